This design comes from an exercise in tuning for small area, a short achievable clock period and few clock cycles per item on the open sky130 flow, not from production work. At most, simulation tests tie the RTL to the original design; equivalence was not proved. The runs stand in the order in which they began. Some may have run side by side, so a run need not build on the results above it, and the first need not be the original design. Some runs may be left out. An edit can pass the tests and still lose a function that they never use. No functional check of the RTL was part of runs 4 to 7, 10 to 12, 23 and 24.

<file path="run.sh">
#!/bin/bash
# synth_recipe.tcl (not shown) runs the flow's synth.tcl, then flattens the netlist and writes it again
# the make line also repeats each setting of config.mk as NAME=value (left out here)
make -C /OpenROAD-flow-scripts/flow DESIGN_CONFIG=/design/flow/config.mk WORK_HOME=/design/flow/orfs CLKGATE_MAP_FILE= SYNTH_SCRIPT=/design/flow/synth_recipe.tcl finish
</file>
<file path="config.mk">
export PLATFORM = sky130hd
export DESIGN_NAME = mulDivHazardUnit
export DESIGN_NICKNAME = mulDivHazardUnit
export VERILOG_FILES = /design/flow/design.v
export SDC_FILE = /design/flow/constraint.sdc
export NUM_CORES = 4
export LEC_CHECK = 0
export CAP_MARGIN = 20
export CORE_MARGIN = 2
export CORE_UTILIZATION = 40
export SLEW_MARGIN = 20
</file>
<file path="constraint.sdc">
create_clock -name core_clock -period 6.0 [get_ports {clock}]
set_input_delay 1.2000 -clock core_clock [delete_from_list [all_inputs] [get_ports {clock}]]
set_output_delay 1.2000 -clock core_clock [all_outputs]
set_load 0.01 [all_outputs]
</file>
<file path="design.v">
`timescale 1ns/1ps
module hazardScoreboard (
	input logic clock,
	input logic rst,
	input logic ctrlMult,
	input logic ctrlDiv,
	input logic [32-1:0] operandA,
	input logic [32-1:0] operandB,
	input logic [5-1:0] rdIn,
	input logic [5-1:0] rs1,
	input logic [5-1:0] rs2,
	input logic [5-1:0] rd,
	output logic stall,
	output logic busStart,
	output logic busKind,
	output logic [32-1:0] busA,
	output logic [32-1:0] busB,
	output logic busSignA,
	output logic busSignB,
	input logic busDone,
	input logic busRetire
);
	localparam int W = 32;
	localparam logic OP_MUL = 1'b0;
	localparam logic OP_DIV = 1'b1;
	logic startReq;
	logic accept;
	logic pending;
	logic issued;
	logic [5-1:0] pendingDest;
	logic issueKind;
	logic [W-1:0] issueA;
	logic [W-1:0] issueB;
	logic destHit;
	logic dataHazard;
	logic busyHazard;
	assign startReq = ctrlMult | ctrlDiv;
	assign accept = startReq & ~pending;
	always_ff @(posedge clock) begin
		if (rst) begin
			pending <= 1'b0;
			issued <= 1'b0;
		end else begin
			issued <= accept;
			if (accept) begin
				pending <= 1'b1;
			end else if (busDone) begin
				pending <= 1'b0;
			end
		end
	end
	always_ff @(posedge clock) begin
		if (rst) begin
			pendingDest <= '0;
		end else if (accept) begin
			pendingDest <= rdIn;
		end else if (busRetire) begin
			pendingDest <= '0;
		end
	end
	always_ff @(posedge clock) begin
		if (accept) begin
			issueKind <= ctrlMult ? OP_MUL : OP_DIV;
			issueA <= operandA;
			issueB <= operandB;
		end
	end
	always_ff @(posedge clock) begin
		if (rst) begin
			busStart <= 1'b0;
		end else begin
			busStart <= issued;
		end
	end
	always_ff @(posedge clock) begin
		if (issued) begin
			busKind <= issueKind;
			busSignA <= issueA[W-1];
			busSignB <= issueB[W-1];
			busA <= issueA[W-1] ? -issueA : issueA;
			busB <= issueB[W-1] ? -issueB : issueB;
		end
	end
	assign destHit = (rs1 == pendingDest) | (rs2 == pendingDest) | (rd == pendingDest);
	assign dataHazard = pending & (pendingDest != '0) & destHit;
	assign busyHazard = pending & startReq;
	assign stall = dataHazard | busyHazard;
endmodule
`timescale 1ns/1ps
module iterativeMulDiv (
	input logic clock,
	input logic rst,
	input logic busStart,
	input logic busKind,
	input logic [32-1:0] busA,
	input logic [32-1:0] busB,
	output logic busDone,
	output logic [2*32-1:0] busMagResult,
	output logic busDivZero
);
	localparam int W = 32;
	localparam int CNT_W = $clog2(32);
	localparam logic [CNT_W-1:0] LAST_STEP = CNT_W'(32 - 1);
	localparam logic OP_MUL = 1'b0;
	logic busy;
	logic [CNT_W-1:0] count;
	logic kind;
	logic [W-1:0] operand;
	logic [2*W-1:0] work;
	logic stepKind;
	logic [W-1:0] stepOperand;
	logic [2*W-1:0] stepIn;
	logic [2*W-1:0] nextWork;
	function automatic logic [2*W-1:0] mulStep(logic [2*W-1:0] acc, logic [W-1:0] mcand);
		logic [W:0] sum;
		sum = {1'b0, acc[2*W-1:W]} + (acc[0] ? {1'b0, mcand} : '0);
		mulStep = {sum, acc[W-1:1]};
	endfunction
	function automatic logic [2*W-1:0] divStep(logic [2*W-1:0] acc, logic [W-1:0] divisor);
		logic [W:0] shifted;
		logic [W:0] trial;
		shifted = acc[2*W-1:W-1];
		trial = shifted - {1'b0, divisor};
		if (trial[W]) begin
			divStep = {shifted[W-1:0], acc[W-2:0], 1'b0};
		end else begin
			divStep = {trial[W-1:0], acc[W-2:0], 1'b1};
		end
	endfunction
	always_comb begin
		if (busStart) begin
			stepKind = busKind;
			if (busKind == OP_MUL) begin
				stepOperand = busA;
				stepIn = {{W{1'b0}}, busB};
			end else begin
				stepOperand = busB;
				stepIn = {{W{1'b0}}, busA};
			end
		end else begin
			stepKind = kind;
			stepOperand = operand;
			stepIn = work;
		end
	end
	always_comb begin
		if (stepKind == OP_MUL) begin
			nextWork = mulStep(stepIn, stepOperand);
		end else begin
			nextWork = divStep(stepIn, stepOperand);
		end
	end
	always_ff @(posedge clock) begin
		if (rst) begin
			busy <= 1'b0;
			count <= '0;
			busDone <= 1'b0;
		end else begin
			busDone <= 1'b0;
			if (busStart) begin
				busy <= 1'b1;
				count <= CNT_W'(1);
			end else if (busy) begin
				count <= count + 1'b1;
				if (count == LAST_STEP) begin
					busy <= 1'b0;
					busDone <= 1'b1;
				end
			end
		end
	end
	always_ff @(posedge clock) begin
		if (busStart) begin
			kind <= busKind;
			operand <= stepOperand;
			busDivZero <= (busKind != OP_MUL) && (busB == '0);
		end
		if (busStart | busy) begin
			work <= nextWork;
		end
	end
	assign busMagResult = work;
endmodule
`timescale 1ns/1ps
module resultFormat (
	input logic clock,
	input logic rst,
	input logic busKind,
	input logic busSignA,
	input logic busSignB,
	input logic busDone,
	input logic [2*32-1:0] busMagResult,
	input logic busDivZero,
	output logic busRetire,
	output logic [32-1:0] result,
	output logic exception,
	output logic resultRdy
);
	localparam int W = 32;
	localparam logic OP_MUL = 1'b0;
	logic negate;
	logic [2*W-1:0] signedProduct;
	logic mulOverflow;
	logic [W-1:0] quotient;
	logic [W-1:0] signedQuotient;
	logic [W-1:0] resultNext;
	logic excNext;
	assign negate = busSignA ^ busSignB;
	assign signedProduct = negate ? -busMagResult : busMagResult;
	assign mulOverflow = signedProduct != {{W{signedProduct[W-1]}}, signedProduct[W-1:0]};
	assign quotient = busMagResult[W-1:0];
	assign signedQuotient = negate ? -quotient : quotient;
	always_comb begin
		if (busKind == OP_MUL) begin
			resultNext = signedProduct[W-1:0];
			excNext = mulOverflow;
		end else if (busDivZero) begin
			resultNext = '0;
			excNext = 1'b1;
		end else begin
			resultNext = signedQuotient;
			excNext = 1'b0;
		end
	end
	always_ff @(posedge clock) begin
		if (rst) begin
			resultRdy <= 1'b0;
			exception <= 1'b0;
		end else begin
			resultRdy <= busDone;
			exception <= busDone & excNext;
		end
	end
	always_ff @(posedge clock) begin
		if (busDone) begin
			result <= resultNext;
		end
	end
	assign busRetire = resultRdy;
endmodule
`timescale 1ns/1ps
module mulDivHazardUnit (
	input logic clock,
	input logic rst,
	input logic ctrlMult,
	input logic ctrlDiv,
	input logic [32-1:0] operandA,
	input logic [32-1:0] operandB,
	input logic [5-1:0] rdIn,
	input logic [5-1:0] rs1,
	input logic [5-1:0] rs2,
	input logic [5-1:0] rd,
	output logic [32-1:0] result,
	output logic exception,
	output logic resultRdy,
	output logic stall
);
	logic busStart;
	logic busKind;
	logic [32-1:0] busA;
	logic [32-1:0] busB;
	logic busSignA;
	logic busSignB;
	logic busDone;
	logic [2*32-1:0] busMagResult;
	logic busDivZero;
	logic busRetire;
	hazardScoreboard scoreboard (
		.clock(clock),
		.rst(rst),
		.ctrlMult(ctrlMult),
		.ctrlDiv(ctrlDiv),
		.operandA(operandA),
		.operandB(operandB),
		.rdIn(rdIn),
		.rs1(rs1),
		.rs2(rs2),
		.rd(rd),
		.stall(stall),
		.busStart(busStart),
		.busKind(busKind),
		.busA(busA),
		.busB(busB),
		.busSignA(busSignA),
		.busSignB(busSignB),
		.busDone(busDone),
		.busRetire(busRetire)
	);
	iterativeMulDiv datapath (
		.clock(clock),
		.rst(rst),
		.busStart(busStart),
		.busKind(busKind),
		.busA(busA),
		.busB(busB),
		.busDone(busDone),
		.busMagResult(busMagResult),
		.busDivZero(busDivZero)
	);
	resultFormat formatter (
		.clock(clock),
		.rst(rst),
		.busKind(busKind),
		.busSignA(busSignA),
		.busSignB(busSignB),
		.busDone(busDone),
		.busMagResult(busMagResult),
		.busDivZero(busDivZero),
		.busRetire(busRetire),
		.result(result),
		.exception(exception),
		.resultRdy(resultRdy)
	);
endmodule
</file>
==> results of run 1 <==
how the worst max path moves through the flow:
stage / end / slack, ns
after floorplan: datapath.work[44] / 0.40
after CTS: datapath.work[46] / 0.89
final: datapath.work[54] / 0.87
after detailed placement: datapath.work[46] / 0.95
after global placement: datapath.work[52] / 1.04
after global routing: datapath.work[47] / 0.53
kinds of logic (layout without fill, tap and decap cells):
group / after synthesis / count (layout) / share of synthesized area (%)
flip-flops: 279 / 279 / 45.53
buffers and inverters: 156 / 270 / 3.314
multiplexers: 106 / 106 / 5.906
AND/OR/NAND/NOR: 590 / 590 / 16.25
AO/OA/AOI/OAI: 415 / 415 / 14.80
adder cells (fa/ha/maj): 71 / 71 / 5.017
XOR/XNOR: 189 / 189 / 9.193
final cells by class:
cell class / instances / area, sq um / share of cell area, %
clock buffers: 43 / 830.8 / 3.979
well taps: 592 / 740.7 / 3.548
multi-input cells: 1371 / 9250 / 44.31
repair buffers: 146 / 1414 / 6.772
inverters: 66 / 247.7 / 1.187
flip-flops and latches: 279 / 8203 / 39.29
clock inverters: 15 / 191.4 / 0.9169
Yosys cell counts (8+ instances only):
master    number  area share, %
nor3b_1        8           0.33
o21bai_1      12           0.50
xnor2_1      131            6.4
buf_1         15           0.31
ha_1          69            4.8
o21ai_0      128            3.6
nand4_1       17           0.59
o41ai_1       14           0.68
nor2b_1       40            1.4
o21a_1         8           0.33
a21oi_1       91            2.5
xor2_1        58            2.8
o31ai_1       38            1.6
nand2_1      158            3.3
mux2i_1      104            5.8
nor4_1        27           0.94
edfxtp_1     261             44
a211oi_1      10           0.42
a31oi_1       23           0.80
nor2_1       158            3.3
a21o_1        22           0.92
nand2b_1      17           0.59
inv_1         65            1.4
or3_1         26           0.90
or4_1         16           0.67
nor3_1        56            1.6
nand3_1       25           0.69
dfxtp_1       18            2.0
clkbuf_1      71            1.5
layer usage:
layer,GRT usage [%],wire length [microns]
met5,0,0
met3,2.105,2763
met4,5.479,1305
met2,31.03,20850
met1,30.92,23360
flip-flops by register name (all words and copies together), names as in the netlist, 5 cells and up:
register	count
datapath.count	5
datapath.work	64
scoreboard.busB	32
scoreboard.issueA	32
datapath.operand	32
scoreboard.pendingDest	5
scoreboard.issueB	32
scoreboard.busA	32
formatter.result	32
per-stage QoR:
step | utilization (%) | std cells | hold slack (ns)
finish | 47.11 | 2512 | 0.4946
CTS | 47.11 | 2512 | 0.4863
floorplan | - | 1806 | 0.4003
global route | 47.11 | 2512 | 0.4969
global placement | 44.80 | 2454 | 0.4730
detailed placement | 44.80 | 2454 | 0.4720
==> results.txt, run 1 <==
Hold EP scoreboard.busA[0]; GRT overflow 0; CTS-repair resized insts 0; Post-CTS Setup Repair Bufs 0; initial antenna violation count 3; CTS Buffer Depth 3; Max Clk Rate 0.1948 GHz; Hold Fails Final Rpt 0; Synth Flop Type edfxtp_1; most common cell after layout, fill and taps aside edfxtp_1; port buffer count 122; cts hold-fix bufs 0; synth unique cells 77; max-slew violation count 0; Placement Setup Slack 0.9476 ns; Max Cap Viol 0; Final Instance Area 20880 sq um; EDFF count, synth around 260; Tmin final between 5 and 6 ns; Clk Latency, worst-skew pair 0.59 ns; Syn Area/Cell ~10 sq um; CTS root buffer clkbuf_16; # DRC 0; DR iter-0 viols between 1000 and 1500; share of cells above drive strength 1 4.948%; Final nets 2054; worst min path class reg2reg; FF-to-FF setup slack 0.87 ns; Worst-Margin Slew around 1 ns; Worst setup EP type register; syn nets 1965; cts bufs inserted 31; H-tree depth 1; Tot GR Track Use about a fifth; WS Path Type reg2reg; normalized max-slew margin 34.27%; crit path cell chain buf_4 > mux2i_1 > nand2_1 > o21ai_0 > ha_1 > a211o_1 > a21oi_1 > o21a_1 > nand3b_1 > a21oi_1 > o311ai_1 > a31oi_1 > xor2_1 > buf_4 > nor2_1 > a221o_1; Reg2Reg Capture Point datapath.work[54]; Synth Warn # 3; Final Cycle Share 85.56%; cell family with most CP delay compound AO/OA/AOI/OAI gates; die footprint 46730 sq um; startpoint types register; status finished clean; CTS tree built; vias in the first global route between 10000 and 15000; setup TNS 0 ns; Worst Hold Launch scoreboard.issueA[0]; Layout area overhead 15.94%; Initial Util 40.63%; WP data required ~6.3 ns; Critical Path Stages 16; Avg WL per Cell 19.22 microns; Async SR Flop Fraction 0%; I/O pins 123; Cell Area, Placed 19860 sq um; start point of the critical path scoreboard.busKind; clk slew on worst S/H paths 0.06 ns; chip height between 200 and 250 microns; clk sinks ~280; Synth Register Bits roughly 280; DR pass1 iterations 5; vias 14070; first-pass GRT wire length about 76 mm; reg2reg start scoreboard.busKind; Worst Path Arrival 5.45 ns; Die Width 216.2 microns; Routed Antenna Nets 0; largest net degree at the start of global routing 71; RSZ-0062 raised after global routing no; CP Max Fanout 22; hold depth 0; DP Wirelength 37.59 mm; most frequent cells in the layout edfxtp_1, nand2_1, nor2_1; Seq/Total Area, Yosys a little under half; clock skew 0.01762 ns; R2R cell count 16; Setup WS post-layout between 0.8 and 0.9 ns; crit path buf inv count 2; Mapped Area around 18000 sq um; RePlAce Congestion 0.9112; CP max stage delay 0.79 ns; WL final 48.28 mm; crit path max-delay cell type edfxtp_1; Fillers 4122; via/cell ratio 5.603; num rows 77; Syn Inst Count 1806; final setup violation count 0; Placeable Area 44320 sq um; antenna diode count 0
Testbench counts, summed over its fixed seeds: cycles 17,928, ops 512.
Power of run 1 is not shown: the default activity estimate is doubtful for this run.
==> run 2: changes to the inputs <==
==> design.v (replaced) <==
`timescale 1ns/1ps
module mulDivHazardUnit (
	input logic clock,
	input logic rst,
	input logic ctrlMult,
	input logic ctrlDiv,
	input logic [31:0] operandA,
	input logic [31:0] operandB,
	input logic [4:0] rdIn,
	input logic [4:0] rs1,
	input logic [4:0] rs2,
	input logic [4:0] rd,
	output logic [31:0] result,
	output logic exception,
	output logic resultRdy,
	output logic stall
);
	localparam logic [1:0] PH_MUL = 2'd0;
	localparam logic [1:0] PH_DSHIFT = 2'd1;
	localparam logic [1:0] PH_DIV = 2'd2;
	localparam logic [1:0] PH_DFIN = 2'd3;
	function automatic logic [4:0] nbits(logic [31:0] x);
		nbits = 5'd0;
		for (int i = 0; i < 31; i++) begin
			if (x[i]) nbits = 5'(i + 1);
		end
	endfunction
	logic busy;
	logic hazEn;
	logic [4:0] dest;
	logic [1:0] phase;
	logic [4:0] cnt;
	logic inv;
	logic negq;
	logic ovf;
	logic sOvf;
	logic [31:0] R;
	logic [32:0] S;
	logic [31:0] Q;
	logic req;
	logic accept;
	logic sa;
	logic sb;
	logic [31:0] absA;
	logic [31:0] absB;
	logic [4:0] nbA;
	logic [4:0] nbB;
	logic swap;
	logic [6:0] dRaw;
	logic [4:0] dClamp;
	logic aZero;
	logic bZero;
	logic mulTrivial;
	logic divTrivial;
	logic trivial;
	assign req = ctrlMult | ctrlDiv;
	assign accept = req & ~busy;
	assign sa = operandA[31];
	assign sb = operandB[31];
	assign absA = sa ? -operandA : operandA;
	assign absB = sb ? -operandB : operandB;
	assign nbA = nbits(operandA ^ {32{sa}});
	assign nbB = nbits(operandB ^ {32{sb}});
	assign swap = nbA < nbB;
	assign dRaw = {2'b00, nbA} + {6'b0, sa} - {2'b00, nbB};
	assign dClamp = dRaw[5] ? 5'd31 : dRaw[4:0];
	assign aZero = operandA == 32'd0;
	assign bZero = operandB == 32'd0;
	assign mulTrivial = aZero | bZero;
	assign divTrivial = bZero | dRaw[6];
	assign trivial = ctrlMult ? mulTrivial : divTrivial;
	logic isMul;
	logic isFin;
	logic q0;
	logic q1;
	logic [34:0] x;
	logic [34:0] y;
	logic [34:0] z;
	logic [34:0] csaS;
	logic [34:0] csaC;
	logic [34:0] sum;
	logic sumOut;
	logic divBit;
	assign isMul = phase == PH_MUL;
	assign isFin = phase == PH_DFIN;
	assign q0 = Q[0];
	assign q1 = Q[1];
	always_comb begin
		if (isFin) begin
			x = '0;
			y = {3'b000, Q} ^ {35{inv}};
			z = '0;
		end else if (isMul) begin
			x = {{3{R[31]}}, R};
			y = ({{2{S[32]}}, S} & {35{q0}}) ^ {35{inv}};
			z = ({S[32], S, 1'b0} & {35{q1}}) ^ {35{inv}};
		end else begin
			x = {3'b000, R};
			y = {{2{S[32]}}, S} ^ {35{inv}};
			z = '0;
		end
	end
	assign csaS = x ^ y ^ z;
	assign csaC = {(x[33:0] & y[33:0]) | (x[33:0] & z[33:0]) | (y[33:0] & z[33:0]), inv};
	assign sum = csaS + csaC + {34'd0, inv & isMul};
	assign sumOut = ~((sum[34] == sum[33]) & (sum[33] == sum[32]) & (sum[32] == sum[31]));
	assign divBit = ~sum[34];
	logic [4:0] shAmt;
	logic [32:0] sShl;
	assign shAmt = isMul ? 5'd2 : cnt;
	assign sShl = S << shAmt;
	logic mulLast;
	assign mulLast = Q[31:2] == 30'd0;
	always_ff @(posedge clock) begin
		if (rst) begin
			busy <= 1'b0;
			hazEn <= 1'b0;
			resultRdy <= 1'b0;
		end else begin
			resultRdy <= 1'b0;
			if (!busy) begin
				if (req) begin
					busy <= ~trivial;
					hazEn <= ~trivial & (rdIn != 5'd0);
					resultRdy <= trivial;
				end
			end else begin
				if ((isMul & mulLast) | isFin) begin
					busy <= 1'b0;
					hazEn <= 1'b0;
					resultRdy <= 1'b1;
				end
			end
		end
	end
	always_ff @(posedge clock) begin
		if (!busy) begin
			dest <= rdIn;
			ovf <= 1'b0;
			sOvf <= 1'b0;
			negq <= sa ^ sb;
			cnt <= dClamp;
			exception <= ~ctrlMult & bZero;
			if (ctrlMult) begin
				phase <= PH_MUL;
				inv <= swap ? sa : sb;
				S <= swap ? {sb, operandB} : {sa, operandA};
				Q <= swap ? absA : absB;
				R <= '0;
			end else begin
				phase <= PH_DSHIFT;
				inv <= ~sb;
				S <= {sb, operandB};
				Q <= '0;
				R <= divTrivial ? 32'd0 : absA;
			end
		end else begin
			case (phase)
				PH_MUL: begin
					R <= sum[31:0];
					ovf <= ovf | ((q0 | q1) & sOvf) | sumOut;
					exception <= ovf | ((q0 | q1) & sOvf) | sumOut;
					sOvf <= sOvf | ~((S[32] == S[31]) & (S[31] == S[30]));
					S <= sShl;
					Q <= {2'b00, Q[31:2]};
				end
				PH_DSHIFT: begin
					S <= sShl;
					phase <= PH_DIV;
				end
				PH_DIV: begin
					if (divBit) R <= sum[31:0];
					Q <= {Q[30:0], divBit};
					S <= {S[32], S[32:1]};
					cnt <= cnt - 5'd1;
					if (cnt == 5'd0) begin
						phase <= PH_DFIN;
						inv <= negq;
					end
				end
				default: begin
					R <= sum[31:0];
					exception <= 1'b0;
				end
			endcase
		end
	end
	assign result = R;
	assign stall = (busy & req) |
		(hazEn & ((rs1 == dest) | (rs2 == dest) | (rd == dest)));
endmodule
==> results.txt, run 2 <==
Layout area overhead 17.85%; Syn Area/Cell 8.043 sq um; first-pass GRT wire length slightly below 80 mm; normalized max-slew margin 27.52%; num rows 70; register area 3465 sq um; clk slew on worst S/H paths 0.06 ns; Final Instance Area between 15000 and 20000 sq um; most instantiated library cell after synthesis nand2_1; met2 WL 22.61 mm; H-tree depth 4; crit path cell chain inv_1 > ha_2 > nor2_1 > o22ai_1 > xor2_1 > fa_1 > inv_1 > fa_1 > fa_1 > a211oi_1 > o21ai_0 > o211ai_1 > a21bo_2 > a21oi_1 > mux2i_1 > nor2_1 > or4_1 > a211oi_1 > o21ai_0; Die Width 196.1 microns; cts bufs inserted 17; # DRC 0; EDFF count, synth 112; most frequent cells in the layout nand2_1, mux2i_1, clkdlybuf4s50_1; syn nets around 2000; startpoint types register; status finished clean; crit path buf inv count 2; register with the most flip-flops S; DR iter-0 viols roughly 1300; CP most frequent cell fa_1; top sig layer met4; Area contributors post-synth edfxtp_1, mux2i_1, nand2_1, xnor2_1, fa_1; Routed Antenna Nets 0; commonest cells in the netlist nand2_1, mux2i_1, clkbuf_1; Hold WS 0.5018 ns; GRT overflow 0; die footprint 38450 sq um; clk sinks 117; Max Cap Viol 0; I/O pins 123; Cell Area, Placed 16890 sq um; Synth top area share 22.79%; Tmin final 5.587 ns; Clk Latency, worst-skew pair 0.44 ns; cts hold-fix bufs 0; Syn Inst Count 1835; RePlAce Congestion 0.9694; share of cells above drive strength 1 9.619%; CTS Buffer Depth 2; Mapped Area ~15000 sq um; wire length on met3 between 3 and 4 mm; chip height between 150 and 200 microns; synth unique cells 76; Initial Util 40.51%; cell taking the most area after synthesis edfxtp_1; final setup violation count 0; initial antenna violation count 0; largest net degree at the start of global routing 65; Critical Path Stages 19; clock skew 0.009833 ns; vias approximately 14000; hold depth 2; Final Cycle Share 93.12%; Synth Flop Type edfxtp_1; cell family with most CP delay compound AO/OA/AOI/OAI gates; Largest register FFs 33; crit path max-delay cell type or4_1; Worst Path Arrival 5.75 ns; Avg WL per Cell 21.54 microns; Async SR Flop Fraction 0%; Worst-Margin Slew about 1.1 ns; footprint of the multi-input gates 10300 sq um; CTS tree built; via/cell ratio 5.907; Seq/Total Area, Yosys 23.47%; CP Max Fanout 6; WS Path Type reg2reg; WL final approximately 52 mm; antenna diode count 0; DR pass1 iterations 6; port buffer count roughly 120; R2R cell count 19; DRT met1 WL 24.42 mm; Synth Warn # 1; worst min path class reg2reg; Hold Fails Final Rpt 0; Final nets 2112; Synth Register Bits about 120; DP Wirelength a little over 40 mm; WP data required 6.16 ns; Fillers 3656; CP max stage delay about 0.54 ns; most common cell after layout, fill and taps aside nand2_1; vias in the first global route 13380; Max Clk Rate ~0.18 GHz; largest registers S: 33 flops, Q: 32 flops, R: 32 flops; Placeable Area 36430 sq um; CTS root buffer clkbuf_16; Worst setup EP type register; Tot GR Track Use 26.76%; max-slew violation count 0
==> run 2: kinds of logic after synthesis <==
group                      Yosys count  synth area share [%]
and+or+nand+nor                    553                 18.06
AOI/OAI and AO/OA                  488                 21.62
buffers and inverters              267                 6.994
xor gates and xnor gates           179                 10.62
muxes                              139                 9.461
DFF                                117                 23.47
adders and majority gates           92                 9.783
==> run 2: worst register-to-register path, cell delays in order (launching register included) <==
cell      delay (ns)
edfxtp_1        0.44
inv_1           0.12
ha_2            0.30
nor2_1          0.08
o22ai_1         0.19
xor2_1          0.12
fa_1            0.53
inv_1           0.05
fa_1            0.42
fa_1            0.44
a211oi_1        0.30
o21ai_0         0.20
o211ai_1        0.37
a21bo_2         0.23
a21oi_1         0.12
mux2i_1         0.27
nor2_1          0.10
or4_1           0.54
a211oi_1        0.35
o21ai_0         0.15
==> run 2: final timing paths <==
kind / from / slack [ns] / endpoint
worst max-delay path: phase[0] / 0.41 / exception
worst min-delay path: sOvf / 0.50 / sOvf
worst max register to register: phase[0] / 0.41 / exception
worst min register to register: sOvf / 0.50 / sOvf
==> run 2: metrics by stage <==
stage / utilization [%] / TNS (ns) / cells / setup WS, ns
finish: 47.74 / 0 / 2412 / 0.4128
global route: 47.74 / -0.1246 / 2412 / -0.02662
global placement: 46.35 / -6.793 / 2381 / -0.2187
detailed placement: 46.35 / -6.136 / 2381 / -0.2279
floorplan: - / 0 / 1835 / 0.04743
CTS: 47.72 / 0 / 2412 / 0.1760
==> run 2: repair_timing <==
item,CTS,global route
gates resized for setup,0,5
setup buffers,0,0
endpoints found under the hold margin,0,0
setup endpoints to repair,0,36
==> run 2: layout make-up <==
| type | count | share of cell area (%) |
|---|---|---|
| multi-input combinational | 1451 | 59.20 |
| sequential | 117 | 19.92 |
| timing repair buffer | 235 | 12.27 |
| tap | 468 | 3.366 |
| clock buffer | 19 | 2.489 |
| inverter | 110 | 2.374 |
| clock inverter | 12 | 0.3812 |
==> run 2: per-layer routing <==
metal  GRT usage [%]  up-vias
met3           3.644       72
met5               0        -
li1                -     6799
met1           38.86     6836
met4           9.596        0
met2           40.49      541
Testbench counts for the RTL of run 2, summed over its fixed seeds: cycles 4,139, ops 512.
Power of run 2 is not shown: the default activity estimate is doubtful for this run.
==> run 3: changes to the inputs <==
--- a/config.mk
+++ b/config.mk
@@ -9,3 +9,4 @@
 export CORE_MARGIN = 2
 export CORE_UTILIZATION = 40
+export SETUP_SLACK_MARGIN = 2.5
 export SLEW_MARGIN = 20
==> results.txt, run 3 <==
status finished clean; Synth Flop Type edfxtp_1; H-tree depth 4; antenna diode count 0; Routed Antenna Nets 0; vias in the first global route ~14000; Synth Warn # 1; Setup WS post-layout 0.8337 ns; EDFF count, synth 112; Worst Hold Launch sOvf; port buffer count 122; most frequent cells in the layout nand2_1, buf_4, mux2i_1; # DRC 0; Synth Register Bits 117; num rows 70; initial antenna violation count 0; most instantiated library cell after synthesis nand2_1; Worst setup EP type register; worst min path class reg2reg; clock skew around 0.011 ns; reg2reg start phase[0]; startpoint types input port; Avg WL per Cell 23.24 microns; cts bufs inserted 17; CP Max Fanout 8; Layout area overhead 39.56%; Seq/Total Area, Yosys about a quarter; CP max stage delay between 0.4 and 0.5 ns; cell taking the most area after synthesis edfxtp_1; Die Width between 150 and 200 microns; share of cells above drive strength 1 27.44%; max-slew violation count 0; Clk Latency, worst-skew pair about 0.43 ns; first-pass GRT wire length roughly 87 mm; syn nets 2015; I/O pins 123; commonest cells in the netlist nand2_1, mux2i_1, clkbuf_1; CTS Buffer Depth 2; DP Wirelength 41.16 mm; Hold Fails Final Rpt 0; Largest register FFs 33; Mapped Area between 10000 and 15000 sq um; Synth top area share 22.79%; vias 15040; chip height 196.1 microns; crit path buf inv count 7; WL final 58.22 mm; Syn Inst Count 1835; Worst Path Arrival 5.43 ns; Syn Area/Cell 8.043 sq um; WS Path Type in2reg; Max Cap Viol 0; Tot GR Track Use between 20 and 30%; Area contributors post-synth edfxtp_1, mux2i_1, nand2_1, xnor2_1, fa_1; Max Clk Rate 0.1936 GHz; Tmin final 5.166 ns; Final Cycle Share ~86%; Worst-Margin Slew 1.045 ns; RSZ-0062 raised after global routing yes; Final nets 2204; Initial Util 40.51%; Placeable Area 36430 sq um; synth unique cells 76; DR iter-0 viols 1597; CTS root buffer clkbuf_16; Fillers 3283; most common cell after layout, fill and taps aside nand2_1; largest registers S: 33 flops, Q: 32 flops, R: 32 flops; via/cell ratio 6.004; normalized max-slew margin roughly 30%; clk sinks 117; Async SR Flop Fraction 0%; die footprint 38450 sq um; CTS tree built; RePlAce Congestion 0.9819; largest net degree at the start of global routing 70; start point of the critical path operandB[31]; cell family with most CP delay compound AO/OA/AOI/OAI gates; final setup violation count 0; WP data required 6.27 ns; Placement Setup Slack -0.04113 ns; crit path max-delay cell type or4_4; clk slew on worst S/H paths 0.06 ns; register with the most flip-flops S; DR pass1 iterations 6; GRT overflow 0
run 3: cell counts after synthesis:
Identical to the previous run, type by type.
run 3: timing repair:
action	4_1_cts	5_1_grt
cloned	19	0
setup buffers	62	26
pin swaps	107	75
hold buffers	0	0
endpoints found under the setup margin	141	140
gates resized for setup	407	112
run 3: worst paths after layout:
path          endpoint  cells past startpoint  slack [ns]
min reg2reg       sOvf                      2        0.49
min               sOvf                      2        0.49
max              R[28]                     25        0.83
max reg2reg  exception                     21        1.13
run 3: cells by family (layout without fill, tap and decap cells):
| group | after synthesis | in the layout | synth area share [%] |
|---|---|---|---|
| and+or+nand+nor | 553 | 554 | 18.06 |
| AOI/OAI and AO/OA | 488 | 488 | 21.62 |
| buffers and inverters | 267 | 468 | 6.994 |
| xor gates and xnor gates | 179 | 179 | 10.62 |
| muxes | 139 | 139 | 9.461 |
| DFF | 117 | 117 | 23.47 |
| adders and majority gates | 92 | 92 | 9.783 |
run 3: cell type report:
type                    count  area (sq um)  area share (%)
clock buffers              18         429.2           2.084
clock inverters            14         88.84          0.4313
inverters                 110         412.9           2.005
multi-input cells        1452         12150           59.00
flip-flops and latches    117          3465           16.82
well taps                 468         585.6           2.843
repair buffers            326          3463           16.81
run 3: worst min-delay path: cells and delay by family (launching register included):
family | cells | cell delay, ns
compound gates | 1 | 0.04
flops | 1 | 0.33
simple gates | 1 | 0.07
run 3: metal layers:
layer	up-vias	global-route usage, %	share of wire, %
li1	6999	-	-
met1	7287	41.32	44
met2	659	46.57	46
met3	95	3.799	6.5
met4	0	10.35	3.4
met5	-	0	0
run 3: metrics by stage:
step | instance area [sq um] | std cells | hold WS, ns | setup TNS, ns | utilization (%)
3_3_place_gp | 17060 | 2365 | 0.4511 | -0.3984 | 46.82
2_1_floorplan | 15380 | 1835 | 0.4373 | 0 | -
6_report | 20600 | 2505 | 0.4851 | 0 | 56.53
4_1_cts | 19810 | 2478 | 0.4800 | 0 | 54.38
3_5_place_dp | 17060 | 2365 | 0.4666 | -0.3696 | 46.82
5_1_grt | 20600 | 2505 | 0.5265 | 0 | 56.53
Power of run 3 is not shown: the default activity estimate is doubtful for this run.
==> run 4: changes to the inputs <==
==> design.v (replaced) <==
`timescale 1ns/1ps
module mulDivHazardUnit (
	input logic clock,
	input logic rst,
	input logic ctrlMult,
	input logic ctrlDiv,
	input logic [31:0] operandA,
	input logic [31:0] operandB,
	input logic [4:0] rdIn,
	input logic [4:0] rs1,
	input logic [4:0] rs2,
	input logic [4:0] rd,
	output logic [31:0] result,
	output logic exception,
	output logic resultRdy,
	output logic stall
);
	function automatic logic [4:0] nbits(logic [31:0] x);
		nbits = 5'd0;
		for (int i = 0; i < 31; i++) begin
			if (x[i]) nbits = 5'(i + 1);
		end
	endfunction
	logic busy;
	logic hazEn;
	logic [4:0] dest;
	logic phMul;
	logic phShift;
	logic phDiv;
	logic phFin;
	logic mulRes;
	logic zeroRes;
	logic [4:0] cnt;
	logic [4:0] nbAr;
	logic [4:0] nbBr;
	logic saR;
	logic inv;
	logic negq;
	logic ovf;
	logic sOvf;
	logic excReg;
	logic [35:0] R;
	logic [32:0] S;
	logic [31:0] Q;
	logic req;
	logic sa;
	logic sb;
	logic [31:0] absA;
	logic [31:0] absB;
	logic [31:0] magA;
	logic [31:0] magB;
	logic [31:0] maskA;
	logic swap;
	logic dNeg;
	logic aZero;
	logic bZero;
	logic divTrivial;
	logic trivial;
	assign req = ctrlMult | ctrlDiv;
	assign sa = operandA[31];
	assign sb = operandB[31];
	assign absA = sa ? -operandA : operandA;
	assign absB = sb ? -operandB : operandB;
	assign magA = operandA ^ {32{sa}};
	assign magB = operandB ^ {32{sb}};
	always_comb begin
		maskA[31] = magA[31];
		for (int i = 30; i >= 0; i--) begin
			maskA[i] = maskA[i + 1] | magA[i];
		end
	end
	assign swap = |(magB & ~maskA);
	assign dNeg = sa ? |(magB & ~{maskA[30:0], 1'b1}) : swap;
	assign aZero = operandA == 32'd0;
	assign bZero = operandB == 32'd0;
	assign divTrivial = bZero | dNeg;
	assign trivial = ctrlMult ? (aZero | bZero) : divTrivial;
	logic rBad;
	logic gy;
	logic fy;
	logic gz;
	logic fz;
	logic [35:0] x;
	logic [35:0] ySrc;
	logic [35:0] y;
	logic [35:0] z;
	logic [35:0] csaS;
	logic [35:0] csaC;
	logic [36:0] sumW;
	logic [35:0] sum;
	assign rBad = ~((R[35:31] == 5'b00000) | (R[35:31] == 5'b11111));
	assign gy = phMul ? Q[0] : 1'b1;
	assign fy = phMul ? inv : (phFin ? negq : ~R[35]);
	assign gz = phMul & Q[1];
	assign fz = phMul & inv;
	assign x = phFin ? 36'd0 : R;
	assign ySrc = phFin ? {4'b0000, Q} : {3'b000, S};
	assign y = (ySrc & {36{gy}}) ^ {36{fy}};
	assign z = ({2'b00, S, 1'b0} & {36{gz}}) ^ {36{fz}};
	assign csaS = x ^ y ^ z;
	assign csaC = {(x[34:0] & y[34:0]) | (x[34:0] & z[34:0]) | (y[34:0] & z[34:0]), fy};
	assign sumW = {csaS, fz} + {csaC, fz};
	assign sum = sumW[36:1];
	logic [5:0] dRaw;
	logic [4:0] dAmt;
	logic [4:0] shAmt;
	logic [32:0] sShl;
	assign dRaw = {1'b0, nbAr} + {5'b0, saR} - {1'b0, nbBr};
	assign dAmt = dRaw[5] ? 5'd31 : dRaw[4:0];
	assign shAmt = phMul ? 5'd2 : dAmt;
	assign sShl = S << shAmt;
	logic mulLast;
	logic done;
	assign mulLast = Q[31:2] == 30'd0;
	assign done = (phMul & mulLast) | phFin;
	always_ff @(posedge clock) begin
		if (rst) begin
			busy <= 1'b0;
			hazEn <= 1'b0;
			resultRdy <= 1'b0;
			phMul <= 1'b0;
			phShift <= 1'b0;
			phDiv <= 1'b0;
			phFin <= 1'b0;
		end else begin
			resultRdy <= 1'b0;
			if (!busy) begin
				if (req) begin
					busy <= ~trivial;
					hazEn <= ~trivial & (rdIn != 5'd0);
					resultRdy <= trivial;
					phMul <= ~trivial & ctrlMult;
					phShift <= ~trivial & ~ctrlMult;
				end
			end else begin
				if (done) begin
					busy <= 1'b0;
					hazEn <= 1'b0;
					resultRdy <= 1'b1;
					phMul <= 1'b0;
					phFin <= 1'b0;
				end
				if (phShift) begin
					phShift <= 1'b0;
					phDiv <= 1'b1;
				end
				if (phDiv && cnt == 5'd0) begin
					phDiv <= 1'b0;
					phFin <= 1'b1;
				end
			end
		end
	end
	always_ff @(posedge clock) begin
		if (!busy) begin
			dest <= rdIn;
			ovf <= 1'b0;
			sOvf <= 1'b0;
			inv <= sa ^ sb;
			negq <= sa ^ sb;
			nbAr <= nbits(magA);
			nbBr <= nbits(magB);
			saR <= sa;
			mulRes <= ctrlMult;
			zeroRes <= ~ctrlMult & divTrivial;
			excReg <= ~ctrlMult & bZero;
			if (ctrlMult) begin
				S <= {1'b0, swap ? absB : absA};
				Q <= swap ? absA : absB;
				R <= '0;
			end else begin
				S <= {1'b0, absB};
				Q <= '0;
				R <= {4'b0000, absA};
			end
		end else begin
			if (phMul) begin
				R <= sum;
				ovf <= ovf | rBad | ((Q[0] | Q[1]) & sOvf);
				excReg <= ovf | rBad | ((Q[0] | Q[1]) & sOvf);
				sOvf <= sOvf | S[32] | S[31];
				S <= sShl;
				Q <= {2'b00, Q[31:2]};
			end
			if (phShift) begin
				S <= sShl;
				cnt <= dAmt;
			end
			if (phDiv) begin
				R <= sum;
				Q <= {Q[30:0], ~sum[35]};
				S <= {1'b0, S[32:1]};
				cnt <= cnt - 5'd1;
			end
			if (phFin) begin
				R <= sum;
			end
		end
	end
	assign result = R[31:0] & {32{~zeroRes}};
	assign exception = excReg | (mulRes & rBad);
	assign stall = (busy & req) |
		(hazEn & ((rs1 == dest) | (rs2 == dest) | (rd == dest)));
endmodule
==> results.txt, run 4 <==
status finished clean; Worst Path Arrival 4.34 ns; Max Clk Rate ~0.24 GHz; Tot GR Track Use 31.10%; Mapped Area 17250 sq um; final core occ 57.79%; Max Cap Viol 0; CTS Buffer Depth 2; register area just under 4000 sq um; Async SR Flop Fraction 0%; CP most frequent cell o31a_1; CTS root buffer clkbuf_16; Die Width 211.6 microns; Routed Antenna Nets 0; WP data required 6.21 ns; Synth Warn # 1; Synth top area share 21.94%; synth unique cells 92; share of cells above drive strength 1 33.77%; CP Max Fanout 8; crit path cell chain nor2_4 > mux2i_4 > buf_6 > buf_16 > xnor2_2 > fa_1 > ha_4 > o21ai_1 > nand2b_1 > o31a_1 > a311o_2 > a21oi_4 > o31a_1 > a31o_2 > nor2_2 > o2111ai_1 > o211ai_1; most common cell after layout, fill and taps aside nand2_1; via/cell ratio 6.263; Synth Register Bits between 100 and 150; Hold WS 0.4542 ns; commonest cells in the netlist nand2_1, nor2_1, mux2i_1; DR pass1 iterations 6; worst min path class reg2reg; WL final between 70 and 80 mm; Avg WL per Cell 24.93 microns; Fillers 3677; cts hold-fix bufs 0; normalized max-slew margin approximately a third; vias in the first global route 17230; Final nets 2532; die footprint 44790 sq um; Syn Inst Count 2095; RSZ-0062 raised after global routing yes; DR iter-0 viols 2208; reg2reg start phFin; largest registers R: 36 flops, S: 33 flops, Q: 32 flops; footprint of the multi-input gates approximately 15000 sq um; Syn Area/Cell 8.232 sq um; Clk Latency, worst-skew pair 0.47 ns; startpoint types register; I/O pins around 120; Worst setup EP type register; CP max stage delay 0.59 ns; vias 18260; setup TNS 0 ns; Layout area overhead 43.38%; start point of the critical path phFin; crit path max-delay cell type fa_1; num rows 76; Hold Fails Final Rpt 0; first-pass GRT wire length 105.4 mm; Worst-Margin Slew 1.027 ns; cts bufs inserted 17; antenna diode count 0; RePlAce Congestion 0.9679; Largest register FFs 36; Initial Util 40.30%; most instantiated library cell after synthesis nand2_1; WS Path Type reg2reg; Final Cycle Share between 60 and 70%; DP Wirelength 49.19 mm; port buffer count 122; register with the most flip-flops R; clk slew on worst S/H paths 0.07 ns; largest net degree at the start of global routing 63; Tmin final 4.127 ns; CTS tree built; H-tree depth 4; cell taking the most area after synthesis edfxtp_1; # DRC 0; Synth Flop Type edfxtp_1; initial antenna violation count 1; EDFF count, synth roughly 130; Worst Hold Launch sOvf; Seq/Total Area, Yosys about 23%; syn nets around 2300; clk sinks ~140; Area contributors post-synth edfxtp_1, mux2i_1, xnor2_1, xor2_1, nand2_1; Placeable Area 42790 sq um; chip height 211.6 microns; clock skew 0.008468 ns; GRT overflow 0; most frequent cells in the layout nand2_1, buf_4, nor2_1; max-slew violation count 0; final setup violation count 0
[run 4: cell count changes in the layout (fill, tap and decap cells not counted), moves of 18 or more]
cell,change
clkdlybuf4s50_1,-19
nor2_1,+79
buf_4,+61
nor2b_1,+67
nand3_1,+18
xnor2_2,+22
o21ai_0,+24
mux2_4,+22
nand2b_1,-32
o211ai_1,+24
o22ai_2,-22
mux2i_4,+35
inv_1,-45
[run 4: layout make-up]
class | instances | share of cell area (%)
clock buffers | 19 | 1.791
inverters | 72 | 1.255
multi-input cells | 1733 | 61.64
clock inverters | 13 | 0.6932
flip-flops and latches | 135 | 16.07
well taps | 546 | 2.763
repair buffers | 397 | 15.79
[run 4: cells by family (layout without fill, tap and decap cells)]
kind of cell | after synthesis | count (layout) | share of synthesized area, %
and+or+nand+nor | 695 | 697 | 19.51
AOI/OAI and AO/OA | 529 | 532 | 20.72
buffers and inverters | 232 | 501 | 5.572
muxes | 210 | 210 | 12.76
xor gates and xnor gates | 206 | 206 | 10.55
DFF | 135 | 135 | 22.98
adders and majority gates | 88 | 88 | 7.908
[run 4: worst paths after layout]
check / end / slack, ns / cells past startpoint
setup / recovery: Q[0] / 1.87 / 17
setup reg to reg: Q[0] / 1.87 / 17
hold reg to reg: sOvf / 0.45 / 2
hold / removal: sOvf / 0.45 / 2
[run 4: stage by stage]
step	worst slack, ns	cell area (sq um)	std cells
after CTS	1.997	23220	2855
after global routing	1.770	24730	2915
after floorplan	2.133	17850	2095
after global placement	0.6293	19240	2645
after detailed placement	0.5963	19250	2645
final	1.873	24730	2915
[run 4: layer usage]
| layer | wire (microns) | GRT usage [%] | part of all wire (%) |
|---|---|---|---|
| met3 | 6703 | 5.444 | 9.2 |
| met4 | 3607 | 14.33 | 5.0 |
| met2 | 32530 | 48.23 | 45 |
| met1 | 29750 | 42.20 | 41 |
| met5 | 96 | 0 | 0.13 |
[run 4: timing repair]
action                     in CTS  in global routing
pin swaps                     136                148
hold endpoints to repair        0                  0
resized for setup             549                279
setup buffers                 166                 58
gates cloned                   12                  2
setup endpoints to repair     112                103
[run 4: worst max-delay path, delay by kind of cell (launching register included)]
family / cells / cell delay, ns
xor+xnor: 1 / 0.08
simple gates: 3 / 0.31
fa+ha+maj: 2 / 0.82
buf+inv: 2 / 0.28
compound gates: 8 / 1.72
mux: 1 / 0.27
flops: 1 / 0.39
Power of run 4 is not shown: the default activity estimate is doubtful for this run.
==> run 5: changes to the inputs <==
--- a/config.mk
+++ b/config.mk
@@ -9,4 +9,3 @@
 export CORE_MARGIN = 2
 export CORE_UTILIZATION = 40
-export SETUP_SLACK_MARGIN = 2.5
 export SLEW_MARGIN = 20
==> results.txt, run 5 <==
Clk Latency, worst-skew pair roughly 0.46 ns; Synth Warn # 1; Layout area overhead 12.84%; vias between 15000 and 20000; I/O pins 123; syn nets between 2000 and 2500; Fillers 4205; final setup violation count 0; setup TNS 0 ns; Largest register FFs 36; Tot GR Track Use a little over a quarter; RSZ-0062 raised after global routing no; CP most frequent cell o31a_1; Initial Util between 40 and 50%; Async SR Flop Fraction 0%; num rows between 70 and 80; Hold Fails Final Rpt 0; port buffer count around 120; Placed Cells 2647; crit path cell chain nor2_1 > mux2i_4 > buf_4 > xnor2_1 > fa_1 > ha_1 > o21ai_0 > nand2b_1 > o31a_1 > a311o_1 > a21oi_1 > o31a_1 > nand2_1 > and3_1 > nor3b_1 > o22ai_1; vias in the first global route 15140; Worst-Margin Slew 0.9715 ns; commonest cells in the netlist nand2_1, nor2_1, mux2i_1; clk sinks 135; DR iter-0 viols 1665; clk slew on worst S/H paths about 0.06 ns; Tmin final 5.156 ns; max-slew violation count 0; Syn Inst Count 2095; Worst setup EP type register; status finished clean; chip height 211.6 microns; Placeable Area 42790 sq um; Die Width 211.6 microns; share of cells above drive strength 1 about 7.4%; CTS root buffer clkbuf_16; reg2reg start phFin; Worst Path Arrival 5.33 ns; Synth top area share 21.94%; most common cell after layout, fill and taps aside nand2_1; Max Cap Viol 0; final core occ 45.48%; CP Max Fanout 33; RePlAce Congestion 0.9562; most instantiated library cell after synthesis nand2_1; antenna diode count 0; DR pass1 iterations 6; cts bufs inserted 17; # DRC 0; via/cell ratio 6.076; register with the most flip-flops R; CTS-repair resized insts 0; clock skew 0.01401 ns; CTS Buffer Depth 2; Routed Antenna Nets 0; startpoint types register; WP data required 6.17 ns; DP Wirelength ~47 mm; Mapped Area 17250 sq um; Synth Register Bits 135; Avg WL per Cell around 23 microns; Post-CTS Setup Repair Bufs 0; die footprint 44790 sq um; Area contributors post-synth edfxtp_1, mux2i_1, xnor2_1, xor2_1, nand2_1; Synth Flop Type edfxtp_1; largest registers R: 36 flops, S: 33 flops, Q: 32 flops; final cell count without fillers 2680; WS Path Type reg2reg; EDFF count, synth 126; Final Cycle Share 85.94%; WL final 60.82 mm; initial antenna violation count 0; crit path max-delay cell type dfxtp_4; Max Clk Rate 0.1939 GHz; start point of the critical path phFin; Final nets 2297; CTS tree built; Worst Hold Launch sOvf; cts hold-fix bufs 0; worst min path class reg2reg; cell taking the most area after synthesis edfxtp_1; CP max stage delay 0.48 ns; Syn Area/Cell 8.232 sq um; Seq/Total Area, Yosys 22.98%; first-pass GRT wire length around 90 mm; most frequent cells in the layout nand2_1, nor2_1, mux2i_1; H-tree depth 4; normalized max-slew margin 34.63%; largest net degree at the start of global routing between 50 and 60; GRT overflow 0; synth unique cells 92
-- run 5: cell counts after synthesis --
Identical to the previous run, type by type.
-- run 5: worst max-delay path: cells and delay by family, from the launching register on --
family	cells	cell delay, ns
compound gates	6	1.65
simple gates	5	0.95
fa+ha+maj	2	0.79
flops	1	0.48
buf+inv	1	0.47
mux	1	0.31
xor+xnor	1	0.21
-- run 5: final timing paths --
path / end / slack [ns] / cells after the start
max: R[29] / 0.84 / 16
max reg2reg: R[29] / 0.84 / 16
min reg2reg: sOvf / 0.46 / 2
min: sOvf / 0.46 / 2
-- run 5: final cells by class --
| cell class | count | area [sq um] | share of cell area [%] |
|---|---|---|---|
| timing repair buffer | 167 | 1559 | 8.011 |
| clock inverter | 9 | 57.56 | 0.2957 |
| inverter | 72 | 270.3 | 1.389 |
| multi-input combinational | 1728 | 12380 | 63.60 |
| clock buffer | 23 | 543.0 | 2.790 |
| sequential | 135 | 3970 | 20.40 |
| tap | 546 | 683.2 | 3.510 |
-- run 5: stage by stage --
step / cell area (sq um) / setup slack [ns] / hold WS (ns)
after global routing: 19460 / 0.5664 / 0.4739
after detailed placement: 18850 / 0.5143 / 0.4495
after global placement: 18850 / 0.6131 / 0.4423
after floorplan: 17250 / 1.426 / 0.4321
final: 19460 / 0.8439 / 0.4592
after CTS: 19450 / 0.8945 / 0.4582
-- run 5: logic make-up (layout without fill, tap and decap cells) --
kind of cell	count (synthesis)	after routing	synth area share, %
DFF	135	135	22.98
xor gates and xnor gates	206	206	10.55
and+or+nand+nor	695	695	19.51
AOI/OAI and AO/OA	529	529	20.72
muxes	210	210	12.76
buffers and inverters	232	271	5.572
adders and majority gates	88	88	7.908
-- run 5: per-layer routing --
| metal | track usage, % | wire length (microns) | vias up |
|---|---|---|---|
| met1 | 38.43 | 27950 | 7834 |
| li1 | - | - | 7668 |
| met4 | 9.203 | 1793 | 0 |
| met5 | 0 | 0 | - |
| met3 | 3.145 | 4083 | 89 |
| met2 | 41.47 | 26990 | 694 |
Power of run 5 is not shown: the default activity estimate is doubtful for this run.
==> run 6: changes to the inputs <==
--- a/config.mk
+++ b/config.mk
@@ -6,4 +6,5 @@
 export NUM_CORES = 4
 export LEC_CHECK = 0
+export ABC_AREA = 1
 export CAP_MARGIN = 20
 export CORE_MARGIN = 2
==> results.txt, run 6 <==
setup TNS 0 ns; Hold Fails Final Rpt 0; Seq/Total Area, Yosys 24.90%; CTS root buffer clkbuf_16; Max Cap Viol 0; most frequent cells in the layout nand2_1, inv_1, nor2_1; RePlAce Congestion 0.9726; vias 16450; DR pass1 iterations 5; worst min path class reg2reg; Die Width 203.5 microns; die footprint around 41000 sq um; Routed Antenna Nets 0; clk sinks about 140; Avg WL per Cell 20.08 microns; vias in the first global route between 15000 and 20000; share of cells above drive strength 1 5.148%; antenna diode count 0; Placeable Area about 40000 sq um; most common cell after layout, fill and taps aside nand2_1; chip height 203.5 microns; commonest cells in the netlist nand2_1, inv_1, nor2_1; CTS tree built; Worst setup EP type register; num rows 73; Final Cycle Share 84.51%; DP Wirelength 48.53 mm; CP Max Fanout 6; Cell Area, Placed 17600 sq um; synth unique cells 65; WL final 60.07 mm; syn nets 2556; most instantiated library cell after synthesis nand2_1; cts hold-fix bufs 0; Max Clk Rate 0.1972 GHz; Fillers 4147; cell taking the most area after synthesis edfxtp_1; Post-CTS Setup Repair Bufs 0; normalized max-slew margin 30.44%; Final nets around 2600; Layout area overhead 14.59%; Initial Util 40.25%; clk slew on worst S/H paths 0.07 ns; Synth top area share 23.77%; largest net degree at the start of global routing 100; cts bufs inserted 17; CTS-repair resized insts 0; Async SR Flop Fraction 0%; RSZ-0062 raised after global routing no; Syn Inst Count around 2400; WP data required between 6 and 7 ns; I/O pins 123; Worst-Margin Slew roughly 1.0 ns; port buffer count 122; Synth Register Bits 135; Tot GR Track Use slightly below 30%; register with the most flip-flops R; Tmin final slightly above 5 ns; final setup violation count 0; # DRC 0; Mapped Area 15920 sq um; largest registers R: 36 flops, S: 33 flops, Q: 32 flops; first-pass GRT wire length 91.98 mm; DR iter-0 viols between 1500 and 2000; Area contributors post-synth edfxtp_1, nand2_1, o21ai_0, inv_1, nor2_1; max-slew violation count 0; Syn Area/Cell about 6.7 sq um; Final Instance Area between 15000 and 20000 sq um; Synth Flop Type edfxtp_1; startpoint types register; EDFF count, synth between 100 and 150; register area 3966 sq um; via/cell ratio 5.498; GRT overflow 0; Placed Cells 2960; final cell count without fillers 2992; Largest register FFs 36; clock skew roughly 0.023 ns; Hold WS 0.4577 ns; WS Path Type reg2reg; H-tree depth 4; Clk Latency, worst-skew pair roughly 0.48 ns; CTS Buffer Depth 2; Synth Warn # 1; initial antenna violation count 0; Worst Path Arrival 5.20 ns; status finished clean; footprint of the multi-input gates 10350 sq um
## run 6: path summary, 6_finish.rpt
| kind | startpoint | end | slack [ns] | cells after the start |
|---|---|---|---|---|
| setup / recovery | phFin | R[30] | 0.93 | 17 |
| hold / removal | ovf | ovf | 0.46 | 2 |
| setup reg to reg | phFin | R[30] | 0.93 | 17 |
| hold reg to reg | ovf | ovf | 0.46 | 2 |
## run 6: kinds of logic (layout without fill, tap and decap cells)
family          Yosys count  in the layout  synth area share [%]
flops                   135            135                 24.90
mux                       6              6                0.3773
buf+inv                 401            488                 10.15
compound gates          505            505                 19.00
fa+ha+maj                88             88                 8.567
simple gates           1087           1087                 28.14
xor+xnor                158            158                 8.881
## run 6: per-layer routing
metal,global-route usage [%],up-vias,part of all wire [%]
li1,-,8074,-
met1,40.53,7645,44
met2,46.54,663,45
met3,4.314,67,7.5
met4,10.66,0,3.2
met5,0,-,0
## run 6: per-stage QoR
step,util (%),setup WS (ns)
after floorplan,-,1.700
after global placement,44.50,1.012
after detailed placement,44.50,0.9843
after CTS,46.13,1.046
after global routing,46.13,0.6991
final,46.13,0.9295
## run 6: area by class of cell
cell class              instances  area share [%]
inverters                     295           6.083
clock buffers                  18           2.352
clock inverters                14           1.173
well taps                     525           3.601
multi-input cells            1844           56.74
repair buffers                161           8.312
flip-flops and latches        135           21.74
## run 6: critical path, cell delays in order (launching register included)
cell and delay, ns:
dfxtp_2 0.34, nor2_1 0.43, nand2_1 0.13, o21ai_2 0.18, xor2_1 0.24, fa_1 0.46, ha_1 0.37, a21o_1 0.18
a31oi_1 0.19, inv_1 0.09, a21oi_1 0.26, o21ai_0 0.19, a21oi_1 0.40, o21ai_0 0.30, nand3_1 0.14, nand3b_1 0.14
o21ai_0 0.35, o21ai_0 0.33
Power of run 6 is not shown: the default activity estimate is doubtful for this run.
==> run 7: changes to the inputs <==
==> design.v (replaced) <==
`timescale 1ns/1ps
module mulDivHazardUnit (
	input logic clock,
	input logic rst,
	input logic ctrlMult,
	input logic ctrlDiv,
	input logic [31:0] operandA,
	input logic [31:0] operandB,
	input logic [4:0] rdIn,
	input logic [4:0] rs1,
	input logic [4:0] rs2,
	input logic [4:0] rd,
	output logic [31:0] result,
	output logic exception,
	output logic resultRdy,
	output logic stall
);
	function automatic logic [4:0] thermLen(logic [31:0] m);
		logic [32:0] t;
		t = {1'b0, m};
		for (int k = 0; k < 5; k++) begin
			thermLen[k] = 1'b0;
			for (int j = 1; (j << k) < 32; j += 2) begin
				thermLen[k] = thermLen[k] | (t[(j << k) - 1] & ~t[((j + 1) << k) - 1]);
			end
		end
	endfunction
	logic busy;
	logic hazEn;
	logic [4:0] dest;
	logic phMul;
	logic phShift;
	logic phDiv;
	logic phFin;
	logic mulRes;
	logic zeroRes;
	logic [4:0] cnt;
	logic inv;
	logic divSb;
	logic negq;
	logic look;
	logic ovf;
	logic sOvf;
	logic excReg;
	logic [37:0] R;
	logic [33:0] S;
	logic [31:0] Q;
	logic req;
	logic sa;
	logic sb;
	logic [31:0] magA;
	logic [31:0] magB;
	logic [31:0] maskA;
	logic [31:0] maskB;
	logic swap;
	logic dNeg;
	logic bZero;
	logic divTrivial;
	logic [31:0] negIn;
	logic [31:0] negOut;
	logic [5:0] dRaw;
	assign req = ctrlMult | ctrlDiv;
	assign sa = operandA[31];
	assign sb = operandB[31];
	assign magA = operandA ^ {32{sa}};
	assign magB = operandB ^ {32{sb}};
	always_comb begin
		maskA[31] = magA[31];
		maskB[31] = magB[31];
		for (int i = 30; i >= 0; i--) begin
			maskA[i] = maskA[i + 1] | magA[i];
			maskB[i] = maskB[i + 1] | magB[i];
		end
	end
	assign swap = |(maskB & ~maskA);
	assign dNeg = sa ? |(maskB & ~{maskA[30:0], 1'b1}) : swap;
	assign bZero = operandB == 32'd0;
	assign divTrivial = bZero | dNeg;
	assign dRaw = {1'b0, thermLen(maskA)} + {5'b0, sa} - {1'b0, thermLen(maskB)};
	assign negIn = (ctrlMult & ~swap) ? operandB : operandA;
	assign negOut = negIn[31] ? -negIn : negIn;
	logic one0;
	logic two0;
	logic neg0;
	logic one1;
	logic two1;
	logic neg1;
	logic rBadLoose;
	logic rBadStrict;
	logic selQ;
	logic selS1;
	logic selS2;
	logic selZ1;
	logic selZ2;
	logic fy;
	logic fz;
	logic [37:0] sExt;
	logic [37:0] x;
	logic [37:0] y;
	logic [37:0] z;
	logic [37:0] csaS;
	logic [37:0] csaC;
	logic [38:0] sumW;
	logic [37:0] sum;
	assign one0 = Q[0] ^ look;
	assign two0 = (Q[1] & ~Q[0] & ~look) | (~Q[1] & Q[0] & look);
	assign neg0 = Q[1] & ~(Q[0] & look);
	assign one1 = Q[2] ^ Q[1];
	assign two1 = (Q[3] & ~Q[2] & ~Q[1]) | (~Q[3] & Q[2] & Q[1]);
	assign neg1 = Q[3] & ~(Q[2] & Q[1]);
	assign rBadLoose = ~((R[37:31] == 7'h00) | (R[37:31] == 7'h7f) |
		(R[37:0] == 38'h0080000000));
	assign rBadStrict = ~((R[37:31] == 7'h00) | (R[37:31] == 7'h7f));
	assign selQ = phFin;
	assign selS1 = phDiv | (phMul & one0);
	assign selS2 = phMul & two0;
	assign selZ1 = phMul & one1;
	assign selZ2 = phMul & two1;
	assign fy = phMul ? (neg0 ^ inv) : (phFin ? negq : (~R[37] ^ divSb));
	assign fz = phMul & (neg1 ^ inv);
	assign sExt = {{4{S[33]}}, S};
	assign x = phFin ? 38'd0 : R;
	assign y = (({6'd0, Q} & {38{selQ}}) | (sExt & {38{selS1}}) |
		({sExt[36:0], 1'b0} & {38{selS2}})) ^ {38{fy}};
	assign z = (({sExt[35:0], 2'b00} & {38{selZ1}}) |
		({sExt[34:0], 3'b000} & {38{selZ2}})) ^ {38{fz}};
	assign csaS = x ^ y ^ z;
	assign csaC = {(x[36:0] & y[36:0]) | (x[36:0] & z[36:0]) | (y[36:0] & z[36:0]), fy};
	assign sumW = {csaS, fz} + {csaC, fz};
	assign sum = sumW[38:1];
	logic [4:0] shAmt;
	logic [33:0] sShl;
	assign shAmt = phMul ? 5'd4 : cnt;
	assign sShl = S << shAmt;
	logic mulLast;
	logic done;
	logic ovfNext;
	assign mulLast = Q[31:3] == 29'd0;
	assign done = (phMul & mulLast) | phFin;
	assign ovfNext = ovf | rBadLoose | (sOvf & (one0 | two0 | one1 | two1));
	always_ff @(posedge clock) begin
		if (rst) begin
			busy <= 1'b0;
			hazEn <= 1'b0;
			resultRdy <= 1'b0;
			phMul <= 1'b0;
			phShift <= 1'b0;
			phDiv <= 1'b0;
			phFin <= 1'b0;
		end else begin
			resultRdy <= 1'b0;
			if (!busy) begin
				if (req) begin
					busy <= ctrlMult | ~divTrivial;
					hazEn <= (ctrlMult | ~divTrivial) & (rdIn != 5'd0);
					resultRdy <= ~ctrlMult & divTrivial;
					phMul <= ctrlMult;
					phShift <= ~ctrlMult & ~divTrivial;
				end
			end else begin
				if (done) begin
					busy <= 1'b0;
					hazEn <= 1'b0;
					resultRdy <= 1'b1;
					phMul <= 1'b0;
					phFin <= 1'b0;
				end
				if (phShift) begin
					phShift <= 1'b0;
					phDiv <= 1'b1;
				end
				if (phDiv && cnt == 5'd0) begin
					phDiv <= 1'b0;
					phFin <= 1'b1;
				end
			end
		end
	end
	always_ff @(posedge clock) begin
		if (!busy) begin
			dest <= rdIn;
			ovf <= 1'b0;
			sOvf <= 1'b0;
			look <= 1'b0;
			inv <= swap ? sa : sb;
			divSb <= sb;
			negq <= sa ^ sb;
			cnt <= dRaw[5] ? 5'd31 : dRaw[4:0];
			mulRes <= ctrlMult;
			zeroRes <= ~ctrlMult & divTrivial;
			excReg <= ~ctrlMult & bZero;
			S <= (~ctrlMult | swap) ? {{2{sb}}, operandB} : {{2{sa}}, operandA};
			if (ctrlMult) begin
				Q <= negOut;
				R <= '0;
			end else begin
				Q <= '0;
				R <= {6'd0, negOut};
			end
		end else begin
			if (phMul) begin
				R <= sum;
				ovf <= ovfNext;
				excReg <= ovfNext;
				sOvf <= sOvf | ~((S[33:29] == 5'h00) | (S[33:29] == 5'h1f));
				S <= sShl;
				Q <= {4'h0, Q[31:4]};
				look <= Q[3];
			end
			if (phShift) begin
				S <= sShl;
			end
			if (phDiv) begin
				R <= sum;
				Q <= {Q[30:0], ~sum[37]};
				S <= {S[33], S[33:1]};
				cnt <= cnt - 5'd1;
			end
			if (phFin) begin
				R <= sum;
			end
		end
	end
	assign result = R[31:0] & {32{~zeroRes}};
	assign exception = excReg | (mulRes & rBadStrict);
	assign stall = (busy & req) |
		(hazEn & ((rs1 == dest) | (rs2 == dest) | (rd == dest)));
endmodule
==> results.txt, run 7 <==
status finished clean; Largest register FFs 38; most instantiated library cell after synthesis nand2_1; Syn Inst Count 2389; WS Path Type in2reg; DP Wirelength 55.13 mm; largest net degree at the start of global routing roughly 70; Tmin final 5.786 ns; final cell count without fillers 3324; Placed Cells 3231; cts bufs inserted 17; via/cell ratio 5.579; vias in the first global route 17930; I/O pins 123; cts hold-fix bufs 0; Seq/Total Area, Yosys a little under a quarter; Syn Area/Cell 6.822 sq um; Avg WL per Cell 20.70 microns; Area contributors post-synth edfxtp_1, nand2_1, o21ai_0, inv_1, xor2_1; max-slew violation count 0; # DRC 0; synth unique cells 59; footprint of the multi-input gates 11480 sq um; Tot GR Track Use around 32%; CP max stage delay 0.16 ns; Placeable Area 40010 sq um; commonest cells in the netlist nand2_1, inv_1, nor2_1, o21ai_0, xor2_1; Synth Register Bits 130; Layout area overhead 33.86%; initial antenna violation count 1; CTS tree built; crit path max-delay cell type a21oi_1; GRT overflow 0; syn nets 2570; normalized max-slew margin 24.75%; DR iter-0 viols approximately 2000; CTS root buffer clkbuf_16; num rows 73; clock skew 0.01466 ns; Hold Fails Final Rpt 0; most frequent cells in the layout nand2_1, buf_4, inv_1; chip height around 210 microns; CTS Buffer Depth 2; startpoint types input port; Max Clk Rate around 0.17 GHz; EDFF count, synth 120; Final Cycle Share 96.43%; final core occ between 50% and 60%; worst min path class reg2reg; Die Width 205.9 microns; port buffer count 122; vias 18550; Synth Flop Type edfxtp_1; register area 3806 sq um; cell family with most CP delay buffers and inverters; cell taking the most area after synthesis edfxtp_1; Max Cap Viol 0; Synth top area share 22.11%; share of cells above drive strength 1 21.34%; CP most frequent cell buf_4; H-tree depth 4; clk slew on worst S/H paths 0.07 ns; crit path buf inv count 32; clk sinks 130; first-pass GRT wire length 103.8 mm; most common cell after layout, fill and taps aside nand2_1; DR pass1 iterations 6; Worst-Margin Slew about 1.1 ns; CP Max Fanout 4; Initial Util approximately two fifths; Synth Warn # 1; die footprint ~42000 sq um; WP data required 6.39 ns; largest registers R: 38 flops, S: 34 flops, Q: 32 flops; WL final 68.81 mm; register with the most flip-flops R; Clk Latency, worst-skew pair between 0.4 and 0.5 ns; Final nets 2966; Routed Antenna Nets 0; Fillers 3932; Mapped Area roughly 16000 sq um; Worst setup EP type register; final setup violation count 0; Async SR Flop Fraction 0%; RePlAce Congestion 1.007; Worst Path Arrival 6.18 ns
-- run 7: changes by cell type in the layout (fill, tap and decap cells not counted), moves of 22 or more --
| cell | change |
|---|---|
| o211ai_1 | -38 |
| buf_4 | +312 |
| nor2_1 | -38 |
| nand4_1 | +26 |
| o21ai_0 | +23 |
| o22ai_1 | +34 |
| nand2_1 | -194 |
| a22oi_1 | +51 |
| nand2_2 | +27 |
| xor2_1 | +32 |
| o221ai_1 | -22 |
| xnor2_1 | -31 |
-- run 7: worst min-delay path: stages, from the launching register on --
cell	delay, ns
dfxtp_1	0.32
nand2_1	0.06
a21oi_1	0.06
-- run 7: worst paths after layout --
| kind | startpoint | end | slack, ns | cells after the start |
|---|---|---|---|---|
| hold reg to reg | hazEn | hazEn | 0.49 | 2 |
| setup reg to reg | Q[0] | Q[0] | 0.45 | 33 |
| hold / removal | hazEn | hazEn | 0.49 | 2 |
| setup / recovery | operandB[26] | hazEn | 0.21 | 41 |
-- run 7: what timing repair did --
item | in CTS | in global routing
pin swaps | 41 | 59
hold endpoints to repair | 0 | 0
gates resized for setup | 94 | 111
setup endpoints to repair | 49 | 84
setup buffers | 44 | 14
cloned | 2 | 0
-- run 7: per-stage QoR --
stage	setup slack (ns)	setup TNS (ns)	hold slack, ns	instance area (sq um)
global placement	-0.8381	-37.10	0.4545	20020
floorplan	0.2936	0	0.4363	16300
finish	0.2143	0	0.4898	21820
CTS	0.01852	0	0.4821	21370
detailed placement	-0.8420	-38.56	0.4725	20040
global route	-0.06334	-1.040	0.5054	21810
-- run 7: cell type report --
type,count,share of cell area (%)
antenna,1,0.01147
clock buffer,17,1.950
clock inverter,15,0.7341
inverter,308,5.345
multi-input combinational,1838,52.61
sequential,130,17.45
tap,525,3.011
timing repair buffer,490,18.89
-- run 7: kinds of logic (layout without fill, tap and decap cells) --
group,Yosys count,after routing,synth area share (%)
AO/OA/AOI/OAI,611,611,22.07
XOR/XNOR,158,158,8.491
adder cells (fa/ha/maj),93,93,8.890
buffers and inverters,421,830,10.17
flip-flops,130,130,23.34
multiplexers,17,17,1.044
other,0,1,0
AND/OR/NAND/NOR,959,959,25.99
-- run 7: routing by layer --
metal  track usage, %  wire [microns]  vias to the layer above
li1                 -               -                     8922
met1            42.53           28800                     8689
met2            54.52           32470                      812
met3            3.769            4907                      123
met4            12.27            2630                        0
met5                0               0                        -
Power of run 7 is not shown: the default activity estimate is doubtful for this run.
==> run 8: changes to the inputs <==
--- a/design.v
+++ b/design.v
@@ -40,4 +40,5 @@
 	logic negq;
 	logic look;
+	logic saR;
 	logic ovf;
 	logic sOvf;
@@ -57,7 +58,7 @@
 	logic bZero;
 	logic divTrivial;
-	logic [31:0] negIn;
-	logic [31:0] negOut;
-	logic [5:0] dRaw;
+	logic [4:0] lenA;
+	logic [4:0] lenB;
+	logic [6:0] dRaw;
 	assign req = ctrlMult | ctrlDiv;
 	assign sa = operandA[31];
@@ -73,11 +74,11 @@
 		end
 	end
-	assign swap = |(maskB & ~maskA);
-	assign dNeg = sa ? |(maskB & ~{maskA[30:0], 1'b1}) : swap;
+	assign lenA = thermLen(maskA);
+	assign lenB = thermLen(maskB);
+	assign swap = lenA < lenB;
+	assign dRaw = {2'b00, lenA} + {6'b0, sa} - {2'b00, lenB};
+	assign dNeg = dRaw[6];
 	assign bZero = operandB == 32'd0;
 	assign divTrivial = bZero | dNeg;
-	assign dRaw = {1'b0, thermLen(maskA)} + {5'b0, sa} - {1'b0, thermLen(maskB)};
-	assign negIn = (ctrlMult & ~swap) ? operandB : operandA;
-	assign negOut = negIn[31] ? -negIn : negIn;
 	logic one0;
 	logic two0;
@@ -95,4 +96,5 @@
 	logic fy;
 	logic fz;
+	logic cz;
 	logic [37:0] sExt;
 	logic [37:0] x;
@@ -117,6 +119,7 @@
 	assign selZ1 = phMul & one1;
 	assign selZ2 = phMul & two1;
-	assign fy = phMul ? (neg0 ^ inv) : (phFin ? negq : (~R[37] ^ divSb));
+	assign fy = (phMul & (neg0 ^ inv)) | (phFin & negq) | (phDiv & (~R[37] ^ divSb));
 	assign fz = phMul & (neg1 ^ inv);
+	assign cz = fz | (phShift & saR);
 	assign sExt = {{4{S[33]}}, S};
 	assign x = phFin ? 38'd0 : R;
@@ -127,5 +130,5 @@
 	assign csaS = x ^ y ^ z;
 	assign csaC = {(x[36:0] & y[36:0]) | (x[36:0] & z[36:0]) | (y[36:0] & z[36:0]), fy};
-	assign sumW = {csaS, fz} + {csaC, fz};
+	assign sumW = {csaS, cz} + {csaC, cz};
 	assign sum = sumW[38:1];
 	logic [4:0] shAmt;
@@ -182,6 +185,7 @@
 			ovf <= 1'b0;
 			sOvf <= 1'b0;
-			look <= 1'b0;
+			look <= swap ? sa : sb;
 			inv <= swap ? sa : sb;
+			saR <= sa;
 			divSb <= sb;
 			negq <= sa ^ sb;
@@ -190,33 +194,29 @@
 			zeroRes <= ~ctrlMult & divTrivial;
 			excReg <= ~ctrlMult & bZero;
-			S <= (~ctrlMult | swap) ? {{2{sb}}, operandB} : {{2{sa}}, operandA};
-			if (ctrlMult) begin
-				Q <= negOut;
-				R <= '0;
-			end else begin
-				Q <= '0;
-				R <= {6'd0, negOut};
-			end
 		end else begin
 			if (phMul) begin
-				R <= sum;
 				ovf <= ovfNext;
 				excReg <= ovfNext;
 				sOvf <= sOvf | ~((S[33:29] == 5'h00) | (S[33:29] == 5'h1f));
+				look <= Q[3];
+			end
+			if (phDiv) begin
+				cnt <= cnt - 5'd1;
+			end
+		end
+	end
+	always_ff @(posedge clock) begin
+		if (!busy) begin
+			S <= (~ctrlMult | swap) ? {{2{sb}}, operandB} : {{2{sa}}, operandA};
+			Q <= ctrlMult ? (swap ? magA : magB) : 32'd0;
+			R <= ctrlMult ? 38'd0 : {6'd0, magA};
+		end else begin
+			R <= sum;
+			if (phMul) begin
 				S <= sShl;
 				Q <= {4'h0, Q[31:4]};
-				look <= Q[3];
-			end
-			if (phShift) begin
-				S <= sShl;
-			end
-			if (phDiv) begin
-				R <= sum;
-				Q <= {Q[30:0], ~sum[37]};
-				S <= {S[33], S[33:1]};
-				cnt <= cnt - 5'd1;
-			end
-			if (phFin) begin
-				R <= sum;
+			end else begin
+				S <= phShift ? sShl : {S[33], S[33:1]};
+				Q <= {Q[30:0], phDiv & ~sum[37]};
 			end
 		end
==> results.txt, run 8 <==
status finished clean; CTS Buffer Depth 2; DR pass1 iterations 6; Post-CTS Setup Repair Bufs 0; R2R cell count 16; CTS root buffer clkbuf_16; largest registers R: 38 flops, S: 34 flops, Q: 32 flops; Reg2Reg Capture Point R[25]; Clk Latency, worst-skew pair 0.46 ns; Largest register FFs 38; share of cells above drive strength 1 between 5 and 6%; final cell count without fillers 2824; WL final roughly 66 mm; most instantiated library cell after synthesis nand2_1; Mapped Area 14320 sq um; synth unique cells 53; Syn Area/Cell roughly 6.3 sq um; startpoint types register; max-slew violation count 0; CTS-repair resized insts 0; Async SR Flop Fraction 0%; Worst setup EP type register; num rows 69; Initial Util 40.45%; Max Clk Rate 0.1843 GHz; Worst-Margin Slew 1.056 ns; I/O pins ~120; clk slew on worst S/H paths around 0.080 ns; Synth Warn # 1; antenna diode count 0; Tot GR Track Use 35.50%; Area contributors post-synth dfxtp_1, nand2_1, o21ai_0, nor2_1, inv_1; vias in the first global route 15090; die footprint 37320 sq um; WP data required ~6.3 ns; normalized max-slew margin between 20% and 30%; Synth Flop Type dfxtp_1; RSZ-0062 raised after global routing no; Placeable Area roughly 35000 sq um; Worst Setup EP R[25]; GRT overflow 0; Placed Cells approximately 2800; Syn Inst Count 2263; most common cell after layout, fill and taps aside nand2_1; Worst Path Arrival 5.68 ns; Synth top area share 15.66%; Hold Fails Final Rpt 0; H-tree depth 4; reg2reg start Q[1]; cell taking the most area after synthesis dfxtp_1; via/cell ratio 5.718; final setup violation count 0; first-pass GRT wire length 95.92 mm; Die Width roughly 190 microns; cts hold-fix bufs 0; Tmin final 5.427 ns; final core occ around 47%; CTS tree built; RePlAce Congestion between 1 and 1.5; Final nets 2531; Max Cap Viol 0; most frequent cells in the layout nand2_1, o21ai_0, nor2_1; setup TNS 0 ns; Hold WS approximately 0.48 ns; DP Wirelength 54.52 mm; EDFF count, synth 19; cts bufs inserted 17; Layout area overhead 16.28%; initial antenna violation count 1; worst min path class reg2reg; port buffer count 122; largest net degree at the start of global routing 66; Routed Antenna Nets 0; # DRC 0; vias 16150; syn nets 2444; register with the most flip-flops R; clock skew ~0.013 ns; Seq/Total Area, Yosys 19.65%; Avg WL per Cell around 23 microns; CP Max Fanout 16; Synth Register Bits 131; FF-to-FF setup slack 0.57 ns; start point of the critical path Q[1]; commonest cells in the netlist nand2_1, o21ai_0, nor2_1; Final Cycle Share roughly 90%; WS Path Type reg2reg; DR iter-0 viols 1857; chip height 193.2 microns; clk sinks approximately 130
-- run 8: logic make-up after synthesis --
kind of cell	after synthesis	share of synthesized area (%)
buf+inv	381	10.63
fa+ha+maj	93	10.28
flops	131	19.65
compound gates	604	23.49
mux	6	0.4195
xor+xnor	161	10.01
simple gates	887	25.54
-- run 8: per-stage QoR --
step / setup slack (ns) / cell area, sq um
final: 0.5726 / 16650
after global routing: 0.2988 / 16650
after CTS: 0.6986 / 16650
after detailed placement: 0.3158 / 16030
after global placement: 0.3752 / 16030
after floorplan: 1.410 / 14320
-- run 8: how the worst min path moves through the flow --
stage / startpoint / to / slack, ns / cells after the start
6_report: sOvf / sOvf / 0.48 / 2
5_1_grt: sOvf / sOvf / 0.50 / 2
4_1_cts: sOvf / sOvf / 0.48 / 2
3_5_place_dp: sOvf / sOvf / 0.47 / 2
3_3_place_gp: sOvf / sOvf / 0.44 / 2
2_1_floorplan: sOvf / sOvf / 0.43 / 2
-- run 8: critical path, stage by stage, from the launching register on --
cell	delay (ns)
dfxtp_1	0.67
ha_1	0.35
nand2_1	0.50
inv_1	0.30
nand2_1	0.14
xor2_1	0.24
fa_1	0.45
ha_1	0.39
a21oi_1	0.23
nand2_1	0.28
nand2_1	0.13
nand2_1	0.19
a21oi_1	0.22
buf_4	0.16
nor3_1	0.07
nor3_1	0.56
o22ai_1	0.34
-- run 8: layout make-up --
type	instances	area, sq um
Multi-Input combinational cell	1751	9988
Clock inverter	15	191.4
Timing Repair Buffer	175	1622
Sequential cell	131	2816
Clock buffer	17	425.4
Tap cell	461	576.8
Inverter	274	1028
Fill cell	3806	18750
-- run 8: layer usage --
| metal | vias up | wire length (microns) | GRT usage, % |
|---|---|---|---|
| met3 | 104 | 5493 | 6.443 |
| met4 | 0 | 2707 | 13.81 |
| met5 | - | 0 | 0 |
| met1 | 7614 | 28510 | 47.85 |
| li1 | 7661 | - | - |
| met2 | 770 | 29570 | 56.28 |
Testbench counts for the RTL of run 8, summed over its fixed seeds: cycles 3,242, ops 512.
Power of run 8 is not shown: the default activity estimate is doubtful for this run.
==> run 9: changes to the inputs <==
--- a/config.mk
+++ b/config.mk
@@ -10,3 +10,4 @@
 export CORE_MARGIN = 2
 export CORE_UTILIZATION = 40
+export SETUP_SLACK_MARGIN = 1.0
 export SLEW_MARGIN = 20
==> results.txt, run 9 <==
status finished clean; Layout area overhead 18.60%; Tmin final 4.900 ns; Setup WS post-layout 1.100 ns; chip height 193.2 microns; share of cells above drive strength 1 6.899%; startpoint types input port; Cell Area, Placed between 15000 and 20000 sq um; WS Path Type in2reg; worst min path class reg2reg; I/O pins 123; initial antenna violation count 1; crit path max-delay cell type xnor2_1; # DRC 0; Area contributors post-synth dfxtp_1, nand2_1, o21ai_0, nor2_1, inv_1; WL final roughly 67 mm; cts hold-fix bufs 0; GRT overflow 0; normalized max-slew margin 31.44%; Routed Antenna Nets 0; Worst Path Arrival 5.28 ns; port buffer count between 100 and 150; Final nets between 2000 and 3000; Syn Inst Count 2263; syn nets approximately 2400; clock skew 0.01250 ns; largest net degree at the start of global routing 66; Max Cap Viol 0; register with the most flip-flops R; clk sinks 131; most instantiated library cell after synthesis nand2_1; final core occ 47.97%; via/cell ratio 5.740; WP data required between 6 and 7 ns; die footprint 37320 sq um; commonest cells in the netlist nand2_1, o21ai_0, nor2_1; Worst setup EP type register; num rows 69; max-slew violation count 0; Synth Register Bits 131; Placement Setup Slack 0.3158 ns; Syn Area/Cell 6.327 sq um; cts bufs inserted 17; CTS root buffer clkbuf_16; Clk Latency, worst-skew pair between 0.4 and 0.5 ns; Mapped Area 14320 sq um; largest registers R: 38 flops, S: 34 flops, Q: 32 flops; CP max stage delay roughly 0.55 ns; Synth top area share 15.66%; Synth Flop Type dfxtp_1; most frequent cells in the layout nand2_1, o21ai_0, nor2_1; EDFF count, synth 19; CTS Buffer Depth 2; Avg WL per Cell 23.47 microns; CP most frequent cell nor2_1; clk slew on worst S/H paths 0.07 ns; DR pass1 iterations 6; CP Max Fanout 20; Initial Util 40.45%; most common cell after layout, fill and taps aside nand2_1; Max Clk Rate 0.2041 GHz; RSZ-0062 raised after global routing no; Synth Warn # 1; synth unique cells 53; Worst Hold Launch sOvf; cell taking the most area after synthesis dfxtp_1; Async SR Flop Fraction 0%; Largest register FFs 38; H-tree depth 4; start point of the critical path operandA[31]; DR iter-0 viols 1819; vias between 15000 and 20000; first-pass GRT wire length 95.99 mm; Hold Fails Final Rpt 0; Worst-Margin Slew 1.026 ns; DP Wirelength 54.52 mm; RePlAce Congestion 1.009; Tot GR Track Use 35.52%; vias in the first global route 15100; Placeable Area 35400 sq um; reg2reg start look; Final Cycle Share about four fifths; Seq/Total Area, Yosys 19.65%; final setup violation count 0; antenna diode count 0; Die Width a little under 200 microns; setup TNS 0 ns; CTS tree built; Final Instance Area 16980 sq um
run 9: cell counts after synthesis:
Identical to the previous run, type by type.
run 9: through the flow:
stage | hold WS [ns] | std cells
6_report | 0.4776 | 2838
3_3_place_gp | 0.4400 | 2792
3_5_place_dp | 0.4678 | 2792
2_1_floorplan | 0.4300 | 2263
4_1_cts | 0.4781 | 2824
5_1_grt | 0.5014 | 2838
run 9: what timing repair did:
action,4_1_cts,5_1_grt
pin swaps,0,16
setup endpoints to repair,10,16
setup buffers,0,14
gates resized for setup,7,35
run 9: final cells by class:
class / instances / area [sq um]
timing repair buffer: 189 / 1743
clock inverter: 15 / 191.4
fill: 3776 / 18420
sequential: 131 / 2818
inverter: 274 / 1028
tap: 461 / 576.8
clock buffer: 17 / 425.4
multi-input combinational: 1751 / 10200
run 9: cells by family after synthesis:
group,share of synthesized area [%]
simple gates,25.54
compound gates,23.49
buf+inv,10.63
xor+xnor,10.01
flops,19.65
fa+ha+maj,10.28
mux,0.4195
run 9: worst paths after layout:
| path | to | slack [ns] | depth (start not counted) |
|---|---|---|---|
| setup / recovery | resultRdy | 1.10 | 26 |
| hold / removal | sOvf | 0.48 | 2 |
| setup reg to reg | Q[0] | 1.24 | 22 |
| hold reg to reg | sOvf | 0.48 | 2 |
run 9: worst max-delay path: cells and delay by family:
family | cells | cell delay [ns]
and+or+nand+nor | 13 | 1.26
buffers and inverters | 7 | 1.00
adders and majority gates | 3 | 0.92
xor gates and xnor gates | 1 | 0.55
AOI/OAI and AO/OA | 2 | 0.32
run 9: metal layers:
metal,global-route usage (%),up-vias,part of all wire (%)
met3,6.063,115,8.1
met2,56.26,782,44
met1,48.04,7709,43
li1,-,7683,-
met4,14.10,0,4.4
met5,0,-,0
Power of run 9 is not shown: the default activity estimate is doubtful for this run.
==> run 10: changes to the inputs <==
--- a/design.v
+++ b/design.v
@@ -26,4 +26,9 @@
 		end
 	endfunction
+	function automatic logic [2:0] booth(logic b1, logic b0, logic bm);
+		booth[0] = b0 ^ bm;
+		booth[1] = (b1 & ~b0 & ~bm) | (~b1 & b0 & bm);
+		booth[2] = b1 & ~(b0 & bm);
+	endfunction
 	logic busy;
 	logic hazEn;
@@ -39,5 +44,4 @@
 	logic divSb;
 	logic negq;
-	logic look;
 	logic saR;
 	logic ovf;
@@ -81,10 +85,4 @@
 	assign bZero = operandB == 32'd0;
 	assign divTrivial = bZero | dNeg;
-	logic one0;
-	logic two0;
-	logic neg0;
-	logic one1;
-	logic two1;
-	logic neg1;
 	logic rBadLoose;
 	logic rBadStrict;
@@ -97,4 +95,5 @@
 	logic fz;
 	logic cz;
+	logic nz;
 	logic [37:0] sExt;
 	logic [37:0] x;
@@ -105,23 +104,9 @@
 	logic [38:0] sumW;
 	logic [37:0] sum;
-	assign one0 = Q[0] ^ look;
-	assign two0 = (Q[1] & ~Q[0] & ~look) | (~Q[1] & Q[0] & look);
-	assign neg0 = Q[1] & ~(Q[0] & look);
-	assign one1 = Q[2] ^ Q[1];
-	assign two1 = (Q[3] & ~Q[2] & ~Q[1]) | (~Q[3] & Q[2] & Q[1]);
-	assign neg1 = Q[3] & ~(Q[2] & Q[1]);
 	assign rBadLoose = ~((R[37:31] == 7'h00) | (R[37:31] == 7'h7f) |
 		(R[37:0] == 38'h0080000000));
 	assign rBadStrict = ~((R[37:31] == 7'h00) | (R[37:31] == 7'h7f));
-	assign selQ = phFin;
-	assign selS1 = phDiv | (phMul & one0);
-	assign selS2 = phMul & two0;
-	assign selZ1 = phMul & one1;
-	assign selZ2 = phMul & two1;
-	assign fy = (phMul & (neg0 ^ inv)) | (phFin & negq) | (phDiv & (~R[37] ^ divSb));
-	assign fz = phMul & (neg1 ^ inv);
-	assign cz = fz | (phShift & saR);
 	assign sExt = {{4{S[33]}}, S};
-	assign x = phFin ? 38'd0 : R;
+	assign x = selQ ? 38'd0 : R;
 	assign y = (({6'd0, Q} & {38{selQ}}) | (sExt & {38{selS1}}) |
 		({sExt[36:0], 1'b0} & {38{selS2}})) ^ {38{fy}};
@@ -131,4 +116,19 @@
 	assign csaC = {(x[36:0] & y[36:0]) | (x[36:0] & z[36:0]) | (y[36:0] & z[36:0]), fy};
 	assign sumW = {csaS, cz} + {csaC, cz};
+	assign nz = selS1 | selS2 | selZ1 | selZ2;
+	logic [31:0] qAcc;
+	logic lookAcc;
+	logic [2:0] dA0;
+	logic [2:0] dA1;
+	logic [2:0] dM0;
+	logic [2:0] dM1;
+	logic fyDiv;
+	assign qAcc = swap ? magA : magB;
+	assign lookAcc = swap ? sa : sb;
+	assign dA0 = booth(qAcc[1], qAcc[0], lookAcc);
+	assign dA1 = booth(qAcc[3], qAcc[2], qAcc[1]);
+	assign dM0 = booth(Q[5], Q[4], Q[3]);
+	assign dM1 = booth(Q[7], Q[6], Q[5]);
+	assign fyDiv = ~sum[37] ^ divSb;
 	assign sum = sumW[38:1];
 	logic [4:0] shAmt;
@@ -141,5 +141,5 @@
 	assign mulLast = Q[31:3] == 29'd0;
 	assign done = (phMul & mulLast) | phFin;
-	assign ovfNext = ovf | rBadLoose | (sOvf & (one0 | two0 | one1 | two1));
+	assign ovfNext = ovf | rBadLoose | (sOvf & nz);
 	always_ff @(posedge clock) begin
 		if (rst) begin
@@ -185,5 +185,4 @@
 			ovf <= 1'b0;
 			sOvf <= 1'b0;
-			look <= swap ? sa : sb;
 			inv <= swap ? sa : sb;
 			saR <= sa;
@@ -199,9 +198,38 @@
 				excReg <= ovfNext;
 				sOvf <= sOvf | ~((S[33:29] == 5'h00) | (S[33:29] == 5'h1f));
-				look <= Q[3];
 			end
 			if (phDiv) begin
 				cnt <= cnt - 5'd1;
 			end
+		end
+	end
+	always_ff @(posedge clock) begin
+		if (!busy) begin
+			selQ <= 1'b0;
+			selS1 <= ctrlMult & dA0[0];
+			selS2 <= ctrlMult & dA0[1];
+			selZ1 <= ctrlMult & dA1[0];
+			selZ2 <= ctrlMult & dA1[1];
+			fy <= ctrlMult & (dA0[2] ^ lookAcc);
+			fz <= ctrlMult & (dA1[2] ^ lookAcc);
+			cz <= ctrlMult ? (dA1[2] ^ lookAcc) : sa;
+		end else if (phMul) begin
+			selQ <= 1'b0;
+			selS1 <= dM0[0];
+			selS2 <= dM0[1];
+			selZ1 <= dM1[0];
+			selZ2 <= dM1[1];
+			fy <= dM0[2] ^ inv;
+			fz <= dM1[2] ^ inv;
+			cz <= dM1[2] ^ inv;
+		end else begin
+			selQ <= phDiv & (cnt == 5'd0);
+			selS1 <= phShift | (phDiv & (cnt != 5'd0));
+			selS2 <= 1'b0;
+			selZ1 <= 1'b0;
+			selZ2 <= 1'b0;
+			fy <= phShift ? ~divSb : ((cnt == 5'd0) ? negq : fyDiv);
+			fz <= 1'b0;
+			cz <= 1'b0;
 		end
 	end
--- a/config.mk
+++ b/config.mk
@@ -10,4 +10,4 @@
 export CORE_MARGIN = 2
 export CORE_UTILIZATION = 40
-export SETUP_SLACK_MARGIN = 1.0
+export SETUP_SLACK_MARGIN = 2.0
 export SLEW_MARGIN = 20
==> results.txt, run 10 <==
antenna diode count 0; cell family with most CP delay buffers and inverters; most common cell after layout, fill and taps aside nand2_1; initial antenna violation count 2; I/O pins 123; final setup violation count 0; Reg2Reg Capture Point fy; # DRC 0; CTS Buffer Depth 2; Worst Path Arrival 4.59 ns; Max Clk Rate 0.2329 GHz; synth unique cells 56; most frequent cells in the layout nand2_1, inv_1, nor2_1; commonest cells in the netlist nand2_1, inv_1, nor2_1; max-slew violation count 0; register with the most flip-flops R; CP most frequent cell buf_4; WP data required 6.30 ns; Tmin final 4.293 ns; Area contributors post-synth dfxtp_1, nand2_1, inv_1, nor2_1, o21ai_0; Synth top area share 16.42%; Mapped Area between 10000 and 15000 sq um; Layout area overhead 31.16%; CTS tree built; crit path cell chain buf_16 > xnor2_4 > nand2_2 > nor2_4 > buf_4 > buf_4 > nand3_1 > o21a_1 > nand2_1 > inv_1 > o21ai_4 > buf_4 > ha_4 > nand4_1 > nand2_4 > buf_6 > nand2_8 > buf_4 > clkinvlp_4 > buf_4 > nor2_1 > nor2_1 > o21ai_1 > o221ai_1; cell taking the most area after synthesis dfxtp_1; clock skew between 0.01 and 0.015 ns; RePlAce Congestion about 1.0; num rows 70; Max Cap Viol 0; Tot GR Track Use 34.99%; Initial Util 40.26%; Async SR Flop Fraction 0%; DP Wirelength 53.83 mm; reg2reg start selS2; syn nets 2464; CTS root buffer clkbuf_16; CP max stage delay 0.33 ns; setup TNS 0 ns; first-pass GRT wire length between 90 and 100 mm; crit path buf inv count 9; port buffer count about 120; Hold Fails Final Rpt 0; CP Max Fanout 9; final core occ roughly 53%; EDFF count, synth 17; Clk Latency, worst-skew pair 0.46 ns; Die Width 195.3 microns; clk sinks 137; Syn Inst Count 2279; normalized max-slew margin 34.32%; Final Cycle Share between 70% and 80%; hold depth 2; cts bufs inserted 17; worst min path class reg2reg; Worst-Margin Slew approximately 1 ns; Hold EP sOvf; Worst Hold Launch sOvf; GRT overflow 0; Synth Flop Type dfxtp_1; DR iter-0 viols 2036; die footprint between 30000 and 40000 sq um; status finished clean; WS Path Type in2reg; Syn Area/Cell approximately 6.4 sq um; Final nets between 2000 and 3000; vias in the first global route 16140; vias ~17000; WL final just under 70 mm; Placeable Area 36350 sq um; Avg WL per Cell 23.18 microns; RSZ-0062 raised after global routing yes; Routed Antenna Nets 0; most instantiated library cell after synthesis nand2_1; largest registers R: 38 flops, S: 34 flops, Q: 32 flops; cts hold-fix bufs 0; Synth Register Bits around 140; FF-to-FF setup slack roughly 2.1 ns; Seq/Total Area, Yosys about 20%; largest net degree at the start of global routing 53; chip height 195.3 microns; DR pass1 iterations 6; clk slew on worst S/H paths 0.07 ns; Synth Warn # 1; H-tree depth 4; startpoint types input port; share of cells above drive strength 1 between 10% and 20%; via/cell ratio 5.831; crit path max-delay cell type o21a_1; Largest register FFs 38; R2R cell count 17; Worst setup EP type register
[run 10: through the flow]
stage	cell area (sq um)	worst slack [ns]	hold WS, ns	cells
2_1_floorplan	14970	1.700	0.4301	2279
3_3_place_gp	16520	0.5153	0.4398	2803
3_5_place_dp	16530	0.4753	0.4441	2803
4_1_cts	18220	1.887	0.4563	2904
5_1_grt	19190	1.648	0.4937	2942
6_report	19190	1.707	0.4576	2942
[run 10: logic make-up after synthesis]
logic type               Yosys count  share of synthesized area [%]
adder cells (fa/ha/maj)           97                          10.40
flip-flops                       137                          19.90
multiplexers                       6                         0.4104
AND/OR/NAND/NOR                  926                          26.49
AO/OA/AOI/OAI                    563                          22.60
XOR/XNOR                         153                          9.414
buffers and inverters            397                          10.79
[run 10: metal layers]
metal | up-vias | GRT usage, % | routed length [microns]
li1 | 7962 | - | -
met1 | 8023 | 47.98 | 29070
met2 | 978 | 53.66 | 29190
met3 | 191 | 5.803 | 6171
met4 | 0 | 16.51 | 3761
met5 | - | 0 | 0
[run 10: how the worst max path moves through the flow]
| stage | depth (start not counted) | from | slack [ns] | to |
|---|---|---|---|---|
| 2_1_floorplan | 26 | operandA[31] | 1.70 | cz |
| 3_3_place_gp | 26 | operandA[27] | 0.52 | fy |
| 3_5_place_dp | 26 | operandA[28] | 0.48 | fy |
| 4_1_cts | 24 | operandB[31] | 1.89 | cnt[2] |
| 5_1_grt | 26 | operandB[28] | 1.65 | S[14] |
| 6_report | 24 | operandA[31] | 1.71 | S[14] |
[run 10: repair_timing]
item / CTS / global route
gates resized for setup: 200 / 170
setup buffers: 66 / 35
hold endpoints to repair: 0 / 0
gates cloned: 3 / 2
pin swaps: 73 / 62
endpoints found under the setup margin: 87 / 99
[run 10: tightest hold or removal path: cells and delay by family, from the launching register on]
| kind | cells | cell delay [ns] |
|---|---|---|
| compound gates | 1 | 0.05 |
| buf+inv | 1 | 0.05 |
| flops | 1 | 0.31 |
[run 10: layout make-up]
cell class | instances | area (sq um)
clock buffers | 18 | 439.2
clock inverters | 14 | 150.1
fillers | 3607 | 17150
inverters | 293 | 1124
multi-input cells | 1745 | 11420
flip-flops and latches | 137 | 2918
well taps | 468 | 585.6
repair buffers | 267 | 2554
Power of run 10 is not shown: the default activity estimate is doubtful for this run.
==> run 11: changes to the inputs <==
--- a/config.mk
+++ b/config.mk
@@ -10,4 +10,4 @@
 export CORE_MARGIN = 2
 export CORE_UTILIZATION = 40
-export SETUP_SLACK_MARGIN = 2.0
+export SETUP_SLACK_MARGIN = 1.0
 export SLEW_MARGIN = 20
==> results.txt, run 11 <==
status finished clean; clk sinks around 140; Placeable Area ~36000 sq um; Largest register FFs 38; Synth Register Bits between 100 and 150; Routed Antenna Nets 0; I/O pins 123; Area contributors post-synth dfxtp_1, nand2_1, inv_1, nor2_1, o21ai_0; Seq/Total Area, Yosys 19.90%; Max Cap Viol 0; Worst setup EP type register; via/cell ratio just under 6; DR iter-0 viols between 1500 and 2000; startpoint types input port; cell family with most CP delay simple AND/OR/NAND/NOR gates; Worst Hold Launch phFin; DR pass1 iterations 6; crit path max-delay cell type clkdlybuf4s50_1; CP most frequent cell nor2_4; GRT overflow 0; WL final 68.54 mm; Clk Latency, worst-skew pair 0.46 ns; first-pass GRT wire length 99.47 mm; synth unique cells 56; Final nets between 2000 and 3000; CTS root buffer clkbuf_16; DP Wirelength 55.72 mm; Tmin final 4.822 ns; largest registers R: 38 flops, S: 34 flops, Q: 32 flops; Avg WL per Cell 24.02 microns; RSZ-0062 raised after global routing yes; cts hold-fix bufs 0; vias 16650; CP max stage delay between 0.4 and 0.5 ns; worst min path class reg2reg; Reg2Reg Capture Point R[29]; CP Max Fanout 13; final setup violation count 0; WS Path Type in2reg; antenna diode count 0; crit path buf inv count 5; Syn Inst Count 2279; share of cells above drive strength 1 under 10%; Syn Area/Cell 6.421 sq um; # DRC 0; setup TNS 0 ns; Tot GR Track Use 35.05%; port buffer count 122; hold depth 2; chip height 195.3 microns; H-tree depth 4; Async SR Flop Fraction 0%; Synth Flop Type dfxtp_1; register with the most flip-flops R; Synth top area share 16.42%; Synth Warn # 1; die footprint about 38000 sq um; Worst Path Arrival 5.13 ns; Hold EP phFin; syn nets 2464; clock skew 0.01442 ns; max-slew violation count 0; crit path cell chain clkdlybuf4s50_1 > inv_1 > ha_1 > nand3b_2 > nor2_4 > nand4_4 > nor2_4 > nand4_4 > nor2_4 > nand4_1 > nand2_1 > inv_1 > ha_1 > nand4_1 > buf_4 > nand2_4 > nand2_8 > clkbuf_16 > o21ai_0 > o221ai_1; Die Width slightly below 200 microns; vias in the first global route about 16000; Fillers 3895; most common cell after layout, fill and taps aside nand2_1; cell taking the most area after synthesis dfxtp_1; reg2reg start selQ; largest net degree at the start of global routing 65; initial antenna violation count 3; CTS tree built; Hold Fails Final Rpt 0; FF-to-FF setup slack 1.59 ns; normalized max-slew margin 24.61%; Worst-Margin Slew 1.128 ns; Final Cycle Share between 80% and 90%; Max Clk Rate 0.2074 GHz; Layout area overhead 16.91%; Initial Util 40.26%; CTS Buffer Depth 2; WP data required 6.30 ns; most frequent cells in the layout nand2_1, inv_1, nor2_1; num rows 70; commonest cells in the netlist nand2_1, inv_1, nor2_1; most instantiated library cell after synthesis nand2_1; cts bufs inserted 17; EDFF count, synth 17; R2R cell count 17; Mapped Area 14630 sq um; RePlAce Congestion 1.047; clk slew on worst S/H paths 0.07 ns
run 11: cell counts after synthesis:
No cell type changed its count.
run 11: logic make-up (layout without fill, tap and decap cells):
family          Yosys count  after routing  synth area share, %
simple gates            926            927                26.49
buf+inv                 397            503                10.79
fa+ha+maj                97             97                10.40
compound gates          563            563                22.60
mux                       6              6               0.4104
xor+xnor                153            153                9.414
flops                   137            137                19.90
run 11: how the worst max path moves through the flow:
stage	from	to	slack (ns)	depth (start not counted)
detailed placement	operandB[30]	cnt[2]	0.42	21
CTS	operandB[30]	S[11]	1.08	26
floorplan	operandA[31]	cz	1.29	27
global placement	operandB[30]	cnt[2]	0.48	21
finish	operandB[30]	S[12]	1.18	20
global route	operandA[29]	cz	0.98	24
run 11: cell type report:
class | count | area, sq um | share of cell area [%]
Tap cell | 468 | 585.6 | 3.423
Inverter | 293 | 1104 | 6.450
Clock buffer | 18 | 429.2 | 2.508
Timing Repair Buffer | 178 | 1702 | 9.946
Clock inverter | 14 | 136.4 | 0.7971
Multi-Input combinational cell | 1746 | 10230 | 59.82
Sequential cell | 137 | 2918 | 17.05
run 11: metal layers:
layer / track usage (%) / wire (microns) / up-vias
met4: 13.34 / 2844 / 6
met2: 55.12 / 29970 / 883
li1: - / - / 7783
met5: 0 / 31 / -
met1: 47.39 / 29100 / 7862
met3: 6.960 / 6590 / 120
run 11: worst reg2reg max path: cells and delay by family, from the launching register on:
kind / cells / cell delay, ns
AOI/OAI and AO/OA: 6 / 1.25
buffers and inverters: 4 / 0.77
DFF: 1 / 0.76
and+or+nand+nor: 4 / 0.68
adders and majority gates: 2 / 0.65
xor gates and xnor gates: 1 / 0.22
run 11: per-stage QoR:
stage | hold slack, ns | utilization (%) | setup slack [ns] | instances | cell area, sq um
after global placement | 0.4567 | 44.81 | 0.4847 | 2805 | 16290
after CTS | 0.4846 | 46.44 | 1.076 | 2839 | 16880
final | 0.4803 | 47.07 | 1.178 | 2854 | 17110
after detailed placement | 0.4737 | 44.81 | 0.4243 | 2805 | 16290
after floorplan | 0.4301 | - | 1.289 | 2279 | 14630
after global routing | 0.5185 | 47.07 | 0.9820 | 2854 | 17110
run 11: repair_timing:
item,CTS,global route
resized for setup,4,19
cloned,0,3
hold endpoints to repair,0,0
pin swaps,0,7
endpoints found under the setup margin,8,22
setup buffers,2,11
Power of run 11 is not shown: the default activity estimate is doubtful for this run.
==> run 12: changes to the inputs <==
--- a/design.v
+++ b/design.v
@@ -124,8 +124,16 @@
 	logic [2:0] dM1;
 	logic fyDiv;
+	logic [2:0] dAa0;
+	logic [2:0] dAa1;
+	logic [2:0] dAb0;
+	logic [2:0] dAb1;
 	assign qAcc = swap ? magA : magB;
 	assign lookAcc = swap ? sa : sb;
-	assign dA0 = booth(qAcc[1], qAcc[0], lookAcc);
-	assign dA1 = booth(qAcc[3], qAcc[2], qAcc[1]);
+	assign dAa0 = booth(magA[1], magA[0], sa) ^ {sa, 2'b00};
+	assign dAa1 = booth(magA[3], magA[2], magA[1]) ^ {sa, 2'b00};
+	assign dAb0 = booth(magB[1], magB[0], sb) ^ {sb, 2'b00};
+	assign dAb1 = booth(magB[3], magB[2], magB[1]) ^ {sb, 2'b00};
+	assign dA0 = swap ? dAa0 : dAb0;
+	assign dA1 = swap ? dAa1 : dAb1;
 	assign dM0 = booth(Q[5], Q[4], Q[3]);
 	assign dM1 = booth(Q[7], Q[6], Q[5]);
@@ -211,7 +219,7 @@
 			selZ1 <= ctrlMult & dA1[0];
 			selZ2 <= ctrlMult & dA1[1];
-			fy <= ctrlMult & (dA0[2] ^ lookAcc);
-			fz <= ctrlMult & (dA1[2] ^ lookAcc);
-			cz <= ctrlMult ? (dA1[2] ^ lookAcc) : sa;
+			fy <= ctrlMult & dA0[2];
+			fz <= ctrlMult & dA1[2];
+			cz <= ctrlMult ? dA1[2] : sa;
 		end else if (phMul) begin
 			selQ <= 1'b0;
--- a/config.mk
+++ b/config.mk
@@ -10,4 +10,4 @@
 export CORE_MARGIN = 2
 export CORE_UTILIZATION = 40
-export SETUP_SLACK_MARGIN = 1.0
+export SETUP_SLACK_MARGIN = 2.0
 export SLEW_MARGIN = 20
==> results.txt, run 12 <==
Hold Fails Final Rpt 0; status finished clean; Largest register FFs 38; Fillers 3641; cell taking the most area after synthesis dfxtp_1; max-slew violation count 0; I/O pins 123; largest registers R: 38 flops, S: 34 flops, Q: 32 flops; setup TNS 0 ns; clk slew on worst S/H paths 0.07 ns; DR iter-0 viols between 2000 and 2500; Hold EP Q[1]; initial antenna violation count 1; DR pass1 iterations 8; Mapped Area 14610 sq um; EDFF count, synth 17; clock skew 0.01620 ns; Placeable Area 36260 sq um; via/cell ratio 6.025; Worst setup EP type register; vias 17680; Die Width 195.1 microns; Worst Path Arrival 4.72 ns; first-pass GRT wire length 103.4 mm; R2R cell count 15; Max Cap Viol 0; Tmin final 4.389 ns; most common cell after layout, fill and taps aside nand2_1; Async SR Flop Fraction 0%; Worst-Margin Slew 1.022 ns; syn nets 2464; Layout area overhead 32.39%; startpoint types input port; Seq/Total Area, Yosys 19.93%; # DRC 0; antenna diode count 0; Final nets 2639; chip height 195.1 microns; RSZ-0062 raised after global routing yes; Initial Util between 40% and 50%; Max Clk Rate 0.2279 GHz; hold depth 2; Routed Antenna Nets 0; register with the most flip-flops R; vias in the first global route 16270; RePlAce Congestion ~1.0; WL final 71.95 mm; worst min path class reg2reg; Syn Area/Cell between 6 and 7 sq um; clk sinks 137; synth unique cells 62; cts hold-fix bufs 0; commonest cells in the netlist nand2_1, inv_1, nor2_1; Syn Inst Count approximately 2300; final setup violation count 0; port buffer count 122; GRT overflow 0; Placed Cells around 2800; reg2reg start selQ; final cell count without fillers slightly below 3000; Area contributors post-synth dfxtp_1, nand2_1, o21ai_0, inv_1, nor2_1; Synth Flop Type dfxtp_1; Cell Area, Placed 16330 sq um; CP Max Fanout 14; CTS tree built; Synth Warn # 1; WS Path Type in2reg; num rows 70; CTS root buffer clkbuf_16; Synth Register Bits 137; Final Cycle Share 73.14%; share of cells above drive strength 1 18.45%; Avg WL per Cell 24.52 microns; final core occ 53.36%; die footprint ~38000 sq um; most frequent cells in the layout nand2_1, inv_1, nor2_1; Synth top area share 16.44%; FF-to-FF setup slack about 2.1 ns; Tot GR Track Use 36.48%; normalized max-slew margin 31.62%; cts bufs inserted 17; Worst Hold Launch Q[0]; register area slightly below 3000 sq um; DP Wirelength 55.07 mm; largest net degree at the start of global routing 67; most instantiated library cell after synthesis nand2_1; footprint of the multi-input gates 11360 sq um; H-tree depth 4; Final Instance Area approximately 19000 sq um; Clk Latency, worst-skew pair 0.47 ns; Reg2Reg Capture Point Q[0]; CTS Buffer Depth 2; WP data required 6.33 ns
run 12: changes by cell type in the layout (fill, tap and decap cells not counted), moves of 16 or more:
cell	delta
nand2_1	-68
buf_4	+51
clkdlybuf4s50_1	-43
nand2_2	+34
a21oi_1	-30
dlygate4sd2_1	+26
a21oi_2	+25
o21ai_1	-24
inv_1	-23
nor2_2	+23
xnor2_1	-23
o221ai_1	-18
o21ai_2	+16
run 12: through the flow:
| step | hold WS (ns) | setup WS, ns |
|---|---|---|
| finish | 0.4716 | 1.611 |
| global route | 0.5027 | 1.529 |
| CTS | 0.4778 | 1.764 |
| detailed placement | 0.4638 | 0.4715 |
| global placement | 0.4529 | 0.4876 |
| floorplan | 0.4360 | 1.454 |
run 12: how the worst max path moves through the flow:
stage,startpoint,to,cells past startpoint
floorplan,operandB[31],cnt[2],25
global placement,operandA[29],busy,26
detailed placement,operandA[28],Q[18],20
CTS,operandB[31],cnt[2],24
global route,operandB[31],cnt[3],24
finish,operandB[31],S[17],26
run 12: repair_timing:
| action | 4_1_cts | 5_1_grt |
|---|---|---|
| cloned | 10 | 3 |
| pin swaps | 59 | 59 |
| gates resized for setup | 245 | 140 |
| setup endpoints to repair | 96 | 94 |
| setup buffers | 66 | 27 |
run 12: cell type report:
type,instances,area share (%)
clock inverters,13,0.6532
repair buffers,264,14.42
well taps,468,3.027
clock buffers,19,2.399
multi-input cells,1751,58.72
flip-flops and latches,137,15.11
inverters,282,5.678
run 12: metal layers:
| layer | wire length [microns] | share of wire (%) | track usage, % |
|---|---|---|---|
| met5 | 11 | 0.015 | 0 |
| met4 | 3851 | 5.4 | 17.16 |
| met1 | 29220 | 41 | 49.26 |
| met3 | 8101 | 11 | 8.428 |
| met2 | 30760 | 43 | 55.01 |
run 12: critical path, cell delays in order:
cell and delay, ns:
buf_16 0.13, buf_16 0.17, nand2_2 0.10, nand2_1 0.09, nor2_2 0.16, nand4_4 0.14
nor2_4 0.18, nand4_4 0.17, nor3_4 0.24, nand3_2 0.14, buf_6 0.14, nand2_2 0.06
nand2_2 0.05, inv_2 0.06, ha_4 0.12, inv_2 0.03, fa_2 0.32, inv_2 0.07
nor2_2 0.03, nand2_2 0.09, inv_4 0.05, nor2_4 0.16, clkinv_4 0.15, buf_12 0.18
o211ai_1 0.33, o21ai_1 0.11
run 12: cell families after synthesis:
group                      count (synthesis)  synth area share (%)
and+or+nand+nor                          912                 26.22
AOI/OAI and AO/OA                        586                 23.51
buffers and inverters                    390                 10.51
xor gates and xnor gates                 149                 8.930
DFF                                      137                 19.93
adders and majority gates                 98                 10.50
muxes                                      6                0.4110
Power of run 12 is not shown: the default activity estimate is doubtful for this run.
==> run 13: changes to the inputs <==
--- a/design.v
+++ b/design.v
@@ -80,5 +80,18 @@
 	assign lenA = thermLen(maskA);
 	assign lenB = thermLen(maskB);
-	assign swap = lenA < lenB;
+	logic [7:0] nibA;
+	logic [7:0] nibB;
+	logic [7:0] nibMaskA;
+	always_comb begin
+		for (int k = 0; k < 8; k++) begin
+			nibA[k] = |magA[4 * k +: 4];
+			nibB[k] = |magB[4 * k +: 4];
+		end
+		nibMaskA[7] = nibA[7];
+		for (int k = 6; k >= 0; k--) begin
+			nibMaskA[k] = nibMaskA[k + 1] | nibA[k];
+		end
+	end
+	assign swap = |(nibB & ~nibMaskA);
 	assign dRaw = {2'b00, lenA} + {6'b0, sa} - {2'b00, lenB};
 	assign dNeg = dRaw[6];
==> results.txt, run 13 <==
Synth Flop Type dfxtp_1; CTS Buffer Depth 2; Hold Fails Final Rpt 0; Clk Latency, worst-skew pair 0.45 ns; Tot GR Track Use between 30% and 40%; DR pass1 iterations 6; first-pass GRT wire length 100.7 mm; crit path cell chain clkdlybuf4s15_1 > xnor2_2 > nand2_2 > nor2_4 > nand3b_1 > nor3_4 > nand2_2 > inv_2 > nand3b_1 > buf_4 > a21oi_2 > nor2_1 > ha_1 > ha_1 > nand3_2 > and2_4 > inv_2 > a21oi_2 > nor2_2 > nor2_2 > xnor2_2 > nand3_1 > o21ai_1 > inv_1; most frequent cells in the layout nand2_1, inv_1, nor2_1; Async SR Flop Fraction 0%; Synth top area share 16.13%; max-slew violation count 0; Syn Inst Count between 2000 and 2500; FF-to-FF setup slack 2.11 ns; commonest cells in the netlist nand2_1, inv_1, nor2_1; antenna diode count 0; Syn Area/Cell 6.276 sq um; initial antenna violation count 2; Final nets between 2000 and 3000; footprint of the multi-input gates 11260 sq um; Reg2Reg Capture Point R[25]; worst min path class reg2reg; setup TNS 0 ns; status finished clean; Final Cycle Share 72.63%; Worst Path Arrival ~4.6 ns; crit path buf inv count 5; cell taking the most area after synthesis dfxtp_1; Worst setup EP type register; CTS tree built; most common cell after layout, fill and taps aside nand2_1; Largest register FFs 38; largest net degree at the start of global routing 62; Routed Antenna Nets 0; RePlAce Congestion roughly 1.0; Die Width roughly 200 microns; clk slew on worst S/H paths 0.07 ns; Max Cap Viol 0; DR iter-0 viols 1830; WP data required 6.21 ns; startpoint types input port; RSZ-0062 raised after global routing yes; crit path max-delay cell type ha_1; reg2reg start selS1; Placeable Area 36610 sq um; syn nets about 2600; via/cell ratio 5.761; CP Max Fanout 5; Worst Setup EP cnt[2]; WL final between 60 and 70 mm; most instantiated library cell after synthesis nand2_1; Fillers between 3000 and 4000; synth unique cells 56; Synth Register Bits 137; Max Clk Rate 0.2295 GHz; CTS root buffer clkbuf_16; cts bufs inserted 17; I/O pins 123; port buffer count 122; register area 2923 sq um; # DRC 0; vias in the first global route around 16000; Seq/Total Area, Yosys 19.56%; clock skew 0.01843 ns; cts hold-fix bufs 0; DP Wirelength 52.80 mm; WS Path Type in2reg; cell family with most CP delay simple AND/OR/NAND/NOR gates; H-tree depth 4; Tmin final 4.358 ns; Layout area overhead 26.39%; R2R cell count 14; GRT overflow 0; CP max stage delay 0.31 ns; Initial Util between 40% and 50%; Avg WL per Cell about 22 microns; start point of the critical path operandB[26]; num rows 70; EDFF count, synth 17; Mapped Area 14890 sq um; die footprint 38790 sq um; Worst-Margin Slew about 1.0 ns; chip height 197.0 microns; Area contributors post-synth dfxtp_1, nand2_1, inv_1, o21ai_0, nand3_1; Synth Warn # 1; Critical Path Stages 24; register with the most flip-flops R; normalized max-slew margin 31.02%; share of cells above drive strength 1 ~14%; largest registers R: 38 flops, S: 34 flops, Q: 32 flops; final setup violation count 0; vias roughly 17000; clk sinks 137
## run 13: changes by cell type after synthesis, sizes merged, moves of 6 or more
cell    previous run  this run
o221ai            58        36
a21oi            138        88
nand3             89       185
nor3              17        11
inv              276       286
nand2            480       632
nor2             266       223
a31oi             18        10
o21ai            254       197
o211ai            23        34
xnor2             56        62
## run 13: layout make-up
cell class	instances	share of cell area, %
clock buffer	20	2.546
clock inverter	12	0.7112
inverter	292	5.956
multi-input combinational	1831	59.80
sequential	137	15.53
tap	468	3.111
timing repair buffer	252	12.35
## run 13: stage by stage
| stage | utilization [%] | instances | worst slack [ns] | hold slack [ns] | instance area (sq um) |
|---|---|---|---|---|---|
| detailed placement | 45.15 | 2890 | 0.3884 | 0.4543 | 16530 |
| floorplan | - | 2373 | 1.172 | 0.4352 | 14970 |
| finish | 51.41 | 3012 | 1.642 | 0.4587 | 18820 |
| global placement | 45.15 | 2890 | 0.4765 | 0.4530 | 16530 |
| global route | 51.41 | 3012 | 1.422 | 0.4908 | 18820 |
| CTS | 50.27 | 2995 | 1.773 | 0.4631 | 18400 |
## run 13: cells by family after synthesis
logic type	Yosys count	share of synthesized area, %
AO/OA/AOI/OAI	461	18.33
buffers and inverters	405	10.89
XOR/XNOR	157	9.611
adder cells (fa/ha/maj)	97	10.17
AND/OR/NAND/NOR	1110	31.04
flip-flops	137	19.56
multiplexers	6	0.4033
## run 13: timing repair
| action | in CTS | in global routing |
|---|---|---|
| setup buffers | 71 | 16 |
| setup endpoints to repair | 41 | 28 |
| pin swaps | 76 | 61 |
| resized for setup | 204 | 113 |
| cloned | 2 | 1 |
## run 13: worst min path at each step
stage                      from     to  slack, ns  cells past startpoint
after floorplan           Q[30]  Q[31]       0.44                      2
after global placement    hazEn  hazEn       0.45                      2
after detailed placement   sOvf   sOvf       0.45                      2
after CTS                  sOvf   sOvf       0.46                      2
after global routing      phFin  phFin       0.49                      2
final                      sOvf   sOvf       0.46                      2
## run 13: worst reg2reg max path: stages (launching register included)
cell and delay (ns):
dfxtp_1 0.39, inv_4 0.11, buf_4 0.22, o221ai_1 0.25, xor2_1 0.25, fa_1 0.45, ha_1 0.36, a21oi_1 0.26
o21ai_1 0.19, nor2_1 0.21, o21ai_0 0.14, a21oi_2 0.28, o21bai_2 0.12, o21ai_2 0.25, o21ai_0 0.24
## run 13: per-layer routing
layer / vias up / GRT usage [%] / share of wire, %
met2: 896 / 53.67 / 44
li1: 8151 / - / -
met4: 0 / 13.31 / 4.3
met1: 8169 / 47.94 / 43
met5: - / 0 / 0
met3: 136 / 5.373 / 9.2
Testbench counts for the RTL of run 13, summed over its fixed seeds: cycles 3,245, ops 512.
Power of run 13 is not shown: the default activity estimate is doubtful for this run.
==> run 14: changes to the inputs <==
--- a/config.mk
+++ b/config.mk
@@ -10,4 +10,5 @@
 export CORE_MARGIN = 2
 export CORE_UTILIZATION = 40
+export GPL_TIMING_DRIVEN = 0
 export SETUP_SLACK_MARGIN = 2.0
 export SLEW_MARGIN = 20
==> results.txt, run 14 <==
DR iter-0 viols 1763; clock skew 0.01260 ns; most common cell after layout, fill and taps aside nand2_1; CTS root buffer clkbuf_16; Worst-Margin Slew 1.201 ns; I/O pins approximately 120; Async SR Flop Fraction 0%; Syn Inst Count 2373; Synth Flop Type dfxtp_1; met3 Use GR 5.955%; Placeable Area roughly 37000 sq um; clk slew on worst S/H paths 0.07 ns; final setup violation count 0; most frequent cells in the layout nand2_1, inv_1, nor2_1; Max Cap Viol 0; WP data required 6.22 ns; RePlAce Congestion 1.021; Worst setup EP type register; worst min path class reg2reg; vias 17830; # DRC 0; Largest register FFs 38; crit path max-delay cell type ha_1; Worst Hold Launch sOvf; H-tree depth 4; GR Layer Usage met2 60.07%; WL final 72.23 mm; DP Wirelength 59.49 mm; clk sinks 137; Seq/Total Area, Yosys 19.56%; WS Path Type in2reg; Final Instance Area roughly 19000 sq um; DR pass1 iterations 6; CTS tree built; cts bufs inserted 17; most instantiated library cell after synthesis nand2_1; share of cells above drive strength 1 13.41%; crit path buf inv count 8; port buffer count 121; Area contributors post-synth dfxtp_1, nand2_1, inv_1, o21ai_0, nand3_1; Synth Register Bits 137; max-slew violation count 0; synth unique cells between 50 and 60; Synth Warn # 1; via/cell ratio 5.820; Most Crowded Layer GR met2; Syn Area/Cell 6.276 sq um; Worst Path Arrival 4.91 ns; largest registers R: 38 flops, S: 34 flops, Q: 32 flops; die footprint 38790 sq um; startpoint types input port; status finished clean; num rows 70; syn nets roughly 2600; largest net degree at the start of global routing 20; Hold WS around 0.47 ns; FF-to-FF setup slack 2.06 ns; Avg WL per Cell around 24 microns; CTS Buffer Depth 2; Synth top area share 16.13%; CP max stage delay 0.31 ns; Hold Fails Final Rpt 0; Tot GR Track Use 36.77%; Max Clk Rate 0.2133 GHz; Mapped Area 14890 sq um; commonest cells in the netlist nand2_1, inv_1, nor2_1; Final nets 2767; Final Cycle Share 78.15%; hold depth 2; Reg2Reg Capture Point R[29]; met1 Use GR ~48%; Die Width 197.0 microns; chip height 197.0 microns; CP most frequent cell buf_12; Cell Area, Placed 16770 sq um; Clk Latency, worst-skew pair roughly 0.46 ns; EDFF count, synth 17; Tmin final 4.689 ns; first-pass GRT wire length 104.8 mm; GRT overflow 0; Routed Antenna Nets 0; RSZ-0062 raised after global routing yes; normalized max-slew margin roughly 20%; Hold EP sOvf; Layout area overhead 27.52%; reg2reg start selS1; cell taking the most area after synthesis dfxtp_1; R2R cell count 17; initial antenna violation count 1; register with the most flip-flops R; Initial Util 40.68%; cell family with most CP delay simple AND/OR/NAND/NOR gates; vias in the first global route between 15000 and 20000; CP Max Fanout 5
[run 14: changes by cell type in the layout (fill, tap and decap cells not counted), sizes merged, moves of 14 or more]
cell	delta
buf	-17
clkbuf	+54
clkdlybuf4s50	+30
dlygate4sd2	-14
[run 14: worst register-to-register path, delay by kind of cell (launching register included)]
family / cells / cell delay (ns)
adders and majority gates: 2 / 0.88
AOI/OAI and AO/OA: 7 / 1.19
buffers and inverters: 2 / 0.43
and+or+nand+nor: 5 / 0.62
xor gates and xnor gates: 1 / 0.28
DFF: 1 / 0.41
[run 14: how the worst max path moves through the flow]
stage | from | to | cells past startpoint
2_1_floorplan | operandB[31] | cnt[2] | 27
3_3_place_gp | operandB[31] | hazEn | 27
3_5_place_dp | operandB[31] | hazEn | 27
4_1_cts | operandB[31] | cnt[2] | 28
5_1_grt | operandB[31] | cnt[2] | 28
6_report | operandB[31] | cnt[2] | 28
[run 14: cell type report]
type / count / area (sq um)
Buffer: 113 / 643.1
Timing Repair Buffer: 190 / 1749
Multi-Input combinational cell: 1831 / 11400
Fill cell: 3850 / 17620
Antenna cell: 1 / 2.502
Sequential cell: 137 / 2913
Tap cell: 468 / 585.6
Inverter: 292 / 1120
Clock inverter: 15 / 151.4
Clock buffer: 17 / 425.4
[run 14: stage by stage]
step	setup WS (ns)	utilization, %	cells	setup TNS (ns)
after floorplan	1.172	-	2373	0
after detailed placement	-0.5144	45.80	2962	-2.176
final	1.311	51.88	3064	0
after CTS	1.373	50.23	3044	0
after global routing	1.082	51.87	3063	0
after global placement	-0.4837	45.79	2962	-1.990
[run 14: what timing repair did]
item                                    in CTS  in global routing
resized for setup                          180                132
hold endpoints to repair                     0                  0
hold buffers                                 0                  0
pin swaps                                   49                 45
endpoints found under the setup margin     102                 28
setup buffers                               50                 19
[run 14: kinds of logic after synthesis]
family	synth area share (%)
AND/OR/NAND/NOR	31.04
multiplexers	0.4033
AO/OA/AOI/OAI	18.33
buffers and inverters	10.89
adder cells (fa/ha/maj)	10.17
XOR/XNOR	9.611
flip-flops	19.56
[run 14: routing by layer]
metal  routed length [microns]  vias to the layer above  part of all wire, %
li1                          -                     8263                    -
met1                     29800                     8528                   41
met2                     32920                      871                   46
met3                      6116                      168                  8.5
met4                      3314                        2                  4.6
met5                        77                        -                 0.11
Power of run 14 is not shown: the default activity estimate is doubtful for this run.
==> run 15: changes to the inputs <==
--- a/config.mk
+++ b/config.mk
@@ -10,5 +10,4 @@
 export CORE_MARGIN = 2
 export CORE_UTILIZATION = 40
-export GPL_TIMING_DRIVEN = 0
-export SETUP_SLACK_MARGIN = 2.0
+export SETUP_SLACK_MARGIN = 2.5
 export SLEW_MARGIN = 20
==> results.txt, run 15 <==
Max Cap Viol 0; max-slew violation count 0; clk sinks 137; # DRC 0; WP data required 6.38 ns; Async SR Flop Fraction 0%; WL final 71.93 mm; Largest register FFs 38; vias in the first global route 16680; Clk Latency, worst-skew pair between 0.4 and 0.5 ns; Tot GR Track Use a little over a third; Worst-Margin Slew 1.036 ns; GRT overflow 0; Synth Register Bits ~140; R2R cell count 16; num rows 70; Hold Fails Final Rpt 0; Max Clk Rate 0.2288 GHz; status finished clean; WS Path Type in2reg; Hold EP sOvf; CTS Buffer Depth 2; Synth Flop Type dfxtp_1; register with the most flip-flops R; normalized max-slew margin 30.75%; Initial Util 40.68%; Placeable Area between 30000 and 40000 sq um; share of cells above drive strength 1 24.62%; setup TNS 0 ns; Final nets 2767; Avg WL per Cell 23.47 microns; cts bufs inserted 17; Final Cycle Share 72.84%; Mapped Area 14890 sq um; initial antenna violation count 2; hold depth 2; Reg2Reg Capture Point R[28]; FF-to-FF setup slack 2.45 ns; most common cell after layout, fill and taps aside nand2_1; Die Width 197.0 microns; via/cell ratio about 5.9; Worst Hold Launch sOvf; EDFF count, synth 17; met3 Use GR 5.955%; vias 17950; CP Max Fanout 4; cts hold-fix bufs 0; DP Wirelength 52.80 mm; reg2reg start selZ1; I/O pins 123; cell taking the most area after synthesis dfxtp_1; Tmin final about 4.4 ns; Worst Path Arrival 4.75 ns; clk slew on worst S/H paths 0.07 ns; CTS tree built; Synth top area share 16.13%; worst min path class reg2reg; most frequent cells in the layout nand2_1, inv_1, nor2_1; port buffer count 122; Seq/Total Area, Yosys roughly a fifth; syn nets 2558; chip height 197.0 microns; Routed Antenna Nets 0; RSZ-0062 raised after global routing yes; Most Crowded Layer GR met2; H-tree depth 4; die footprint 38790 sq um; commonest cells in the netlist nand2_1, inv_1, nor2_1; startpoint types input port; RePlAce Congestion between 1 and 1.5; Syn Inst Count 2373; synth unique cells 56; first-pass GRT wire length 102.8 mm; largest net degree at the start of global routing 62; clock skew 0.02009 ns; Synth Warn # 1; most instantiated library cell after synthesis nand2_1; Layout area overhead 41.53%; met1 Use GR 48.22%; final setup violation count 0; Area contributors post-synth dfxtp_1, nand2_1, inv_1, o21ai_0, nand3_1; DR pass1 iterations 6; DR iter-0 viols 1802; GR Layer Usage met2 54.68%; CTS root buffer clkbuf_16; Syn Area/Cell between 6 and 7 sq um; largest registers R: 38 flops, S: 34 flops, Q: 32 flops; Worst setup EP type register
run 15: cell count changes in the layout (fill, tap and decap cells not counted), moves of 29 or more:
| cell | change |
|---|---|
| ha_4 | +29 |
| clkdlybuf4s50_1 | -35 |
| clkbuf_1 | -49 |
| nand2_1 | -30 |
| o22ai_1 | -29 |
| buf_4 | +82 |
run 15: worst max-delay path, cell delays in order:
cell,delay (ns)
clkdlybuf4s50_1,0.64
xnor2_2,0.16
inv_1,0.11
nor3_1,0.36
o211ai_1,0.16
and3_1,0.22
ha_1,0.30
inv_1,0.08
ha_2,0.20
inv_2,0.05
fa_2,0.39
o21ai_2,0.16
a21boi_2,0.12
nor2_2,0.16
nor2_2,0.06
nor2_2,0.12
o311ai_1,0.10
a21oi_1,0.16
run 15: worst max-delay path by stage:
| stage | start | endpoint | slack, ns | cells after the start |
|---|---|---|---|---|
| 2_1_floorplan | operandB[31] | cnt[2] | 1.17 | 27 |
| 3_3_place_gp | operandB[29] | hazEn | 0.48 | 23 |
| 3_5_place_dp | operandB[29] | hazEn | 0.39 | 23 |
| 4_1_cts | operandA[31] | hazEn | 1.77 | 26 |
| 5_1_grt | operandB[26] | cnt[2] | 1.41 | 23 |
| 6_report | operandA[3] | hazEn | 1.63 | 18 |
run 15: stage by stage:
step                std cells  cell area [sq um]  utilization (%)  setup WS (ns)  hold WS, ns
detailed placement       2890              16530            45.15         0.3884       0.4543
global route             3063              21070            57.56          1.407       0.4908
floorplan                2373              14970                -          1.172       0.4352
CTS                      3009              19030            51.99          1.773       0.4631
global placement         2890              16530            45.15         0.4765       0.4530
finish                   3065              21080            57.57          1.629       0.4600
run 15: timing repair:
item / 4_1_cts / 5_1_grt
resized for setup: 323 / 342
setup endpoints to repair: 113 / 94
setup buffers: 82 / 49
pin swaps: 104 / 147
cloned: 5 / 5
run 15: logic make-up (layout without fill, tap and decap cells):
group	Yosys count	in the layout	synth area share, %
AND/OR/NAND/NOR	1110	1113	31.04
multiplexers	6	6	0.4033
AO/OA/AOI/OAI	461	461	18.33
buffers and inverters	405	624	10.89
XOR/XNOR	157	157	9.611
flip-flops	137	137	19.56
adder cells (fa/ha/maj)	97	97	10.17
other	0	2	0
run 15: area by class of cell:
class | instances | area, sq um
Fill cell | 3525 | 15530
Timing Repair Buffer | 299 | 2816
Clock buffer | 20 | 479.2
Inverter | 292 | 1147
Sequential cell | 137 | 2937
Antenna cell | 2 | 5.005
Timing Repair inverter | 1 | 6.256
Multi-Input combinational cell | 1834 | 12970
Tap cell | 468 | 585.6
Clock inverter | 12 | 133.9
run 15: routing by layer:
layer	vias to the layer above	share of wire [%]	routed length [microns]
li1	8232	-	-
met3	232	9.1	6529
met5	-	0	0
met1	8518	42	29940
met4	0	5.4	3915
met2	972	44	31550
Power of run 15 is not shown: the default activity estimate is doubtful for this run.
==> run 16: changes to the inputs <==
--- a/config.mk
+++ b/config.mk
@@ -9,5 +9,5 @@
 export CAP_MARGIN = 20
 export CORE_MARGIN = 2
-export CORE_UTILIZATION = 40
-export SETUP_SLACK_MARGIN = 2.5
+export CORE_UTILIZATION = 50
+export SETUP_SLACK_MARGIN = 2.0
 export SLEW_MARGIN = 20
==> results.txt, run 16 <==
cts hold-fix bufs 0; WS Path Type in2reg; Layout area overhead 27.34%; DP Wirelength 49.33 mm; normalized max-slew margin 37.05%; simple-gate portion of the synthesized area just over 30%; worst min path class reg2reg; Synth Warn # 1; setup TNS 0 ns; top sig layer met4; cts bufs inserted 17; Final Cycle Share 72.62%; vias 17830; Mapped Area 14890 sq um; H-tree depth 4; EDFF count, synth 17; Async SR Flop Fraction 0%; chip height 176.6 microns; hold depth 2; Synth top area share 16.13%; Initial Util 50.52%; DR iter-0 viols 2453; most frequent cells in the layout nand2_1, inv_1, nor2_1; antenna diode count 0; num rows 63; post-synthesis adder-cell area fraction 10.17%; Tmin final 4.357 ns; port buffer count 122; clock skew 0.01373 ns; RSZ-0062 raised after global routing yes; Final nets 2747; CP Max Fanout 7; die footprint 31180 sq um; WL final 65.30 mm; GRT overflow 0; Synth Register Bits about 140; commonest cells in the netlist nand2_1, inv_1, nor2_1; Worst Path Arrival 4.56 ns; Syn Area/Cell 6.276 sq um; Seq/Total Area, Yosys 19.56%; WP data required 6.21 ns; Syn Inst Count 2373; Routed Antenna Nets 0; first-pass GRT wire length 96.52 mm; I/O pins around 120; vias in the first global route 16480; Placement Setup Slack 0.4651 ns; initial antenna violation count 0; startpoint types input port; most common cell after layout, fill and taps aside nand2_1; most instantiated library cell after synthesis nand2_1; Setup WS post-layout 1.643 ns; met2 WL 28.88 mm; Worst setup EP type register; Placeable Area about 29000 sq um; register with the most flip-flops R; Synth Flop Type dfxtp_1; share of cells above drive strength 1 between 10 and 15%; Max Clk Rate 0.2295 GHz; start point of the critical path operandB[31]; Tot GR Track Use between 40% and 50%; clk slew on worst S/H paths ~0.070 ns; Die Width 176.6 microns; compound-cell area share of the yosys netlist 18.33%; CTS Buffer Depth 2; Avg WL per Cell 22.02 microns; xor and xnor area share after synthesis 9.611%; clk sinks between 100 and 150; syn nets 2558; # DRC 0; RePlAce Congestion 1.054; largest family of logic cells by synthesized area simple AND/OR/NAND/NOR gates; Largest register FFs 38; cell taking the most area after synthesis dfxtp_1; Max Cap Viol 0; reg2reg start selS2; Clk Latency, worst-skew pair between 0.4 and 0.5 ns; status finished clean; mux cell area share after synthesis less than 1%; Area contributors post-synth dfxtp_1, nand2_1, inv_1, o21ai_0, nand3_1; via/cell ratio between 6 and 7; max-slew violation count 0; Worst Hold Launch hazEn; DRT met1 WL 26.14 mm; largest net degree at the start of global routing 62; R2R cell count 15; largest registers R: 38 flops, S: 34 flops, Q: 32 flops; synth unique cells 56; CTS root buffer clkbuf_16; DR pass1 iterations 9; wire length on met3 7.091 mm; Hold WS 0.4649 ns; Worst-Margin Slew 0.9420 ns; final setup violation count 0; CTS tree built; Hold Fails Final Rpt 0
[run 16: cell counts after synthesis]
Identical to the previous run, type by type.
[run 16: cell type report]
class	instances	area, sq um
fillers	2780	10520
repair buffers	281	2679
clock inverters	14	157.7
flip-flops and latches	137	2925
inverters	292	1111
clock buffers	18	439.2
well taps	390	488.0
multi-input cells	1833	11160
[run 16: cell families (layout without fill, tap and decap cells)]
group                    after synthesis  count (layout)
flip-flops                           137             137
adder cells (fa/ha/maj)               97              97
AO/OA/AOI/OAI                        461             461
XOR/XNOR                             157             157
multiplexers                           6               6
AND/OR/NAND/NOR                     1110            1112
buffers and inverters                405             605
[run 16: worst paths after layout]
check | slack (ns) | endpoint
hold reg to reg | 0.46 | hazEn
setup reg to reg | 2.13 | R[28]
setup / recovery | 1.64 | cnt[1]
hold / removal | 0.46 | hazEn
[run 16: per-layer routing]
metal  vias to the layer above  track usage, %
li1                       8205               -
met1                      8258           54.84
met2                      1163           65.15
met3                       206           6.977
met4                         0           17.67
met5                         -               0
[run 16: stage by stage]
step	cells	utilization, %	area (sq um)
final	2965	64.33	18960
after global routing	2965	64.33	18960
after floorplan	2373	-	14970
after detailed placement	2807	55.59	16390
after global placement	2807	55.59	16390
after CTS	2945	62.98	18570
[run 16: worst max-delay path, cell delays in order]
cell	delay, ns
buf_16	0.13
buf_4	0.17
xnor2_4	0.17
nand4_1	0.16
nand3b_1	0.26
nor3_4	0.24
nand2_1	0.09
inv_1	0.07
nand3b_1	0.13
o211ai_1	0.21
nor2_1	0.07
ha_1	0.33
ha_4	0.29
nand3_1	0.06
and2_4	0.14
inv_2	0.05
a21oi_2	0.04
nor2_1	0.11
nor2_2	0.07
xnor2_2	0.29
nand3_1	0.14
nand2_1	0.11
inv_1	0.04
[run 16: what timing repair did]
action	4_1_cts	5_1_grt
endpoints found under the setup margin	26	74
gates resized for setup	219	69
setup buffers	102	17
cloned	4	2
pin swaps	76	41
Power of run 16 is not shown: the default activity estimate is doubtful for this run.
==> run 17: changes to the inputs <==
--- a/design.v
+++ b/design.v
@@ -30,4 +30,23 @@
 		booth[1] = (b1 & ~b0 & ~bm) | (~b1 & b0 & bm);
 		booth[2] = b1 & ~(b0 & bm);
+	endfunction
+	function automatic logic [38:0] addSk(logic [38:0] a, logic [38:0] b);
+		logic [38:0] g;
+		logic [38:0] p;
+		logic [38:0] gg;
+		logic [38:0] pp;
+		g = a & b;
+		p = a ^ b;
+		gg = g;
+		pp = p;
+		for (int k = 1; k < 39; k <<= 1) begin
+			for (int i = 0; i < 39; i++) begin
+				if ((i & k) != 0) begin
+					gg[i] = gg[i] | (pp[i] & gg[(i & ~(k - 1)) - 1]);
+					pp[i] = pp[i] & pp[(i & ~(k - 1)) - 1];
+				end
+			end
+		end
+		addSk = p ^ {gg[37:0], 1'b0};
 	endfunction
 	logic busy;
@@ -128,5 +147,5 @@
 	assign csaS = x ^ y ^ z;
 	assign csaC = {(x[36:0] & y[36:0]) | (x[36:0] & z[36:0]) | (y[36:0] & z[36:0]), fy};
-	assign sumW = {csaS, cz} + {csaC, cz};
+	assign sumW = addSk({csaS, cz}, {csaC, cz});
 	assign nz = selS1 | selS2 | selZ1 | selZ2;
 	logic [31:0] qAcc;
--- a/config.mk
+++ b/config.mk
@@ -9,5 +9,5 @@
 export CAP_MARGIN = 20
 export CORE_MARGIN = 2
-export CORE_UTILIZATION = 50
+export CORE_UTILIZATION = 40
 export SETUP_SLACK_MARGIN = 2.0
 export SLEW_MARGIN = 20
==> results.txt, run 17 <==
status finished clean; largest net degree at the start of global routing 61; vias in the first global route 15280; footprint of the multi-input gates 10600 sq um; RePlAce Congestion 1.027; CTS Buffer Depth 2; Final nets ~2500; initial antenna violation count 0; DR pass1 iterations 6; most common cell after layout, fill and taps aside nand2_1; chip height approximately 190 microns; Max Clk Rate 0.2263 GHz; Synth Register Bits ~140; Layout area overhead 25.34%; CP max stage delay 0.35 ns; num rows 69; worst min path class reg2reg; final setup violation count 0; Worst setup EP type register; normalized max-slew margin 31.71%; setup TNS 0 ns; Largest register FFs 38; Synth top area share 16.75%; antenna diode count 0; cell taking the most area after synthesis dfxtp_1; share of cells above drive strength 1 13.51%; CTS tree built; met1 Use GR approximately 45%; GRT overflow 0; Placeable Area approximately 35000 sq um; Async SR Flop Fraction 0%; max-slew violation count 0; startpoint types input port; Max Cap Viol 0; register area 2920 sq um; register with the most flip-flops R; GR Layer Usage met2 49.72%; Syn Area/Cell 6.483 sq um; met3 Use GR 7.584%; CP Max Fanout 8; CP most frequent cell nor2_2; synth unique cells 55; RSZ-0062 raised after global routing yes; Most Crowded Layer GR met2; CTS root buffer clkbuf_16; vias 16010; DR iter-0 viols 1779; Tot GR Track Use 32.79%; Syn Inst Count 2212; Routed Antenna Nets 0; commonest cells in the netlist nand2_1, inv_1, o21ai_0; via/cell ratio 5.674; clk slew on worst S/H paths 0.07 ns; DP Wirelength 48.72 mm; Worst-Margin Slew 1.023 ns; Tmin final 4.418 ns; Initial Util 40.52%; Synth Warn # 1; first-pass GRT wire length 92.98 mm; Die Width roughly 190 microns; syn nets 2401; Synth Flop Type dfxtp_1; die footprint 37380 sq um; Seq/Total Area, Yosys just over 20%; cts bufs inserted 17; Mapped Area around 14000 sq um; port buffer count approximately 120; clock skew 0.01491 ns; cts hold-fix bufs 0; crit path buf inv count 6; crit path max-delay cell type fa_2; clk sinks 137; H-tree depth 4; Final Cycle Share 73.64%; largest registers R: 38 flops, S: 34 flops, Q: 32 flops; Fillers ~3700; WL final 62.61 mm; cell family with most CP delay simple AND/OR/NAND/NOR gates; Clk Latency, worst-skew pair 0.44 ns; Hold Fails Final Rpt 0; EDFF count, synth 17; most frequent cells in the layout nand2_1, inv_1, o21ai_0; I/O pins around 120; most instantiated library cell after synthesis nand2_1; Avg WL per Cell 22.19 microns; Area contributors post-synth dfxtp_1, nand2_1, inv_1, fa_1, o21ai_0; # DRC 0; Worst Path Arrival 4.79 ns; WS Path Type in2reg; WP data required ~6.4 ns
## run 17: routing by layer
metal	up-vias	wire (microns)
met4	0	2499
met5	-	0
met1	7546	27200
met2	785	26840
met3	113	6070
li1	7568	-
## run 17: metrics by stage
stage / util, % / instance area [sq um] / hold WS [ns] / setup WS [ns] / instances
final: 50.78 / 17980 / 0.4790 / 1.582 / 2822
after global routing: 50.78 / 17980 / 0.4998 / 1.376 / 2822
after CTS: 50.07 / 17720 / 0.4755 / 1.653 / 2809
after detailed placement: 45.05 / 15950 / 0.4602 / 0.2385 / 2711
after global placement: 45.05 / 15950 / 0.4571 / 0.2305 / 2711
after floorplan: - / 14470 / 0.4347 / 1.413 / 2212
## run 17: what timing repair did
item	CTS	global route
setup buffers	64	12
cloned	2	0
pin swaps	65	36
setup endpoints to repair	65	64
hold endpoints to repair	0	0
resized for setup	179	35
## run 17: worst paths after layout
path | startpoint | depth (start not counted) | slack, ns | to
max | operandA[31] | 25 | 1.58 | hazEn
min reg2reg | phFin | 2 | 0.48 | phFin
max reg2reg | selS1 | 16 | 2.14 | R[27]
min | phFin | 2 | 0.48 | phFin
## run 17: layout make-up
| type | instances | area share (%) |
|---|---|---|
| tap | 461 | 3.209 |
| clock inverter | 14 | 0.8840 |
| multi-input combinational | 1681 | 58.99 |
| clock buffer | 18 | 2.506 |
| timing repair buffer | 231 | 12.28 |
| inverter | 280 | 5.889 |
| sequential | 137 | 16.25 |
## run 17: worst register-to-register path, cell delays in order, from the launching register on
cell	delay, ns
dfxtp_1	0.34
clkinv_1	0.07
buf_6	0.19
o221ai_1	0.23
xor2_1	0.26
fa_1	0.47
ha_1	0.33
a21o_1	0.18
a21boi_0	0.15
nand2_1	0.15
nand2_1	0.11
nand2_2	0.12
a21oi_4	0.23
inv_1	0.09
a21oi_1	0.28
nor2_1	0.19
o22ai_2	0.32
## run 17: cells by family after synthesis
kind of cell	Yosys count	synth area share, %
and+or+nand+nor	1012	30.37
AOI/OAI and AO/OA	413	17.04
buffers and inverters	394	11.11
xor gates and xnor gates	153	9.867
DFF	137	20.31
adders and majority gates	101	11.17
muxes	2	0.1396
Testbench counts for the RTL of run 17, summed over its fixed seeds: cycles 3,245, ops 512.
Power of run 17 is not shown: the default activity estimate is doubtful for this run.
==> run 18: changes to the inputs <==
--- a/config.mk
+++ b/config.mk
@@ -10,4 +10,4 @@
 export CORE_MARGIN = 2
 export CORE_UTILIZATION = 40
-export SETUP_SLACK_MARGIN = 2.0
+export SETUP_SLACK_MARGIN = 1.5
 export SLEW_MARGIN = 20
==> results.txt, run 18 <==
Worst Path Arrival slightly below 5 ns; startpoint types input port; via/cell ratio 5.711; CTS root buffer clkbuf_16; Placement Setup Slack approximately 0.35 ns; num rows 69; GRT overflow 0; Area contributors post-synth dfxtp_1, nand2_1, inv_1, fa_1, o21ai_0; final setup violation count 0; Async SR Flop Fraction 0%; Initial Util 40.52%; H-tree depth 4; Syn Area/Cell 6.483 sq um; WP data required 6.39 ns; Tmin final around 4.5 ns; DP Wirelength 47.98 mm; WL final 61.07 mm; commonest cells in the netlist nand2_1, inv_1, o21ai_0; die footprint 37380 sq um; Final Cycle Share 74.30%; CTS Buffer Depth 2; status finished clean; cell taking the most area after synthesis dfxtp_1; clk sinks ~140; I/O pins 123; reg2reg start selS1; DR pass1 iterations 6; normalized max-slew margin 38.25%; cts hold-fix bufs 0; Final nets approximately 2500; max-slew violation count 0; Synth top area share 16.75%; Die Width 193.4 microns; Max Clk Rate 0.2243 GHz; CP Max Fanout 4; Routed Antenna Nets 0; Fillers 3674; port buffer count 122; Mapped Area 14340 sq um; largest net degree at the start of global routing between 60 and 70; CP max stage delay 0.39 ns; Synth Flop Type dfxtp_1; CTS tree built; CP most frequent cell nor2_2; worst min path class reg2reg; clk slew on worst S/H paths 0.07 ns; Synth Register Bits 137; share of cells above drive strength 1 11.73%; Clk Latency, worst-skew pair 0.46 ns; Syn Inst Count 2212; WS Path Type in2reg; cts bufs inserted 17; RePlAce Congestion 1.060; RSZ-0062 raised after global routing yes; Final Instance Area between 15000 and 20000 sq um; Tot GR Track Use 32.05%; Largest register FFs 38; vias 16070; syn nets 2401; most common cell after layout, fill and taps aside nand2_1; Worst Hold Launch ovf; Layout area overhead 22.56%; crit path max-delay cell type fa_2; Setup WS post-layout 1.542 ns; register with the most flip-flops R; DR iter-0 viols 2019; Placeable Area 35400 sq um; chip height 193.4 microns; most frequent cells in the layout nand2_1, inv_1, o21ai_0; first-pass GRT wire length 91.96 mm; crit path cell chain dlygate4sd2_1 > xnor2_2 > nand2_2 > nor2_4 > nand4_1 > nor2_4 > nand2_2 > inv_2 > nand3_1 > o221ai_2 > nor2_2 > ha_1 > inv_1 > ha_2 > inv_1 > fa_2 > o21ai_2 > a21boi_2 > nor2_1 > buf_4 > nor2_2 > nor2_2 > o31ai_2 > a21oi_1; vias in the first global route 15110; Worst-Margin Slew 0.9263 ns; Cell Area, Placed about 16000 sq um; Avg WL per Cell 21.70 microns; Worst setup EP type register; largest registers R: 38 flops, S: 34 flops, Q: 32 flops; Max Cap Viol 0; antenna diode count 0; most instantiated library cell after synthesis nand2_1; Synth Warn # 1; clock skew 0.01206 ns; EDFF count, synth 17; initial antenna violation count 5; # DRC 0; setup TNS 0 ns; Seq/Total Area, Yosys 20.31%; Hold Fails Final Rpt 0; start point of the critical path operandA[15]; synth unique cells 55
run 18: cell types whose count changed in the layout (fill, tap and decap cells not counted), moves of 5 or more:
cell,delta
buf_12,-8
dlymetal6s2s_1,+13
o21ai_0,+11
buf_4,+5
clkbuf_2,+6
o21ai_2,-9
dlygate4sd2_1,-15
run 18: per-stage QoR:
| stage | utilization, % | cells | hold WS, ns |
|---|---|---|---|
| global route | 49.66 | 2814 | 0.5033 |
| finish | 49.66 | 2814 | 0.4836 |
| detailed placement | 45.24 | 2721 | 0.4691 |
| CTS | 48.11 | 2779 | 0.4823 |
| global placement | 45.24 | 2721 | 0.4567 |
| floorplan | - | 2212 | 0.4347 |
run 18: final timing paths:
path / endpoint / slack, ns / cells past startpoint
max: hazEn / 1.54 / 24
min: ovf / 0.48 / 2
max reg2reg: R[14] / 1.74 / 19
min reg2reg: ovf / 0.48 / 2
run 18: metal layers:
metal	part of all wire (%)	GRT usage (%)	routed length [microns]
met5	0.021	0	13
met4	3.0	9.500	1815
met3	9.5	5.997	5830
met2	42	48.31	25940
met1	45	46.34	27470
run 18: what timing repair did:
action / 4_1_cts / 5_1_grt
cloned: 0 / 1
gates resized for setup: 72 / 81
endpoints found under the hold margin: 0 / 0
setup endpoints to repair: 10 / 15
pin swaps: 27 / 50
setup buffers: 26 / 34
run 18: worst max-delay path, delay by kind of cell:
| family | cells | cell delay [ns] |
|---|---|---|
| AOI/OAI and AO/OA | 5 | 0.62 |
| adders and majority gates | 3 | 0.85 |
| xor gates and xnor gates | 1 | 0.24 |
| buffers and inverters | 5 | 0.60 |
| and+or+nand+nor | 10 | 1.31 |
run 18: final cells by class:
cell class	count	area (sq um)	area share [%]
well taps	461	576.8	3.282
clock buffers	19	454.2	2.584
multi-input cells	1681	10400	59.15
repair buffers	223	2037	11.59
clock inverters	13	133.9	0.7617
inverters	280	1059	6.022
flip-flops and latches	137	2920	16.61
run 18: kinds of logic after synthesis:
logic type	Yosys count	synth area share (%)
XOR/XNOR	153	9.867
AND/OR/NAND/NOR	1012	30.37
AO/OA/AOI/OAI	413	17.04
flip-flops	137	20.31
adder cells (fa/ha/maj)	101	11.17
multiplexers	2	0.1396
buffers and inverters	394	11.11
Power of run 18 is not shown: the default activity estimate is doubtful for this run.
==> run 19: changes to the inputs <==
--- a/design.v
+++ b/design.v
@@ -84,4 +84,7 @@
 	logic [4:0] lenB;
 	logic [6:0] dRaw;
+	logic [4:0] lenAr;
+	logic [4:0] lenBr;
+	logic [4:0] dAmt;
 	assign req = ctrlMult | ctrlDiv;
 	assign sa = operandA[31];
@@ -113,8 +116,9 @@
 	end
 	assign swap = |(nibB & ~nibMaskA);
-	assign dRaw = {2'b00, lenA} + {6'b0, sa} - {2'b00, lenB};
+	assign dRaw = {2'b00, lenAr} + {6'b0, saR} - {2'b00, lenBr};
+	assign dAmt = dRaw[5] ? 5'd31 : dRaw[4:0];
 	assign dNeg = dRaw[6];
 	assign bZero = operandB == 32'd0;
-	assign divTrivial = bZero | dNeg;
+	assign divTrivial = bZero;
 	logic rBadLoose;
 	logic rBadStrict;
@@ -174,5 +178,5 @@
 	logic [4:0] shAmt;
 	logic [33:0] sShl;
-	assign shAmt = phMul ? 5'd4 : cnt;
+	assign shAmt = phMul ? 5'd4 : dAmt;
 	assign sShl = S << shAmt;
 	logic mulLast;
@@ -211,5 +215,8 @@
 				if (phShift) begin
 					phShift <= 1'b0;
-					phDiv <= 1'b1;
+					phDiv <= ~dNeg;
+					busy <= ~dNeg;
+					hazEn <= hazEn & ~dNeg;
+					resultRdy <= dNeg;
 				end
 				if (phDiv && cnt == 5'd0) begin
@@ -229,5 +236,6 @@
 			divSb <= sb;
 			negq <= sa ^ sb;
-			cnt <= dRaw[5] ? 5'd31 : dRaw[4:0];
+			lenAr <= lenA;
+			lenBr <= lenB;
 			mulRes <= ctrlMult;
 			zeroRes <= ~ctrlMult & divTrivial;
@@ -239,4 +247,8 @@
 				sOvf <= sOvf | ~((S[33:29] == 5'h00) | (S[33:29] == 5'h1f));
 			end
+			if (phShift) begin
+				cnt <= dAmt;
+				zeroRes <= dNeg;
+			end
 			if (phDiv) begin
 				cnt <= cnt - 5'd1;
--- a/config.mk
+++ b/config.mk
@@ -10,4 +10,4 @@
 export CORE_MARGIN = 2
 export CORE_UTILIZATION = 40
-export SETUP_SLACK_MARGIN = 1.5
+export SETUP_SLACK_MARGIN = 2.5
 export SLEW_MARGIN = 20
==> results.txt, run 19 <==
status finished clean; Syn Area/Cell between 6 and 7 sq um; share of cells above drive strength 1 16.25%; crit path buf inv count 4; most common cell after layout, fill and taps aside nand2_1; cts bufs inserted 17; EDFF count, synth 28; Reg2Reg Capture Point R[16]; GRT overflow 0; clk sinks 148; die footprint just under 40000 sq um; largest registers R: 38 flops, S: 34 flops, Q: 32 flops; normalized max-slew margin between 30 and 40%; start point of the critical path selZ1; clock skew between 0.015 and 0.02 ns; largest family of logic cells by synthesized area simple AND/OR/NAND/NOR gates; Critical Path Stages 16; Async SR Flop Fraction 0%; antenna diode count 0; crit path max-delay cell type fa_1; Clk Latency, worst-skew pair 0.46 ns; most instantiated library cell after synthesis nand2_1; worst min path class reg2reg; vias in the first global route about 17000; cell family with most CP delay adder cells; CP Max Fanout 18; Synth top area share 16.38%; I/O pins 123; crit path cell chain clkinvlp_4 > buf_12 > o22ai_2 > xor2_1 > fa_1 > ha_4 > nand2_1 > inv_1 > nand2_1 > nor2_4 > nand2_4 > nand2_8 > inv_1 > fa_2 > xor2_4 > o22ai_4; Initial Util just over 40%; Worst Path Arrival 3.93 ns; chip height roughly 200 microns; simple-gate portion of the synthesized area 37.64%; first-pass GRT wire length 105.8 mm; # DRC 0; H-tree depth 4; Final Cycle Share 60.69%; synth unique cells between 50 and 60; max-slew violation count 0; post-synthesis adder-cell area fraction 10.47%; CTS Buffer Depth 2; WP data required 6.29 ns; Tot GR Track Use 36.49%; RSZ-0062 raised after global routing yes; Layout area overhead 29.92%; setup TNS 0 ns; commonest cells in the netlist nand2_1, nand3_1, inv_1; Max Clk Rate 0.2746 GHz; Mapped Area 15170 sq um; clk slew on worst S/H paths 0.07 ns; most frequent cells in the layout nand2_1, nand3_1, inv_1; largest net degree at the start of global routing 65; Worst-Margin Slew 1.010 ns; Max Cap Viol 0; Routed Antenna Nets 0; Final nets between 2000 and 3000; port buffer count about 120; Synth Flop Type dfxtp_1; CTS tree built; final setup violation count 0; FF-to-FF setup slack roughly 2.4 ns; Synth Register Bits 148; Syn Inst Count 2396; DP Wirelength 54.10 mm; Tmin final 3.642 ns; Worst Setup EP R[16]; initial antenna violation count 0; WL final 74.08 mm; startpoint types register; vias roughly 18000; Largest register FFs 38; xor and xnor area share after synthesis 9.169%; via/cell ratio 5.894; cts hold-fix bufs 0; WS Path Type reg2reg; R2R cell count 16; DR iter-0 viols 2068; mux cell area share after synthesis 0.1319%; Worst setup EP type register; Avg WL per Cell 24.22 microns; CP max stage delay 0.49 ns; Seq/Total Area, Yosys 21.37%; Die Width 198.8 microns; cell taking the most area after synthesis nand2_1; num rows between 70 and 80; DR pass1 iterations 6; register with the most flip-flops R; reg2reg start selZ1; RePlAce Congestion 1.053; compound-cell area share of the yosys netlist 10.60%; syn nets 2584; Area contributors post-synth nand2_1, dfxtp_1, nand3_1, inv_1, fa_1; Placeable Area 37490 sq um; Synth Warn # 1; Hold Fails Final Rpt 0; CTS root buffer clkbuf_16
[run 19: logic make-up (layout without fill, tap and decap cells)]
logic type      Yosys count  in the layout
flops                   148            148
simple gates           1327           1329
fa+ha+maj               100            100
buf+inv                 402            552
compound gates          265            265
xor+xnor                152            152
mux                       2              2
[run 19: what timing repair did]
item / in CTS / in global routing
setup endpoints to repair: 107 / 100
pin swaps: 25 / 60
endpoints found under the hold margin: 0 / 0
resized for setup: 154 / 214
setup buffers: 31 / 45
cloned: 3 / 8
[run 19: worst min-delay path by stage]
stage,startpoint,endpoint,cells after the start
after floorplan,Q[30],Q[31],2
after global placement,sOvf,sOvf,2
after detailed placement,sOvf,sOvf,2
after CTS,sOvf,sOvf,2
after global routing,sOvf,sOvf,2
final,sOvf,sOvf,2
[run 19: per-stage QoR]
| step | util (%) | cells | hold slack, ns | setup slack (ns) | area (sq um) |
|---|---|---|---|---|---|
| after global placement | 44.68 | 2940 | 0.4485 | 1.282 | 16750 |
| after CTS | 48.66 | 3006 | 0.4660 | 2.470 | 18240 |
| after global routing | 52.59 | 3059 | 0.4792 | 2.256 | 19720 |
| final | 52.59 | 3059 | 0.4695 | 2.358 | 19720 |
| after floorplan | - | 2396 | 0.4347 | 2.507 | 15210 |
| after detailed placement | 44.68 | 2940 | 0.4538 | 1.172 | 16750 |
[run 19: routing by layer]
layer	global-route usage [%]	vias up	share of wire [%]	routed length (microns)
met4	23.33	0	7.2	5347
met1	46.22	8540	39	28650
met5	0	-	0	0
met3	7.325	274	9.7	7175
met2	56.66	1051	44	32910
li1	-	8164	-	-
[run 19: layout make-up]
cell class	instances	area (sq um)
clock buffer	18	439.2
clock inverter	14	112.6
fill	3756	17770
inverter	279	1122
multi-input combinational	1848	11640
sequential	148	3298
tap	511	639.4
timing repair buffer	237	2435
timing repair inverter	4	28.78
[run 19: tightest hold or removal path, stage by stage (launching register included)]
cell and delay, ns:
dfxtp_1 0.30, inv_1 0.06, a21oi_1 0.06
Testbench counts for the RTL of run 19, summed over its fixed seeds: cycles 3,349, ops 512.
Power of run 19 is not shown: the default activity estimate is doubtful for this run.
==> run 20: changes to the inputs <==
--- a/config.mk
+++ b/config.mk
@@ -10,4 +10,4 @@
 export CORE_MARGIN = 2
 export CORE_UTILIZATION = 40
-export SETUP_SLACK_MARGIN = 2.5
+export SETUP_SLACK_MARGIN = 2.0
 export SLEW_MARGIN = 20
==> results.txt, run 20 <==
DR pass1 iterations 9; Mapped Area 15170 sq um; Largest register FFs 38; Synth Warn # 1; Cell Area, Placed 16770 sq um; Final Cycle Share 62.64%; clock skew 0.01970 ns; normalized max-slew margin 27.98%; largest net degree at the start of global routing 65; Synth Register Bits 148; largest registers R: 38 flops, S: 34 flops, Q: 32 flops; vias in the first global route 16430; CTS root buffer clkbuf_16; GRT overflow 0; Setup WS post-layout 2.241 ns; DR iter-0 viols roughly 1800; worst min path class reg2reg; final setup violation count 0; port buffer count between 100 and 150; Seq/Total Area, Yosys around a fifth; most common cell after layout, fill and taps aside nand2_1; startpoint types input port; die footprint 39510 sq um; Synth Flop Type dfxtp_1; start point of the critical path operandB[30]; Final nets 2668; Hold Fails Final Rpt 0; setup TNS 0 ns; Worst Setup EP lenBr[3]; H-tree depth 4; CTS Buffer Depth 2; Tot GR Track Use 34.29%; Syn Inst Count 2396; Max Cap Viol 0; Hold WS 0.4732 ns; most frequent cells in the layout nand2_1, nand3_1, inv_1; clk sinks 148; EDFF count, synth 28; DP Wirelength between 50 and 60 mm; CP Max Fanout 5; Placeable Area 37490 sq um; # DRC 0; reg2reg start phMul; Area contributors post-synth nand2_1, dfxtp_1, nand3_1, inv_1, fa_1; Worst Path Arrival 3.95 ns; num rows 71; WL final ~68 mm; register with the most flip-flops R; cell taking the most area after synthesis nand2_1; first-pass GRT wire length between 100 and 150 mm; Worst setup EP type register; via/cell ratio 5.685; Worst-Margin Slew 1.070 ns; Tmin final 3.759 ns; RSZ-0062 raised after global routing no; cts bufs inserted 17; WS Path Type in2reg; most instantiated library cell after synthesis nand2_1; Synth top area share 16.38%; commonest cells in the netlist nand2_1, nand3_1, inv_1; Initial Util between 40% and 50%; RePlAce Congestion 1.001; I/O pins 123; antenna diode count 0; max-slew violation count 0; share of cells above drive strength 1 7.220%; Die Width 198.8 microns; Placement Setup Slack 1.447 ns; Final Instance Area approximately 18000 sq um; Avg WL per Cell roughly 23 microns; cts hold-fix bufs 0; Syn Area/Cell 6.333 sq um; initial antenna violation count 0; Routed Antenna Nets 0; R2R cell count 9; synth unique cells 53; FF-to-FF setup slack 2.25 ns; Async SR Flop Fraction 0%; syn nets ~2600; clk slew on worst S/H paths 0.07 ns; Reg2Reg Capture Point resultRdy; Max Clk Rate 0.2661 GHz; chip height 198.8 microns; CTS tree built; Clk Latency, worst-skew pair 0.46 ns; vias 17080; status finished clean; WP data required 6.20 ns; Layout area overhead 17.08%
-- run 20: cell counts after synthesis --
Identical to the previous run, type by type.
-- run 20: layer usage --
metal | track usage [%] | part of all wire [%] | up-vias
li1 | - | - | 8032
met1 | 45.57 | 42 | 8009
met2 | 53.55 | 44 | 859
met3 | 5.476 | 8.0 | 179
met4 | 17.99 | 5.7 | 0
met5 | 0 | 0 | -
-- run 20: cell families after synthesis --
family | after synthesis | synth area share [%]
buf+inv | 402 | 10.61
simple gates | 1327 | 37.64
xor+xnor | 152 | 9.169
mux | 2 | 0.1319
compound gates | 265 | 10.60
fa+ha+maj | 100 | 10.47
flops | 148 | 21.37
-- run 20: worst max-delay path, stage by stage --
cell and delay [ns]:
clkdlybuf4s50_1 0.47, inv_1 0.10, ha_1 0.39, nor2_1 0.20, nand3_1 0.19, inv_1 0.09, nand3_1 0.12, inv_2 0.15
nand3_2 0.12, nor2_2 0.21, nand3_2 0.16, nor2_2 0.20, nand2_1 0.09, nor2_2 0.16, o21ai_0 0.10
-- run 20: metrics by stage --
stage	cells	util [%]
floorplan	2396	-
global placement	2944	44.72
detailed placement	2944	44.72
CTS	2976	46.22
global route	3004	47.39
finish	3004	47.39
-- run 20: worst min path at each step --
stage / startpoint / endpoint / slack (ns) / depth (start not counted)
detailed placement: Q[29] / Q[30] / 0.46 / 2
global placement: Q[29] / Q[30] / 0.46 / 2
finish: Q[29] / Q[30] / 0.47 / 2
CTS: Q[29] / Q[30] / 0.47 / 2
global route: Q[29] / Q[30] / 0.51 / 2
floorplan: Q[30] / Q[31] / 0.43 / 2
-- run 20: layout make-up --
class	instances	area (sq um)
Fill cell	4034	19720
Multi-Input combinational cell	1846	10460
Sequential cell	148	3267
Timing Repair Buffer	186	1747
Inverter	279	1085
Tap cell	511	639.4
Clock buffer	19	442.9
Clock inverter	13	110.1
Timing Repair inverter	2	15.01
-- run 20: timing repair --
action                                 CTS  global route
endpoints found under the hold margin    0             0
cloned                                   0             2
setup buffers                            0            26
gates resized for setup                  4            60
setup endpoints to repair               21            57
pin swaps                                0             0
Power of run 20 is not shown: the default activity estimate is doubtful for this run.
==> run 21: changes to the inputs <==
--- a/config.mk
+++ b/config.mk
@@ -10,4 +10,4 @@
 export CORE_MARGIN = 2
 export CORE_UTILIZATION = 40
-export SETUP_SLACK_MARGIN = 2.0
+export SETUP_SLACK_MARGIN = 1.6
 export SLEW_MARGIN = 20
==> results.txt, run 21 <==
DR iter-0 viols 1805; most frequent cells in the layout nand2_1, nand3_1, inv_1; Hold Fails Final Rpt 0; I/O pins 123; vias 16910; max-slew violation count 0; cell taking the most area after synthesis nand2_1; crit path buf inv count 4; clock skew 0.02096 ns; num rows between 70 and 80; Max Clk Rate 0.2420 GHz; most common cell after layout, fill and taps aside nand2_1; Async SR Flop Fraction 0%; Synth Flop Type dfxtp_1; Placement Setup Slack 1.447 ns; crit path cell chain buf_2 > buf_4 > nand2_1 > nand2_1 > nand2_1 > nor2_1 > nand3_1 > nor2_2 > nand4_1 > nand2_1 > inv_2 > nand3_1 > nor2_4 > nand2_1 > buf_4 > nand2_1 > nand3_1 > nand2_1; largest net degree at the start of global routing 65; WL final 66.85 mm; Final nets 2640; final setup violation count 0; die footprint 39510 sq um; Synth Warn # 1; EDFF count, synth 28; Placeable Area 37490 sq um; Syn Inst Count around 2400; clk slew on worst S/H paths 0.07 ns; share of cells above drive strength 1 about 4.4%; DRT met1 WL 28.89 mm; CTS root buffer clkbuf_16; cts hold-fix bufs 0; Synth Register Bits 148; Synth top area share 16.38%; crit path max-delay cell type buf_2; H-tree depth 4; Tmin final between 4 and 5 ns; DR pass1 iterations 9; Seq/Total Area, Yosys 21.37%; Setup WS post-layout 1.868 ns; Routed Antenna Nets 0; GRT overflow 0; cts bufs inserted 17; CTS Buffer Depth 2; Final Cycle Share 68.87%; register with the most flip-flops R; vias in the first global route 16440; top sig layer met4; Syn Area/Cell 6.333 sq um; wire length on met3 4.869 mm; CTS tree built; worst min path class reg2reg; normalized max-slew margin 27.99%; CTS-repair resized insts 0; RSZ-0062 raised after global routing no; Post-CTS Setup Repair Bufs 0; status finished clean; FF-to-FF setup slack 1.88 ns; Worst Path Arrival 4.48 ns; # DRC 0; startpoint types input port; RePlAce Congestion 1.001; Tot GR Track Use around a third; Clk Latency, worst-skew pair 0.46 ns; Worst setup EP type register; Initial Util around 40%; WP data required 6.35 ns; CP Max Fanout 22; largest registers R: 38 flops, S: 34 flops, Q: 32 flops; initial antenna violation count 0; via/cell ratio 5.682; Mapped Area 15170 sq um; Avg WL per Cell ~22 microns; Max Cap Viol 0; first-pass GRT wire length around 100 mm; synth unique cells 53; antenna diode count 0; clk sinks around 150; syn nets 2584; Fillers 4073; DP Wirelength ~53 mm; Worst-Margin Slew around 1.1 ns; chip height around 200 microns; cell family with most CP delay simple AND/OR/NAND/NOR gates; Die Width just under 200 microns; met2 WL 29.48 mm; WS Path Type in2reg; commonest cells in the netlist nand2_1, nand3_1, inv_1; CP most frequent cell nand2_1; Largest register FFs 38; setup TNS 0 ns; most instantiated library cell after synthesis nand2_1; port buffer count 122; Hold WS 0.4727 ns; Layout area overhead 14.15%; Area contributors post-synth nand2_1, dfxtp_1, nand3_1, inv_1, fa_1; CP max stage delay between 0.4 and 0.5 ns
==> run 21: cell counts after synthesis <==
Identical to the previous run, type by type.
==> run 21: final cells by class <==
cell class | count | area, sq um | area share [%]
sequential | 148 | 3251 | 18.77
clock inverter | 13 | 110.1 | 0.6357
clock buffer | 19 | 442.9 | 2.557
tap | 511 | 639.4 | 3.691
inverter | 279 | 1049 | 6.053
multi-input combinational | 1846 | 10330 | 59.66
timing repair buffer | 160 | 1496 | 8.639
==> run 21: per-layer routing <==
layer  global-route usage, %  vias up
li1                        -     7982
met3                   5.595      157
met1                   45.49     7968
met5                       0        -
met4                   18.08        0
met2                   53.55      804
==> run 21: stage by stage <==
step	area [sq um]	instances	utilization, %
detailed placement	16770	2944	44.72
floorplan	15170	2396	-
global route	17320	2976	46.21
finish	17320	2976	46.21
CTS	17320	2976	46.20
global placement	16770	2944	44.72
==> run 21: cells by family (layout without fill, tap and decap cells) <==
group	after synthesis	count (layout)	share of synthesized area [%]
simple gates	1327	1327	37.64
buf+inv	402	471	10.61
compound gates	265	265	10.60
xor+xnor	152	152	9.169
flops	148	148	21.37
fa+ha+maj	100	100	10.47
mux	2	2	0.1319
==> run 21: path summary, 6_finish.rpt <==
kind                              startpoint         to  depth (start not counted)
worst max-delay path            operandA[31]       S[4]                         18
worst min register to register         Q[29]      Q[30]                          2
worst min-delay path                   Q[29]      Q[30]                          2
worst max register to register         phMul  resultRdy                          9
==> run 21: worst min-delay path, stage by stage (launching register included) <==
cell and delay, ns:
dfxtp_1 0.32, nand2_1 0.07, nand2_1 0.04
Power of run 21 is not shown: the default activity estimate is doubtful for this run.
==> run 22: changes to the inputs <==
--- a/config.mk
+++ b/config.mk
@@ -10,4 +10,5 @@
 export CORE_MARGIN = 2
 export CORE_UTILIZATION = 40
-export SETUP_SLACK_MARGIN = 1.6
+export PLACE_DENSITY = 0.75
+export SETUP_SLACK_MARGIN = 2.0
 export SLEW_MARGIN = 20
==> results.txt, run 22 <==
status finished clean; initial antenna violation count 2; clock skew 0.01153 ns; share of cells above drive strength 1 6.632%; Syn Inst Count 2396; clk sinks 148; DR pass1 iterations 6; Fillers 3949; final setup violation count 0; setup TNS 0 ns; vias 17320; reg2reg start phMul; Worst Path Arrival 4.31 ns; cts bufs inserted 17; max-slew violation count 0; port buffer count 122; Placeable Area 37490 sq um; GRT overflow 0; DP Wirelength 52.39 mm; largest net degree at the start of global routing 65; final cell count without fillers 2999; WS Path Type reg2reg; most common cell after layout, fill and taps aside nand2_1; Synth top area share 16.38%; H-tree depth 4; FF-to-FF setup slack 2.04 ns; Final Cycle Share 66.02%; vias in the first global route 16430; register with the most flip-flops R; commonest cells in the netlist nand2_1, nand3_1, inv_1; startpoint types register; Synth Register Bits 148; Hold WS 0.4756 ns; Reg2Reg Capture Point resultRdy; Hold EP sOvf; RePlAce Congestion roughly 1.0; Avg WL per Cell 22.33 microns; CTS root buffer clkbuf_16; Largest register FFs 38; Die Width 198.8 microns; Area contributors post-synth nand2_1, dfxtp_1, nand3_1, inv_1, fa_1; clk slew on worst S/H paths around 0.07 ns; EDFF count, synth 28; Final nets 2663; Tot GR Track Use 34.06%; I/O pins 123; DR iter-0 viols 2098; most frequent cells in the layout nand2_1, nand3_1, inv_1; first-pass GRT wire length 99.80 mm; final core occ 47.43%; Mapped Area roughly 15000 sq um; largest registers R: 38 flops, S: 34 flops, Q: 32 flops; Max Cap Viol 0; footprint of the multi-input gates 10440 sq um; WP data required about 6.4 ns; Tmin final 3.961 ns; Async SR Flop Fraction 0%; Worst-Margin Slew approximately 0.97 ns; antenna diode count 0; Synth Warn # 1; Layout area overhead 17.17%; Worst setup EP type register; cell taking the most area after synthesis nand2_1; RSZ-0062 raised after global routing no; # DRC 0; most instantiated library cell after synthesis nand2_1; Seq/Total Area, Yosys 21.37%; Routed Antenna Nets 0; Placed Cells slightly below 3000; Synth Flop Type dfxtp_1; R2R cell count 9; hold depth 2; worst min path class reg2reg; normalized max-slew margin between 30% and 40%; Max Clk Rate 0.2525 GHz; Hold Fails Final Rpt 0; CP Max Fanout 31; Initial Util between 40% and 50%; CTS tree built; register area 3264 sq um; syn nets 2584; Worst Hold Launch sOvf; via/cell ratio 5.776; Clk Latency, worst-skew pair 0.45 ns; die footprint 39510 sq um; synth unique cells 53; Syn Area/Cell between 6 and 7 sq um; CTS Buffer Depth 2; chip height 198.8 microns; WL final 66.98 mm; num rows 71
## run 22: area by class of cell
type	count	share of cell area [%]
multi-input combinational	1846	58.69
sequential	148	18.36
timing repair buffer	181	9.690
inverter	279	6.059
tap	511	3.596
clock buffer	21	2.773
clock inverter	11	0.7460
timing repair inverter	2	0.08445
## run 22: repair_timing
action	in CTS	in global routing
endpoints found under the setup margin	92	54
cloned	0	2
hold buffers	0	0
pin swaps	0	2
setup buffers	1	20
resized for setup	14	50
## run 22: worst max path at each step
stage / from / end / slack (ns) / cells after the start
after floorplan: operandB[31] / lenBr[3] / 2.25 / 17
after global placement: operandA[31] / S[33] / 1.24 / 17
after detailed placement: operandA[31] / S[33] / 1.20 / 17
after CTS: selS1 / R[36] / 2.00 / 21
after global routing: lenBr[3] / S[19] / 1.98 / 19
final: phMul / resultRdy / 2.04 / 9
## run 22: logic make-up after synthesis
kind of cell               synth area share (%)
DFF                                       21.37
xor gates and xnor gates                  9.169
adders and majority gates                 10.47
buffers and inverters                     10.61
muxes                                    0.1319
and+or+nand+nor                           37.64
AOI/OAI and AO/OA                         10.60
## run 22: through the flow
step,instance area [sq um],worst slack (ns)
finish,17780,2.039
global route,17780,1.983
CTS,17430,1.997
detailed placement,16760,1.196
global placement,16760,1.240
floorplan,15170,2.245
## run 22: routing by layer
layer	share of wire, %	routed length (microns)	vias up	global-route usage [%]
li1	-	-	8043	-
met5	0.040	27	-	0
met4	6.9	4588	4	20.51
met2	44	29690	980	54.35
met1	40	26630	8081	43.61
met3	9.0	6035	215	4.934
## run 22: critical path, cell delays in order, from the launching register on
cell      delay, ns
dfxtp_1        0.88
clkinv_1       0.89
buf_4          0.52
nor2_1         0.22
nand4_1        0.17
nor4_1         0.21
nand4_1        0.38
nand2_1        0.23
o21ai_0        0.13
a21oi_1        0.22
Power of run 22 is not shown: the default activity estimate is doubtful for this run.
==> run 23: changes to the inputs <==
--- a/design.v
+++ b/design.v
@@ -117,5 +117,5 @@
 	assign swap = |(nibB & ~nibMaskA);
 	assign dRaw = {2'b00, lenAr} + {6'b0, saR} - {2'b00, lenBr};
-	assign dAmt = dRaw[5] ? 5'd31 : dRaw[4:0];
+	assign dAmt = dRaw[4:0];
 	assign dNeg = dRaw[6];
 	assign bZero = operandB == 32'd0;
@@ -178,5 +178,5 @@
 	logic [4:0] shAmt;
 	logic [33:0] sShl;
-	assign shAmt = phMul ? 5'd4 : dAmt;
+	assign shAmt = dAmt;
 	assign sShl = S << shAmt;
 	logic mulLast;
@@ -237,5 +237,5 @@
 			negq <= sa ^ sb;
 			lenAr <= lenA;
-			lenBr <= lenB;
+			lenBr <= {lenB[4:1], lenB[0] | (lenB[4:1] == 4'd0)};
 			mulRes <= ctrlMult;
 			zeroRes <= ~ctrlMult & divTrivial;
@@ -294,5 +294,5 @@
 			R <= sum;
 			if (phMul) begin
-				S <= sShl;
+				S <= {S[29:0], 4'h0};
 				Q <= {4'h0, Q[31:4]};
 			end else begin
--- a/config.mk
+++ b/config.mk
@@ -10,5 +10,4 @@
 export CORE_MARGIN = 2
 export CORE_UTILIZATION = 40
-export PLACE_DENSITY = 0.75
 export SETUP_SLACK_MARGIN = 2.0
 export SLEW_MARGIN = 20
==> results.txt, run 23 <==
status finished clean; WP data required 4.80 ns; Synth Register Bits 148; final setup violation count 0; RSZ-0062 raised after global routing no; Clk Latency, worst-skew pair 0.47 ns; FF-to-FF setup slack 2.18 ns; die footprint 38270 sq um; setup TNS 0 ns; Seq/Total Area, Yosys 22.15%; Routed Antenna Nets 0; most frequent cells in the layout nand2_1, inv_1, nand3_1; first-pass GRT wire length 93.62 mm; CTS tree built; reg2reg start S[14]; largest registers R: 38 flops, S: 34 flops, Q: 32 flops; Area contributors post-synth dfxtp_1, nand2_1, inv_1, fa_1, edfxtp_1; Async SR Flop Fraction 0%; DR pass1 iterations 7; clk slew on worst S/H paths 0.08 ns; Final nets 2458; WL final approximately 63 mm; max-slew violation count 0; Synth Flop Type dfxtp_1; normalized max-slew margin 22.37%; Tmin final 3.863 ns; DP Wirelength about 50 mm; Placed Cells 2712; Cell Area, Placed 16300 sq um; Max Clk Rate around 0.26 GHz; Fillers 3745; Reg2Reg Capture Point R[30]; H-tree depth 4; num rows 70; largest net degree at the start of global routing 52; Final Cycle Share 64.38%; commonest cells in the netlist nand2_1, inv_1, nand3_1; CTS Buffer Depth 2; # DRC 0; I/O pins between 100 and 150; Setup WS post-layout between 2 and 2.5 ns; share of cells above drive strength 1 7.180%; Die Width 195.6 microns; Syn Inst Count 2198; Syn Area/Cell 6.683 sq um; cts bufs inserted 17; Synth Warn # 1; Initial Util between 40% and 50%; Layout area overhead 17.23%; cts hold-fix bufs 0; most common cell after layout, fill and taps aside nand2_1; syn nets 2385; initial antenna violation count 3; CP Max Fanout 1; Worst-Margin Slew around 1.2 ns; CTS root buffer clkbuf_16; final cell count without fillers 2753; Worst Path Arrival about 2.7 ns; DR iter-0 viols 1759; most instantiated library cell after synthesis nand2_1; port buffer count 122; Max Cap Viol 0; via/cell ratio ~5.8; clock skew roughly 0.013 ns; Synth top area share 16.22%; GRT overflow 0; chip height 195.6 microns; start point of the critical path rd[3]; worst min path class reg2reg; Largest register FFs 38; Placeable Area 36350 sq um; Tot GR Track Use around 33%; Mapped Area 14690 sq um; Worst Setup EP stall; startpoint types input port; R2R cell count 15; vias in the first global route between 10000 and 15000; EDFF count, synth 29; RePlAce Congestion 1.049; Final Instance Area between 15000 and 20000 sq um; register with the most flip-flops R; synth unique cells 60; WS Path Type in2out; clk sinks 148; vias 15840; Hold Fails Final Rpt 0; Worst setup EP type output port; cell taking the most area after synthesis dfxtp_1; Avg WL per Cell ~23 microns; Placement Setup Slack 1.381 ns
[run 23: changes by cell type after synthesis, sizes merged, moves of 10 or more]
cell,before,now
o21a,2,12
o21ai,81,157
nor2,167,155
mux2i,2,12
a22oi,0,10
o211ai,3,20
nand2,663,566
nand3,431,171
xnor2,60,70
buf,53,42
[run 23: worst min-delay path by stage]
stage | start | end | slack, ns | cells past startpoint
finish | Q[2] | Q[3] | 0.48 | 2
floorplan | Q[30] | Q[31] | 0.43 | 2
CTS | sOvf | sOvf | 0.48 | 2
detailed placement | sOvf | sOvf | 0.47 | 2
global route | Q[30] | Q[31] | 0.50 | 2
global placement | ovf | ovf | 0.47 | 2
[run 23: cell type report]
cell class	instances	area [sq um]	area share, %
Multi-Input combinational cell	1651	10090	58.61
Tap cell	468	585.6	3.400
Timing Repair Buffer	168	1619	9.402
Sequential cell	148	3267	18.97
Clock inverter	13	123.9	0.7193
Antenna cell	1	2.502	0.01453
Clock buffer	19	452.9	2.630
Inverter	285	1077	6.256
[run 23: worst max-delay path, stage by stage]
cell	delay [ns]
clkdlybuf4s50_1	0.49
xnor2_1	0.13
nand3_1	0.11
o311ai_2	0.27
nand2_1	0.07
o21ai_0	0.08
dlygate4sd2_1	0.31
[run 23: per-layer routing]
layer / track usage [%] / vias up / wire length, microns
li1: - / 7436 / -
met1: 43.00 / 7422 / 26770
met2: 51.32 / 819 / 27590
met3: 7.409 / 157 / 5633
met4: 14.93 / 4 / 3077
met5: 0 / - / 27
[run 23: logic make-up after synthesis]
group           Yosys count  share of synthesized area (%)
xor+xnor                161                          10.42
simple gates            964                          27.50
compound gates          413                          17.38
fa+ha+maj                99                          10.73
buf+inv                 401                          11.01
mux                      12                         0.8177
flops                   148                          22.15
[run 23: what timing repair did]
item,in CTS,in global routing
gates resized for setup,13,50
setup buffers,0,6
cloned,0,2
pin swaps,0,4
endpoints found under the setup margin,29,42
[run 23: through the flow]
step	util, %	hold slack, ns
after floorplan	-	0.4347
after global placement	44.84	0.4688
after detailed placement	44.84	0.4717
after CTS	46.50	0.4845
after global routing	47.37	0.5017
final	47.38	0.4844
Power of run 23 is not shown: the default activity estimate is doubtful for this run.
==> run 24: changes to the inputs <==
--- a/config.mk
+++ b/config.mk
@@ -6,5 +6,4 @@
 export NUM_CORES = 4
 export LEC_CHECK = 0
-export ABC_AREA = 1
 export CAP_MARGIN = 20
 export CORE_MARGIN = 2
==> results.txt, run 24 <==
status finished clean; most common cell after layout, fill and taps aside nand2_1; I/O pins 123; Fillers 3553; WL final 59.65 mm; Tmin final 4.145 ns; Setup WS post-layout 1.855 ns; Placement Setup Slack around 1.0 ns; share of cells above drive strength 1 a little over a tenth; DR iter-0 viols approximately 1700; cts bufs inserted 17; startpoint types register; port buffer count 122; met1 Use GR 38.97%; most frequent cells in the layout nand2_1, xnor2_1, nor2_1; xor and xnor area share after synthesis 11.02%; Synth top area share 15.95%; H-tree depth 4; num rows 70; Final nets 2041; Max Clk Rate 0.2413 GHz; Area contributors post-synth dfxtp_1, xnor2_1, fa_1, mux2i_1, edfxtp_1; RSZ-0062 raised after global routing yes; mux cell area share after synthesis under 10%; CP max stage delay 0.63 ns; synth unique cells 78; cell taking the most area after synthesis dfxtp_1; register area 3284 sq um; Worst setup EP type register; via/cell ratio 6.408; Layout area overhead 17.84%; normalized max-slew margin 17.35%; Async SR Flop Fraction 0%; Largest register FFs 38; Placed Cells 2276; crit path buf inv count 1; vias roughly 15000; Syn Inst Count 1841; Hold Fails Final Rpt 0; Mapped Area 14940 sq um; clk sinks around 150; EDFF count, synth 29; CP Max Fanout 8; GRT overflow 0; Cell Area, Placed 16300 sq um; largest registers R: 38 flops, S: 34 flops, Q: 32 flops; setup TNS 0 ns; Worst Path Arrival 4.52 ns; Initial Util 40.71%; clock skew 0.02596 ns; RePlAce Congestion 0.9997; met3 Use GR 5.139%; antenna diode count 0; Die Width 197.3 microns; final cell count without fillers 2335; compound-cell area share of the yosys netlist 23.11%; register with the most flip-flops R; CTS tree built; post-synthesis adder-cell area fraction a little over a tenth; Worst-Margin Slew 1.220 ns; Synth Flop Type dfxtp_1; most instantiated library cell after synthesis nand2_1; Avg WL per Cell 25.54 microns; commonest cells in the netlist nand2_1, clkbuf_1, xnor2_1; WP data required 6.37 ns; die footprint 38910 sq um; largest net degree at the start of global routing 59; syn nets approximately 2000; Clk Latency, worst-skew pair 0.47 ns; max-slew violation count 0; Syn Area/Cell 8.114 sq um; WS Path Type reg2reg; Routed Antenna Nets 0; worst min path class reg2reg; vias in the first global route 14510; Tot GR Track Use about 30%; first-pass GRT wire length about 90 mm; CTS Buffer Depth 2; Synth Register Bits 148; simple-gate portion of the synthesized area 18.63%; Final Instance Area 17600 sq um; largest family of logic cells by synthesized area compound AO/OA/AOI/OAI gates; DR pass1 iterations 11; Synth Warn # 1; clk slew on worst S/H paths 0.09 ns; Most Crowded Layer GR met2; initial antenna violation count 2; CTS root buffer clkbuf_16; chip height 197.3 microns; Final Cycle Share 69.08%; footprint of the multi-input gates 11210 sq um; # DRC 0; crit path max-delay cell type fa_1; Seq/Total Area, Yosys 21.78%; Placeable Area 36700 sq um; cell family with most CP delay compound AO/OA/AOI/OAI gates; final setup violation count 0; DP Wirelength 44.26 mm; Max Cap Viol 0; GR Layer Usage met2 between 40% and 50%; crit path cell chain buf_6 > a222oi_1 > xnor2_1 > fa_1 > ha_4 > a21o_1 > a2111o_1 > a21o_4 > nand3b_1 > a31oi_4 > mux2_4 > or4b_1 > o211ai_1
[run 24: cell count changes after synthesis, sizes merged, moves of 56 or more]
cell    delta
xnor2     +61
o21ai     -56
inv      -230
clkbuf    +76
mux2i     +78
nand2    -405
nand3    -131
nor2b     +82
[run 24: through the flow]
step | utilization (%) | hold WS, ns
after global routing | 47.97 | 0.5204
after floorplan | - | 0.4358
after detailed placement | 44.42 | 0.4604
final | 47.97 | 0.4723
after global placement | 44.41 | 0.4509
after CTS | 47.09 | 0.4757
[run 24: worst register-to-register path, delay by kind of cell, from the launching register on]
family                     cells  cell delay, ns
muxes                          1            0.37
buffers and inverters          1            0.15
DFF                            1            0.41
adders and majority gates      2            0.85
xor gates and xnor gates       1            0.14
and+or+nand+nor                2            0.67
AOI/OAI and AO/OA              6            1.44
[run 24: path summary, 6_finish.rpt]
| path | start | endpoint | slack, ns | depth (start not counted) |
|---|---|---|---|---|
| setup / recovery | selS1 | fy | 1.86 | 13 |
| hold / removal | ovf | ovf | 0.47 | 2 |
| hold reg to reg | ovf | ovf | 0.47 | 2 |
| setup reg to reg | selS1 | fy | 1.86 | 13 |
[run 24: metal layers]
layer  share of wire [%]  routed length (microns)  vias to the layer above
met2                  46                    27140                      838
met5                   0                        0                        -
met4                 5.2                     3074                        0
met1                  41                    24260                     7204
li1                    -                        -                     6774
met3                 8.7                     5166                      146
[run 24: timing repair]
item,CTS,global route
cloned,0,0
hold buffers,0,0
gates resized for setup,57,28
endpoints found under the setup margin,52,50
setup buffers,12,13
pin swaps,44,43
[run 24: cell type report]
cell class | count | area share (%)
multi-input combinational | 1459 | 63.71
sequential | 148 | 18.66
timing repair buffer | 179 | 9.972
tap | 468 | 3.326
clock buffer | 17 | 2.417
inverter | 49 | 1.045
clock inverter | 15 | 0.8743
[run 24: kinds of logic (layout without fill, tap and decap cells)]
family                   after synthesis  in the layout
adder cells (fa/ha/maj)               99             99
XOR/XNOR                             188            188
AND/OR/NAND/NOR                      562            562
buffers and inverters                234            260
AO/OA/AOI/OAI                        495            495
multiplexers                         115            115
flip-flops                           148            148
Power of run 24 is not shown: the default activity estimate is doubtful for this run.
==> run 25: changes to the inputs <==
--- a/design.v
+++ b/design.v
@@ -78,4 +78,6 @@
 	logic [31:0] maskB;
 	logic swap;
+	logic swap2;
+	logic fastNeg;
 	logic dNeg;
 	logic bZero;
@@ -116,9 +118,11 @@
 	end
 	assign swap = |(nibB & ~nibMaskA);
+	assign swap2 = |(nibB & ~{nibMaskA[6:0], 1'b1});
 	assign dRaw = {2'b00, lenAr} + {6'b0, saR} - {2'b00, lenBr};
 	assign dAmt = dRaw[4:0];
 	assign dNeg = dRaw[6];
 	assign bZero = operandB == 32'd0;
-	assign divTrivial = bZero;
+	assign fastNeg = sa ? swap2 : swap;
+	assign divTrivial = bZero | fastNeg;
 	logic rBadLoose;
 	logic rBadStrict;
--- a/config.mk
+++ b/config.mk
@@ -6,4 +6,5 @@
 export NUM_CORES = 4
 export LEC_CHECK = 0
+export ABC_AREA = 1
 export CAP_MARGIN = 20
 export CORE_MARGIN = 2
==> results.txt, run 25 <==
normalized max-slew margin 29.00%; cell taking the most area after synthesis dfxtp_1; commonest cells in the netlist nand2_1, inv_1, nor2_1; Worst-Margin Slew 1.052 ns; clock skew 0.01524 ns; Async SR Flop Fraction 0%; CTS tree built; initial antenna violation count 1; Placeable Area between 30000 and 40000 sq um; CP most frequent cell nand2_1; Syn Area/Cell 6.923 sq um; Worst Path Arrival between 4 and 5 ns; GRT overflow 0; H-tree depth 4; Synth top area share 16.52%; synth unique cells 66; DR pass1 iterations 6; Placement Setup Slack 1.116 ns; CTS Buffer Depth 2; first-pass GRT wire length 96.55 mm; Initial Util 40.54%; Max Cap Viol 0; RSZ-0062 raised after global routing yes; clk sinks 148; syn nets 2270; startpoint types input port; clk slew on worst S/H paths 0.08 ns; WS Path Type in2reg; final setup violation count 0; Layout area overhead 17.40%; Mapped Area 14420 sq um; num rows between 60 and 70; cts bufs inserted 17; worst min path class reg2reg; Tmin final about 4.0 ns; Tot GR Track Use 34.60%; WP data required 6.33 ns; DR iter-0 viols 1765; Max Clk Rate 0.2512 GHz; Final nets 2352; CP Max Fanout 24; setup TNS 0 ns; max-slew violation count 0; largest registers R: 38 flops, S: 34 flops, Q: 32 flops; vias in the first global route 14930; Clk Latency, worst-skew pair 0.47 ns; Syn Inst Count 2083; die footprint roughly 38000 sq um; Die Width 193.9 microns; Worst setup EP type register; CTS root buffer clkbuf_16; Routed Antenna Nets 0; Setup WS post-layout 2.019 ns; # DRC 0; vias 15770; most common cell after layout, fill and taps aside nand2_1; Hold Fails Final Rpt 0; share of cells above drive strength 1 roughly 7.9%; crit path max-delay cell type clkdlybuf4s50_1; Fillers 3709; WL final roughly 66 mm; Synth Register Bits 148; Final Cycle Share ~66%; I/O pins 123; via/cell ratio 5.972; Largest register FFs 38; CP max stage delay ~0.50 ns; status finished clean; largest net degree at the start of global routing 66; port buffer count 122; chip height 193.9 microns; most instantiated library cell after synthesis nand2_1; EDFF count, synth 29; Avg WL per Cell 25.09 microns; Area contributors post-synth dfxtp_1, nand2_1, fa_1, edfxtp_1, inv_1; DP Wirelength 51.80 mm; Synth Flop Type dfxtp_1; Synth Warn # 1; crit path cell chain clkdlybuf4s50_1 > inv_1 > nand2_1 > nand2_1 > nand2_1 > nor2_4 > nand2_2 > nor2_8 > nand4_4 > inv_2 > nand3_2 > nand3_4 > inv_4 > o211ai_1 > o221ai_1; register with the most flip-flops R; Seq/Total Area, Yosys between 20 and 25%; most frequent cells in the layout nand2_1, inv_1, nor2_1; RePlAce Congestion 1.039
## run 25: cell families after synthesis
| family | share of synthesized area [%] |
|---|---|
| compound gates | 22.06 |
| xor+xnor | 9.587 |
| fa+ha+maj | 10.93 |
| buf+inv | 10.12 |
| flops | 22.56 |
| mux | 1.735 |
| simple gates | 23.01 |
## run 25: metal layers
metal	share of wire [%]	routed length [microns]	track usage, %
met1	41	27440	45.63
met3	8.7	5733	6.036
met4	6.1	4059	20.01
met5	0.074	49	0
met2	44	28950	53.35
## run 25: final timing paths
check,from,endpoint,slack [ns],cells past startpoint
max,operandA[29],Q[8],2.02,15
min,ovf,ovf,0.46,2
max reg2reg,lenBr[0],S[28],2.16,11
min reg2reg,ovf,ovf,0.46,2
## run 25: worst max-delay path: cells and delay by family
kind	cells	cell delay (ns)
AO/OA/AOI/OAI	2	0.60
AND/OR/NAND/NOR	9	1.52
buffers and inverters	4	0.96
## run 25: timing repair
item                       in CTS  in global routing
hold buffers                    0                  0
resized for setup              11                 55
setup buffers                   4                 13
pin swaps                       1                  7
gates cloned                    0                  2
setup endpoints to repair      78                 72
## run 25: per-stage QoR
stage                     util (%)  instances  hold WS (ns)  area [sq um]
after floorplan                  -       2083        0.4284         14420
after global placement       44.85       2588        0.4435         15950
after detailed placement     44.85       2588        0.4483         15950
after CTS                    46.68       2624        0.4587         16600
after global routing         47.59       2639        0.4881         16930
final                        47.60       2640        0.4619         16930
## run 25: cell type report
type | instances | area (sq um) | share of cell area [%]
diodes | 1 | 2.502 | 0.01478
clock buffers | 18 | 429.2 | 2.535
well taps | 461 | 576.8 | 3.407
clock inverters | 14 | 157.7 | 0.9311
inverters | 248 | 954.7 | 5.639
repair buffers | 171 | 1638 | 9.673
multi-input cells | 1579 | 9908 | 58.52
flip-flops and latches | 148 | 3264 | 19.28
Testbench counts for the RTL of run 25, summed over its fixed seeds: cycles 3,265, ops 512.
Power of run 25 is not shown: the default activity estimate is doubtful for this run.
==> run 26: changes to the inputs <==
--- a/config.mk
+++ b/config.mk
@@ -10,4 +10,4 @@
 export CORE_MARGIN = 2
 export CORE_UTILIZATION = 40
-export SETUP_SLACK_MARGIN = 2.0
+export SETUP_SLACK_MARGIN = 2.25
 export SLEW_MARGIN = 20
==> results.txt, run 26 <==
status finished clean; DR pass1 iterations 6; Worst-Margin Slew roughly 1.1 ns; Layout area overhead 23.03%; Synth Flop Type dfxtp_1; CTS Buffer Depth 2; Clk Latency, worst-skew pair 0.48 ns; chip height a little under 200 microns; Reg2Reg Capture Point S[8]; Mapped Area 14420 sq um; synth unique cells 66; xor and xnor area share after synthesis 9.587%; Largest register FFs 38; GRT overflow 0; Fillers 3627; # DRC 0; Final Instance Area about 18000 sq um; R2R cell count 13; most instantiated library cell after synthesis nand2_1; clk slew on worst S/H paths 0.08 ns; mux cell area share after synthesis 1.735%; num rows between 60 and 70; reg2reg start lenBr[0]; clk sinks 148; most common cell after layout, fill and taps aside nand2_1; vias 15890; Synth Warn # 1; normalized max-slew margin a little over a quarter; Final nets roughly 2400; simple-gate portion of the synthesized area 23.01%; cell taking the most area after synthesis dfxtp_1; antenna diode count 0; RePlAce Congestion 1.039; port buffer count 122; Area contributors post-synth dfxtp_1, nand2_1, fa_1, edfxtp_1, inv_1; Max Cap Viol 0; largest net degree at the start of global routing 66; WP data required 6.40 ns; CTS root buffer clkbuf_16; max-slew violation count 0; Syn Inst Count 2083; RSZ-0062 raised after global routing yes; startpoint types register; most frequent cells in the layout nand2_1, inv_1, nor2_1; first-pass GRT wire length ~98 mm; commonest cells in the netlist nand2_1, inv_1, nor2_1; Worst setup EP type register; setup TNS 0 ns; Tot GR Track Use about a third; die footprint 37590 sq um; clock skew 0.01634 ns; Routed Antenna Nets 0; WL final 67.76 mm; EDFF count, synth 29; initial antenna violation count 1; vias in the first global route 15100; Tmin final 3.730 ns; Initial Util 40.54%; syn nets 2270; Die Width 193.9 microns; post-synthesis adder-cell area fraction a little over a tenth; share of cells above drive strength 1 roughly an eighth; Worst Path Arrival between 4 and 5 ns; Final Cycle Share 62.16%; Seq/Total Area, Yosys 22.56%; Async SR Flop Fraction 0%; Placeable Area 35570 sq um; register with the most flip-flops R; Cell Area, Placed 15950 sq um; I/O pins 123; Syn Area/Cell 6.923 sq um; cts bufs inserted 17; compound-cell area share of the yosys netlist 22.06%; WS Path Type reg2reg; Avg WL per Cell 25.39 microns; Synth top area share 16.52%; worst min path class reg2reg; largest registers R: 38 flops, S: 34 flops, Q: 32 flops; Worst Setup EP S[8]; Max Clk Rate 0.2681 GHz; H-tree depth 4; largest family of logic cells by synthesized area simple AND/OR/NAND/NOR gates; final setup violation count 0; Synth Register Bits 148; FF-to-FF setup slack 2.27 ns; DP Wirelength 51.80 mm; CP Max Fanout 65; start point of the critical path lenBr[0]; via/cell ratio just under 6; CTS tree built; Hold Fails Final Rpt 0; DR iter-0 viols about 1900
run 26: logic make-up (layout without fill, tap and decap cells):
group                      after synthesis  in the layout
AOI/OAI and AO/OA                      521            521
xor gates and xnor gates               145            145
adders and majority gates               99             99
buffers and inverters                  358            482
DFF                                    148            148
muxes                                   25             25
and+or+nand+nor                        787            788
run 26: routing by layer:
metal	track usage [%]	share of wire, %	vias to the layer above
met3	5.914	8.3	220
met2	53.43	43	850
met1	45.99	42	7510
met4	21.66	7.2	2
li1	-	-	7306
met5	0	0.12	-
run 26: worst min-delay path by stage:
stage	slack [ns]	endpoint	startpoint	cells past startpoint
finish	0.46	ovf	ovf	2
global route	0.49	ovf	ovf	2
CTS	0.46	ovf	ovf	2
detailed placement	0.45	ovf	ovf	2
global placement	0.44	ovf	ovf	2
floorplan	0.43	ovf	ovf	2
run 26: worst max-delay path, stage by stage, from the launching register on:
cell	delay, ns
edfxtp_1	0.39
ha_1	0.28
inv_1	0.06
ha_2	0.35
buf_8	0.23
o21ai_0	0.71
mux2i_1	0.24
mux2i_1	0.37
nand2_1	0.08
o21ai_0	0.19
nand2_1	0.24
a21oi_1	0.26
a21oi_1	0.10
o21ai_0	0.15
run 26: layout make-up:
cell class	instances	area, sq um	area share, %
Sequential cell	148	3267	18.41
Clock buffer	18	429.2	2.419
Inverter	248	974.7	5.494
Tap cell	461	576.8	3.251
Timing Repair Buffer	199	1992	11.23
Clock inverter	14	157.7	0.8886
Multi-Input combinational cell	1578	10330	58.20
Timing Repair inverter	3	18.77	0.1058
run 26: stage by stage:
| step | hold slack [ns] | worst slack (ns) | util [%] | std cells |
|---|---|---|---|---|
| global placement | 0.4435 | 1.151 | 44.85 | 2588 |
| floorplan | 0.4284 | 2.482 | - | 2083 |
| CTS | 0.4587 | 2.230 | 47.25 | 2634 |
| finish | 0.4640 | 2.270 | 49.88 | 2669 |
| detailed placement | 0.4483 | 1.116 | 44.85 | 2588 |
| global route | 0.4881 | 2.044 | 49.88 | 2669 |
run 26: timing repair:
action | 4_1_cts | 5_1_grt
hold buffers | 0 | 0
setup endpoints to repair | 98 | 80
setup buffers | 13 | 30
pin swaps | 7 | 27
cloned | 1 | 5
endpoints found under the hold margin | 0 | 0
gates resized for setup | 49 | 135
Power of run 26 is not shown: the default activity estimate is doubtful for this run.
==> run 27: changes to the inputs <==
--- a/config.mk
+++ b/config.mk
@@ -10,4 +10,4 @@
 export CORE_MARGIN = 2
 export CORE_UTILIZATION = 40
-export SETUP_SLACK_MARGIN = 2.25
+export SETUP_SLACK_MARGIN = 2.4
 export SLEW_MARGIN = 20
==> results.txt, run 27 <==
Layout area overhead 32.27%; Tot GR Track Use 35.17%; Synth top area share 16.52%; Worst setup EP type register; RePlAce Congestion 1.039; DR pass1 iterations 7; WL final 70.59 mm; setup TNS 0 ns; CTS tree built; final setup violation count 0; chip height just under 200 microns; first-pass GRT wire length between 90 and 100 mm; vias in the first global route 15150; initial antenna violation count 1; EDFF count, synth 29; I/O pins about 120; register area 3273 sq um; clock skew 0.01587 ns; Initial Util 40.54%; Hold Fails Final Rpt 0; Max Cap Viol 0; Area contributors post-synth dfxtp_1, nand2_1, fa_1, edfxtp_1, inv_1; Die Width slightly below 200 microns; Syn Inst Count 2083; WS Path Type reg2reg; vias 16320; Worst-Margin Slew between 1 and 1.5 ns; most instantiated library cell after synthesis nand2_1; GRT overflow 0; num rows 69; Largest register FFs 38; Final nets 2419; # DRC 0; Synth Warn # 1; startpoint types register; Max Clk Rate 0.2741 GHz; Clk Latency, worst-skew pair 0.48 ns; DP Wirelength 51.80 mm; commonest cells in the netlist nand2_1, inv_1, nor2_1; CP Max Fanout 6; DR iter-0 viols around 2000; WP data required approximately 6.4 ns; port buffer count 122; Final Cycle Share 60.81%; via/cell ratio 6.033; cts hold-fix bufs 0; Avg WL per Cell 26.09 microns; Synth Flop Type dfxtp_1; most frequent cells in the layout nand2_1, inv_1, nor2_1; H-tree depth 4; Fillers 3470; clk sinks 148; cell taking the most area after synthesis dfxtp_1; Async SR Flop Fraction 0%; Routed Antenna Nets 0; normalized max-slew margin around 20%; most common cell after layout, fill and taps aside nand2_1; max-slew violation count 0; syn nets 2270; final core occ 53.63%; CTS root buffer clkbuf_16; Final Instance Area roughly 19000 sq um; Cell Area, Placed 15950 sq um; worst min path class reg2reg; Synth Register Bits 148; die footprint 37590 sq um; clk slew on worst S/H paths roughly 0.080 ns; status finished clean; cts bufs inserted 17; register with the most flip-flops R; Tmin final 3.649 ns; synth unique cells 66; largest registers R: 38 flops, S: 34 flops, Q: 32 flops; footprint of the multi-input gates 11160 sq um; RSZ-0062 raised after global routing yes; antenna diode count 0; Mapped Area 14420 sq um; Placeable Area 35570 sq um; largest net degree at the start of global routing 66; share of cells above drive strength 1 17.59%; CTS Buffer Depth 2; Hold WS 0.4735 ns; Syn Area/Cell 6.923 sq um; Worst Path Arrival 4.03 ns; Seq/Total Area, Yosys a little under a quarter
run 27: cell counts after synthesis:
Identical to the previous run, type by type.
run 27: path summary, 6_finish.rpt:
kind | from | end | slack, ns | cells after the start
worst min-delay path | ovf | ovf | 0.47 | 2
worst min register to register | ovf | ovf | 0.47 | 2
worst max register to register | selS2 | fy | 2.35 | 24
worst max-delay path | selS2 | fy | 2.35 | 24
run 27: area by class of cell:
type	count	share of cell area, %
multi-input cells	1578	58.51
clock inverters	14	0.8264
repair buffers	236	12.90
well taps	461	3.024
repair inverters	3	0.1181
flip-flops and latches	148	17.16
clock buffers	18	2.250
inverters	248	5.208
run 27: kinds of logic (layout without fill, tap and decap cells):
family          Yosys count  after routing  synth area share [%]
simple gates            787            788                 23.01
compound gates          521            521                 22.06
buf+inv                 358            519                 10.12
flops                   148            148                 22.56
xor+xnor                145            145                 9.587
fa+ha+maj                99             99                 10.93
mux                      25             25                 1.735
run 27: what timing repair did:
action / CTS / global route
cloned: 2 / 13
gates resized for setup: 106 / 246
hold endpoints to repair: 0 / 0
setup buffers: 19 / 52
setup endpoints to repair: 112 / 76
pin swaps: 19 / 78
run 27: stage by stage:
step | cells | setup WS, ns
2_1_floorplan | 2083 | 2.482
3_3_place_gp | 2588 | 1.151
3_5_place_dp | 2588 | 1.116
4_1_cts | 2641 | 2.298
5_1_grt | 2706 | 2.158
6_report | 2706 | 2.351
run 27: routing by layer:
layer	routed length [microns]	vias to the layer above	global-route usage (%)
met5	13	-	0
met4	5069	2	21.97
met3	6440	245	6.471
met2	30280	944	53.62
met1	28780	7754	46.02
li1	-	7379	-
run 27: critical path, stage by stage, from the launching register on:
cell and delay (ns):
dfxtp_2 0.36, clkinvlp_4 0.10, buf_12 0.15, clkbuf_16 0.17, o221ai_4 0.14, xor2_1 0.26
fa_1 0.52, ha_4 0.32, nand2_4 0.07, nor4_4 0.32, nand2_4 0.11, nand2_8 0.11
nand2_4 0.06, nand2_4 0.08, nand2_4 0.07, nand2_4 0.07, nand2_4 0.06, nand2_4 0.08
nand2_2 0.05, nand3_2 0.05, nand2_1 0.07, nand2_2 0.13, nand2_1 0.07, nand2_1 0.06
nand2_1 0.06
Power of run 27 is not shown: the default activity estimate is doubtful for this run.
==> run 28: changes to the inputs <==
--- a/config.mk
+++ b/config.mk
@@ -10,4 +10,5 @@
 export CORE_MARGIN = 2
 export CORE_UTILIZATION = 40
-export SETUP_SLACK_MARGIN = 2.4
+export CTS_BUF_LIST = sky130_fd_sc_hd__clkbuf_8
+export SETUP_SLACK_MARGIN = 2.25
 export SLEW_MARGIN = 20
==> results.txt, run 28 <==
clk sinks 148; most instantiated library cell after synthesis nand2_1; CTS Buffer Depth 2; Synth Register Bits 148; Placed Cells 2588; num rows 69; EDFF count, synth 29; setup TNS 0 ns; # DRC 0; Initial Util 40.54%; Avg WL per Cell 25.32 microns; final cell count without fillers 2659; normalized max-slew margin 17.97%; Worst Path Arrival just over 4 ns; first-pass GRT wire length 97.26 mm; Worst setup EP type register; Syn Inst Count 2083; CTS root buffer clkbuf_8; chip height 193.9 microns; Largest register FFs 38; Syn Area/Cell 6.923 sq um; RePlAce Congestion 1.039; hold depth 2; vias 15890; largest net degree at the start of global routing 66; Worst Hold Launch ovf; wire length on met3 5.788 mm; DRT met1 WL roughly 28 mm; Max Clk Rate 0.2670 GHz; GRT overflow 0; Worst-Margin Slew 1.215 ns; cts bufs inserted 17; Die Width 193.9 microns; share of cells above drive strength 1 12.28%; CTS tree built; FF-to-FF setup slack 2.28 ns; Final Cycle Share 62.42%; reg2reg start lenBr[0]; I/O pins 123; met2 WL between 20 and 30 mm; status finished clean; RSZ-0062 raised after global routing yes; antenna diode count 0; Synth Warn # 1; worst min path class reg2reg; register with the most flip-flops R; via/cell ratio ~6.0; Hold EP ovf; Reg2Reg Capture Point S[8]; Placeable Area 35570 sq um; Seq/Total Area, Yosys 22.56%; final setup violation count 0; most frequent cells in the layout nand2_1, inv_1, nor2_1; DR iter-0 viols 1600; clock skew between 0.02 and 0.03 ns; max-slew violation count 0; DP Wirelength 51.80 mm; Routed Antenna Nets 0; Synth Flop Type dfxtp_1; Max Cap Viol 0; Clk Latency, worst-skew pair between 0.5 and 0.6 ns; port buffer count 122; Mapped Area 14420 sq um; WP data required 6.39 ns; Async SR Flop Fraction 0%; H-tree depth 4; Layout area overhead 21.52%; initial antenna violation count 1; Area contributors post-synth dfxtp_1, nand2_1, fa_1, edfxtp_1, inv_1; startpoint types input port; Hold WS approximately 0.47 ns; commonest cells in the netlist nand2_1, inv_1, nor2_1; cell taking the most area after synthesis dfxtp_1; Fillers roughly 3700; largest registers R: 38 flops, S: 34 flops, Q: 32 flops; Tot GR Track Use between 30% and 40%; R2R cell count 13; most common cell after layout, fill and taps aside nand2_1; CP Max Fanout 24; Tmin final ~3.7 ns; synth unique cells 66; Hold Fails Final Rpt 0; vias in the first global route 15090; clk slew on worst S/H paths 0.11 ns; Final nets 2372; WS Path Type in2reg; WL final approximately 67 mm; DR pass1 iterations 5; Synth top area share roughly 17%; syn nets ~2300; die footprint 37590 sq um; top sig layer met5
run 28: worst max path at each step:
stage	cells past startpoint	endpoint	start
global route	22	fy	selS2
detailed placement	15	Q[9]	operandA[31]
floorplan	16	R[32]	fy
global placement	15	Q[8]	operandA[31]
finish	15	Q[9]	operandA[30]
CTS	25	fy	selS1
run 28: area by class of cell:
| type | instances | area [sq um] | share of cell area (%) |
|---|---|---|---|
| repair buffers | 189 | 1877 | 10.71 |
| flip-flops and latches | 148 | 3271 | 18.66 |
| inverters | 248 | 975.9 | 5.569 |
| repair inverters | 3 | 18.77 | 0.1071 |
| multi-input cells | 1578 | 10410 | 59.40 |
| well taps | 461 | 576.8 | 3.291 |
| clock buffers | 17 | 234.0 | 1.335 |
| clock inverters | 15 | 161.4 | 0.9210 |
run 28: cell families (layout without fill, tap and decap cells):
group                    after synthesis  count (layout)  share of synthesized area [%]
XOR/XNOR                             145             145                          9.587
AO/OA/AOI/OAI                        521             521                          22.06
multiplexers                          25              25                          1.735
buffers and inverters                358             472                          10.12
flip-flops                           148             148                          22.56
adder cells (fa/ha/maj)               99              99                          10.93
AND/OR/NAND/NOR                      787             788                          23.01
run 28: worst max-delay path: stages:
cell,delay (ns)
clkdlybuf4s50_1,0.59
nand2_1,0.09
nand2_1,0.22
nand2_2,0.13
nor2_4,0.22
nand2_2,0.13
nor2_8,0.17
nand4_4,0.14
inv_2,0.13
nand3_2,0.15
nand3_4,0.20
buf_12,0.13
inv_6,0.08
o211ai_1,0.36
o221ai_1,0.19
run 28: timing repair:
item,CTS,global route
setup endpoints to repair,95,74
gates resized for setup,44,145
hold buffers,0,0
setup buffers,13,21
pin swaps,6,23
gates cloned,1,4
run 28: layer usage:
metal / track usage (%) / vias up
met4: 21.13 / 4
met5: 0 / -
met3: 6.001 / 212
met1: 45.76 / 7523
li1: - / 7276
met2: 53.54 / 870
run 28: through the flow:
stage	instance area (sq um)	setup WS (ns)	utilization (%)
after floorplan	14420	2.482	-
after global placement	15950	1.151	44.85
after detailed placement	15950	1.116	44.85
after CTS	16600	2.225	46.66
after global routing	17520	2.105	49.27
final	17520	2.255	49.27
Power of run 28 is not shown: the default activity estimate is doubtful for this run.

## what the ideal ports hide
No port has a modelled driver above. Below, the same layouts with a new extraction and two added sets of constraints. Step 1, drivers: a clkbuf_16 drives clock and a buf_2 each remaining input, both assumed. Step 2 moves the port delays by t, midway between the first and last clock arrival at a register: inputs arrive t later, outputs are due t later. That takes back most of the time a late clock gives input paths. Slacks: no drivers / after step 1 / after step 2; pairs: no drivers / after step 1.
run	t (ns)	slack for setup (ns)	hold WS [ns]	worst setup path after step 2
run 1	0.634	0.866 / 0.866 / 0.866	0.495 / 0.495 / 0.495	register to register
run 2	0.479	0.413 / 0.413 / -0.005	0.502 / 0.502 / 0.502	input to register
run 3	0.481	0.834 / 0.848 / 0.366	0.485 / 0.485 / 0.485	input to register
run 4	0.518	1.873 / 1.873 / 1.734	0.454 / 0.454 / 0.454	input to register
run 5	0.510	0.844 / 0.844 / 0.432	0.459 / 0.459 / 0.459	input to register
run 6	0.522	0.929 / 0.929 / 0.929	0.458 / 0.458 / 0.458	register to register
run 7	0.504	0.214 / 0.215 / -0.290	0.490 / 0.490 / 0.490	input to register
run 8	0.508	0.573 / 0.573 / 0.159	0.476 / 0.476 / 0.476	input to register
run 9	0.509	1.100 / 1.136 / 0.627	0.478 / 0.478 / 0.478	input to register
run 10	0.502	1.707 / 1.641 / 1.139	0.458 / 0.458 / 0.458	input to register
run 11	0.507	1.178 / 1.200 / 0.693	0.480 / 0.480 / 0.480	input to register
run 12	0.512	1.611 / 1.595 / 1.082	0.472 / 0.472 / 0.472	input to register
run 13	0.499	1.642 / 1.494 / 0.995	0.459 / 0.459 / 0.459	input to register
run 14	0.508	1.311 / 1.318 / 0.810	0.473 / 0.473 / 0.473	input to register
run 15	0.503	1.629 / 1.496 / 0.993	0.460 / 0.460 / 0.460	input to register
run 16	0.498	1.643 / 1.521 / 1.023	0.465 / 0.465 / 0.465	input to register
run 17	0.485	1.582 / 1.562 / 1.077	0.479 / 0.479 / 0.479	input to register
run 18	0.508	1.542 / 1.573 / 1.065	0.484 / 0.484 / 0.484	input to register
run 19	0.507	2.358 / 2.358 / 2.016	0.469 / 0.469 / 0.469	input to register
run 20	0.501	2.241 / 2.247 / 1.746	0.473 / 0.473 / 0.473	input to register
run 21	0.500	1.868 / 1.882 / 1.388	0.473 / 0.473 / 0.473	input to register
run 22	0.491	2.039 / 2.039 / 1.654	0.476 / 0.476 / 0.476	input to register
run 23	0.516	2.137 / 2.111 / 1.716	0.484 / 0.484 / 0.484	input to register
run 24	0.512	1.855 / 1.855 / 1.585	0.472 / 0.472 / 0.472	input to register
run 25	0.524	2.019 / 2.055 / 1.531	0.462 / 0.462 / 0.462	input to register
run 26	0.531	2.270 / 2.270 / 1.815	0.464 / 0.464 / 0.464	input to register
run 27	0.532	2.351 / 2.351 / 1.919	0.474 / 0.474 / 0.474	input to register
run 28	0.577	2.255 / 2.276 / 1.705	0.468 / 0.468 / 0.468	input to register
With both steps, setup timing fails in run 2 and run 7, where it was met with ideal ports. For run 13, which loses most, drivers alone change the setup slack by -0.148 ns; drivers and shift together by -0.647 ns.
